Source: an optimization exercise on an open RTL-to-GDS flow (aim: small area). Production flows keep margins and buffers that such runs may drop. Where RTL was checked, it was by simulation tests only, not by an equivalence proof against the original. The runs stand in the order in which they began. Some may have run side by side, so a run need not build on the results above it, and the first need not be the original design. The series may have gaps, and a smaller design here may also do less where the tests do not look. For runs 6, 7 and 12, only the layout was checked, not whether the RTL still works. Power and IR drop assume default switching activity.

**design/flow/config.mk**
```make
export PLATFORM = sky130hd
export DESIGN_NAME = chan_top
export DESIGN_NICKNAME = chan_top
export VERILOG_FILES = /design/flow/design.v
export SDC_FILE = /design/flow/constraint.sdc
export NUM_CORES = 4
export LEC_CHECK = 0
export CAP_MARGIN = 20
export CORE_MARGIN = 2
export CORE_UTILIZATION = 40
export SLEW_MARGIN = 20
```
**design/flow/constraint.sdc**
```tcl
create_clock -name core_clock -period 5.0 [get_ports {wb_clk}]
set_input_delay 1.0000 -clock core_clock [delete_from_list [all_inputs] [get_ports {wb_clk}]]
set_output_delay 1.0000 -clock core_clock [all_outputs]
set_load 0.01 [all_outputs]
```
**design/flow/design.v**
```verilog
`default_nettype none
module par_regs (
	input  wire logic                   wb_clk,
	input  wire logic                   rst_n_i,
	input  wire logic                   reg_we_i,
	input  wire logic [4-1:0]  reg_adr_i,
	input  wire logic [16-1:0]     reg_dat_i,
	output logic [16-1:0]          reg_dat_o,
	output logic signed [12:0]      zthr_o,
	output logic [16-1:0]          sthr_o,
	output logic [4-1:0]           mask_o,
	output logic [4-1:0]           inv_o,
	output logic [4*12-1:0]    ped_o,      
	input  wire logic [4:0]        ovf_i       
);
	logic [4:0]      stat_q;    
	logic                 rd_stat;
	logic [16-1:0]   rd_val;
	assign rd_stat = (reg_adr_i == 4'(15));
	always_comb begin
		rd_val = '0;
		case (reg_adr_i)
			0: rd_val = {{(16-12-1){zthr_o[12]}}, zthr_o};    
			1: rd_val = sthr_o;
			2: rd_val[4-1:0] = mask_o;
			3:  rd_val[4-1:0] = inv_o;
			15: rd_val[4:0] = stat_q;
			default:   rd_val = '0;
		endcase
		for (int n = 0; n < 4; n++) begin
			if (reg_adr_i == 4'(4 + n))
				rd_val = {{(16-12){1'b0}}, ped_o[n*12 +: 12]};
		end
	end
	always_ff @(posedge wb_clk) begin
		if (!rst_n_i) begin
			zthr_o    <= '0;
			sthr_o    <= '0;
			mask_o    <= '0;
			inv_o     <= '0;
			stat_q    <= '0;
			reg_dat_o <= '0;
			ped_o     <= '0;
		end else begin
			if (reg_we_i) begin
				case (reg_adr_i)
					0: zthr_o <= reg_dat_i[12:0];
					1: sthr_o <= reg_dat_i;
					2: mask_o <= reg_dat_i[4-1:0];
					3:  inv_o  <= reg_dat_i[4-1:0];
					default: ;   
				endcase
				for (int n = 0; n < 4; n++) begin
					if (reg_adr_i == 4'(4 + n))
						ped_o[n*12 +: 12] <= reg_dat_i[12-1:0];
				end
			end
			stat_q    <= (rd_stat ? '0 : stat_q) | ovf_i;
			reg_dat_o <= rd_val;
		end
	end
endmodule
`default_nettype wire
`default_nettype none
module chan_proc #(
	parameter int CHAN_NUM = 0                 
) (
	input  wire logic                      wb_clk,
	input  wire logic                      rst_n_i,
	input  wire logic                      smp_vld_i,
	input  wire logic [12-1:0]         smp_i,
	input  wire logic [12-1:0]         ped_i,
	input  wire logic signed [12:0]    zthr_i,
	input  wire logic                      mask_i,
	input  wire logic                      inv_i,
	output logic signed [12:0]         diff_o,     
	output logic                           push_o,     
	output logic [16-1:0]             word_o      
);
	logic signed [12:0]  diff_c;     
	logic signed [12:0]  diff_q;
	logic                    vld_q;      
	logic                    en_q;       
	always_comb begin
		if (inv_i)
			diff_c = $signed({1'b0, ped_i}) - $signed({1'b0, smp_i});    
		else
			diff_c = $signed({1'b0, smp_i}) - $signed({1'b0, ped_i});
	end
	always_ff @(posedge wb_clk) begin
		if (!rst_n_i) begin
			vld_q <= 1'b0;
			en_q  <= 1'b0;
		end else begin
			vld_q <= smp_vld_i;               
			if (smp_vld_i)
				en_q <= mask_i;
		end
	end
	always_ff @(posedge wb_clk) begin
		if (smp_vld_i)
			diff_q <= mask_i ? diff_c : '0;   
	end
	assign diff_o = diff_q;
	assign push_o = vld_q & en_q & (diff_q > zthr_i);
	assign word_o = {3'(CHAN_NUM), diff_q};
endmodule
`default_nettype wire
`default_nettype none
module evt_fifo #(
	parameter int  W     = 16,     
	parameter int  DEPTH = 8
) (
	input  wire logic          wb_clk,
	input  wire logic          rst_n_i,
	input  wire logic          push_i,
	input  wire logic [W-1:0]  din_i,
	output logic               ovf_o,       
	output logic               out_valid,
	output logic [W-1:0]       out_data,
	input  wire logic          out_ready
);
	localparam int PTR_W = (DEPTH > 1) ? $clog2(DEPTH) : 1;
	logic [W-1:0]        mem [DEPTH];
	logic [PTR_W-1:0]    wr_ptr;
	logic [PTR_W-1:0]    rd_ptr;
	logic [PTR_W:0]      cnt;        
	logic                full;
	logic                wr;
	logic                rd;
	assign full  = (cnt == (PTR_W+1)'(DEPTH));
	assign wr    = push_i & ~full;
	assign rd    = out_valid & out_ready;    
	assign ovf_o = push_i & full;
	always_ff @(posedge wb_clk) begin
		if (!rst_n_i) begin
			wr_ptr <= '0;
			rd_ptr <= '0;
			cnt    <= '0;
		end else begin
			if (wr)
				wr_ptr <= (wr_ptr == PTR_W'(DEPTH-1)) ? '0 : wr_ptr + 1'b1;
			if (rd)
				rd_ptr <= (rd_ptr == PTR_W'(DEPTH-1)) ? '0 : rd_ptr + 1'b1;
			cnt <= cnt + (PTR_W+1)'(wr) - (PTR_W+1)'(rd);
		end
	end
	always_ff @(posedge wb_clk) begin
		if (wr)
			mem[wr_ptr] <= din_i;
	end
	assign out_valid = (cnt != '0);
	assign out_data  = mem[rd_ptr];
endmodule
`default_nettype wire
`default_nettype none
module sum_trig (
	input  wire logic                           wb_clk,
	input  wire logic                           rst_n_i,
	input  wire logic                           diff_vld_i,    
	input  wire logic [4*(12+1)-1:0]   diff_i,        
	input  wire logic [16-1:0]             sthr_i,
	input  wire logic                           smp_vld_i,     
	output logic                                push_o,
	output logic [16-1:0]                  rec_o          
);
	localparam int SUM_W = 12 + 1 + $clog2(4);    
	logic [16-1:0]         cnt_q;     
	logic [16-1:0]         ts_d1;
	logic [16-1:0]         ts_d2;
	logic                       vld_d1;    
	logic                       vld_d2;    
	logic signed [SUM_W-1:0]    acc;
	logic signed [SUM_W-1:0]    sum_q;
	logic signed [16-1:0]  sum_ext;
	logic                       above;
	logic                       above_q;   
	always_comb begin
		acc = '0;
		for (int n = 0; n < 4; n++)
			acc = acc + SUM_W'($signed(diff_i[n*(12+1) +: (12+1)]));
	end
	assign sum_ext = 16'(sum_q);
	assign above   = sum_ext > $signed(sthr_i);
	always_ff @(posedge wb_clk) begin
		if (!rst_n_i) begin
			cnt_q   <= '0;
			vld_d1  <= 1'b0;
			vld_d2  <= 1'b0;
			above_q <= 1'b0;
		end else begin
			if (smp_vld_i)
				cnt_q <= cnt_q + 1'b1;
			vld_d1 <= diff_vld_i;
			vld_d2 <= vld_d1;
			if (vld_d2)
				above_q <= above;
		end
	end
	always_ff @(posedge wb_clk) begin
		if (diff_vld_i)
			ts_d1 <= cnt_q;           
		if (vld_d1) begin
			sum_q <= acc;
			ts_d2 <= ts_d1;
		end
	end
	assign push_o = vld_d2 & above & ~above_q;
	assign rec_o  = ts_d2;
endmodule
`default_nettype wire
`default_nettype none
module send_arb (
	input  wire logic                      wb_clk,
	input  wire logic                      rst_n_i,
	input  wire logic                      trig_valid,
	input  wire logic [16-1:0]        trig_data,
	input  wire logic                      trig_k,
	output logic                           trig_ready,
	input  wire logic [4-1:0]         chan_valid,
	input  wire logic [4*16-1:0] chan_data,
	input  wire logic [4-1:0]         chan_k,
	output logic [4-1:0]              chan_ready,
	output logic [16-1:0]             tx_dat_o,
	output logic                           tx_k_o,
	output logic                           tx_vld_o,
	input  wire logic                      tx_rdy_i
);
	localparam int IDX_W = $clog2(4);
	logic [IDX_W-1:0]    rr_q;        
	logic [IDX_W-1:0]    sel;
	logic                found;
	logic                load;        
	assign load = ~tx_vld_o | tx_rdy_i;
	always_comb begin
		logic [IDX_W-1:0] idx;
		found = 1'b0;
		sel   = rr_q;
		for (int i = 1; i <= 4; i++) begin
			idx = IDX_W'((32'(rr_q) + i) % 4);
			if (!found && chan_valid[idx]) begin
				found = 1'b1;
				sel   = idx;
			end
		end
	end
	assign trig_ready = load;
	always_comb begin
		for (int n = 0; n < 4; n++)
			chan_ready[n] = load & ~trig_valid & found & (sel == IDX_W'(n));
	end
	always_ff @(posedge wb_clk) begin
		if (!rst_n_i) begin
			tx_vld_o <= 1'b0;
			tx_k_o   <= 1'b0;
			rr_q     <= '0;
		end else if (load) begin
			tx_vld_o <= trig_valid | found;
			if (trig_valid)
				tx_k_o <= trig_k;                
			else
				tx_k_o <= found & chan_k[sel];
			if (!trig_valid && found)
				rr_q <= sel;                     
		end
	end
	always_ff @(posedge wb_clk) begin
		if (load)
			tx_dat_o <= trig_valid ? trig_data : chan_data[sel*16 +: 16];
	end
endmodule
`default_nettype wire
`default_nettype none
module chan_top (
	input  wire logic                       wb_clk,
	input  wire logic                       rst_n_i,
	input  wire logic                       reg_we_i,
	input  wire logic [4-1:0]      reg_adr_i,
	input  wire logic [16-1:0]         reg_dat_i,
	output logic [16-1:0]              reg_dat_o,
	input  wire logic                       adc_vld_i,
	input  wire logic [4*12-1:0]   adc_dat_i,
	output logic [16-1:0]              tx_dat_o,
	output logic                            tx_k_o,
	output logic                            tx_vld_o,
	input  wire logic                       tx_rdy_i
);
	logic signed [12:0]         zthr;
	logic [16-1:0]             sthr;
	logic [4-1:0]              mask;
	logic [4-1:0]              inv;
	logic [4*12-1:0]       ped;
	logic [4:0]                ovf;          
	logic [4*(12+1)-1:0]   diff;
	logic [4-1:0]              push;
	logic [4*16-1:0]      cword;
	logic                           trig_push;
	logic [16-1:0]             trig_rec;
	logic [4-1:0]              chan_valid;
	logic [4*16-1:0]      chan_data;
	logic [4-1:0]              chan_ready;
	logic                           trig_valid;
	logic [16-1:0]             trig_data;
	logic                           trig_ready;
	par_regs par_regs_i (
		.wb_clk    (wb_clk),
		.rst_n_i   (rst_n_i),
		.reg_we_i  (reg_we_i),
		.reg_adr_i (reg_adr_i),
		.reg_dat_i (reg_dat_i),
		.reg_dat_o (reg_dat_o),
		.zthr_o    (zthr),
		.sthr_o    (sthr),
		.mask_o    (mask),
		.inv_o     (inv),
		.ped_o     (ped),
		.ovf_i     (ovf)
	);
	for (genvar g = 0; g < 4; g++) begin : g_chan
		chan_proc #(.CHAN_NUM(g)) chan_proc_i (
			.wb_clk    (wb_clk),
			.rst_n_i   (rst_n_i),
			.smp_vld_i (adc_vld_i),
			.smp_i     (adc_dat_i[g*12 +: 12]),
			.ped_i     (ped[g*12 +: 12]),
			.zthr_i    (zthr),
			.mask_i    (mask[g]),
			.inv_i     (inv[g]),
			.diff_o    (diff[g*(12+1) +: (12+1)]),
			.push_o    (push[g]),
			.word_o    (cword[g*16 +: 16])
		);
		evt_fifo #(.W(16), .DEPTH(8)) chan_fifo_i (
			.wb_clk    (wb_clk),
			.rst_n_i   (rst_n_i),
			.push_i    (push[g]),
			.din_i     (cword[g*16 +: 16]),
			.ovf_o     (ovf[g]),
			.out_valid (chan_valid[g]),
			.out_data  (chan_data[g*16 +: 16]),
			.out_ready (chan_ready[g])
		);
	end
	sum_trig sum_trig_i (
		.wb_clk     (wb_clk),
		.rst_n_i    (rst_n_i),
		.diff_vld_i (adc_vld_i),
		.diff_i     (diff),
		.sthr_i     (sthr),
		.smp_vld_i  (adc_vld_i),
		.push_o     (trig_push),
		.rec_o      (trig_rec)
	);
	evt_fifo #(.W(16), .DEPTH(4)) trig_fifo_i (
		.wb_clk    (wb_clk),
		.rst_n_i   (rst_n_i),
		.push_i    (trig_push),
		.din_i     (trig_rec),
		.ovf_o     (ovf[4]),
		.out_valid (trig_valid),
		.out_data  (trig_data),
		.out_ready (trig_ready)
	);
	send_arb send_arb_i (
		.wb_clk     (wb_clk),
		.rst_n_i    (rst_n_i),
		.trig_valid (trig_valid),
		.trig_data  (trig_data),
		.trig_k     (1'b1),                  
		.trig_ready (trig_ready),
		.chan_valid (chan_valid),
		.chan_data  (chan_data),
		.chan_k     ('0),
		.chan_ready (chan_ready),
		.tx_dat_o   (tx_dat_o),
		.tx_k_o     (tx_k_o),
		.tx_vld_o   (tx_vld_o),
		.tx_rdy_i   (tx_rdy_i)
	);
endmodule
`default_nettype wire
```
**design/flow/run.sh**
```bash
#!/bin/bash
# synth_recipe.tcl (not shown) runs the flow's synth.tcl, then flattens the netlist and writes it again
# the make line also repeats each setting of config.mk as NAME=value (left out here)
make -C /OpenROAD-flow-scripts/flow DESIGN_CONFIG=/design/flow/config.mk WORK_HOME=/design/flow/orfs CLKGATE_MAP_FILE= SYNTH_SCRIPT=/design/flow/synth_recipe.tcl finish
```
==> results.sh, run 1 <==
export IMPL_vias=23301
export IMPL_finalInstanceArea_um2=43400
export IMPL_hold_viol_final=0
export IMPL_drc=0
export IMPL_start_util_pct=40.5
export IMPL_post_cts_setup_buffers=0
export IMPL_h_tree_depth=3
export IMPL_yosysUniqueCellTypes=88
export IMPL_synth_area_um2=37900
export IMPL_die_area_um2=97300
export IMPL_synth_mux_area_share_pct=10.1
export IMPL_grt_pass1_vias=23394
export IMPL_synth_area_leaders="edfxtp_1 47%, dfxtp_1 10%, ha_1 7.5%"
export IMPL_yosysTopAreaCell="edfxtp_1"
export IMPL_setup_tns_ns=0
export IMPL_syn_area_per_cell_um2=13.5
export IMPL_min_path_cells=0
export IMPL_mostFrequentLayoutCells="595 x edfxtp_1, 250 x nand2_1, 226 x ha_1"
export IMPL_wl_per_cell_um=23.0
export IMPL_final_common_cell="edfxtp_1"
export IMPL_crit_required_ns=5.35
export IMPL_grt_max_degree=91
export IMPL_max_freq_mhz=252
export IMPL_route_final_wire_length_mm=97.7
export IMPL_synth_simple_area_share_pct=8.82
export IMPL_cts_tree="built"
export IMPL_drv_cap=0
export IMPL_clock_sinks=789
export IMPL_cts_resized=0
export IMPL_synth_fa_ha_area_share_pct=9.57
export IMPL_place_congestion=0.900
export IMPL_io_pins=107
export IMPL_dr_pass1_iters=5
export IMPL_antenna_found_initial=3
export IMPL_ir_worst_vdd_v=0.000211
export IMPL_clockBufferDepth=3
export IMPL_ys_seq_area_share_pct=57.4
export IMPL_cp_start_kind="flip-flop"
export IMPL_diodes=0
export IMPL_power_density_nw_per_um2=370
export IMPL_numCtsBuffers=84
export IMPL_core_um2=93600
export IMPL_numPortBuffers=106
export IMPL_die_height_um=312
export IMPL_grt_use_total_pct=19.9
export IMPL_drt_iter0_markers=1754
export IMPL_critPathKind="flip-flop to flip-flop"
export IMPL_synth_compound_area_share_pct=9.02
export IMPL_finalSetupViolations=0
export IMPL_fin_nets=3268
export IMPL_post_route_util_pct=46.4
export IMPL_grt_pass1_wl_mm=146
export IMPL_critPathMaxFanout=10
export IMPL_via_per_inst=5.48
export IMPL_die_w_um=312
export IMPL_clk_latency_ns=0.65
export IMPL_synth_ff_type="edfxtp_1"
export IMPL_synth_comb_area_leader="multiplexers"
export IMPL_grt_setup_unrepaired="no"
export IMPL_path_clk_slew_ns=0.06
export IMPL_finalClockSkew_ns=0.0385
export IMPL_hold_class="flip-flop to flip-flop"
export IMPL_synth_xor_area_share_pct=1.39
export IMPL_post_route_period_util_pct=79.4
export IMPL_endpoint_kind="flip-flop"
export IMPL_final_max_slew_viol_count=0
export IMPL_netlist_instances=2815
export IMPL_ys_seq_elements=789
export IMPL_dp_hpwl_mm=70.3
export IMPL_synth_edf_count=595
export IMPL_status="finished clean"
export IMPL_area_growth_pct=14.5
export IMPL_relSlewSlack_pct=28.4
export IMPL_ant_nets=0
export IMPL_dpl_instance_area_um2=40600
export IMPL_timing_final_crit_period_ns=3.97
export IMPL_p_leak_uw=0.0150
export IMPL_worstMarginPinSlew_ns=1.07
export IMPL_rows=112
export IMPL_grt_ovfl_total=0
export IMPL_cts_root_buf="clkbuf_16"
export IMPL_yosysWarnings=9
export IMPL_ctsHoldBuffers=0
export IMPL_synthArstFlopShare_pct=0
export IMPL_synth_top_area_share_pct=47.1
export IMPL_worstPathArrival_ns=4.32
export IMPL_reg2reg_depth=13
export IMPL_drive_gt1_share_pct=12.8
[metrics by stage]
stage          setup slack (ns)  hold WS [ns]  cells  power [uW]
2_1_floorplan              1.10         0.400   2815        9000
3_3_place_gp               1.15         0.403   4096        9870
3_5_place_dp               1.07         0.405   4096        9900
4_1_cts                    1.04         0.417   4251       16200
5_1_grt                   0.773         0.435   4252       16700
6_report                   1.03         0.412   4252       16100
[cells by family after synthesis]
kind of cell / Yosys count
buffers and inverters: 360
adder cells (fa/ha/maj): 266
XOR/XNOR: 60
multiplexers: 231
AND/OR/NAND/NOR: 645
AO/OA/AOI/OAI: 464
flip-flops: 789
[final cells by class]
cell class                 instances  area [um2]
tap                             1254        1570
sequential                       789       21800
inverter                         225         845
fill                            8249       50200
multi-input combinational       1666       14900
clock buffer                     104        2280
clock inverter                    51         549
timing repair buffer             163        1520
[synth_stat cells, drive strengths merged, types with 9 or more instances]
cell / count
edfxtp: 595
nand2: 250
ha: 226
inv: 222
dfxtp: 194
mux4: 120
a21oi: 107
a21boi: 97
clkbuf: 94
mux2i: 94
nor2: 69
nor2b: 56
nand3: 55
a211oi: 54
and2: 51
buf: 41
fa: 40
xnor2: 37
nor3: 28
o21ai: 24
nand4: 23
xor2: 23
nand2b: 22
a21o: 21
a211o: 19
a2111oi: 17
mux2: 17
a221oi: 16
a31oi: 16
nand3b: 16
a22oi: 14
o2111a: 14
nor3b: 13
nor4: 12
and3: 10
or3b: 10
o21bai: 9
[worst paths after layout]
check                                  start                   end  slack, ns
max          g_chan[0].chan_proc_i.diff_q[1]  sum_trig_i.sum_q[13]       1.03
min                      sum_trig_i.ts_d1[9]   sum_trig_i.ts_d2[9]       0.41
max reg2reg  g_chan[0].chan_proc_i.diff_q[1]  sum_trig_i.sum_q[13]       1.03
min reg2reg              sum_trig_i.ts_d1[9]   sum_trig_i.ts_d2[9]       0.41
[per-layer routing]
metal	wire length, um	track usage (%)	vias up	share of wire [%]
met5	15	0	-	0.015
met4	4110	8.74	2	4.2
met3	5770	3.64	183	5.9
met2	46300	32.3	682	47
met1	41600	26.2	11699	43
li1	-	-	10735	-
[power breakdown]
part           internal [uW]  leakage (uW)  switching (uW)
Sequential              7260       0.00709             201
Clock                   3680       0.00137            2620
Combinational           1030       0.00657            1250
Total                  12000        0.0150            4070
[sequential cells by signal (all words and copies together), names as in the netlist, 2 cells and up, named ones only]
signal and cells:
trig_fifo_i.mem 64, g_chan.chan_fifo_i.rd_ptr 12, par_regs_i.inv_o 4, par_regs_i.stat_q 5, sum_trig_i.ts_d2 16, trig_fifo_i.rd_ptr 2
sum_trig_i.cnt_q 16, par_regs_i.mask_o 4, g_chan.chan_fifo_i.mem 416, g_chan.chan_fifo_i.wr_ptr 12, g_chan.chan_proc_i.en_q 4, sum_trig_i.sum_q 15
trig_fifo_i.cnt 3, send_arb_i.tx_dat_o 16, g_chan.chan_fifo_i.cnt 16, par_regs_i.ped_o 48, par_regs_i.reg_dat_o 16, sum_trig_i.ts_d1 16
par_regs_i.zthr_o 13, g_chan.chan_proc_i.diff_q 52, par_regs_i.sthr_o 16, trig_fifo_i.wr_ptr 2, send_arb_i.rr_q 2
[worst max-delay path, cell delays in order (launching register included)]
cell and delay (ns):
edfxtp_1 0.61, inv_1 0.13, fa_1 0.58, fa_1 0.42, inv_1 0.07, ha_1 0.20, inv_1 0.07, fa_1 0.40
nor2b_1 0.18, o31a_1 0.20, o21bai_1 0.12, a211oi_1 0.34, nand2b_1 0.18, o311ai_0 0.17
==> run 2, diff against run 1 <==
==> design/flow/design.v (replaced) <==
`default_nettype none
module chan_top (
	input  wire logic                       wb_clk,
	input  wire logic                       rst_n_i,
	input  wire logic                       reg_we_i,
	input  wire logic [4-1:0]      reg_adr_i,
	input  wire logic [16-1:0]         reg_dat_i,
	output logic [16-1:0]              reg_dat_o,
	input  wire logic                       adc_vld_i,
	input  wire logic [4*12-1:0]   adc_dat_i,
	output logic [16-1:0]              tx_dat_o,
	output logic                            tx_k_o,
	output logic                            tx_vld_o,
	input  wire logic                       tx_rdy_i
);
	logic signed [12:0]  zthr;
	logic [15:0]         sthr;
	logic [3:0]          mask;
	logic [3:0]          inv;
	logic [11:0]         ped [4];
	logic [4:0]          stat;
	logic [4:0]          ovf;
	logic wr_zthr, wr_sthr;
	assign wr_zthr = reg_we_i & (reg_adr_i == 4'd0);
	assign wr_sthr = reg_we_i & (reg_adr_i == 4'd1);
	always_ff @(posedge wb_clk) begin
		if (!rst_n_i) begin
			zthr <= '0;
			sthr <= '0;
			mask <= '0;
			inv  <= '0;
			for (int n = 0; n < 4; n++) ped[n] <= '0;
		end else if (reg_we_i) begin
			case (reg_adr_i)
				4'd0: zthr <= reg_dat_i[12:0];
				4'd1: sthr <= reg_dat_i;
				4'd2: mask <= reg_dat_i[3:0];
				4'd3: inv  <= reg_dat_i[3:0];
				4'd4: ped[0] <= reg_dat_i[11:0];
				4'd5: ped[1] <= reg_dat_i[11:0];
				4'd6: ped[2] <= reg_dat_i[11:0];
				4'd7: ped[3] <= reg_dat_i[11:0];
				default: ;
			endcase
		end
	end
	logic [15:0] rd_val;
	always_comb begin
		case (reg_adr_i)
			4'd0:  rd_val = {{3{zthr[12]}}, zthr};
			4'd1:  rd_val = sthr;
			4'd2:  rd_val = {12'd0, mask};
			4'd3:  rd_val = {12'd0, inv};
			4'd4:  rd_val = {4'd0, ped[0]};
			4'd5:  rd_val = {4'd0, ped[1]};
			4'd6:  rd_val = {4'd0, ped[2]};
			4'd7:  rd_val = {4'd0, ped[3]};
			4'd15: rd_val = {11'd0, stat};
			default: rd_val = '0;
		endcase
	end
	always_ff @(posedge wb_clk) begin
		if (!rst_n_i) begin
			stat      <= '0;
			reg_dat_o <= '0;
		end else begin
			stat      <= ((reg_adr_i == 4'd15) ? 5'd0 : stat) | ovf;
			reg_dat_o <= rd_val;
		end
	end
	logic signed [12:0] zthr_nx;
	logic [15:0]        sthr_nx;
	assign zthr_nx = wr_zthr ? reg_dat_i[12:0] : zthr;
	assign sthr_nx = wr_sthr ? reg_dat_i : sthr;
	logic       load;
	logic       tv;                 
	logic [3:0] cv;                 
	logic [3:0] cpop;
	logic       tpop;
	assign load = ~tx_vld_o | tx_rdy_i;
	logic [12:0]        slot [4][8];
	logic [3:0]         cnt  [4];      
	logic [3:0]         f0;            
	logic [3:0]         pend;          
	logic signed [12:0] dm   [4];      
	logic [7:0]         hsel [4];      
	for (genvar c = 0; c < 4; c++) begin : g_chan
		logic [12:0] w, d;
		logic        full, acc, base, room;
		logic [3:0]  cnt1;
		assign w = {1'b0, adc_dat_i[c*12 +: 12]} + {1'b1, ~ped[c]} + {12'd0, ~inv[c]};
		assign d = w ^ {13{inv[c]}};
		assign dm[c] = mask[c] ? d : 13'd0;
		assign full = cnt[c][3] & ~f0[c];
		assign acc  = pend[c] & ~full;
		assign base = f0[c] & ~acc;
		assign cnt1 = cnt[c] - {3'd0, cpop[c]};
		assign room = ~cnt1[3];
		assign ovf[c] = pend[c] & full;
		assign cv[c]  = (cnt[c] != {3'd0, f0[c]});
		always_ff @(posedge wb_clk) begin
			if (!rst_n_i) begin
				cnt[c]  <= '0;
				f0[c]   <= 1'b0;
				pend[c] <= 1'b0;
			end else begin
				pend[c] <= adc_vld_i & mask[c] & ($signed(d) > zthr_nx);
				if (adc_vld_i) begin
					f0[c]  <= base | room;
					cnt[c] <= cnt1 + {3'd0, ~base & room};
				end else begin
					f0[c]  <= base;
					cnt[c] <= cnt1;
				end
			end
		end
		always_ff @(posedge wb_clk) begin
			if (adc_vld_i & (base | room))
				slot[c][0] <= d;
			if (adc_vld_i & ~base & room)
				for (int i = 1; i < 8; i++)
					slot[c][i] <= slot[c][i-1];
		end
		for (genvar i = 0; i < 8; i++) begin : g_h
			assign hsel[c][i] = (cnt[c] == 4'(i + 1));
		end
	end
	logic signed [14:0] sum_q;
	logic               vld_q;
	logic               cmp, trig_q, last_q;
	logic [15:0]        smp_cnt;        
	always_ff @(posedge wb_clk)
		sum_q <= 15'(dm[0]) + 15'(dm[1]) + 15'(dm[2]) + 15'(dm[3]);
	assign cmp = $signed({sum_q[14], sum_q}) > $signed(sthr_nx);
	always_ff @(posedge wb_clk) begin
		if (!rst_n_i) begin
			vld_q   <= 1'b0;
			trig_q  <= 1'b0;
			last_q  <= 1'b0;
			smp_cnt <= 16'hffff;
		end else begin
			vld_q  <= adc_vld_i;
			trig_q <= vld_q & cmp & ~last_q;
			if (vld_q) begin
				last_q  <= cmp;
				smp_cnt <= smp_cnt + 16'd1;
			end
		end
	end
	logic [15:0] tslot [4];
	logic [2:0]  tcnt;
	logic        tfull, tacc;
	assign tfull  = tcnt[2];
	assign tacc   = trig_q & ~tfull;
	assign ovf[4] = trig_q & tfull;
	assign tv     = (tcnt != 3'd0);
	always_ff @(posedge wb_clk) begin
		if (!rst_n_i)
			tcnt <= '0;
		else
			tcnt <= tcnt + {2'd0, tacc} - {2'd0, tpop};
	end
	always_ff @(posedge wb_clk) begin
		if (tacc) begin
			tslot[0] <= smp_cnt;
			for (int i = 1; i < 4; i++)
				tslot[i] <= tslot[i-1];
		end
	end
	logic [1:0] rr_q;
	logic [1:0] sel;
	logic       found;
	always_comb begin
		logic [1:0] idx;
		found = 1'b0;
		sel   = rr_q;
		for (int i = 1; i <= 4; i++) begin
			idx = rr_q + 2'(i);
			if (!found && cv[idx]) begin
				found = 1'b1;
				sel   = idx;
			end
		end
	end
	assign tpop = load & tv;
	always_comb
		for (int c = 0; c < 4; c++)
			cpop[c] = load & ~tv & found & (sel == 2'(c));
	logic [15:0] nxt;
	always_comb begin
		nxt = '0;
		for (int i = 0; i < 4; i++)
			if (tcnt == 3'(i + 1)) nxt = nxt | tslot[i];
		if (!tv) begin
			nxt = {1'b0, sel, 13'd0};
			for (int c = 0; c < 4; c++)
				for (int i = 0; i < 8; i++)
					if (sel == 2'(c) && hsel[c][i]) nxt[12:0] = nxt[12:0] | slot[c][i];
		end
	end
	always_ff @(posedge wb_clk) begin
		if (!rst_n_i) begin
			tx_vld_o <= 1'b0;
			tx_k_o   <= 1'b0;
			rr_q     <= '0;
		end else if (load) begin
			tx_vld_o <= tv | found;
			tx_k_o   <= tv;
			if (!tv && found)
				rr_q <= sel;
		end
	end
	always_ff @(posedge wb_clk)
		if (load)
			tx_dat_o <= nxt;
endmodule
`default_nettype wire
==> run 2 against run 1 <==
  * Now fails the layout checks on setup timing
  * Worst setup slack got worse by 1.1 ns
  * Critical path depth grew 7
  * First-iteration DRC count is 41% higher
  * Maximum frequency decreased by 21%
  * Critical endpoint is now sum_q[14]
==> results.sh, run 2 <==
export IMPL_status="complete, but fails checks"
export IMPL_so_faults="setup timing"
export IMPL_cts_tree="built"
export IMPL_power_total_uw=20700
export IMPL_critPathMaxFanout=2
export IMPL_final_max_slew_viol_count=0
export IMPL_critPathKind="primary input to flip-flop"
export IMPL_finalSetupViolations=1
export IMPL_synth_compound_area_share_pct=12.5
export IMPL_synth_most_common_cell="edfxtp_1"
export IMPL_area_growth_pct=23.1
export IMPL_timing_final_crit_period_ns=5.02
export IMPL_relSlewSlack_pct=27.1
export IMPL_wl_per_cell_um=26.7
export IMPL_path_clk_slew_ns=0.06
export IMPL_numCtsBuffers=77
export IMPL_io_pins=107
export IMPL_synth_comb_area_leader="compound AO/OA/AOI/OAI gates"
export IMPL_antenna_found_initial=1
export IMPL_dr_pass1_iters=7
export IMPL_synth_simple_area_share_pct=11.2
export IMPL_ys_seq_area_share_pct=57.9
export IMPL_crit_buf_inv=2
export IMPL_hold_viol_final=0
export IMPL_power_density_nw_per_um2=531
export IMPL_drt_iter0_markers=2480
export IMPL_worstPathArrival_ns=5.57
export IMPL_synthArstFlopShare_pct=0
export IMPL_die_area_um2=81400
export IMPL_worstMarginPinSlew_ns=1.09
export IMPL_final_common_cell="edfxtp_1"
export IMPL_p_leak_uw=0.0145
export IMPL_cpPeakStageDelay_ns=0.53
export IMPL_synth_xor_area_share_pct=3.84
export IMPL_synth_fa_ha_area_share_pct=8.01
export IMPL_grt_ovfl_total=0
export IMPL_drive_gt1_share_pct=18.4
export IMPL_endpoint_kind="flip-flop"
export IMPL_syn_area_per_cell_um2=12.0
export IMPL_place_congestion=0.961
export IMPL_route_final_wire_length_mm=109
export IMPL_die_height_um=285
export IMPL_post_route_period_util_pct=100
export IMPL_largest_register="slot"
export IMPL_crit_chain="buf_2 > fa_2 > fa_2 > a21o_1 > a21o_1 > a2111oi_4 > nor3_2 > a21oi_2 > xnor2_2 > nand2_1 > fa_1 > inv_2 > fa_1 > ha_4 > and3_4 > a21oi_2 > o21ai_2 > or4_4 > and3_4 > a211oi_2"
export IMPL_fin_nets=3238
export IMPL_clockBufferDepth=3
export IMPL_synth_area_um2=31600
export IMPL_rows=103
export IMPL_h_tree_depth=3
export IMPL_dpl_instance_area_um2=35900
export IMPL_clock_sinks=667
export IMPL_diodes=0
export IMPL_synth_area_leaders="edfxtp_1 47%, dfxtp_1 11%, ha_1 5.7%"
export IMPL_cp_start_kind="primary input"
export IMPL_drc=0
export IMPL_crit_required_ns=5.55
export IMPL_synth_ff_type="edfxtp_1"
export IMPL_synth_top_area_share_pct=47.1
export IMPL_largest_reg_flops=416
export IMPL_grt_pass1_wl_mm=159
export IMPL_dp_cells=3939
export IMPL_yosysUniqueCellTypes=97
export IMPL_grt_pass1_vias=23547
export IMPL_dp_hpwl_mm=81.4
export IMPL_drv_cap=0
export IMPL_synth_mux_area_share_pct=3.31
export IMPL_finalInstanceArea_um2=39000
export IMPL_cts_root_buf="clkbuf_16"
export IMPL_slowest_stage="fa_1"
export IMPL_grt_setup_unrepaired="yes"
export IMPL_clk_latency_ns=0.65
export IMPL_finalClockSkew_ns=0.0522
export IMPL_yosysWarnings=7
export IMPL_ant_nets=0
export IMPL_setup_slack_ns=-0.0228
export IMPL_mostFrequentLayoutCells="496 x edfxtp_1, 279 x buf_4, 256 x nand2_1"
export IMPL_max_freq_mhz=199
export IMPL_ys_seq_elements=667
export IMPL_reg_largest_list="slot x416, tslot x64, ped x48"
export IMPL_grt_max_degree=75
export IMPL_pre_cts_slack_ns=-1.22
export IMPL_hold_class="flip-flop to flip-flop"
export IMPL_vias=23537
export IMPL_numPortBuffers=106
export IMPL_die_w_um=285
export IMPL_yosysTopAreaCell="edfxtp_1"
export IMPL_synth_commonest_cells="496 x edfxtp_1, 264 x nand2_1, 176 x a21oi_1"
export IMPL_r2r_setup_slack_ns=0
export IMPL_core_um2=78600
export IMPL_via_per_inst=5.75
export IMPL_synth_edf_count=496
export IMPL_netlist_instances=2627
export IMPL_ir_worst_vdd_v=0.000327
export IMPL_grt_use_total_pct=26.6
export IMPL_post_route_util_pct=49.6
export IMPL_critPathTopFamily="adder cells"
export IMPL_stdcell_count=4091
export IMPL_start_util_pct=40.3
-- run 2: cell types whose count changed in the layout (fill, tap and decap cells not counted), moves of 39 or more --
cell / before / now
buf_4: 57 / 279
ha_1: 226 / 138
a22oi_1: 14 / 53
a21oi_1: 107 / 168
a211oi_1: 53 / 4
a21boi_0: 81 / 1
edfxtp_1: 595 / 496
inv_1: 221 / 124
nor2_1: 67 / 161
mux4_2: 120 / 3
-- run 2: metal layers --
| metal | up-vias | wire length, um | track usage (%) |
|---|---|---|---|
| met5 | - | 0 | 0 |
| met4 | 0 | 5140 | 11.5 |
| met3 | 215 | 7940 | 4.43 |
| met2 | 1091 | 52100 | 44.4 |
| met1 | 11689 | 44200 | 34.2 |
| li1 | 10542 | - | - |
-- run 2: where the power goes --
| group | internal [uW] | total (uW) | switching [uW] |
|---|---|---|---|
| Combinational | 2140 | 6130 | 4000 |
| Clock | 3400 | 5750 | 2340 |
| Sequential | 7840 | 8800 | 960 |
| Total | 13400 | 20700 | 7300 |
-- run 2: through the flow --
stage / hold slack (ns) / TNS (ns)
floorplan: 0.417 / -0.737
global placement: 0.425 / -7.29
detailed placement: 0.432 / -7.82
CTS: 0.445 / -0.510
global route: 0.450 / -0.439
finish: 0.441 / -0.0228
-- run 2: repair_timing --
action,4_1_cts,5_1_grt
hold endpoints to repair,0,0
setup buffers,9,8
endpoints found under the setup margin,7,7
gates cloned,0,0
hold buffers,0,0
resized for setup,52,62
pin swaps,47,65
-- run 2: final cells by class --
type / instances / area [um2]
inverter: 134 / 505
timing repair buffer: 397 / 3360
clock inverter: 30 / 395
clock buffer: 106 / 2160
tap: 1050 / 1310
fill: 6984 / 39600
multi-input combinational: 1707 / 12900
sequential: 667 / 18300
-- run 2: cell families after synthesis --
logic type               after synthesis
AND/OR/NAND/NOR                      723
flip-flops                           667
AO/OA/AOI/OAI                        565
buffers and inverters                253
adder cells (fa/ha/maj)              181
XOR/XNOR                             138
multiplexers                         100
-- run 2: path summary, 6_finish.rpt --
path / cells after the start / startpoint / end
setup / recovery: 20 / adc_dat_i[12] / sum_q[14]
hold / removal: 0 / slot[17][5] / slot[18][5]
setup reg to reg: 20 / ped[2][0] / sum_q[14]
hold reg to reg: 0 / slot[17][5] / slot[18][5]
-- run 2: worst reg2reg max path, delay by kind of cell, from the launching register on --
family | cells | cell delay, ns
and+or+nand+nor | 5 | 1.02
xor gates and xnor gates | 1 | 0.16
adders and majority gates | 5 | 2.08
buffers and inverters | 2 | 0.08
DFF | 1 | 0.34
AOI/OAI and AO/OA | 7 | 1.22
==> run 3, diff against run 2 <==
--- a/design/flow/design.v
+++ b/design/flow/design.v
@@ -13,6 +13,33 @@
 	output logic                            tx_vld_o,
 	input  wire logic                       tx_rdy_i
 );
+	function automatic logic gt13(input logic [12:0] a, input logic [12:0] b);
+		logic c;
+		logic [12:0] x, y;
+		x = ~(a ^ 13'h1000);
+		y = b ^ 13'h1000;
+		c = 1'b1;
+		for (int i = 0; i < 13; i++)
+			c = (x[i] & y[i]) | (c & (x[i] | y[i]));
+		gt13 = ~c;
+	endfunction
+	function automatic logic sgn17(input logic [16:0] a, input logic [16:0] b);
+		logic c;
+		c = 1'b0;
+		for (int i = 0; i < 16; i++)
+			c = (a[i] & b[i]) | (c & (a[i] | b[i]));
+		sgn17 = a[16] ^ b[16] ^ c;
+	endfunction
+	function automatic logic [15:0] inc16(input logic [15:0] a, input logic ci);
+		logic c;
+		logic [15:0] s;
+		c = ci;
+		for (int i = 0; i < 16; i++) begin
+			s[i] = a[i] ^ c;
+			c = a[i] & c;
+		end
+		inc16 = s;
+	endfunction
 	logic signed [12:0]  zthr;
 	logic [15:0]         sthr;
 	logic [3:0]          mask;
@@ -20,8 +47,7 @@
 	logic [11:0]         ped [4];
 	logic [4:0]          stat;
 	logic [4:0]          ovf;
-	logic wr_zthr, wr_sthr;
-	assign wr_zthr = reg_we_i & (reg_adr_i == 4'd0);
+	logic wr_sthr;
 	assign wr_sthr = reg_we_i & (reg_adr_i == 4'd1);
 	always_ff @(posedge wb_clk) begin
 		if (!rst_n_i) begin
@@ -68,9 +94,7 @@
 			reg_dat_o <= rd_val;
 		end
 	end
-	logic signed [12:0] zthr_nx;
-	logic [15:0]        sthr_nx;
-	assign zthr_nx = wr_zthr ? reg_dat_i[12:0] : zthr;
+	logic [15:0] sthr_nx;
 	assign sthr_nx = wr_sthr ? reg_dat_i : sthr;
 	logic       load;
 	logic       tv;                 
@@ -80,58 +104,88 @@
 	assign load = ~tx_vld_o | tx_rdy_i;
 	logic [12:0]        slot [4][8];
 	logic [3:0]         cnt  [4];      
-	logic [3:0]         f0;            
-	logic [3:0]         pend;          
-	logic signed [12:0] dm   [4];      
+	logic [12:0]        d_q  [4];      
+	logic [3:0]         en_q;          
+	logic               vld_q;         
 	logic [7:0]         hsel [4];      
 	for (genvar c = 0; c < 4; c++) begin : g_chan
 		logic [12:0] w, d;
-		logic        full, acc, base, room;
-		logic [3:0]  cnt1;
-		assign w = {1'b0, adc_dat_i[c*12 +: 12]} + {1'b1, ~ped[c]} + {12'd0, ~inv[c]};
+		logic [11:0] a, b;
+		logic        push, full, acc;
+		assign a = adc_dat_i[c*12 +: 12];
+		assign b = ~ped[c];
+		logic [4:0] c0, c1, c2;
+		logic [3:0] s1, s2, p1, p2;
+		logic       k4, k8, k12;
+		assign c0[0] = ~inv[c];
+		assign c1[0] = 1'b0;
+		assign c2[0] = 1'b0;
+		for (genvar i = 0; i < 4; i++) begin : g_b
+			assign w[i]    = a[i] ^ b[i] ^ c0[i];
+			assign c0[i+1] = (a[i] & b[i]) | (c0[i] & (a[i] ^ b[i]));
+			assign s1[i]   = a[i+4] ^ b[i+4] ^ c1[i];
+			assign c1[i+1] = (a[i+4] & b[i+4]) | (c1[i] & (a[i+4] ^ b[i+4]));
+			assign s2[i]   = a[i+8] ^ b[i+8] ^ c2[i];
+			assign c2[i+1] = (a[i+8] & b[i+8]) | (c2[i] & (a[i+8] ^ b[i+8]));
+		end
+		assign p1 = {&s1[2:0], &s1[1:0], s1[0], 1'b1};
+		assign p2 = {&s2[2:0], &s2[1:0], s2[0], 1'b1};
+		assign k4 = c0[4];
+		assign w[7:4]  = s1 ^ (p1 & {4{k4}});
+		assign k8 = c1[4] | (k4 & (&s1));
+		assign w[11:8] = s2 ^ (p2 & {4{k8}});
+		assign k12 = c2[4] | (k8 & (&s2));
+		assign w[12] = ~k12;
 		assign d = w ^ {13{inv[c]}};
-		assign dm[c] = mask[c] ? d : 13'd0;
-		assign full = cnt[c][3] & ~f0[c];
-		assign acc  = pend[c] & ~full;
-		assign base = f0[c] & ~acc;
-		assign cnt1 = cnt[c] - {3'd0, cpop[c]};
-		assign room = ~cnt1[3];
-		assign ovf[c] = pend[c] & full;
-		assign cv[c]  = (cnt[c] != {3'd0, f0[c]});
+		always_ff @(posedge wb_clk)
+			d_q[c] <= d;
+		assign push   = en_q[c] & gt13(d_q[c], zthr);
+		assign full   = cnt[c][3];
+		assign acc    = push & ~full;
+		assign ovf[c] = push & full;
+		assign cv[c]  = (cnt[c] != 4'd0);
 		always_ff @(posedge wb_clk) begin
 			if (!rst_n_i) begin
 				cnt[c]  <= '0;
-				f0[c]   <= 1'b0;
-				pend[c] <= 1'b0;
+				en_q[c] <= 1'b0;
 			end else begin
-				pend[c] <= adc_vld_i & mask[c] & ($signed(d) > zthr_nx);
-				if (adc_vld_i) begin
-					f0[c]  <= base | room;
-					cnt[c] <= cnt1 + {3'd0, ~base & room};
-				end else begin
-					f0[c]  <= base;
-					cnt[c] <= cnt1;
-				end
+				en_q[c] <= adc_vld_i & mask[c];
+				cnt[c]  <= cnt[c] + {3'd0, acc} - {3'd0, cpop[c]};
 			end
 		end
 		always_ff @(posedge wb_clk) begin
-			if (adc_vld_i & (base | room))
-				slot[c][0] <= d;
-			if (adc_vld_i & ~base & room)
+			if (acc) begin
+				slot[c][0] <= d_q[c];
 				for (int i = 1; i < 8; i++)
 					slot[c][i] <= slot[c][i-1];
+			end
 		end
 		for (genvar i = 0; i < 8; i++) begin : g_h
 			assign hsel[c][i] = (cnt[c] == 4'(i + 1));
 		end
 	end
-	logic signed [14:0] sum_q;
-	logic               vld_q;
-	logic               cmp, trig_q, last_q;
-	logic [15:0]        smp_cnt;        
-	always_ff @(posedge wb_clk)
-		sum_q <= 15'(dm[0]) + 15'(dm[1]) + 15'(dm[2]) + 15'(dm[3]);
-	assign cmp = $signed({sum_q[14], sum_q}) > $signed(sthr_nx);
+	logic [16:0] dm [4];
+	logic [16:0] s1v, c1v, s2v, c2v, s3v, c3v, thr;
+	logic        cmp, trig_q, last_q;
+	logic [15:0] smp_cnt;        
+	always_comb begin
+		for (int c = 0; c < 4; c++)
+			dm[c] = {{4{d_q[c][12]}}, d_q[c]} & {17{en_q[c]}};
+		thr = ~{sthr_nx[15], sthr_nx};
+		for (int i = 0; i < 17; i++) begin
+			s1v[i] = dm[0][i] ^ dm[1][i] ^ dm[2][i];
+			c1v[i] = (i == 0) ? 1'b0 : ((dm[0][i-1] & dm[1][i-1]) | (dm[2][i-1] & (dm[0][i-1] ^ dm[1][i-1])));
+		end
+		for (int i = 0; i < 17; i++) begin
+			s2v[i] = s1v[i] ^ c1v[i] ^ dm[3][i];
+			c2v[i] = (i == 0) ? 1'b0 : ((s1v[i-1] & c1v[i-1]) | (dm[3][i-1] & (s1v[i-1] ^ c1v[i-1])));
+		end
+		for (int i = 0; i < 17; i++) begin
+			s3v[i] = s2v[i] ^ c2v[i] ^ thr[i];
+			c3v[i] = (i == 0) ? 1'b0 : ((s2v[i-1] & c2v[i-1]) | (thr[i-1] & (s2v[i-1] ^ c2v[i-1])));
+		end
+	end
+	assign cmp = ~sgn17(s3v, c3v);
 	always_ff @(posedge wb_clk) begin
 		if (!rst_n_i) begin
 			vld_q   <= 1'b0;
@@ -139,12 +193,11 @@
 			last_q  <= 1'b0;
 			smp_cnt <= 16'hffff;
 		end else begin
-			vld_q  <= adc_vld_i;
-			trig_q <= vld_q & cmp & ~last_q;
-			if (vld_q) begin
-				last_q  <= cmp;
-				smp_cnt <= smp_cnt + 16'd1;
-			end
+			vld_q   <= adc_vld_i;
+			trig_q  <= vld_q & cmp & ~last_q;
+			smp_cnt <= inc16(smp_cnt, vld_q);
+			if (vld_q)
+				last_q <= cmp;
 		end
 	end
 	logic [15:0] tslot [4];
==> run 3 against run 2 <==
  * Now clean on timing, DRC and antenna
  * Die area shrank 3.8%
  * Sequential power shrank 23%
  * Flip-flop and latch count grew 33
  * Global-route usage shrank 1.8 points
  * Power shrank 23%
  * Synthesized cell count shrank 9.7%
  * Sequential share of layout area grew 6.5 points
  * Core utilization shrank 2.6 points
  * Critical path depth shrank 10
  * Clock skew shrank 0.033 ns
  * Area after synthesis shrank 3.9%
  * Via count shrank 13%
==> results.sh, run 3 <==
export IMPL_ant_nets=0
export IMPL_grt_ovfl_total=0
export IMPL_timing_final_crit_period_ns=4.30
export IMPL_fin_nets=2743
export IMPL_synth_top_area_share_pct=49.0
export IMPL_synthArstFlopShare_pct=0
export IMPL_grt_use_total_pct=24.8
export IMPL_grt_pass1_vias=20527
export IMPL_ir_worst_vdd_v=0.000230
export IMPL_via_per_inst=5.77
export IMPL_die_area_um2=78300
export IMPL_final_max_slew_viol_count=0
export IMPL_antenna_found_initial=1
export IMPL_hold_slack_ns=0.429
export IMPL_clock_sinks=700
export IMPL_relSlewSlack_pct=20.2
export IMPL_ys_seq_elements=700
export IMPL_synth_edf_count=496
export IMPL_synth_ff_type="edfxtp_1"
export IMPL_yosysUniqueCellTypes=84
export IMPL_yosysTopAreaCell="edfxtp_1"
export IMPL_route_final_wire_length_mm=97.8
export IMPL_pre_cts_slack_ns=0.191
export IMPL_cts_resized=0
export IMPL_power_density_nw_per_um2=447
export IMPL_dr_pass1_iters=5
export IMPL_max_freq_mhz=232
export IMPL_post_route_period_util_pct=86.1
export IMPL_worstPathArrival_ns=4.73
export IMPL_finalClockSkew_ns=0.0191
export IMPL_synth_area_um2=30400
export IMPL_reg_largest_list="slot x416, tslot x64, d_q x52"
export IMPL_multiInputGateArea_um2=10500
export IMPL_regToRegStartpoint="cnt[3][3]"
export IMPL_grt_pass1_wl_mm=141
export IMPL_critPathMaxFanout=10
export IMPL_p_leak_uw=0.0122
export IMPL_hold_start="last_q"
export IMPL_clk_latency_ns=0.63
export IMPL_hold_viol_final=0
export IMPL_ctsHoldBuffers=0
export IMPL_post_cts_setup_buffers=0
export IMPL_yosysWarnings=8
export IMPL_numPortBuffers=106
export IMPL_synth_most_common_cell="edfxtp_1"
export IMPL_clockBufferDepth=3
export IMPL_cts_tree="built"
export IMPL_synth_commonest_cells="496 x edfxtp_1, 243 x nand2_1, 204 x dfxtp_1"
export IMPL_syn_area_per_cell_um2=12.8
export IMPL_grt_setup_unrepaired="no"
export IMPL_crit_required_ns=5.43
export IMPL_h_tree_depth=3
export IMPL_die_w_um=280
export IMPL_status="finished clean"
export IMPL_dp_hpwl_mm=71.3
export IMPL_drv_cap=0
export IMPL_ys_seq_area_share_pct=62.4
export IMPL_cp_start_kind="flip-flop"
export IMPL_finalSetupViolations=0
export IMPL_hold_class="flip-flop to flip-flop"
export IMPL_area_growth_pct=16.6
export IMPL_netlist_instances=2371
export IMPL_synth_area_leaders="edfxtp_1 49%, dfxtp_1 13%, fa_1 5.7%"
export IMPL_drt_iter0_markers=2453
export IMPL_rows=101
export IMPL_path_clk_slew_ns=0.06
export IMPL_core_um2=75600
export IMPL_wl_per_cell_um=27.5
export IMPL_largest_reg_flops=416
export IMPL_die_height_um=280
export IMPL_endpoint_kind="flip-flop"
export IMPL_grt_max_degree=106
export IMPL_power_total_uw=15900
export IMPL_setup_slack_ns=0.697
export IMPL_cts_root_buf="clkbuf_16"
export IMPL_largest_register="slot"
export IMPL_cp_startpoint="cnt[3][3]"
export IMPL_numCtsBuffers=74
export IMPL_seqCellArea_um2=19000
export IMPL_fillCellCount=6741
export IMPL_io_pins=107
export IMPL_drive_gt1_share_pct=9.06
export IMPL_start_util_pct=40.3
export IMPL_critPathKind="flip-flop to flip-flop"
export IMPL_mostFrequentLayoutCells="496 x edfxtp_1, 243 x nand2_1, 202 x dfxtp_1"
export IMPL_place_congestion=0.951
export IMPL_vias=20535
export IMPL_drc=0
export IMPL_final_common_cell="edfxtp_1"
export IMPL_worstMarginPinSlew_ns=1.20
## run 3: final cells by class
| class | count | area share [%] |
|---|---|---|
| clock inverter | 46 | 1.32 |
| tap | 978 | 3.45 |
| multi-input combinational | 1403 | 29.7 |
| inverter | 163 | 1.73 |
| antenna | 1 | 0.00705 |
| sequential | 700 | 53.5 |
| timing repair buffer | 180 | 4.74 |
| clock buffer | 90 | 5.59 |
## run 3: per-stage QoR
stage | cells | instance area (um2) | utilization (%) | TNS (ns)
finish | 3561 | 35500 | 46.9 | 0
global route | 3560 | 35500 | 46.9 | 0
CTS | 3559 | 35400 | 46.9 | 0
detailed placement | 3423 | 33000 | 43.7 | 0
global placement | 3423 | 33000 | 43.7 | 0
floorplan | 2371 | 30500 | - | -3.21
## run 3: final timing paths
kind	slack [ns]	end	cells past startpoint
setup / recovery	0.70	tx_dat_o[12]	10
hold / removal	0.43	trig_q	1
setup reg to reg	0.70	tx_dat_o[12]	10
hold reg to reg	0.43	trig_q	1
## run 3: kinds of logic (layout without fill, tap and decap cells)
logic type	count (synthesis)	in the layout	share of synthesized area, %
xor gates and xnor gates	87	87	2.50
adders and majority gates	165	165	8.78
and+or+nand+nor	580	580	9.19
muxes	64	64	2.13
AOI/OAI and AO/OA	507	507	11.6
DFF	700	700	62.4
buffers and inverters	268	479	3.37
other	0	1	0
## run 3: worst max-delay path, cell delays in order (launching register included)
cell and delay (ns):
dfxtp_1 0.34, inv_1 0.12, ha_1 0.53, nor3b_2 0.58, nand3_1 0.24, and2_1 0.39
a21oi_1 1.00, a222oi_1 0.17, buf_4 0.22, nand4_1 0.18, o31a_1 0.33
## run 3: per-layer routing
| layer | wire (um) | global-route usage (%) | vias to the layer above |
|---|---|---|---|
| met4 | 5180 | 11.6 | 0 |
| met3 | 6970 | 4.25 | 215 |
| met5 | 0 | 0 | - |
| met1 | 38900 | 31.7 | 10289 |
| met2 | 46700 | 41.2 | 989 |
| li1 | - | - | 9042 |
## run 3: power by group
part	switching, uW	internal [uW]
sequential	303	6450
combinational	2180	1320
clock	2340	3260
total	4820	11000
==> run 4, diff against run 3 <==
--- a/design/flow/config.mk
+++ b/design/flow/config.mk
@@ -7,5 +7,7 @@
 export LEC_CHECK = 0
 export CAP_MARGIN = 20
 export CORE_MARGIN = 2
-export CORE_UTILIZATION = 40
+export CORE_UTILIZATION = 60
+export CTS_BUF_LIST = sky130_fd_sc_hd__clkbuf_8
+export CTS_CLUSTER_SIZE = 24
 export SLEW_MARGIN = 20
==> run 4 against run 3 <==
  * Clock-buffer cell count is 40 higher
  * Core utilization rose by 23 points
  * Design area down 1.8%
  * Largest cell class unchanged
  * Via count rose by 1.6%
  * Power shrank 3.6%
  * Still clean on timing, DRC and antenna
  * Highest routed layer unchanged
  * Sequential share of layout area rose by 0.95 points
  * Non-clock buffer count shrank 12
  * Flip-flop and latch count is the same
  * Critical endpoint is now last_q
  * Routed wire length shrank 7.8%
==> results.sh, run 4 <==
export IMPL_post_cts_setup_buffers=0
export IMPL_p_leak_uw=0.0123
export IMPL_via_per_inst=6.30
export IMPL_hold_class="flip-flop to flip-flop"
export IMPL_grt_pass1_vias=21010
export IMPL_synth_area_leaders="edfxtp_1 49%, dfxtp_1 13%, fa_1 5.7%"
export IMPL_numPortBuffers=106
export IMPL_min_path_cells=0
export IMPL_largest_reg_flops=416
export IMPL_grt_use_total_pct=34.6
export IMPL_hold_slack_ns=0.421
export IMPL_reg_largest_list="slot x416, tslot x64, d_q x52"
export IMPL_cts_root_buf="clkbuf_8"
export IMPL_cts_tree="built"
export IMPL_drive_gt1_share_pct=10.3
export IMPL_worstPathArrival_ns=4.94
export IMPL_r2r_setup_slack_ns=0.60
export IMPL_synth_area_um2=30400
export IMPL_die_height_um=229
export IMPL_cp_startpoint="en_q[2]"
export IMPL_drv_cap=0
export IMPL_hold_viol_final=0
export IMPL_synthArstFlopShare_pct=0
export IMPL_ant_nets=0
export IMPL_dr_pass1_iters=6
export IMPL_path_clk_slew_ns=0.07
export IMPL_fillCellCount=3718
export IMPL_drt_iter0_markers=2365
export IMPL_setup_worst_path_end="last_q"
export IMPL_grt_use_met1_pct=44.9
export IMPL_clk_latency_ns=0.75
export IMPL_io_pins=107
export IMPL_grt_busiest_layer="met2"
export IMPL_power_density_nw_per_um2=438
export IMPL_grt_setup_unrepaired="no"
export IMPL_post_route_period_util_pct=88.0
export IMPL_place_congestion=0.965
export IMPL_start_util_pct=60.8
export IMPL_final_common_cell="edfxtp_1"
export IMPL_dp_hpwl_mm=65.3
export IMPL_dpl_instance_area_um2=32500
export IMPL_final_max_slew_viol_count=0
export IMPL_synth_most_common_cell="edfxtp_1"
export IMPL_route_final_wire_length_mm=90.2
export IMPL_area_growth_pct=14.6
export IMPL_rows=82
export IMPL_rr_endpoint="last_q"
export IMPL_setup_slack_ns=0.602
export IMPL_regToRegStartpoint="en_q[2]"
export IMPL_drc=0
export IMPL_grt_ovfl_total=0
export IMPL_largest_register="slot"
export IMPL_clock_sinks=700
export IMPL_ir_worst_vdd_v=0.000275
export IMPL_die_w_um=229
export IMPL_yosysWarnings=8
export IMPL_finalClockSkew_ns=0.0477
export IMPL_ys_seq_elements=700
export IMPL_relSlewSlack_pct=22.0
export IMPL_stdcell_count=3314
export IMPL_grt_max_degree=105
export IMPL_reg2reg_depth=13
export IMPL_grt_pass1_wl_mm=133
export IMPL_critPathMaxFanout=15
export IMPL_use_met3_pct=5.86
export IMPL_netlist_instances=2371
export IMPL_synth_top_area_share_pct=49.0
export IMPL_wl_per_cell_um=27.2
export IMPL_synth_ff_type="edfxtp_1"
export IMPL_ys_seq_area_share_pct=62.4
export IMPL_max_freq_mhz=227
export IMPL_cts_resized=0
export IMPL_ctsHoldBuffers=0
export IMPL_crit_required_ns=5.55
export IMPL_syn_area_per_cell_um2=12.8
export IMPL_fin_nets=2767
export IMPL_post_route_util_pct=69.6
export IMPL_clockBufferDepth=3
export IMPL_met2_usage_pct=53.8
export IMPL_critPathKind="flip-flop to flip-flop"
export IMPL_finalInstanceArea_um2=34900
export IMPL_die_area_um2=52500
export IMPL_endpoint_kind="flip-flop"
export IMPL_diodes=0
export IMPL_yosysTopAreaCell="edfxtp_1"
export IMPL_worstMarginPinSlew_ns=1.17
export IMPL_cp_start_kind="flip-flop"
export IMPL_status="finished clean"
export IMPL_timing_final_crit_period_ns=4.40
export IMPL_numCtsBuffers=110
export IMPL_synth_commonest_cells="496 x edfxtp_1, 243 x nand2_1, 204 x dfxtp_1"
export IMPL_dp_cells=3106
export IMPL_antenna_found_initial=0
export IMPL_synth_edf_count=496
export IMPL_yosysUniqueCellTypes=84
export IMPL_core_um2=50100
export IMPL_finalSetupViolations=0
export IMPL_mostFrequentLayoutCells="496 x edfxtp_1, 243 x nand2_1, 202 x dfxtp_1"
export IMPL_h_tree_depth=3
export IMPL_vias=20863
export IMPL_pre_cts_slack_ns=0.186
==> run 4: kinds of logic (layout without fill, tap and decap cells) <==
family | after synthesis | count (layout) | share of synthesized area (%)
AO/OA/AOI/OAI | 507 | 507 | 11.6
buffers and inverters | 268 | 539 | 3.37
XOR/XNOR | 87 | 87 | 2.50
adder cells (fa/ha/maj) | 165 | 165 | 8.78
multiplexers | 64 | 64 | 2.13
AND/OR/NAND/NOR | 580 | 580 | 9.19
flip-flops | 700 | 700 | 62.4
==> run 4: where the power goes <==
part           internal (uW)  switching (uW)
logic                   1300            2140
registers               6450             290
clock network           2760            2350
==> run 4: area by class of cell <==
type | instances | area (um2) | share of cell area (%)
inverter | 163 | 613 | 1.76
timing repair buffer | 168 | 1550 | 4.44
clock buffer | 130 | 1790 | 5.13
tap | 672 | 841 | 2.41
multi-input combinational | 1403 | 10500 | 30.2
clock inverter | 78 | 562 | 1.61
sequential | 700 | 19000 | 54.5
==> run 4: stage by stage <==
step	total power [uW]	TNS, ns
final	15300	0
after CTS	15300	0
after floorplan	8790	-3.21
after global placement	10100	0
after detailed placement	10200	0
after global routing	15800	0
==> run 4: worst max-delay path: stages, from the launching register on <==
cell      delay (ns)
dfxtp_1         0.68
nand2_1         0.17
fa_1            0.57
inv_1           0.05
fa_1            0.47
fa_1            0.53
o22ai_1         0.11
or4b_2          0.62
a211oi_1        0.22
o221a_2         0.29
o211ai_1        0.13
a21oi_1         0.18
nand3b_1        0.13
a21oi_1         0.06
==> run 4: how the worst min path moves through the flow <==
stage,startpoint,to,slack (ns)
2_1_floorplan,last_q,trig_q,0.40
3_3_place_gp,last_q,trig_q,0.41
3_5_place_dp,last_q,trig_q,0.43
4_1_cts,slot[2][12],slot[3][12],0.42
5_1_grt,slot[20][12],slot[21][12],0.44
6_report,slot[2][12],slot[3][12],0.42
==> run 4: per-layer routing <==
layer	vias to the layer above	wire length (um)
li1	9117	-
met3	260	8280
met5	-	0
met1	10157	33500
met2	1329	41200
met4	0	7200
==> run 5, diff against run 4 <==
--- a/design/flow/config.mk
+++ b/design/flow/config.mk
@@ -8,6 +8,6 @@
 export CAP_MARGIN = 20
 export CORE_MARGIN = 2
 export CORE_UTILIZATION = 60
-export CTS_BUF_LIST = sky130_fd_sc_hd__clkbuf_8
-export CTS_CLUSTER_SIZE = 24
+export CTS_CLUSTER_DIAMETER = 100
+export CTS_CLUSTER_SIZE = 30
 export SLEW_MARGIN = 20
==> run 5 against run 4 <==
  * Combinational power is essentially flat
  * Non-clock buffer count grew 1
  * Clock power shrank 39%
  * Hold slack gained 0.024 ns
==> results.sh, run 5 <==
export IMPL_status="finished clean"
export IMPL_cts_root_buf="clkbuf_16"
export IMPL_clk_latency_ns=0.63
export IMPL_hold_viol_final=0
export IMPL_finalSetupViolations=0
export IMPL_fin_nets=2686
export IMPL_die_height_um=229
export IMPL_drive_gt1_share_pct=6.11
export IMPL_grt_setup_unrepaired="no"
export IMPL_ctsHoldBuffers=0
export IMPL_reg_largest_list="slot x416, tslot x64, d_q x52"
export IMPL_grt_ovfl_total=0
export IMPL_drc=0
export IMPL_reg2reg_depth=12
export IMPL_route_final_wire_length_mm=88.6
export IMPL_synth_most_common_cell="edfxtp_1"
export IMPL_relSlewSlack_pct=26.5
export IMPL_netlist_instances=2371
export IMPL_power_total_uw=13300
export IMPL_largest_reg_flops=416
export IMPL_yosysTopAreaCell="edfxtp_1"
export IMPL_hold_class="flip-flop to flip-flop"
export IMPL_synth_area_leaders="edfxtp_1 49%, dfxtp_1 13%, fa_1 5.7%"
export IMPL_yosysUniqueCellTypes=84
export IMPL_critPathKind="flip-flop to flip-flop"
export IMPL_synth_top_area_share_pct=49.0
export IMPL_final_max_slew_viol_count=0
export IMPL_p_leak_uw=0.0114
export IMPL_clockBufferDepth=3
export IMPL_antenna_found_initial=0
export IMPL_drv_cap=0
export IMPL_drt_iter0_markers=2450
export IMPL_final_common_cell="edfxtp_1"
export IMPL_numCtsBuffers=28
export IMPL_mostFrequentLayoutCells="496 x edfxtp_1, 243 x nand2_1, 202 x dfxtp_1"
export IMPL_io_pins=107
export IMPL_vias=20266
export IMPL_synth_commonest_cells="496 x edfxtp_1, 243 x nand2_1, 204 x dfxtp_1"
export IMPL_numPortBuffers=106
export IMPL_min_path_cells=1
export IMPL_h_tree_depth=1
export IMPL_cts_resized=0
export IMPL_ir_worst_vdd_v=0.000279
export IMPL_rows=82
export IMPL_max_freq_mhz=228
export IMPL_timing_final_crit_period_ns=4.39
export IMPL_synthArstFlopShare_pct=0
export IMPL_critPathMaxFanout=15
export IMPL_fillCellCount=3819
export IMPL_cts_tree="built"
export IMPL_core_um2=50100
export IMPL_place_congestion=0.965
export IMPL_finalClockSkew_ns=0.0333
export IMPL_dp_hpwl_mm=65.3
export IMPL_endpoint_kind="flip-flop"
export IMPL_ys_seq_elements=700
export IMPL_post_cts_setup_buffers=0
export IMPL_path_clk_slew_ns=0.11
export IMPL_grt_pass1_vias=20140
export IMPL_dr_pass1_iters=7
export IMPL_post_route_period_util_pct=87.8
export IMPL_grt_max_degree=105
export IMPL_ys_seq_area_share_pct=62.4
export IMPL_synth_ff_type="edfxtp_1"
export IMPL_wl_per_cell_um=28.0
export IMPL_clock_sinks=700
export IMPL_synth_edf_count=496
export IMPL_crit_required_ns=5.52
export IMPL_ant_nets=0
export IMPL_power_density_nw_per_um2=397
export IMPL_area_growth_pct=10.1
export IMPL_die_area_um2=52500
export IMPL_setup_tns_ns=0
export IMPL_via_per_inst=6.42
export IMPL_worstPathArrival_ns=4.91
export IMPL_die_w_um=229
export IMPL_largest_register="slot"
export IMPL_start_util_pct=60.8
export IMPL_worstMarginPinSlew_ns=1.10
export IMPL_grt_use_total_pct=33.7
export IMPL_diodes=0
export IMPL_cp_start_kind="flip-flop"
export IMPL_synth_area_um2=30400
export IMPL_grt_pass1_wl_mm=130
export IMPL_syn_area_per_cell_um2=12.8
export IMPL_yosysWarnings=8
run 5: layout make-up:
type	count	area (um2)	area share (%)
clock buffer	45	827	2.47
clock inverter	7	136	0.407
inverter	163	613	1.83
multi-input combinational	1403	10500	31.4
sequential	700	19000	56.7
tap	672	841	2.51
timing repair buffer	169	1570	4.70
run 5: metrics by stage:
step	cells	utilization, %	hold slack (ns)	instance area, um2	setup WS (ns)
finish	3159	66.9	0.445	33500	0.610
global route	3159	66.9	0.449	33500	0.412
CTS	3158	66.8	0.444	33500	0.625
detailed placement	3106	64.9	0.425	32500	0.186
global placement	3106	64.9	0.409	32500	0.193
floorplan	2371	-	0.398	30500	-0.649
run 5: path summary, 6_finish.rpt:
path	from	endpoint	slack, ns
max reg2reg	en_q[2]	trig_q	0.61
min reg2reg	last_q	trig_q	0.44
min	last_q	trig_q	0.44
max	en_q[2]	trig_q	0.61
run 5: cell families (layout without fill, tap and decap cells):
kind of cell	count (synthesis)	after routing	synth area share, %
AND/OR/NAND/NOR	580	580	9.19
multiplexers	64	64	2.13
XOR/XNOR	87	87	2.50
adder cells (fa/ha/maj)	165	165	8.78
buffers and inverters	268	384	3.37
flip-flops	700	700	62.4
AO/OA/AOI/OAI	507	507	11.6
run 5: report_power, final:
group          leakage (uW)  switching (uW)  internal [uW]
Sequential          0.00615             291           6440
Combinational       0.00482            2130           1300
Clock              0.000460            1790           1330
run 5: worst max-delay path, stage by stage (launching register included):
cell and delay, ns:
dfxtp_1 0.69, nand2_1 0.18, fa_1 0.57, inv_1 0.05
fa_1 0.47, fa_1 0.54, o22ai_1 0.11, or4b_2 0.62
a211oi_1 0.23, o221a_2 0.29, nand4bb_1 0.16, a21oi_1 0.09
nor4b_1 0.29
run 5: metal layers:
| metal | GRT usage, % | share of wire (%) |
|---|---|---|
| met5 | 0 | 0 |
| met4 | 21.6 | 7.7 |
| met3 | 4.28 | 8.0 |
| met2 | 53.2 | 46 |
| met1 | 44.4 | 38 |
==> run 6, diff against run 5 <==
--- a/design/flow/design.v
+++ b/design/flow/design.v
@@ -239,17 +239,28 @@
 	always_comb
 		for (int c = 0; c < 4; c++)
 			cpop[c] = load & ~tv & found & (sel == 2'(c));
+	logic [35:0] gsel;
 	logic [15:0] nxt;
 	always_comb begin
-		nxt = '0;
 		for (int i = 0; i < 4; i++)
-			if (tcnt == 3'(i + 1)) nxt = nxt | tslot[i];
-		if (!tv) begin
-			nxt = {1'b0, sel, 13'd0};
-			for (int c = 0; c < 4; c++)
-				for (int i = 0; i < 8; i++)
-					if (sel == 2'(c) && hsel[c][i]) nxt[12:0] = nxt[12:0] | slot[c][i];
-		end
+			gsel[32+i] = (tcnt == 3'(i + 1));
+		for (int c = 0; c < 4; c++)
+			for (int i = 0; i < 8; i++)
+				gsel[c*8+i] = ~tv & (sel == 2'(c)) & hsel[c][i];
+	end
+	for (genvar b = 0; b < 13; b++) begin : g_nxt
+		logic [35:0] src;
+		for (genvar c = 0; c < 4; c++)
+			for (genvar i = 0; i < 8; i++)
+				assign src[c*8+i] = slot[c][i][b];
+		for (genvar i = 0; i < 4; i++)
+			assign src[32+i] = tslot[i][b];
+		and_or36 u_ao (.d_i(src), .g_i(gsel), .y_o(nxt[b]));
+	end
+	always_comb begin
+		nxt[15:13] = {1'b0, sel & {2{~tv}}};
+		for (int i = 0; i < 4; i++)
+			nxt[15:13] = nxt[15:13] | (tslot[i][15:13] & {3{gsel[32+i]}});
 	end
 	always_ff @(posedge wb_clk) begin
 		if (!rst_n_i) begin
@@ -268,3 +279,12 @@
 			tx_dat_o <= nxt;
 endmodule
 `default_nettype wire
+`default_nettype none
+module and_or36 (
+	input  wire logic [35:0] d_i,
+	input  wire logic [35:0] g_i,
+	output logic             y_o
+);
+	assign y_o = |(d_i & g_i);
+endmodule
+`default_nettype wire
--- a/design/flow/config.mk
+++ b/design/flow/config.mk
@@ -7,7 +7,9 @@
 export LEC_CHECK = 0
 export CAP_MARGIN = 20
 export CORE_MARGIN = 2
-export CORE_UTILIZATION = 60
-export CTS_CLUSTER_DIAMETER = 100
+export CORE_UTILIZATION = 72
+export CTS_CLUSTER_DIAMETER = 60
 export CTS_CLUSTER_SIZE = 30
+export PLACE_DENSITY = 0.76
 export SLEW_MARGIN = 20
+export SYNTH_HIERARCHICAL = 1
==> run 6 against run 5 <==
  * Clock-buffer cell count decreased by 2
  * Largest power group unchanged
  * Sequential share of layout area increased by 0.71 points
  * Synthesized cell count decreased by 8.0%
  * Die area decreased by 18%
  * Worst setup slack improved by 0.18 ns
  * Routed wire length decreased by 4.9%
  * Maximum frequency increased by 4.3%
  * Sequential power decreased by 1%
  * Power decreased by 6.0%
  * Flip-flop and latch count unchanged
  * Register-to-register slack improved by 0.18 ns
==> results.sh, run 6 <==
export IMPL_numPortBuffers=106
export IMPL_dr_pass1_iters=8
export IMPL_highest_layer="met4"
export IMPL_met1_length_mm=29.6
export IMPL_fin_nets=2534
export IMPL_grt_ovfl_total=0
export IMPL_largest_register="slot"
export IMPL_final_max_slew_viol_count=0
export IMPL_drv_cap=0
export IMPL_cts_root_buf="clkbuf_16"
export IMPL_synthArstFlopShare_pct=0
export IMPL_hold_class="flip-flop to flip-flop"
export IMPL_worstMarginPinSlew_ns=1.28
export IMPL_antenna_found_initial=0
export IMPL_seqCellArea_um2=19000
export IMPL_synth_commonest_cells="496 x edfxtp_1, 230 x a22oi_1, 213 x nand2_1"
export IMPL_yosysWarnings=14
export IMPL_drt_iter0_markers=2745
export IMPL_mostFrequentLayoutCells="496 x edfxtp_1, 230 x a22oi_1, 213 x nand2_1"
export IMPL_yosysUniqueCellTypes=68
export IMPL_critPathMaxFanout=13
export IMPL_grt_setup_unrepaired="no"
export IMPL_multiInputGateArea_um2=10100
export IMPL_fillCellCount=2265
export IMPL_max_freq_mhz=238
export IMPL_ctsHoldBuffers=0
export IMPL_cp_start_kind="flip-flop"
export IMPL_io_pins=107
export IMPL_crit_required_ns=5.47
export IMPL_place_congestion=0.930
export IMPL_synth_area_um2=29700
export IMPL_clk_latency_ns=0.61
export IMPL_ant_nets=0
export IMPL_yosysTopAreaCell="edfxtp_1"
export IMPL_wl_per_cell_um=29.3
export IMPL_netlist_instances=2181
export IMPL_cts_tree="built"
export IMPL_grt_pass1_vias=20150
export IMPL_grt_pass1_wl_mm=124
export IMPL_clockBufferDepth=3
export IMPL_synth_ff_type="edfxtp_1"
export IMPL_drive_gt1_share_pct=7.05
export IMPL_synth_top_area_share_pct=50.2
export IMPL_vias=19949
export IMPL_diodes=0
export IMPL_dp_hpwl_mm=56.4
export IMPL_relSlewSlack_pct=14.9
export IMPL_synth_most_common_cell="edfxtp_1"
export IMPL_grt_use_total_pct=39.3
export IMPL_largest_reg_flops=416
export IMPL_wl_met2_mm=39.2
export IMPL_grt_max_degree=105
export IMPL_power_total_uw=12500
export IMPL_ys_seq_elements=700
export IMPL_cts_resized=0
export IMPL_synth_area_leaders="edfxtp_1 50%, dfxtp_1 14%, a22oi_1 5.8%"
export IMPL_setup_tns_ns=0
export IMPL_die_height_um=207
export IMPL_die_area_um2=42900
export IMPL_rows=74
export IMPL_finalSetupViolations=0
export IMPL_h_tree_depth=2
export IMPL_post_route_period_util_pct=84.2
export IMPL_numCtsBuffers=38
export IMPL_timing_final_crit_period_ns=4.21
export IMPL_worstPathArrival_ns=4.67
export IMPL_die_w_um=207
export IMPL_ir_worst_vdd_v=0.000339
export IMPL_synth_edf_count=496
export IMPL_via_per_inst=6.94
export IMPL_finalClockSkew_ns=0.0357
export IMPL_endpoint_kind="flip-flop"
export IMPL_ys_seq_area_share_pct=63.9
export IMPL_area_growth_pct=11.5
export IMPL_core_um2=40700
export IMPL_path_clk_slew_ns=0.11
export IMPL_start_util_pct=72.9
export IMPL_route_final_wire_length_mm=84.3
export IMPL_syn_area_per_cell_um2=13.6
export IMPL_reg_largest_list="slot x416, tslot x64, d_q x52"
export IMPL_drc=0
export IMPL_p_leak_uw=0.0112
export IMPL_clock_sinks=700
export IMPL_dr_wl_met3_mm=10.0
export IMPL_final_common_cell="edfxtp_1"
export IMPL_status="finished clean"
export IMPL_power_density_nw_per_um2=377
export IMPL_post_cts_setup_buffers=0
export IMPL_hold_viol_final=0
export IMPL_critPathKind="flip-flop to flip-flop"
run 6: per-layer routing:
metal | vias to the layer above | global-route usage, %
met4 | 0 | 20.8
met3 | 331 | 8.75
li1 | 8415 | -
met5 | - | 0
met1 | 9649 | 51.6
met2 | 1554 | 62.0
run 6: final timing paths:
check	end	slack, ns	startpoint	cells past startpoint
setup reg to reg	tx_dat_o[7]	0.79	cnt[3][3]	12
hold reg to reg	slot[30][6]	0.44	slot[29][6]	0
hold / removal	slot[30][6]	0.44	slot[29][6]	0
setup / recovery	tx_dat_o[7]	0.79	cnt[3][3]	12
run 6: through the flow:
step | area (um2) | cells | utilization, % | worst slack, ns | hold WS, ns
4_1_cts | 33100 | 2872 | 81.2 | 0.883 | 0.429
5_1_grt | 33100 | 2873 | 81.2 | 0.724 | 0.454
3_5_place_dp | 31700 | 2804 | 77.8 | 0.712 | 0.415
6_report | 33100 | 2873 | 81.2 | 0.792 | 0.438
2_1_floorplan | 29700 | 2181 | - | -0.0689 | 0.389
3_3_place_gp | 31700 | 2802 | 77.7 | 0.840 | 0.406
run 6: cells by family (layout without fill, tap and decap cells):
group	Yosys count	count (layout)	share of synthesized area, %
AOI/OAI and AO/OA	474	474	12.1
adders and majority gates	155	155	8.65
and+or+nand+nor	543	543	9.38
buffers and inverters	197	357	2.50
xor gates and xnor gates	87	87	2.57
DFF	700	700	63.9
muxes	25	25	0.860
run 6: critical path, cell delays in order, from the launching register on:
cell,delay [ns]
dfxtp_1,0.34
inv_1,0.13
ha_1,0.23
nor3b_1,0.65
mux2_2,0.31
o221ai_2,0.20
inv_2,0.25
nand4_1,0.26
nor2_2,1.03
a22oi_1,0.31
nand4_1,0.22
nor4_1,0.06
nand4_1,0.09
run 6: per-module statistics from Yosys (local to each module, per instance):
module | flops+latches | cells | area, um2 | times used
and_or36 | 0 | 24 | 178 | 13
chan_top | 700 | 1869 | 27400 | 1
run 6: power breakdown:
group | total, uW | internal (uW) | switching [uW]
sequential | 6650 | 6410 | 241
clock | 3810 | 1730 | 2080
combinational | 2030 | 853 | 1180
total | 12500 | 8990 | 3500
run 6: layout make-up:
type / count / share of cell area [%]
Sequential cell: 700 / 57.4
Multi-Input combinational cell: 1284 / 30.6
Timing Repair Buffer: 151 / 4.29
Clock buffer: 43 / 3.12
Tap cell: 532 / 2.01
Inverter: 138 / 1.57
Clock inverter: 25 / 1.03
==> run 7, diff against run 6 <==
==> design/flow/config.mk (replaced) <==
export PLATFORM = sky130hd
export DESIGN_NAME = chan_top
export DESIGN_NICKNAME = chan_top
export VERILOG_FILES = /design/flow/design.v
export SDC_FILE = /design/flow/constraint.sdc
export NUM_CORES = 4
export LEC_CHECK = 0
export CAP_MARGIN = 20
export CORE_MARGIN = 2
export CORE_UTILIZATION = 65
export CTS_CLUSTER_DIAMETER = 80
export CTS_CLUSTER_SIZE = 26
export PLACE_DENSITY = 0.68
export SLEW_MARGIN = 20
export SYNTH_HIERARCHICAL = 1
==> run 7 against run 6 <==
  * Worst setup slack improved by 0.15 ns
  * Design area fell by 0.15%
  * Clock skew down 0.0083 ns
  * Area after synthesis is the same
  * Via count shrank 2.1%
  * Die area increased by 11%
  * Power shrank 2.9%
  * Sequential share of layout area grew 0.085 points
  * Non-clock buffer count grew 2
  * Clock power is 8.9% lower
  * Combinational power about the same
  * Flip-flop and latch count unchanged
  * Largest cell class unchanged
  * Largest power group unchanged
  * Highest routed layer is now met5
==> results.sh, run 7 <==
export IMPL_clock_sinks=700
export IMPL_power_total_uw=12100
export IMPL_numCtsBuffers=36
export IMPL_ys_seq_area_share_pct=63.9
export IMPL_largest_reg_flops=416
export IMPL_p_int_uw=8820
export IMPL_hold_start="last_q"
export IMPL_dr_pass1_iters=6
export IMPL_p_clk_share_pct=28.6
export IMPL_grt_max_degree=105
export IMPL_cp_start_kind="flip-flop"
export IMPL_yosysWarnings=14
export IMPL_swShare_pct=27.3
export IMPL_vias=19534
export IMPL_timing_final_crit_period_ns=4.06
export IMPL_route_final_wire_length_mm=83.5
export IMPL_yosysUniqueCellTypes=68
export IMPL_dpl_instance_area_um2=31800
export IMPL_synth_most_common_cell="edfxtp_1"
export IMPL_grt_ovfl_total=0
export IMPL_place_congestion=0.941
export IMPL_reg2reg_depth=12
export IMPL_critPathMaxFanout=13
export IMPL_h_tree_depth=2
export IMPL_cts_resized=0
export IMPL_grt_setup_unrepaired="no"
export IMPL_drv_cap=0
export IMPL_antenna_found_initial=2
export IMPL_mostFrequentLayoutCells="496 x edfxtp_1, 230 x a22oi_1, 213 x nand2_1"
export IMPL_hold_viol_final=0
export IMPL_io_pins=107
export IMPL_fin_nets=2534
export IMPL_finalInstanceArea_um2=33000
export IMPL_clk_latency_ns=0.60
export IMPL_seqPwrFrac_pct=54.9
export IMPL_cts_root_buf="clkbuf_16"
export IMPL_ctsHoldBuffers=0
export IMPL_finalClockSkew_ns=0.0274
export IMPL_post_route_util_pct=73.1
export IMPL_cp_startpoint="cnt[3][3]"
export IMPL_via_per_inst=6.64
export IMPL_synth_top_area_share_pct=50.2
export IMPL_r2r_setup_slack_ns=0.94
export IMPL_grt_use_total_pct=35.8
export IMPL_worstMarginPinSlew_ns=1.22
export IMPL_core_um2=45200
export IMPL_critPathKind="flip-flop to flip-flop"
export IMPL_dp_hpwl_mm=57.0
export IMPL_final_common_cell="edfxtp_1"
export IMPL_status="finished clean"
export IMPL_hold_class="flip-flop to flip-flop"
export IMPL_drive_gt1_share_pct=6.75
export IMPL_yosysTopAreaCell="edfxtp_1"
export IMPL_worstPathArrival_ns=4.50
export IMPL_rr_endpoint="tx_dat_o[10]"
export IMPL_syn_area_per_cell_um2=13.6
export IMPL_synthArstFlopShare_pct=0
export IMPL_synth_commonest_cells="496 x edfxtp_1, 230 x a22oi_1, 213 x nand2_1"
export IMPL_endpoint_kind="flip-flop"
export IMPL_final_max_slew_viol_count=0
export IMPL_reg_largest_list="slot x416, tslot x64, d_q x52"
export IMPL_ir_worst_vdd_v=0.000291
export IMPL_drt_iter0_markers=2290
export IMPL_max_freq_mhz=246
export IMPL_synth_area_leaders="edfxtp_1 50%, dfxtp_1 14%, a22oi_1 5.8%"
export IMPL_hold_slack_ns=0.422
export IMPL_crit_required_ns=5.44
export IMPL_start_util_pct=65.7
export IMPL_die_w_um=218
export IMPL_cts_tree="built"
export IMPL_holdPathEnd="trig_q"
export IMPL_power_density_nw_per_um2=367
export IMPL_area_growth_pct=11.3
export IMPL_grt_pass1_wl_mm=123
export IMPL_regToRegStartpoint="cnt[3][3]"
export IMPL_numPortBuffers=106
export IMPL_synth_edf_count=496
export IMPL_ys_seq_elements=700
export IMPL_post_route_period_util_pct=81.2
export IMPL_rows=78
export IMPL_netlist_instances=2181
export IMPL_clockBufferDepth=3
export IMPL_grt_pass1_vias=19302
export IMPL_ant_nets=0
export IMPL_min_path_cells=1
export IMPL_synth_ff_type="edfxtp_1"
export IMPL_drc=0
export IMPL_path_clk_slew_ns=0.10
export IMPL_wl_per_cell_um=28.4
export IMPL_largest_register="slot"
export IMPL_post_cts_setup_buffers=0
export IMPL_die_height_um=218
export IMPL_finalSetupViolations=0
export IMPL_relSlewSlack_pct=18.9
export IMPL_synth_area_um2=29700
export IMPL_p_comb_share_pct=16.5
export IMPL_p_leak_uw=0.0111
export IMPL_die_area_um2=47400
export IMPL_p_sw_uw=3310
export IMPL_diodes=0
run 7: cell counts after synthesis:
No cell type changed its count.
run 7: area by class of cell:
class	count	area [um2]
Clock inverter	13	173
Sequential cell	700	19000
Multi-Input combinational cell	1284	10100
Timing Repair Buffer	153	1440
Inverter	138	518
Fill cell	2949	12200
Clock buffer	53	1030
Tap cell	600	751
run 7: worst max-delay path by stage:
stage | end | slack, ns | depth (start not counted)
finish | tx_dat_o[10] | 0.94 | 12
global route | tx_dat_o[10] | 0.71 | 12
CTS | tx_dat_o[11] | 1.07 | 12
detailed placement | last_q | 0.72 | 12
global placement | last_q | 0.80 | 12
floorplan | cnt[0][2] | -0.07 | 11
run 7: kinds of logic after synthesis:
kind of cell / share of synthesized area (%)
AO/OA/AOI/OAI: 12.1
XOR/XNOR: 2.57
adder cells (fa/ha/maj): 8.65
buffers and inverters: 2.50
flip-flops: 63.9
multiplexers: 0.860
AND/OR/NAND/NOR: 9.38
run 7: modules after synthesis (local to each module, per instance):
module,copies in the design,flops+latches
chan_top,1,700
and_or36,13,0
run 7: worst max-delay path, cell delays in order (launching register included):
cell and delay [ns]:
dfxtp_1 0.34, inv_1 0.15, ha_1 0.25, nor3b_1 0.53, nor2_1 0.09, nor3_1 0.36
a211o_4 0.22, nand4_1 0.24, nor2_2 0.97, a22oi_1 0.33, nand4_1 0.22, nor4_1 0.07
nand4_1 0.14
run 7: power by group through the flow:
stage	combinational (uW)	sequential, uW	clock, uW
after floorplan	1190	6690	0
after global placement	1890	6760	0
after detailed placement	1960	6780	0
after CTS	1970	6640	3470
after global routing	2160	6670	3670
final	2000	6650	3470
run 7: per-stage QoR:
stage	TNS, ns	setup slack [ns]	cells
after global routing	0	0.706	2941
after detailed placement	0	0.720	2875
final	0	0.941	2941
after CTS	0	1.07	2941
after floorplan	-0.0689	-0.0689	2181
after global placement	0	0.804	2875
run 7: per-layer routing:
metal	global-route usage, %	vias up	part of all wire, %
li1	-	8403	-
met2	57.5	1249	47
met4	18.4	4	6.2
met3	6.09	296	9.6
met5	0	-	0.043
met1	47.6	9582	38
==> run 8, diff against run 7 <==
==> design/flow/design.v (replaced) <==
`default_nettype none
module chan_top (
	input  wire logic                       wb_clk,
	input  wire logic                       rst_n_i,
	input  wire logic                       reg_we_i,
	input  wire logic [4-1:0]      reg_adr_i,
	input  wire logic [16-1:0]         reg_dat_i,
	output logic [16-1:0]              reg_dat_o,
	input  wire logic                       adc_vld_i,
	input  wire logic [4*12-1:0]   adc_dat_i,
	output logic [16-1:0]              tx_dat_o,
	output logic                            tx_k_o,
	output logic                            tx_vld_o,
	input  wire logic                       tx_rdy_i
);
	function automatic logic [15:0] inc16(input logic [15:0] a, input logic ci);
		logic c;
		logic [15:0] s;
		c = ci;
		for (int i = 0; i < 16; i++) begin
			s[i] = a[i] ^ c;
			c = a[i] & c;
		end
		inc16 = s;
	endfunction
	logic [12:0]  zthr;
	logic [15:0]  sthr;
	logic [3:0]   mask;
	logic [3:0]   inv;
	logic [11:0]  pedn [4];       
	logic [4:0]   stat;
	logic [4:0]   ovf;
	logic [15:0] wdat;
	logic [7:0]  ld, ldn;
	assign wdat = reg_dat_i & {16{rst_n_i}};
	always_comb
		for (int a = 0; a < 8; a++) begin
			ld[a]  = ~rst_n_i | (reg_we_i & (reg_adr_i == 4'(a)));
			ldn[a] = ~ld[a];
		end
	logic [12:0]  zthr_d;
	logic [15:0]  sthr_d;
	logic [3:0]   mask_d, inv_d;
	logic [11:0]  pedn_d [4];
	hold_mux #(.W(13)) u_ld_zthr (.ld_i(ld[0]), .ldn_i(ldn[0]), .d_i(wdat[12:0]), .q_i(zthr), .y_o(zthr_d));
	hold_mux #(.W(16)) u_ld_sthr (.ld_i(ld[1]), .ldn_i(ldn[1]), .d_i(wdat),       .q_i(sthr), .y_o(sthr_d));
	hold_mux #(.W(4))  u_ld_mask (.ld_i(ld[2]), .ldn_i(ldn[2]), .d_i(wdat[3:0]),  .q_i(mask), .y_o(mask_d));
	hold_mux #(.W(4))  u_ld_inv  (.ld_i(ld[3]), .ldn_i(ldn[3]), .d_i(wdat[3:0]),  .q_i(inv),  .y_o(inv_d));
	for (genvar n = 0; n < 4; n++) begin : g_ped
		hold_mux #(.W(12)) u_ld_ped (.ld_i(ld[4+n]), .ldn_i(ldn[4+n]), .d_i(~wdat[11:0]), .q_i(pedn[n]), .y_o(pedn_d[n]));
	end
	always_ff @(posedge wb_clk) begin
		zthr <= zthr_d;
		sthr <= sthr_d;
		mask <= mask_d;
		inv  <= inv_d;
		for (int n = 0; n < 4; n++)
			pedn[n] <= pedn_d[n];
	end
	logic [15:0] rd_val;
	always_comb begin
		case (reg_adr_i)
			4'd0:  rd_val = {{3{zthr[12]}}, zthr};
			4'd1:  rd_val = sthr;
			4'd2:  rd_val = {12'd0, mask};
			4'd3:  rd_val = {12'd0, inv};
			4'd4:  rd_val = {4'd0, ~pedn[0]};
			4'd5:  rd_val = {4'd0, ~pedn[1]};
			4'd6:  rd_val = {4'd0, ~pedn[2]};
			4'd7:  rd_val = {4'd0, ~pedn[3]};
			4'd15: rd_val = {11'd0, stat};
			default: rd_val = '0;
		endcase
	end
	always_ff @(posedge wb_clk) begin
		if (!rst_n_i) begin
			stat      <= '0;
			reg_dat_o <= '0;
		end else begin
			stat      <= ((reg_adr_i == 4'd15) ? 5'd0 : stat) | ovf;
			reg_dat_o <= rd_val;
		end
	end
	logic [15:0] sthr_nx;
	assign sthr_nx = (reg_we_i & (reg_adr_i == 4'd1)) ? reg_dat_i : sthr;
	logic       load;
	logic       tv;                 
	logic [3:0] cv;                 
	logic [3:0] cpop;
	logic       tpop;
	assign load = ~tx_vld_o | tx_rdy_i;
	logic [12:0]        slot [4][8];
	logic [3:0]         cnt  [4];      
	logic [12:0]        d_q  [4];      
	logic [3:0]         en_q;          
	logic               vld_q;         
	logic [7:0]         hsel [4];      
	for (genvar c = 0; c < 4; c++) begin : g_chan
		logic [12:0] d;
		logic        gt, push, full, acc;
		ped_sub u_sub (
			.smp_i  (adc_dat_i[c*12 +: 12]),
			.pedn_i (pedn[c]),
			.inv_i  (inv[c]),
			.d_o    (d)
		);
		always_ff @(posedge wb_clk)
			d_q[c] <= d;
		gt_s13 u_gt (.a_i(d_q[c]), .b_i(zthr), .gt_o(gt));
		assign push   = en_q[c] & gt;
		assign full   = cnt[c][3];
		assign acc    = push & ~full;
		assign ovf[c] = push & full;
		assign cv[c]  = (cnt[c] != 4'd0);
		always_ff @(posedge wb_clk) begin
			if (!rst_n_i) begin
				cnt[c]  <= '0;
				en_q[c] <= 1'b0;
			end else begin
				en_q[c] <= adc_vld_i & mask[c];
				cnt[c]  <= cnt[c] + {3'd0, acc} - {3'd0, cpop[c]};
			end
		end
		always_ff @(posedge wb_clk) begin
			if (acc) begin
				slot[c][0] <= d_q[c];
				for (int i = 1; i < 8; i++)
					slot[c][i] <= slot[c][i-1];
			end
		end
		for (genvar i = 0; i < 8; i++) begin : g_h
			assign hsel[c][i] = (cnt[c] == 4'(i + 1));
		end
	end
	logic        cmp, trig_q, last_q;
	logic [15:0] smp_cnt;        
	sum_gt u_sum (
		.d0_i   (d_q[0]),
		.d1_i   (d_q[1]),
		.d2_i   (d_q[2]),
		.d3_i   (d_q[3]),
		.en_i   (en_q),
		.thr_i  (sthr_nx),
		.gt_o   (cmp)
	);
	always_ff @(posedge wb_clk) begin
		if (!rst_n_i) begin
			vld_q   <= 1'b0;
			trig_q  <= 1'b0;
			last_q  <= 1'b0;
			smp_cnt <= 16'hffff;
		end else begin
			vld_q   <= adc_vld_i;
			trig_q  <= vld_q & cmp & ~last_q;
			smp_cnt <= inc16(smp_cnt, vld_q);
			if (vld_q)
				last_q <= cmp;
		end
	end
	logic [15:0] tslot [4];
	logic [2:0]  tcnt;
	logic        tfull, tacc;
	assign tfull  = tcnt[2];
	assign tacc   = trig_q & ~tfull;
	assign ovf[4] = trig_q & tfull;
	assign tv     = (tcnt != 3'd0);
	always_ff @(posedge wb_clk) begin
		if (!rst_n_i)
			tcnt <= '0;
		else
			tcnt <= tcnt + {2'd0, tacc} - {2'd0, tpop};
	end
	always_ff @(posedge wb_clk) begin
		if (tacc) begin
			tslot[0] <= smp_cnt;
			for (int i = 1; i < 4; i++)
				tslot[i] <= tslot[i-1];
		end
	end
	logic [1:0] rr_q;
	logic [1:0] sel;
	logic       found;
	always_comb begin
		logic [1:0] idx;
		found = 1'b0;
		sel   = rr_q;
		for (int i = 1; i <= 4; i++) begin
			idx = rr_q + 2'(i);
			if (!found && cv[idx]) begin
				found = 1'b1;
				sel   = idx;
			end
		end
	end
	assign tpop = load & tv;
	always_comb
		for (int c = 0; c < 4; c++)
			cpop[c] = load & ~tv & found & (sel == 2'(c));
	logic [35:0] gsel;
	logic [15:0] nxt;
	always_comb begin
		for (int i = 0; i < 4; i++)
			gsel[32+i] = (tcnt == 3'(i + 1));
		for (int c = 0; c < 4; c++)
			for (int i = 0; i < 8; i++)
				gsel[c*8+i] = ~tv & (sel == 2'(c)) & hsel[c][i];
	end
	for (genvar b = 0; b < 13; b++) begin : g_nxt
		logic [35:0] src;
		for (genvar c = 0; c < 4; c++)
			for (genvar i = 0; i < 8; i++)
				assign src[c*8+i] = slot[c][i][b];
		for (genvar i = 0; i < 4; i++)
			assign src[32+i] = tslot[i][b];
		and_or36 u_ao (.d_i(src), .g_i(gsel), .y_o(nxt[b]));
	end
	always_comb begin
		nxt[15:13] = {1'b0, sel & {2{~tv}}};
		for (int i = 0; i < 4; i++)
			nxt[15:13] = nxt[15:13] | (tslot[i][15:13] & {3{gsel[32+i]}});
	end
	always_ff @(posedge wb_clk) begin
		if (!rst_n_i) begin
			tx_vld_o <= 1'b0;
			tx_k_o   <= 1'b0;
			rr_q     <= '0;
		end else if (load) begin
			tx_vld_o <= tv | found;
			tx_k_o   <= tv;
			if (!tv && found)
				rr_q <= sel;
		end
	end
	always_ff @(posedge wb_clk)
		if (load)
			tx_dat_o <= nxt;
endmodule
`default_nettype wire
`default_nettype none
module hold_mux #(
	parameter int W = 1
) (
	input  wire logic         ld_i,
	input  wire logic         ldn_i,
	input  wire logic [W-1:0] d_i,
	input  wire logic [W-1:0] q_i,
	output logic [W-1:0]      y_o
);
	assign y_o = (d_i & {W{ld_i}}) | (q_i & {W{ldn_i}});
endmodule
module fadd (
	input  wire logic a_i,
	input  wire logic b_i,
	input  wire logic c_i,
	output logic      s_o,
	output logic      c_o
);
	assign s_o = a_i ^ b_i ^ c_i;
	assign c_o = (a_i & b_i) | (c_i & (a_i ^ b_i));
endmodule
module hadd (
	input  wire logic a_i,
	input  wire logic b_i,
	output logic      s_o,
	output logic      c_o
);
	assign s_o = a_i ^ b_i;
	assign c_o = a_i & b_i;
endmodule
module ped_sub (
	input  wire logic [11:0] smp_i,
	input  wire logic [11:0] pedn_i,
	input  wire logic        inv_i,
	output logic [12:0]      d_o
);
	logic [12:0] w;
	logic [4:0]  c0, c1, c2;
	logic [3:0]  s1, s2, p1, p2;
	logic        k4, k8, k12;
	assign c0[0] = ~inv_i;
	for (genvar i = 0; i < 4; i++) begin : g_b
		fadd u_f0 (.a_i(smp_i[i]), .b_i(pedn_i[i]), .c_i(c0[i]), .s_o(w[i]), .c_o(c0[i+1]));
		if (i == 0) begin : g_h
			hadd u_h1 (.a_i(smp_i[4]), .b_i(pedn_i[4]), .s_o(s1[0]), .c_o(c1[1]));
			hadd u_h2 (.a_i(smp_i[8]), .b_i(pedn_i[8]), .s_o(s2[0]), .c_o(c2[1]));
		end else begin : g_f
			fadd u_f1 (.a_i(smp_i[i+4]), .b_i(pedn_i[i+4]), .c_i(c1[i]), .s_o(s1[i]), .c_o(c1[i+1]));
			fadd u_f2 (.a_i(smp_i[i+8]), .b_i(pedn_i[i+8]), .c_i(c2[i]), .s_o(s2[i]), .c_o(c2[i+1]));
		end
	end
	assign c1[0] = 1'b0;
	assign c2[0] = 1'b0;
	assign p1 = {&s1[2:0], &s1[1:0], s1[0], 1'b1};
	assign p2 = {&s2[2:0], &s2[1:0], s2[0], 1'b1};
	assign k4 = c0[4];
	assign w[7:4]  = s1 ^ (p1 & {4{k4}});
	assign k8 = c1[4] | (k4 & (&s1));
	assign w[11:8] = s2 ^ (p2 & {4{k8}});
	assign k12 = c2[4] | (k8 & (&s2));
	assign w[12] = ~k12;
	assign d_o = w ^ {13{inv_i}};
endmodule
module gt_s13 (
	input  wire logic [12:0] a_i,
	input  wire logic [12:0] b_i,
	output logic             gt_o
);
	logic [12:0] x, y;
	logic [13:0] c;
	assign x = ~(a_i ^ 13'h1000);
	assign y = b_i ^ 13'h1000;
	assign c[0] = 1'b1;
	for (genvar i = 0; i < 13; i++) begin : g_c
		assign c[i+1] = (x[i] & y[i]) | (c[i] & (x[i] | y[i]));
	end
	assign gt_o = ~c[13];
endmodule
module sum_gt (
	input  wire logic [12:0] d0_i,
	input  wire logic [12:0] d1_i,
	input  wire logic [12:0] d2_i,
	input  wire logic [12:0] d3_i,
	input  wire logic [3:0]  en_i,
	input  wire logic [15:0] thr_i,
	output logic             gt_o
);
	logic [12:0] nd [4];
	logic [15:0] t;
	logic [12:0] s1;
	logic [13:0] c1;
	logic [13:0] s2;
	logic [13:0] c2;
	logic [13:0] s3;
	logic [14:0] c3;
	logic [14:0] c;
	logic [2:0]  top;
	assign nd[0] = ~(d0_i & {13{en_i[0]}}) ^ 13'h1000;
	assign nd[1] = ~(d1_i & {13{en_i[1]}}) ^ 13'h1000;
	assign nd[2] = ~(d2_i & {13{en_i[2]}}) ^ 13'h1000;
	assign nd[3] = ~(d3_i & {13{en_i[3]}}) ^ 13'h1000;
	assign t = thr_i ^ 16'h8000;
	assign c1[0] = 1'b1;
	assign c2[0] = 1'b1;
	assign c3[0] = 1'b1;
	for (genvar i = 0; i < 13; i++) begin : g_r
		fadd u_r1 (.a_i(nd[0][i]), .b_i(nd[1][i]), .c_i(nd[2][i]), .s_o(s1[i]), .c_o(c1[i+1]));
		fadd u_r2 (.a_i(s1[i]), .b_i(c1[i]), .c_i(nd[3][i]), .s_o(s2[i]), .c_o(c2[i+1]));
	end
	assign s2[13] = c1[13];
	for (genvar i = 0; i < 14; i++) begin : g_r3
		fadd u_r3 (.a_i(s2[i]), .b_i(c2[i]), .c_i(t[i]), .s_o(s3[i]), .c_o(c3[i+1]));
	end
	assign c[0] = 1'b1;
	for (genvar i = 0; i < 14; i++) begin : g_s
		assign c[i+1] = (s3[i] & c3[i]) | (c[i] & (s3[i] | c3[i]));
	end
	assign top = {1'b0, t[15:14]} + 3'd1 + {2'd0, c3[14]} + {2'd0, c[14]};
	assign gt_o = ~top[2];
endmodule
module and_or36 (
	input  wire logic [35:0] d_i,
	input  wire logic [35:0] g_i,
	output logic             y_o
);
	assign y_o = |(d_i & g_i);
endmodule
`default_nettype wire
==> run 8 against run 7 <==
  * Power up 18%
  * Synthesized cell count down 5.2%
  * Largest power group unchanged
  * Critical path type is now primary input to flip-flop
  * Maximum frequency down 5.0%
  * Sequential power up 14%
  * First-iteration DRC count up 15%
  * Clock-buffer cell count up 2
  * Worst setup slack worse by 0.21 ns
  * Largest cell class unchanged
  * Register-to-register slack worse by 0.19 ns
==> results.sh, run 8 <==
export IMPL_ys_seq_area_share_pct=63.3
export IMPL_synth_simple_area_share_pct=8.06
export IMPL_crit_buf_inv=3
export IMPL_path_clk_slew_ns=0.10
export IMPL_synth_xor_area_share_pct=2.54
export IMPL_synth_edf_count=496
export IMPL_antenna_found_initial=0
export IMPL_synthArstFlopShare_pct=0
export IMPL_swShare_pct=31.7
export IMPL_clk_latency_ns=0.61
export IMPL_reg2reg_depth=13
export IMPL_h_tree_depth=2
export IMPL_syn_area_per_cell_um2=14.5
export IMPL_worstMarginPinSlew_ns=1.35
export IMPL_post_route_period_util_pct=85.5
export IMPL_finalInstanceArea_um2=33000
export IMPL_dpl_instance_area_um2=31900
export IMPL_dp_hpwl_mm=59.6
export IMPL_ant_nets=0
export IMPL_drv_cap=0
export IMPL_synth_area_leaders="edfxtp_1 50%, dfxtp_1 14%, fa_1 5.7%"
export IMPL_post_cts_setup_buffers=0
export IMPL_setup_tns_ns=0
export IMPL_path_depth=15
export IMPL_worstPathArrival_ns=4.80
export IMPL_power_total_uw=14300
export IMPL_drc=0
export IMPL_cts_tree="built"
export IMPL_min_path_cells=0
export IMPL_synth_mux_area_share_pct=1.29
export IMPL_grt_pass1_vias=19091
export IMPL_fillCellCount=3015
export IMPL_hold_viol_final=0
export IMPL_core_um2=45500
export IMPL_highest_layer="met4"
export IMPL_timing_final_crit_period_ns=4.27
export IMPL_io_pins=107
export IMPL_seqPwrFrac_pct=53.1
export IMPL_synth_most_common_cell="edfxtp_1"
export IMPL_synth_fa_ha_area_share_pct=9.04
export IMPL_final_common_cell="edfxtp_1"
export IMPL_route_final_wire_length_mm=85.3
export IMPL_critPathKind="primary input to flip-flop"
export IMPL_critPathMaxFanout=17
export IMPL_grt_pass1_wl_mm=124
export IMPL_largest_reg_flops=416
export IMPL_finalSetupViolations=0
export IMPL_cts_resized=0
export IMPL_crit_required_ns=5.53
export IMPL_cts_root_buf="clkbuf_16"
export IMPL_endpoint_kind="flip-flop"
export IMPL_die_area_um2=47800
export IMPL_relSlewSlack_pct=9.96
export IMPL_die_w_um=219
export IMPL_largest_register="slot"
export IMPL_synth_ff_type="edfxtp_1"
export IMPL_grt_use_total_pct=36.1
export IMPL_mostFrequentLayoutCells="496 x edfxtp_1, 204 x dfxtp_1, 200 x a22oi_1"
export IMPL_crit_chain="clkdlybuf4s50_1 > nor4b_2 > nand2_1 > buf_4 > mux2_1 > fa_1 > a222oi_1 > nand3_1 > a211o_1 > o21ai_2 > ha_1 > inv_1 > ha_1 > a31oi_1 > and4b_1"
export IMPL_area_growth_pct=10.2
export IMPL_dr_wl_met3_mm=9.86
export IMPL_slowest_stage="clkdlybuf4s50_1"
export IMPL_yosysTopAreaCell="edfxtp_1"
export IMPL_fin_nets=2412
export IMPL_rows=78
export IMPL_reg_largest_list="slot x416, tslot x64, d_q x52"
export IMPL_clockBufferDepth=3
export IMPL_numPortBuffers=106
export IMPL_netlist_instances=2067
export IMPL_cpPeakStageDelay_ns=0.58
export IMPL_p_comb_share_pct=24.2
export IMPL_vias=19388
export IMPL_hold_class="flip-flop to flip-flop"
export IMPL_wl_met2_mm=37.4
export IMPL_place_congestion=0.943
export IMPL_start_util_pct=65.9
export IMPL_p_sw_uw=4540
export IMPL_synth_commonest_cells="496 x edfxtp_1, 204 x dfxtp_1, 200 x a22oi_1"
export IMPL_grt_ovfl_total=0
export IMPL_cpMostUsedCell="ha_1"
export IMPL_via_per_inst=6.88
export IMPL_diodes=0
export IMPL_critPathTopFamily="compound AO/OA/AOI/OAI gates"
export IMPL_yosysUniqueCellTypes=84
export IMPL_numCtsBuffers=34
export IMPL_p_leak_uw=0.0111
export IMPL_p_clk_share_pct=22.7
export IMPL_ir_worst_vdd_v=0.000351
export IMPL_p_int_uw=9780
export IMPL_grt_max_degree=105
export IMPL_max_freq_mhz=234
export IMPL_ys_seq_elements=700
export IMPL_cp_start_kind="primary input"
export IMPL_wl_per_cell_um=30.3
export IMPL_synth_compound_area_share_pct=13.2
export IMPL_status="finished clean"
export IMPL_drt_iter0_markers=2642
export IMPL_synth_area_um2=30000
export IMPL_power_density_nw_per_um2=434
export IMPL_dr_pass1_iters=7
export IMPL_ctsHoldBuffers=0
export IMPL_die_height_um=219
export IMPL_drive_gt1_share_pct=9.66
export IMPL_grt_setup_unrepaired="no"
export IMPL_finalClockSkew_ns=0.0358
export IMPL_final_max_slew_viol_count=0
export IMPL_synth_comb_area_leader="compound AO/OA/AOI/OAI gates"
export IMPL_clock_sinks=700
export IMPL_yosysWarnings=23
export IMPL_synth_top_area_share_pct=49.7
export IMPL_met1_length_mm=32.9
## run 8: changes by cell type in the layout (fill, tap and decap cells not counted), sizes merged, moves of 14 or more
cell    previous run  this run
a21boi            69         1
a22o              19       100
inv              144       100
a22oi            243       214
nand2            213       124
mux2               4        22
nor2b             50        23
nand2b            31        47
and2              47        25
nor2              42        57
maj3               7        21
## run 8: area by class of cell
type                       count  area (um2)  share of cell area [%]
sequential                   700       19000                    57.5
clock buffer                  55         992                    3.01
inverter                     101         379                    1.15
multi-input combinational   1208       10400                    31.5
tap                          600         751                    2.27
timing repair buffer         146        1420                    4.30
clock inverter                 6        88.8                   0.269
## run 8: logic make-up after synthesis
kind of cell / after synthesis
flops: 700
compound gates: 491
simple gates: 427
fa+ha+maj: 169
buf+inv: 160
xor+xnor: 87
mux: 32
other cells: 1
## run 8: path summary, 6_finish.rpt
path	end	start	slack (ns)
worst min-delay path	slot[11][2]	slot[10][2]	0.44
worst max register to register	trig_q	en_q[0]	0.75
worst min register to register	slot[11][2]	slot[10][2]	0.44
worst max-delay path	trig_q	reg_adr_i[0]	0.73
## run 8: stage by stage
stage	hold WS [ns]	setup slack (ns)	std cells	util (%)
final	0.439	0.727	2816	72.6
after global routing	0.458	0.511	2816	72.6
after global placement	0.419	0.207	2753	70.1
after floorplan	0.412	0.651	2068	-
after detailed placement	0.424	0.158	2755	70.2
after CTS	0.451	0.751	2816	72.6
## run 8: power groups by stage
stage	clock (uW)	sequential, uW	combinational [uW]
2_1_floorplan	0	7270	2440
3_3_place_gp	0	7700	3280
3_5_place_dp	0	7720	3410
4_1_cts	3260	7590	3430
5_1_grt	3450	7650	3780
6_report	3250	7610	3470
## run 8: routing by layer
layer  up-vias  GRT usage [%]
met4         0           17.0
met3       309           8.68
met1      9495           50.6
li1       8165              -
met2      1419           53.9
met5         -              0
## run 8: modules after synthesis, one instance, submodules excluded, a selection
| module | copies in the design | cells |
|---|---|---|
| gt_s13 | 4 | 36 |
| ped_sub | 4 | 31 |
| chan_top | 1 | 1207 |
| sum_gt | 1 | 93 |
| and_or36 | 13 | 24 |
| hadd | 8 | 1 |
| fadd | 80 | 1 |
==> run 9, diff against run 8 <==
==> design/flow/flow/run.sh (new file) <==
#!/bin/bash
# Layout flow: the standard layout (standard.sh) with two changes.
#  1. Synthesis maps the logic with an area-oriented ABC script (flow/area.abc)
#     instead of ORFS's speed script. Everything else in synthesis is the standard flow's
#     own script (synth_recipe.tcl): same passes, same flip-flop mapping, same
#     flattening and renaming, so the registers are the standard ones.
#  2. The port buffers are sky130_fd_sc_hd__buf_1 (every input and output
#     port still gets one) instead of the delay cell buffer_ports picks.
# Each tool's output goes to a log file in this folder; ORFS's own per-step
# logs are under orfs/logs/.
set -euo pipefail
here=$(pwd)

# ORFS synth.tcl with the ABC script swapped after the preamble has set it up
orfs_synth="$FLOW_HOME/scripts/synth.tcl"
anchor='source $::env(SCRIPTS_DIR)/synth_preamble.tcl'
grep -qF "$anchor" "$orfs_synth"
awk -v anchor="$anchor" -v abc="$here/flow/area.abc" '
	{ print }
	$0 == anchor { print "lset abc_args 1 " abc }
' "$orfs_synth" > "$here/area_synth.tcl"
grep -q "lset abc_args 1 $here/flow/area.abc" "$here/area_synth.tcl"

# The standard flow's synthesis script, sourcing that copy instead of ORFS's synth.tcl
sed 's#^source $::env(SCRIPTS_DIR)/synth.tcl$#source '"$here"'/area_synth.tcl#' \
	"$here/synth_recipe.tcl" > "$here/area_synth_recipe.tcl"
grep -q "^source $here/area_synth.tcl\$" "$here/area_synth_recipe.tcl"

BUFFER_PORTS_ARGS="-buffer_cell sky130_fd_sc_hd__buf_1" \
	bash "$here/standard.sh" SYNTH_SCRIPT="$here/area_synth_recipe.tcl" finish \
	> "$here/standard_finish.log" 2>&1

test -s "$here/out/final.def"
==> design/flow/flow/area.abc (new file) <==
&get -n
&st
&syn2
&dch
&nf -a -R 1000
&put
topo
stime -c
==> design/flow/standard.sh (new file) <==
#!/bin/bash
# synth_recipe.tcl (not shown) runs the flow's synth.tcl, then flattens the netlist and writes it again
# the make line also repeats each setting of config.mk as NAME=value (left out here)
make -C /OpenROAD-flow-scripts/flow DESIGN_CONFIG=/design/flow/config.mk WORK_HOME=/design/flow/orfs CLKGATE_MAP_FILE= SYNTH_SCRIPT=/design/flow/synth_recipe.tcl "${@:-finish}"
removed: design/flow/run.sh
==> run 9 against run 8 <==
  * Still clean
  * Synthesized cell count is 6.5% lower
  * Design area fell by 4.6%
  * Routed wire length fell by 13%
  * Clock skew rose by 0.0086 ns
  * First-iteration DRC count fell by 29%
  * Die area shrank 4.9%
==> results.sh, run 9 <==
export IMPL_grt_ovfl_total=0
export IMPL_drt_iter0_markers=1880
export IMPL_rows=76
export IMPL_clockBufferDepth=3
export IMPL_cp_start_kind="flip-flop"
export IMPL_drive_gt1_share_pct=8.16
export IMPL_path_clk_slew_ns=0.09
export IMPL_dp_hpwl_mm=52.4
export IMPL_seqPwrFrac_pct=53.7
export IMPL_max_freq_mhz=211
export IMPL_place_congestion=0.921
export IMPL_mostFrequentLayoutCells="496 x edfxtp_1, 199 x dfxtp_1, 150 x a22o_1"
export IMPL_hold_viol_final=0
export IMPL_regToRegStartpoint="d_q[3][0]"
export IMPL_reg_largest_list="slot x416, tslot x64, d_q x52"
export IMPL_critPathKind="flip-flop to flip-flop"
export IMPL_finalSetupViolations=0
export IMPL_final_common_cell="edfxtp_1"
export IMPL_clock_sinks=700
export IMPL_die_area_um2=45500
export IMPL_status="finished clean"
export IMPL_synth_area_leaders="edfxtp_1 52%, dfxtp_1 14%, fa_1 6.0%"
export IMPL_p_sw_uw=3960
export IMPL_post_route_util_pct=73.0
export IMPL_numCtsBuffers=36
export IMPL_fillCellCount=2864
export IMPL_core_um2=43200
export IMPL_r2r_setup_slack_ns=0.26
export IMPL_grt_setup_unrepaired="no"
export IMPL_grt_use_total_pct=33.3
export IMPL_timing_final_crit_period_ns=4.74
export IMPL_die_height_um=213
export IMPL_synth_xor_area_share_pct=2.40
export IMPL_min_path_cells=1
export IMPL_yosysUniqueCellTypes=41
export IMPL_drc=0
export IMPL_synth_comb_area_leader="compound AO/OA/AOI/OAI gates"
export IMPL_hold_class="flip-flop to flip-flop"
export IMPL_synth_mux_area_share_pct=0.844
export IMPL_grt_pass1_wl_mm=110
export IMPL_grt_pass1_vias=17834
export IMPL_synth_edf_count=496
export IMPL_seqCellArea_um2=19000
export IMPL_finalInstanceArea_um2=31500
export IMPL_cpPeakStageDelay_ns=0.34
export IMPL_ctsHoldBuffers=0
export IMPL_p_leak_uw=0.0106
export IMPL_start_util_pct=65.9
export IMPL_final_max_slew_viol_count=0
export IMPL_drv_cap=0
export IMPL_cts_root_buf="clkbuf_16"
export IMPL_slowest_stage="dfxtp_2"
export IMPL_ir_worst_vdd_v=0.000370
export IMPL_yosysWarnings=23
export IMPL_p_int_uw=9550
export IMPL_diodes=0
export IMPL_swShare_pct=29.3
export IMPL_p_comb_share_pct=20.4
export IMPL_netlist_instances=1932
export IMPL_synth_top_area_share_pct=52.3
export IMPL_worstPathArrival_ns=4.87
export IMPL_die_w_um=213
export IMPL_critPathMaxFanout=104
export IMPL_h_tree_depth=2
export IMPL_ant_nets=0
export IMPL_p_clk_share_pct=26.0
export IMPL_finalClockSkew_ns=0.0444
export IMPL_dp_cells=2677
export IMPL_largest_reg_flops=416
export IMPL_numPortBuffers=106
export IMPL_synth_commonest_cells="496 x edfxtp_1, 204 x dfxtp_1, 150 x a22o_1"
export IMPL_crit_required_ns=5.12
export IMPL_post_route_period_util_pct=94.8
export IMPL_synth_compound_area_share_pct=12.5
export IMPL_fin_nets=2352
export IMPL_synth_most_common_cell="edfxtp_1"
export IMPL_yosysTopAreaCell="edfxtp_1"
export IMPL_via_per_inst=6.55
export IMPL_wl_per_cell_um=27.1
export IMPL_reg2reg_depth=23
export IMPL_power_density_nw_per_um2=429
export IMPL_endpoint_kind="flip-flop"
export IMPL_cts_tree="built"
export IMPL_route_final_wire_length_mm=74.2
export IMPL_setup_slack_ns=0.258
export IMPL_area_growth_pct=10.7
export IMPL_vias=17953
export IMPL_pre_cts_slack_ns=0.0309
export IMPL_synth_simple_area_share_pct=6.51
export IMPL_holdPathEnd="trig_q"
export IMPL_stdcell_count=2742
export IMPL_setup_tns_ns=0
export IMPL_io_pins=107
export IMPL_cpMostUsedCell="maj3_2"
export IMPL_dr_pass1_iters=8
export IMPL_rr_endpoint="slot[29][10]"
export IMPL_dpl_instance_area_um2=30200
export IMPL_largest_register="slot"
export IMPL_ys_seq_area_share_pct=66.7
export IMPL_synth_ff_type="edfxtp_1"
export IMPL_syn_area_per_cell_um2=14.7
export IMPL_relSlewSlack_pct=19.1
export IMPL_synth_area_um2=28500
export IMPL_antenna_found_initial=1
export IMPL_synth_fa_ha_area_share_pct=9.73
export IMPL_grt_max_degree=105
export IMPL_multiInputGateArea_um2=9330
export IMPL_hold_start="last_q"
export IMPL_worstMarginPinSlew_ns=1.21
export IMPL_ys_seq_elements=700
export IMPL_crit_chain="nor2b_1 > maj3_2 > maj3_2 > nor2_1 > o21ai_1 > maj3_2 > nor2_1 > o21ai_1 > maj3_2 > nor2_1 > o21ai_1 > maj3_2 > nor2_1 > nor2_1 > a21oi_2 > maj3_2 > nand2_1 > nand2_1 > o21ai_1 > maj3_2 > nand2_2 > nor2_4 > buf_12"
export IMPL_clk_latency_ns=0.60
export IMPL_synthArstFlopShare_pct=0
-- run 9: cell count changes after synthesis, moves of 26 or more --
| cell | previous run | this run |
|---|---|---|
| nand2b_1 | 47 | 21 |
| a221oi_1 | 27 | 70 |
| clkinv_1 | 4 | 99 |
| inv_1 | 92 | 0 |
| a22o_1 | 83 | 150 |
| a22oi_1 | 200 | 111 |
| nand4_1 | 58 | 27 |
-- run 9: area by class of cell --
cell class	instances	share of cell area [%]
clock buffer	53	3.23
clock inverter	11	0.671
inverter	99	1.19
multi-input combinational	1134	29.6
sequential	700	60.3
tap	585	2.32
timing repair buffer	160	2.68
-- run 9: power by group through the flow --
stage,combinational [uW],clock (uW),sequential (uW)
after global routing,3040,3740,7320
after detailed placement,2700,0,7380
after global placement,2610,0,7350
after floorplan,1790,0,7250
final,2750,3510,7250
after CTS,2720,3550,7240
-- run 9: modules after synthesis (local to each module, per instance), excerpt --
module / area (um2) / cells inside / times used / flip-flops and latches
ped_sub: 231 / 29 / 4 / 0
fadd: 20.0 / 1 / 80 / 0
hadd: 12.5 / 1 / 8 / 0
and_or36: 175 / 23 / 13 / 0
chan_top: 21800 / 1147 / 1 / 700
sum_gt: 369 / 77 / 1 / 0
gt_s13: 165 / 30 / 4 / 0
-- run 9: kinds of logic after synthesis --
group                    after synthesis
AO/OA/AOI/OAI                        467
XOR/XNOR                              78
adder cells (fa/ha/maj)              176
buffers and inverters                 99
flip-flops                           700
multiplexers                          22
other                                  1
AND/OR/NAND/NOR                      389
-- run 9: what timing repair did --
item | CTS | global route
setup buffers | 0 | 1
gates resized for setup | 0 | 12
endpoints found under the setup margin | 0 | 73
-- run 9: critical path: cells and delay by family, from the launching register on --
| family | cells | cell delay (ns) |
|---|---|---|
| flip-flops | 1 | 0.34 |
| AO/OA/AOI/OAI | 5 | 0.50 |
| buffers and inverters | 1 | 0.17 |
| AND/OR/NAND/NOR | 10 | 0.83 |
| adder cells (fa/ha/maj) | 7 | 2.15 |
-- run 9: stage by stage --
stage               hold slack, ns  total power [uW]
floorplan                    0.390              9040
global placement             0.400              9970
detailed placement           0.415             10100
CTS                          0.428             13500
global route                 0.435             14100
finish                       0.423             13500
-- run 9: worst max-delay path by stage --
stage                            start           end  slack [ns]  cells after the start
after floorplan              d_q[0][0]     cnt[0][1]       -0.48                     26
after global placement    reg_adr_i[1]        last_q        0.10                     20
after detailed placement  reg_adr_i[1]        last_q        0.03                     20
after CTS                      zthr[1]     cnt[2][1]        0.06                     24
after global routing         d_q[2][0]     cnt[2][1]       0.003                     24
final                        d_q[3][0]  slot[29][10]        0.26                     23
-- run 9: per-layer routing --
layer	vias to the layer above	track usage, %	share of wire (%)
met5	-	0	0.013
met4	2	14.0	4.7
met3	186	6.69	9.5
met2	985	53.1	47
met1	8903	45.1	39
li1	7877	-	-
==> run 10, diff against run 9 <==
--- a/design/flow/design.v
+++ b/design/flow/design.v
@@ -23,6 +23,30 @@
 		end
 		inc16 = s;
 	endfunction
+	function automatic logic [3:0] updn4(input logic [3:0] q, input logic up, input logic dn);
+		logic u, d;
+		logic [3:0] t;
+		u = up & ~dn;
+		d = dn & ~up;
+		for (int i = 0; i < 4; i++) begin
+			t[i] = u | d;
+			u = u & q[i];
+			d = d & ~q[i];
+		end
+		updn4 = q ^ t;
+	endfunction
+	function automatic logic [2:0] updn3(input logic [2:0] q, input logic up, input logic dn);
+		logic u, d;
+		logic [2:0] t;
+		u = up & ~dn;
+		d = dn & ~up;
+		for (int i = 0; i < 3; i++) begin
+			t[i] = u | d;
+			u = u & q[i];
+			d = d & ~q[i];
+		end
+		updn3 = q ^ t;
+	endfunction
 	logic [12:0]  zthr;
 	logic [15:0]  sthr;
 	logic [3:0]   mask;
@@ -82,7 +106,7 @@
 		end
 	end
 	logic [15:0] sthr_nx;
-	assign sthr_nx = (reg_we_i & (reg_adr_i == 4'd1)) ? reg_dat_i : sthr;
+	assign sthr_nx = sthr_d;
 	logic       load;
 	logic       tv;                 
 	logic [3:0] cv;                 
@@ -118,16 +142,24 @@
 				en_q[c] <= 1'b0;
 			end else begin
 				en_q[c] <= adc_vld_i & mask[c];
-				cnt[c]  <= cnt[c] + {3'd0, acc} - {3'd0, cpop[c]};
+				cnt[c]  <= updn4(cnt[c], acc, cpop[c]);
 			end
 		end
-		always_ff @(posedge wb_clk) begin
-			if (acc) begin
-				slot[c][0] <= d_q[c];
-				for (int i = 1; i < 8; i++)
-					slot[c][i] <= slot[c][i-1];
-			end
+		logic [12:0] slot_d [8];
+		logic        accn;
+		assign accn = ~acc;
+		for (genvar i = 0; i < 8; i++) begin : g_s
+			hold_mux #(.W(13)) u_ld (
+				.ld_i  (acc),
+				.ldn_i (accn),
+				.d_i   ((i == 0) ? d_q[c] : slot[c][(i == 0) ? 0 : i-1]),
+				.q_i   (slot[c][i]),
+				.y_o   (slot_d[i])
+			);
 		end
+		always_ff @(posedge wb_clk)
+			for (int i = 0; i < 8; i++)
+				slot[c][i] <= slot_d[i];
 		for (genvar i = 0; i < 8; i++) begin : g_h
 			assign hsel[c][i] = (cnt[c] == 4'(i + 1));
 		end
@@ -168,15 +200,23 @@
 		if (!rst_n_i)
 			tcnt <= '0;
 		else
-			tcnt <= tcnt + {2'd0, tacc} - {2'd0, tpop};
+			tcnt <= updn3(tcnt, tacc, tpop);
 	end
-	always_ff @(posedge wb_clk) begin
-		if (tacc) begin
-			tslot[0] <= smp_cnt;
-			for (int i = 1; i < 4; i++)
-				tslot[i] <= tslot[i-1];
-		end
+	logic [15:0] tslot_d [4];
+	logic        taccn;
+	assign taccn = ~tacc;
+	for (genvar i = 0; i < 4; i++) begin : g_ts
+		hold_mux #(.W(16)) u_ld (
+			.ld_i  (tacc),
+			.ldn_i (taccn),
+			.d_i   ((i == 0) ? smp_cnt : tslot[(i == 0) ? 0 : i-1]),
+			.q_i   (tslot[i]),
+			.y_o   (tslot_d[i])
+		);
 	end
+	always_ff @(posedge wb_clk)
+		for (int i = 0; i < 4; i++)
+			tslot[i] <= tslot_d[i];
 	logic [1:0] rr_q;
 	logic [1:0] sel;
 	logic       found;
@@ -231,9 +271,12 @@
 				rr_q <= sel;
 		end
 	end
+	logic [15:0] tx_dat_d;
+	logic        loadn;
+	assign loadn = ~load;
+	hold_mux #(.W(16)) u_ld_tx (.ld_i(load), .ldn_i(loadn), .d_i(nxt), .q_i(tx_dat_o), .y_o(tx_dat_d));
 	always_ff @(posedge wb_clk)
-		if (load)
-			tx_dat_o <= nxt;
+		tx_dat_o <= tx_dat_d;
 endmodule
 `default_nettype wire
 `default_nettype none
--- a/design/flow/config.mk
+++ b/design/flow/config.mk
@@ -11,5 +11,6 @@
 export CTS_CLUSTER_DIAMETER = 80
 export CTS_CLUSTER_SIZE = 26
 export PLACE_DENSITY = 0.68
+export SETUP_SLACK_MARGIN = 0.2
 export SLEW_MARGIN = 20
 export SYNTH_HIERARCHICAL = 1
==> run 10 against run 9 <==
  * Sequential power rose by 12%
  * Largest cell class unchanged
  * Cell count rose by 18%
  * Still clean
  * Synthesized cell count is 25% higher
  * Non-clock buffer count grew 83
  * First-iteration DRC count rose by 73%
  * Register-to-register slack lost 0.06 ns
  * Clock skew shrank 0.024 ns
  * Highest routed layer unchanged
==> results.sh, run 10 <==
export IMPL_hold_start="last_q"
export IMPL_numCtsBuffers=36
export IMPL_endpoint_kind="flip-flop"
export IMPL_slowest_stage="dfxtp_4"
export IMPL_finalInstanceArea_um2=31700
export IMPL_p_comb_share_pct=24.3
export IMPL_clk_latency_ns=0.59
export IMPL_clockBufferDepth=3
export IMPL_finalSetupViolations=0
export IMPL_ant_nets=0
export IMPL_relSlewSlack_pct=13.2
export IMPL_area_growth_pct=15.5
export IMPL_p_leak_uw=0.0122
export IMPL_final_max_slew_viol_count=0
export IMPL_route_final_wire_length_mm=94.8
export IMPL_final_common_cell="dfxtp_1"
export IMPL_grt_ovfl_total=0
export IMPL_die_area_um2=43900
export IMPL_synth_most_common_cell="dfxtp_1"
export IMPL_synth_edf_count=0
export IMPL_dp_hpwl_mm=62.7
export IMPL_largest_reg_flops=416
export IMPL_drv_cap=0
export IMPL_drt_iter0_markers=3261
export IMPL_h_tree_depth=2
export IMPL_core_um2=41800
export IMPL_rows=75
export IMPL_synth_commonest_cells="700 x dfxtp_1, 646 x a22o_1, 136 x nand2_1"
export IMPL_yosysWarnings=28
export IMPL_numPortBuffers=106
export IMPL_netlist_instances=2412
export IMPL_largest_register="slot"
export IMPL_cpPeakStageDelay_ns=0.40
export IMPL_timing_final_crit_period_ns=4.80
export IMPL_die_w_um=209
export IMPL_fin_nets=2890
export IMPL_hold_class="flip-flop to flip-flop"
export IMPL_die_height_um=209
export IMPL_finalClockSkew_ns=0.0201
export IMPL_p_sw_uw=5210
export IMPL_synth_area_um2=27400
export IMPL_dpl_instance_area_um2=29600
export IMPL_status="finished clean"
export IMPL_hold_viol_final=0
export IMPL_start_util_pct=65.7
export IMPL_seqPwrFrac_pct=53.8
export IMPL_yosysTopAreaCell="dfxtp_1"
export IMPL_post_route_period_util_pct=96.0
export IMPL_cts_tree="built"
export IMPL_io_pins=107
export IMPL_reg_largest_list="slot x416, tslot x64, d_q x52"
export IMPL_mostFrequentLayoutCells="686 x dfxtp_1, 646 x a22o_1, 134 x nand2_1"
export IMPL_clock_sinks=700
export IMPL_antenna_found_initial=3
export IMPL_synth_ff_type="dfxtp_1"
export IMPL_yosysUniqueCellTypes=36
export IMPL_path_clk_slew_ns=0.09
export IMPL_grt_setup_unrepaired="yes"
export IMPL_via_per_inst=7.21
export IMPL_power_density_nw_per_um2=475
export IMPL_grt_pass1_vias=21747
export IMPL_cp_startpoint="zthr[1]"
export IMPL_dr_pass1_iters=6
export IMPL_hold_slack_ns=0.451
export IMPL_grt_pass1_wl_mm=133
export IMPL_critPathKind="flip-flop to flip-flop"
export IMPL_syn_area_per_cell_um2=11.4
export IMPL_ys_seq_elements=700
export IMPL_p_int_uw=9860
export IMPL_grt_max_degree=105
export IMPL_grt_use_total_pct=40.0
export IMPL_power_total_uw=15100
export IMPL_worstMarginPinSlew_ns=1.30
export IMPL_r2r_setup_slack_ns=0.20
export IMPL_wl_per_cell_um=29.2
export IMPL_synth_area_leaders="dfxtp_1 51%, a22o_1 21%, fa_1 5.8%"
export IMPL_fillCellCount=2868
export IMPL_swShare_pct=34.6
export IMPL_max_freq_mhz=208
export IMPL_crit_required_ns=5.48
export IMPL_cpMostUsedCell="maj3_2"
export IMPL_cp_start_kind="flip-flop"
export IMPL_ir_worst_vdd_v=0.000604
export IMPL_place_congestion=0.999
export IMPL_synth_top_area_share_pct=51.1
export IMPL_ctsHoldBuffers=0
export IMPL_critPathMaxFanout=101
export IMPL_regToRegStartpoint="zthr[1]"
export IMPL_vias=23395
export IMPL_worstPathArrival_ns=5.28
export IMPL_synthArstFlopShare_pct=0
export IMPL_drc=0
export IMPL_drive_gt1_share_pct=11.4
export IMPL_p_clk_share_pct=22.0
export IMPL_ys_seq_area_share_pct=51.1
export IMPL_cts_root_buf="clkbuf_16"
run 10: final timing paths:
kind,to,cells past startpoint
max,slot[10][5],25
min,trig_q,1
min reg2reg,trig_q,1
max reg2reg,slot[10][5],25
run 10: what timing repair did:
| item | 4_1_cts | 5_1_grt |
|---|---|---|
| pin swaps | 8 | 113 |
| cloned | 0 | 26 |
| resized for setup | 5 | 86 |
| setup buffers | 7 | 15 |
| setup endpoints to repair | 8 | 431 |
run 10: per-stage QoR:
stage / util (%) / cells / setup WS, ns / setup TNS, ns
global route: 75.9 / 3245 / -0.0214 / -0.0551
floorplan: - / 2413 / -0.165 / -1.75
CTS: 73.7 / 3202 / 0.192 / 0
detailed placement: 71.0 / 3146 / 0.120 / 0
global placement: 71.0 / 3146 / 0.270 / 0
finish: 75.9 / 3247 / 0.201 / 0
run 10: power by group through the flow:
stage / Clock [uW] / Combinational (uW) / Sequential [uW]
after floorplan: 0 / 2390 / 7560
after global placement: 0 / 3250 / 8090
final: 3310 / 3660 / 8100
after CTS: 3300 / 3420 / 8010
after detailed placement: 0 / 3380 / 8130
after global routing: 3500 / 3930 / 8170
run 10: area by class of cell:
cell class,count,area [um2],area share (%)
clock inverters,12,141,0.446
flip-flops and latches,700,14000,44.3
repair buffers,243,1990,6.28
diodes,3,7.51,0.0237
clock buffers,37,926,2.92
inverters,83,425,1.34
multi-input cells,1630,13500,42.6
well taps,539,674,2.13
run 10: cell families (layout without fill, tap and decap cells):
logic type      after synthesis  in the layout  synth area share (%)
compound gates              980            980                  29.1
xor+xnor                     77             77                  2.46
fa+ha+maj                   151            151                  8.82
buf+inv                      83            375                  1.14
flops                       700            700                  51.1
mux                          10             10                 0.388
other cells                   1              5                0.0137
simple gates                410            410                  6.97
run 10: modules after synthesis, one instance, submodules excluded, excerpt:
module | area [um2] | flip-flops and latches | cells
gt_s13 | 165 | 0 | 30
sum_gt | 369 | 0 | 77
ped_sub | 231 | 0 | 29
and_or36 | 175 | 0 | 23
hadd | 12.5 | 0 | 1
fadd | 20.0 | 0 | 1
chan_top | 16400 | 700 | 1131
run 10: worst max-delay path, delay by kind of cell, from the launching register on:
| family | cells | cell delay (ns) |
|---|---|---|
| adder cells (fa/ha/maj) | 7 | 2.23 |
| AND/OR/NAND/NOR | 8 | 0.81 |
| AO/OA/AOI/OAI | 6 | 0.70 |
| flip-flops | 1 | 0.40 |
| buffers and inverters | 4 | 0.38 |
run 10: metal layers:
layer / track usage [%] / wire, um
met4: 17.5 / 5220
met2: 61.1 / 41300
met5: 0 / 13
met1: 55.2 / 36300
met3: 8.51 / 11900
==> run 11, diff against run 10 <==
--- a/design/flow/config.mk
+++ b/design/flow/config.mk
@@ -11,6 +11,6 @@
 export CTS_CLUSTER_DIAMETER = 80
 export CTS_CLUSTER_SIZE = 26
 export PLACE_DENSITY = 0.68
-export SETUP_SLACK_MARGIN = 0.2
+export SETUP_SLACK_MARGIN = 0.1
 export SLEW_MARGIN = 20
 export SYNTH_HIERARCHICAL = 1
==> run 11 against run 10 <==
  * Clock-buffer cell count rose by 6
  * Design area down 2.7%
  * Global-route usage decreased by 1.1 points
  * Sequential power decreased by 0.6%
  * Critical path type unchanged
==> results.sh, run 11 <==
export IMPL_final_max_slew_viol_count=0
export IMPL_synth_edf_count=0
export IMPL_setup_slack_ns=0.197
export IMPL_path_clk_slew_ns=0.10
export IMPL_vias=22622
export IMPL_synth_most_common_cell="dfxtp_1"
export IMPL_drt_iter0_markers=2778
export IMPL_synth_area_um2=27400
export IMPL_die_w_um=209
export IMPL_ant_nets=0
export IMPL_place_congestion=0.972
export IMPL_dpl_instance_area_um2=29500
export IMPL_area_growth_pct=12.4
export IMPL_grt_pass1_vias=21400
export IMPL_hold_viol_final=0
export IMPL_h_tree_depth=2
export IMPL_synth_commonest_cells="700 x dfxtp_1, 646 x a22o_1, 136 x nand2_1"
export IMPL_ys_seq_area_share_pct=51.1
export IMPL_final_common_cell="dfxtp_1"
export IMPL_synthArstFlopShare_pct=0
export IMPL_synth_top_area_share_pct=51.1
export IMPL_die_area_um2=43900
export IMPL_dr_pass1_iters=7
export IMPL_hold_class="flip-flop to flip-flop"
export IMPL_yosysTopAreaCell="dfxtp_1"
export IMPL_clock_sinks=700
export IMPL_syn_area_per_cell_um2=11.4
export IMPL_timing_final_crit_period_ns=4.80
export IMPL_route_final_wire_length_mm=87.8
export IMPL_numCtsBuffers=35
export IMPL_drc=0
export IMPL_synth_area_leaders="dfxtp_1 51%, a22o_1 21%, fa_1 5.8%"
export IMPL_yosysWarnings=28
export IMPL_grt_max_degree=105
export IMPL_largest_reg_flops=416
export IMPL_status="finished clean"
export IMPL_ys_seq_elements=700
export IMPL_ir_worst_vdd_v=0.000683
export IMPL_post_route_period_util_pct=96.1
export IMPL_post_route_util_pct=73.8
export IMPL_drive_gt1_share_pct=8.57
export IMPL_finalInstanceArea_um2=30800
export IMPL_dp_hpwl_mm=61.7
export IMPL_crit_required_ns=5.53
export IMPL_netlist_instances=2412
export IMPL_synth_ff_type="dfxtp_1"
export IMPL_drv_cap=0
export IMPL_start_util_pct=65.7
export IMPL_largest_register="slot"
export IMPL_via_per_inst=7.07
export IMPL_mostFrequentLayoutCells="693 x dfxtp_1, 646 x a22o_1, 134 x nand2_1"
export IMPL_relSlewSlack_pct=19.3
export IMPL_grt_ovfl_total=0
export IMPL_grt_pass1_wl_mm=130
export IMPL_yosysUniqueCellTypes=36
export IMPL_core_um2=41800
export IMPL_p_leak_uw=0.0118
export IMPL_antenna_found_initial=4
export IMPL_worstMarginPinSlew_ns=1.21
export IMPL_grt_setup_unrepaired="yes"
export IMPL_rows=75
export IMPL_numPortBuffers=106
export IMPL_critPathMaxFanout=104
export IMPL_cts_tree="built"
export IMPL_reg_largest_list="slot x416, tslot x64, d_q x52"
export IMPL_wl_per_cell_um=27.4
export IMPL_setup_tns_ns=0
export IMPL_fin_nets=2842
export IMPL_cp_start_kind="flip-flop"
export IMPL_grt_use_total_pct=38.9
export IMPL_finalSetupViolations=0
export IMPL_max_freq_mhz=208
export IMPL_finalClockSkew_ns=0.0214
export IMPL_die_height_um=209
export IMPL_cts_root_buf="clkbuf_16"
export IMPL_critPathKind="flip-flop to flip-flop"
export IMPL_worstPathArrival_ns=5.33
export IMPL_io_pins=107
export IMPL_clockBufferDepth=3
export IMPL_pre_cts_slack_ns=0.132
export IMPL_endpoint_kind="flip-flop"
export IMPL_clk_latency_ns=0.59
export IMPL_power_density_nw_per_um2=483
## run 11: critical path: stages, from the launching register on
cell,delay [ns]
dfxtp_4,0.41
clkinv_2,0.06
maj3_2,0.31
maj3_2,0.34
nor2_2,0.09
o21ai_1,0.08
maj3_2,0.33
nor2_1,0.09
o21ai_1,0.08
maj3_2,0.35
nor2_2,0.11
o21ai_1,0.08
maj3_2,0.33
buf_4,0.13
a21oi_1,0.16
maj3_2,0.23
nand2_1,0.05
nand2_1,0.08
o21ai_1,0.07
maj3_2,0.40
nand3_4,0.17
buf_4,0.17
buf_16,0.31
a22o_1,0.22
## run 11: layer usage
metal	GRT usage (%)	vias up	wire, um
met4	18.2	6	4350
met3	7.90	246	8940
met5	0	-	31
met2	59.8	1257	39400
met1	53.1	11204	35100
li1	-	9909	-
## run 11: kinds of logic (layout without fill, tap and decap cells)
kind of cell / count (synthesis) / in the layout / synth area share (%)
flops: 700 / 700 / 51.1
other cells: 1 / 4 / 0.0137
compound gates: 980 / 980 / 29.1
xor+xnor: 77 / 77 / 2.46
mux: 10 / 10 / 0.388
fa+ha+maj: 151 / 151 / 8.82
buf+inv: 83 / 330 / 1.14
simple gates: 410 / 410 / 6.97
## run 11: cell type report
| class | instances | area, um2 |
|---|---|---|
| Clock inverter | 8 | 116 |
| Timing Repair Buffer | 196 | 1210 |
| Multi-Input combinational cell | 1630 | 13400 |
| Tap cell | 539 | 674 |
| Fill cell | 2993 | 10900 |
| Sequential cell | 700 | 14000 |
| Inverter | 83 | 425 |
| Clock buffer | 43 | 980 |
| Antenna cell | 2 | 5.00 |
## run 11: stage by stage
stage / hold WS [ns] / std cells / total power (uW)
floorplan: 0.390 / 2413 / 9950
global placement: 0.406 / 3134 / 11300
detailed placement: 0.412 / 3135 / 11500
CTS: 0.429 / 3186 / 14700
global route: 0.450 / 3199 / 15400
finish: 0.434 / 3201 / 14900
## run 11: worst paths after layout
check | startpoint | to | slack, ns | cells after the start
setup reg to reg | zthr[1] | slot[13][5] | 0.20 | 23
setup / recovery | zthr[1] | slot[13][5] | 0.20 | 23
hold / removal | last_q | trig_q | 0.43 | 1
hold reg to reg | last_q | trig_q | 0.43 | 1
## run 11: repair_timing
action	CTS	global route
setup buffers	0	12
gates resized for setup	0	27
endpoints found under the setup margin	0	231
hold buffers	0	0
## run 11: power by group
part | switching [uW] | internal [uW]
sequential | 1330 | 6710
clock | 1840 | 1480
combinational | 1890 | 1620
total | 5060 | 9810
## run 11: modules after synthesis, one instance, submodules excluded, excerpt
module	area (um2)	flip-flops and latches
and_or36	175	0
sum_gt	369	0
hadd	12.5	0
gt_s13	165	0
ped_sub	231	0
chan_top	16400	700
fadd	20.0	0
==> run 12, diff against run 11 <==
--- a/design/flow/design.v
+++ b/design/flow/design.v
@@ -405,6 +405,17 @@
 	input  wire logic [35:0] g_i,
 	output logic             y_o
 );
-	assign y_o = |(d_i & g_i);
+	logic [11:0] n;
+	for (genvar i = 0; i < 12; i++) begin : g_t
+		aoi3 u_t (.d_i(d_i[3*i +: 3]), .g_i(g_i[3*i +: 3]), .y_o(n[i]));
+	end
+	assign y_o = ~&n;
+endmodule
+module aoi3 (
+	input  wire logic [2:0] d_i,
+	input  wire logic [2:0] g_i,
+	output logic            y_o
+);
+	assign y_o = ~|(d_i & g_i);
 endmodule
 `default_nettype wire
==> design/flow/config.mk (replaced) <==
export PLATFORM = sky130hd
export DESIGN_NAME = chan_top
export DESIGN_NICKNAME = chan_top
export VERILOG_FILES = /design/flow/design.v
export SDC_FILE = /design/flow/constraint.sdc
export NUM_CORES = 4
export LEC_CHECK = 0
export CAP_MARGIN = 20
export CORE_MARGIN = 2
export CORE_UTILIZATION = 70
export CTS_CLUSTER_DIAMETER = 60
export CTS_CLUSTER_SIZE = 32
export PLACE_DENSITY = 0.74
export SETUP_SLACK_MARGIN = 0.1
export SLEW_MARGIN = 20
export SYNTH_HIERARCHICAL = 1
==> run 12 against run 11 <==
  * Via count down 0.88%
  * Power up 2.1%
  * Area after synthesis decreased by 1.4%
  * Clock skew increased by 0.0086 ns
  * Register-to-register slack worse by 0.09 ns
  * Die area down 8.3%
==> results.sh, run 12 <==
export IMPL_status="finished clean"
export IMPL_final_max_slew_viol_count=0
export IMPL_io_pins=107
export IMPL_relSlewSlack_pct=12.3
export IMPL_syn_area_per_cell_um2=11.7
export IMPL_grt_use_total_pct=38.2
export IMPL_area_growth_pct=14.8
export IMPL_synth_most_common_cell="dfxtp_1"
export IMPL_multiInputGateArea_um2=13100
export IMPL_grt_pass1_vias=20822
export IMPL_yosysWarnings=28
export IMPL_endpoint_kind="flip-flop"
export IMPL_p_leak_uw=0.0119
export IMPL_diodes=0
export IMPL_power_density_nw_per_um2=489
export IMPL_grt_ovfl_total=0
export IMPL_drv_cap=0
export IMPL_antenna_found_initial=1
export IMPL_grt_pass1_wl_mm=121
export IMPL_numCtsBuffers=38
export IMPL_drc=0
export IMPL_hold_class="flip-flop to flip-flop"
export IMPL_grt_setup_unrepaired="yes"
export IMPL_synthArstFlopShare_pct=0
export IMPL_cp_start_kind="flip-flop"
export IMPL_core_um2=38400
export IMPL_fillCellCount=2384
export IMPL_synth_ff_type="dfxtp_1"
export IMPL_wl_per_cell_um=26.0
export IMPL_critPathMaxFanout=4
export IMPL_netlist_instances=2321
export IMPL_ant_nets=0
export IMPL_largest_register="slot"
export IMPL_synth_edf_count=0
export IMPL_setup_tns_ns=0
export IMPL_final_common_cell="dfxtp_1"
export IMPL_crit_required_ns=5.53
export IMPL_start_util_pct=70.5
export IMPL_seqCellArea_um2=14000
export IMPL_dr_pass1_iters=10
export IMPL_drt_iter0_markers=3628
export IMPL_place_congestion=0.948
export IMPL_ctsHoldBuffers=0
export IMPL_hold_start="last_q"
export IMPL_rows=72
export IMPL_ir_worst_vdd_v=0.000366
export IMPL_hold_viol_final=0
export IMPL_via_per_inst=7.20
export IMPL_numPortBuffers=106
export IMPL_slowest_stage="maj3_2"
export IMPL_ys_seq_elements=700
export IMPL_stdcell_count=3115
export IMPL_max_freq_mhz=204
export IMPL_yosysTopAreaCell="dfxtp_1"
export IMPL_yosysUniqueCellTypes=38
export IMPL_grt_max_degree=105
export IMPL_path_clk_slew_ns=0.11
export IMPL_ys_seq_area_share_pct=51.8
export IMPL_finalClockSkew_ns=0.0299
export IMPL_synth_area_leaders="dfxtp_1 52%, a22o_1 19%, fa_1 5.9%"
export IMPL_drive_gt1_share_pct=11.1
export IMPL_clock_sinks=700
export IMPL_fin_nets=2764
export IMPL_cpMostUsedCell="maj3_2"
export IMPL_synth_area_um2=27100
export IMPL_worstMarginPinSlew_ns=1.31
export IMPL_die_w_um=201
export IMPL_route_final_wire_length_mm=81.1
export IMPL_timing_final_crit_period_ns=4.89
export IMPL_synth_top_area_share_pct=51.8
export IMPL_clockBufferDepth=3
export IMPL_dp_hpwl_mm=55.0
export IMPL_cts_tree="built"
export IMPL_worstPathArrival_ns=5.42
export IMPL_clk_latency_ns=0.62
export IMPL_cts_root_buf="clkbuf_16"
export IMPL_rr_endpoint="cnt[0][3]"
export IMPL_critPathKind="flip-flop to flip-flop"
export IMPL_vias=22423
export IMPL_mostFrequentLayoutCells="691 x dfxtp_1, 581 x a22o_1, 157 x a222oi_1"
export IMPL_r2r_setup_slack_ns=0.11
export IMPL_synth_commonest_cells="700 x dfxtp_1, 581 x a22o_1, 157 x a222oi_1"
export IMPL_reg_largest_list="slot x416, tslot x64, d_q x52"
export IMPL_regToRegStartpoint="d_q[0][0]"
export IMPL_finalSetupViolations=0
export IMPL_cpPeakStageDelay_ns=0.38
export IMPL_die_height_um=201
export IMPL_dp_cells=3022
export IMPL_largest_reg_flops=416
export IMPL_die_area_um2=40200
export IMPL_post_route_period_util_pct=97.8
export IMPL_power_total_uw=15200
export IMPL_holdPathEnd="trig_q"
export IMPL_h_tree_depth=2
export IMPL_reg2reg_depth=26
export IMPL_min_path_cells=1
-- run 12: cell types whose count changed in the layout (fill, tap and decap cells not counted), moves of 26 or more --
cell	change
a222oi_1	+155
a22oi_1	-102
a221oi_1	-66
a22o_1	-65
nand3_1	-26
-- run 12: stage by stage --
step	utilization, %	instance area, um2	worst slack [ns]	hold slack [ns]
floorplan	-	27400	-0.165	0.390
global placement	75.8	29100	0.0847	0.404
detailed placement	75.8	29100	-0.0463	0.409
CTS	79.8	30600	0.0432	0.428
global route	80.9	31100	-0.0757	0.444
finish	80.9	31100	0.110	0.429
-- run 12: layout make-up --
cell class / instances / share of cell area, %
timing repair buffer: 206 / 4.34
clock inverter: 25 / 1.29
inverter: 82 / 1.35
tap: 518 / 2.09
clock buffer: 44 / 3.40
sequential: 700 / 45.2
multi-input combinational: 1540 / 42.3
-- run 12: critical path, delay by kind of cell (launching register included) --
family,cells,cell delay [ns]
adders and majority gates,8,2.44
and+or+nand+nor,8,0.94
AOI/OAI and AO/OA,8,0.86
DFF,1,0.34
buffers and inverters,2,0.21
-- run 12: kinds of logic (layout without fill, tap and decap cells) --
logic type                 after synthesis  count (layout)  synth area share (%)
AOI/OAI and AO/OA                      901             901                  28.2
DFF                                    700             700                  51.8
and+or+nand+nor                        398             398                  7.00
adders and majority gates              151             151                  8.95
buffers and inverters                   82             357                  1.14
xor gates and xnor gates                78              78                  2.53
muxes                                   10              10                 0.393
other                                    1               2                0.0139
-- run 12: how the worst max path moves through the flow --
stage | start | to | slack (ns) | cells past startpoint
CTS | d_q[1][0] | cnt[1][3] | 0.04 | 27
floorplan | d_q[1][0] | cnt[1][3] | -0.17 | 27
global route | d_q[2][0] | cnt[2][3] | -0.08 | 27
finish | d_q[0][0] | cnt[0][3] | 0.11 | 26
global placement | d_q[1][0] | cnt[1][3] | 0.08 | 27
detailed placement | d_q[1][0] | cnt[1][3] | -0.05 | 27
-- run 12: power breakdown --
group / internal (uW) / switching (uW)
clock: 1740 / 2140
sequential: 6710 / 1230
combinational: 1630 / 1740
-- run 12: Yosys stat by module (local to each module, per instance), excerpt --
module	times used	cells inside	flops+latches	area, um2
sum_gt	1	77	0	369
and_or36	13	4	0	25.0
fadd	80	1	0	20.0
ped_sub	4	29	0	231
chan_top	1	1131	700	16400
hadd	8	1	0	12.5
-- run 12: routing by layer --
metal	routed length (um)	GRT usage (%)
met1	31200	51.1
met2	37600	61.1
met3	7750	5.45
met4	4530	19.3
met5	9	0
-- run 12: timing repair --
action	CTS	global route
resized for setup	12	60
pin swaps	3	68
gates cloned	0	4
setup endpoints to repair	25	434
setup buffers	3	17
==> run 13, diff against run 12 <==
--- a/design/flow/design.v
+++ b/design/flow/design.v
@@ -81,34 +81,33 @@
 		for (int n = 0; n < 4; n++)
 			pedn[n] <= pedn_d[n];
 	end
-	logic [15:0] rd_val;
-	always_comb begin
-		case (reg_adr_i)
-			4'd0:  rd_val = {{3{zthr[12]}}, zthr};
-			4'd1:  rd_val = sthr;
-			4'd2:  rd_val = {12'd0, mask};
-			4'd3:  rd_val = {12'd0, inv};
-			4'd4:  rd_val = {4'd0, ~pedn[0]};
-			4'd5:  rd_val = {4'd0, ~pedn[1]};
-			4'd6:  rd_val = {4'd0, ~pedn[2]};
-			4'd7:  rd_val = {4'd0, ~pedn[3]};
-			4'd15: rd_val = {11'd0, stat};
-			default: rd_val = '0;
-		endcase
-	end
+	logic [15:0] rd_val;        
+	rd_mux u_rd (
+		.rst_n_i (rst_n_i),
+		.adr_i   (reg_adr_i),
+		.zthr_i  (zthr),
+		.sthr_i  (sthr),
+		.mask_i  (mask),
+		.inv_i   (inv),
+		.pedn0_i (pedn[0]),
+		.pedn1_i (pedn[1]),
+		.pedn2_i (pedn[2]),
+		.pedn3_i (pedn[3]),
+		.stat_i  (stat),
+		.val_o   (rd_val)
+	);
 	always_ff @(posedge wb_clk) begin
-		if (!rst_n_i) begin
-			stat      <= '0;
-			reg_dat_o <= '0;
-		end else begin
-			stat      <= ((reg_adr_i == 4'd15) ? 5'd0 : stat) | ovf;
-			reg_dat_o <= rd_val;
-		end
+		if (!rst_n_i)
+			stat <= '0;
+		else
+			stat <= ((reg_adr_i == 4'd15) ? 5'd0 : stat) | ovf;
+		reg_dat_o <= rd_val;
 	end
 	logic [15:0] sthr_nx;
 	assign sthr_nx = sthr_d;
 	logic       load;
 	logic       tv;                 
+	logic       tne_q;              
 	logic [3:0] cv;                 
 	logic [3:0] cpop;
 	logic       tpop;
@@ -119,6 +118,7 @@
 	logic [3:0]         en_q;          
 	logic               vld_q;         
 	logic [7:0]         hsel [4];      
+	logic [3:0]         ne_q;          
 	for (genvar c = 0; c < 4; c++) begin : g_chan
 		logic [12:0] d;
 		logic        gt, push, full, acc;
@@ -135,14 +135,16 @@
 		assign full   = cnt[c][3];
 		assign acc    = push & ~full;
 		assign ovf[c] = push & full;
-		assign cv[c]  = (cnt[c] != 4'd0);
+		assign cv[c]  = ne_q[c];
 		always_ff @(posedge wb_clk) begin
 			if (!rst_n_i) begin
 				cnt[c]  <= '0;
+				ne_q[c] <= 1'b0;
 				en_q[c] <= 1'b0;
 			end else begin
 				en_q[c] <= adc_vld_i & mask[c];
 				cnt[c]  <= updn4(cnt[c], acc, cpop[c]);
+				ne_q[c] <= acc | (ne_q[c] & ~(hsel[c][0] & cpop[c]));
 			end
 		end
 		logic [12:0] slot_d [8];
@@ -195,12 +197,15 @@
 	assign tfull  = tcnt[2];
 	assign tacc   = trig_q & ~tfull;
 	assign ovf[4] = trig_q & tfull;
-	assign tv     = (tcnt != 3'd0);
+	assign tv     = tne_q;
 	always_ff @(posedge wb_clk) begin
-		if (!rst_n_i)
-			tcnt <= '0;
-		else
-			tcnt <= updn3(tcnt, tacc, tpop);
+		if (!rst_n_i) begin
+			tcnt  <= '0;
+			tne_q <= 1'b0;
+		end else begin
+			tcnt  <= updn3(tcnt, tacc, tpop);
+			tne_q <= tacc | (tne_q & ~((tcnt == 3'd1) & tpop));
+		end
 	end
 	logic [15:0] tslot_d [4];
 	logic        taccn;
@@ -400,6 +405,36 @@
 	assign top = {1'b0, t[15:14]} + 3'd1 + {2'd0, c3[14]} + {2'd0, c[14]};
 	assign gt_o = ~top[2];
 endmodule
+module rd_mux (
+	input  wire logic        rst_n_i,
+	input  wire logic [3:0]  adr_i,
+	input  wire logic [12:0] zthr_i,
+	input  wire logic [15:0] sthr_i,
+	input  wire logic [3:0]  mask_i,
+	input  wire logic [3:0]  inv_i,
+	input  wire logic [11:0] pedn0_i,
+	input  wire logic [11:0] pedn1_i,
+	input  wire logic [11:0] pedn2_i,
+	input  wire logic [11:0] pedn3_i,
+	input  wire logic [4:0]  stat_i,
+	output logic [15:0]      val_o
+);
+	logic [8:0] s;
+	always_comb begin
+		for (int k = 0; k < 8; k++)
+			s[k] = rst_n_i & (adr_i == 4'(k));
+		s[8] = rst_n_i & (adr_i == 4'd15);
+		val_o = ({{3{zthr_i[12]}}, zthr_i} & {16{s[0]}})
+		      | (sthr_i & {16{s[1]}})
+		      | ({12'd0, mask_i} & {16{s[2]}})
+		      | ({12'd0, inv_i} & {16{s[3]}})
+		      | ({4'd0, ~pedn0_i} & {16{s[4]}})
+		      | ({4'd0, ~pedn1_i} & {16{s[5]}})
+		      | ({4'd0, ~pedn2_i} & {16{s[6]}})
+		      | ({4'd0, ~pedn3_i} & {16{s[7]}})
+		      | ({11'd0, stat_i} & {16{s[8]}});
+	end
+endmodule
 module and_or36 (
 	input  wire logic [35:0] d_i,
 	input  wire logic [35:0] g_i,
==> design/flow/config.mk (replaced) <==
export PLATFORM = sky130hd
export DESIGN_NAME = chan_top
export DESIGN_NICKNAME = chan_top
export VERILOG_FILES = /design/flow/design.v
export SDC_FILE = /design/flow/constraint.sdc
export NUM_CORES = 4
export LEC_CHECK = 0
export CAP_MARGIN = 20
export CORE_MARGIN = 2
export CORE_UTILIZATION = 65
export CTS_CLUSTER_DIAMETER = 80
export CTS_CLUSTER_SIZE = 26
export PLACE_DENSITY = 0.68
export SETUP_SLACK_MARGIN = 0.1
export SLEW_MARGIN = 20
export SYNTH_HIERARCHICAL = 1
==> run 13 against run 12 <==
  * Sequential share of layout area up 0.62 points
  * Combinational power fell by 26%
  * Clock skew rose by 0.015 ns
  * Largest cell class unchanged
  * Cell count down 0.32%
  * Flip-flop and latch count up 5
  * Clock-buffer cell count down 4
  * Still clean on timing, DRC and antenna
  * Via count grew 0.82%
  * Worst setup slack improved by 0.14 ns
  * Die area up 8.1%
==> results.sh, run 13 <==
export IMPL_status="finished clean"
export IMPL_mostFrequentLayoutCells="698 x dfxtp_1, 582 x a22o_1, 158 x a222oi_1"
export IMPL_crit_required_ns=5.52
export IMPL_power_density_nw_per_um2=452
export IMPL_setup_tns_ns=0
export IMPL_drt_iter0_markers=3881
export IMPL_worstMarginPinSlew_ns=1.23
export IMPL_final_common_cell="dfxtp_1"
export IMPL_synth_comb_area_leader="compound AO/OA/AOI/OAI gates"
export IMPL_synth_compound_area_share_pct=28.3
export IMPL_grt_setup_unrepaired="yes"
export IMPL_synth_commonest_cells="705 x dfxtp_1, 582 x a22o_1, 158 x a222oi_1"
export IMPL_p_leak_uw=0.0117
export IMPL_cp_startpoint="d_q[1][0]"
export IMPL_clockBufferDepth=3
export IMPL_grt_ovfl_total=0
export IMPL_numCtsBuffers=35
export IMPL_yosysUniqueCellTypes=47
export IMPL_regToRegStartpoint="d_q[1][0]"
export IMPL_hold_start="last_q"
export IMPL_hold_class="flip-flop to flip-flop"
export IMPL_area_growth_pct=13.4
export IMPL_fillCellCount=2807
export IMPL_critPathKind="flip-flop to flip-flop"
export IMPL_critPathMaxFanout=4
export IMPL_reg_largest_list="slot x416, tslot x64, d_q x52"
export IMPL_io_pins=107
export IMPL_die_area_um2=43500
export IMPL_largest_register="slot"
export IMPL_grt_max_degree=106
export IMPL_drv_cap=0
export IMPL_synth_most_common_cell="dfxtp_1"
export IMPL_synth_top_area_share_pct=51.9
export IMPL_max_freq_mhz=210
export IMPL_core_um2=41100
export IMPL_place_congestion=0.952
export IMPL_synth_simple_area_share_pct=6.98
export IMPL_endpoint_kind="flip-flop"
export IMPL_relSlewSlack_pct=17.6
export IMPL_grt_pass1_wl_mm=131
export IMPL_post_route_period_util_pct=95.0
export IMPL_finalClockSkew_ns=0.0451
export IMPL_syn_area_per_cell_um2=11.7
export IMPL_setup_slack_ns=0.248
export IMPL_ys_seq_elements=705
export IMPL_met2_usage_pct=61.5
export IMPL_grt_use_total_pct=39.6
export IMPL_vias=22607
export IMPL_cp_start_kind="flip-flop"
export IMPL_dr_pass1_iters=12
export IMPL_drc=0
export IMPL_synth_xor_area_share_pct=2.51
export IMPL_drive_gt1_share_pct=9.72
export IMPL_netlist_instances=2315
export IMPL_hold_viol_final=0
export IMPL_wl_per_cell_um=29.1
export IMPL_ant_nets=0
export IMPL_synth_edf_count=0
export IMPL_rows=74
export IMPL_multiInputGateArea_um2=13200
export IMPL_worstPathArrival_ns=5.28
export IMPL_stdcell_count=3105
export IMPL_seqCellArea_um2=14100
export IMPL_path_clk_slew_ns=0.10
export IMPL_diodes=0
export IMPL_finalSetupViolations=0
export IMPL_synthArstFlopShare_pct=0
export IMPL_synth_fa_ha_area_share_pct=8.90
export IMPL_clk_latency_ns=0.61
export IMPL_route_final_wire_length_mm=90.4
export IMPL_ir_worst_vdd_v=0.000265
export IMPL_ys_seq_area_share_pct=51.9
export IMPL_numPortBuffers=106
export IMPL_dp_hpwl_mm=63.2
export IMPL_synth_area_um2=27200
export IMPL_yosysWarnings=29
export IMPL_grt_busiest_layer="met2"
export IMPL_grt_use_met1_pct=52.2
export IMPL_largest_reg_flops=416
export IMPL_clock_sinks=705
export IMPL_die_w_um=209
export IMPL_h_tree_depth=2
export IMPL_grt_pass1_vias=20999
export IMPL_synth_ff_type="dfxtp_1"
export IMPL_timing_final_crit_period_ns=4.75
export IMPL_antenna_found_initial=4
export IMPL_use_met3_pct=9.58
export IMPL_via_per_inst=7.28
export IMPL_cts_tree="built"
export IMPL_dp_cells=3036
export IMPL_final_max_slew_viol_count=0
export IMPL_pre_cts_slack_ns=0.172
export IMPL_cts_root_buf="clkbuf_16"
export IMPL_synth_area_leaders="dfxtp_1 52%, a22o_1 19%, fa_1 5.9%"
export IMPL_start_util_pct=66.1
export IMPL_synth_mux_area_share_pct=0.198
export IMPL_die_height_um=209
export IMPL_yosysTopAreaCell="dfxtp_1"
export IMPL_fin_nets=2759
run 13: cell count changes after synthesis, sizes merged, moves of 5 or more:
| cell | delta |
|---|---|
| dfxtp | +5 |
| and3 | -5 |
| o211ai | +8 |
| nor2 | -24 |
| a21oi | -11 |
| nor4 | +6 |
| a21boi | +6 |
run 13: worst paths after layout:
path | to | slack (ns) | depth (start not counted)
max | cnt[1][3] | 0.25 | 27
min | trig_q | 0.42 | 1
max reg2reg | cnt[1][3] | 0.25 | 27
min reg2reg | trig_q | 0.42 | 1
run 13: critical path: stages, from the launching register on:
cell       delay, ns
dfxtp_4         0.36
nor2b_4         0.12
maj3_2          0.30
maj3_2          0.32
nor2_2          0.12
o21ai_2         0.07
maj3_2          0.33
nor2_2          0.12
o21ai_2         0.05
maj3_2          0.33
nor2_2          0.10
o21ai_1         0.08
maj3_2          0.33
nor2_1          0.11
nor2_1          0.05
a21oi_1         0.14
maj3_2          0.23
nand2_2         0.05
nand2_1         0.06
o21ai_1         0.06
maj3_2          0.36
nand3_4         0.16
clkinv_16       0.07
ha_4            0.15
and3_4          0.18
a22oi_2         0.19
o21ai_1         0.09
a21oi_1         0.14
run 13: where the power goes:
group / internal, uW / total, uW / switching (uW) / leakage [uW]
clock network: 1370 / 3230 / 1860 / 0.000503
registers: 6810 / 8210 / 1400 / 0.00578
logic: 1300 / 2500 / 1210 / 0.00546
total: 9480 / 13900 / 4470 / 0.0117
run 13: layout make-up:
class | count | share of cell area, %
inverters | 83 | 1.36
clock buffers | 40 | 3.00
multi-input cells | 1528 | 42.8
repair buffers | 210 | 4.53
clock inverters | 7 | 0.353
flip-flops and latches | 705 | 45.8
well taps | 532 | 2.16
run 13: cells by family after synthesis:
family / count (synthesis)
flops: 705
simple gates: 386
buf+inv: 83
other cells: 1
fa+ha+maj: 151
compound gates: 906
xor+xnor: 78
mux: 5
run 13: metal layers:
metal  up-vias  share of wire [%]
li1       9752                  -
met1     11052                 38
met2      1482                 45
met3       317                 11
met4         4                6.0
met5         -              0.025
run 13: modules after synthesis, one instance, submodules excluded, excerpt:
module	area [um2]	copies in the design
and_or36	25.0	13
aoi3	10.0	156
chan_top	16000	1
fadd	20.0	80
gt_s13	165	4
hadd	12.5	8
ped_sub	231	4
sum_gt	369	1
run 13: through the flow:
stage | hold slack, ns | power [uW] | area, um2 | util [%]
after floorplan | 0.390 | 9380 | 27500 | -
after global placement | 0.408 | 10500 | 29400 | 71.6
after detailed placement | 0.407 | 10600 | 29400 | 71.6
after CTS | 0.421 | 13800 | 30500 | 74.1
after global routing | 0.434 | 14400 | 30800 | 75.0
final | 0.421 | 13900 | 30800 | 75.0
run 13: repair_timing:
action                     4_1_cts  5_1_grt
setup buffers                    0       15
gates resized for setup          0       42
setup endpoints to repair        0      287
hold buffers                     0        0
==> run 14, diff against run 13 <==
--- a/design/flow/config.mk
+++ b/design/flow/config.mk
@@ -8,8 +8,8 @@
 export CAP_MARGIN = 20
 export CORE_MARGIN = 2
 export CORE_UTILIZATION = 65
-export CTS_CLUSTER_DIAMETER = 80
-export CTS_CLUSTER_SIZE = 26
+export CTS_CLUSTER_DIAMETER = 120
+export CTS_CLUSTER_SIZE = 30
 export PLACE_DENSITY = 0.68
 export SETUP_SLACK_MARGIN = 0.1
 export SLEW_MARGIN = 20
==> run 14 against run 13 <==
  * Critical path depth did not move
  * Power fell by 4.0%
  * Worst setup slack got worse by 0.057 ns
  * Design area fell by 0.91%
  * Routed wire length fell by 0.55%
  * Non-clock buffer count rose by 3
  * Combinational power barely moved
  * Clock power fell by 17%
  * Sequential share of layout area rose by 0.42 points
  * Core utilization fell by 0.68 points
  * Clock skew fell by 0.022 ns
  * Cell count fell by 0.45%
  * Critical endpoint is now cnt[3][3]
  * Highest routed layer unchanged
==> results.sh, run 14 <==
export IMPL_synth_ff_type="dfxtp_1"
export IMPL_cp_start_kind="flip-flop"
export IMPL_dpl_instance_area_um2=29400
export IMPL_ant_nets=0
export IMPL_drive_gt1_share_pct=9.42
export IMPL_numCtsBuffers=27
export IMPL_io_pins=107
export IMPL_die_area_um2=43500
export IMPL_relSlewSlack_pct=17.1
export IMPL_synth_commonest_cells="705 x dfxtp_1, 582 x a22o_1, 158 x a222oi_1"
export IMPL_ir_worst_vdd_v=0.000321
export IMPL_synth_edf_count=0
export IMPL_clk_latency_ns=0.62
export IMPL_dp_hpwl_mm=63.2
export IMPL_worstPathArrival_ns=5.36
export IMPL_grt_use_total_pct=39.0
export IMPL_p_leak_uw=0.0116
export IMPL_finalSetupViolations=0
export IMPL_synth_area_um2=27200
export IMPL_grt_pass1_vias=20838
export IMPL_crit_required_ns=5.55
export IMPL_multiInputGateArea_um2=13200
export IMPL_antenna_found_initial=6
export IMPL_ys_seq_elements=705
export IMPL_synth_top_area_share_pct=51.9
export IMPL_drt_iter0_markers=3766
export IMPL_yosysUniqueCellTypes=47
export IMPL_rows=74
export IMPL_grt_max_degree=106
export IMPL_setup_slack_ns=0.191
export IMPL_critPathKind="flip-flop to flip-flop"
export IMPL_hold_class="flip-flop to flip-flop"
export IMPL_reg_largest_list="slot x416, tslot x64, d_q x52"
export IMPL_timing_final_crit_period_ns=4.81
export IMPL_dr_pass1_iters=10
export IMPL_netlist_instances=2315
export IMPL_yosysWarnings=29
export IMPL_synth_most_common_cell="dfxtp_1"
export IMPL_path_clk_slew_ns=0.12
export IMPL_finalInstanceArea_um2=30600
export IMPL_grt_pass1_wl_mm=130
export IMPL_clock_sinks=705
export IMPL_area_growth_pct=12.4
export IMPL_largest_reg_flops=416
export IMPL_endpoint_kind="flip-flop"
export IMPL_cts_root_buf="clkbuf_16"
export IMPL_finalClockSkew_ns=0.0229
export IMPL_grt_ovfl_total=0
export IMPL_vias=22642
export IMPL_numPortBuffers=106
export IMPL_yosysTopAreaCell="dfxtp_1"
export IMPL_max_freq_mhz=208
export IMPL_power_density_nw_per_um2=438
export IMPL_syn_area_per_cell_um2=11.7
export IMPL_post_route_period_util_pct=96.2
export IMPL_cp_startpoint="zthr[1]"
export IMPL_regToRegStartpoint="zthr[1]"
export IMPL_via_per_inst=7.33
export IMPL_pre_cts_slack_ns=0.172
export IMPL_die_height_um=209
export IMPL_route_final_wire_length_mm=89.9
export IMPL_fillCellCount=2851
export IMPL_ctsHoldBuffers=0
export IMPL_core_um2=41100
export IMPL_final_common_cell="dfxtp_1"
export IMPL_drc=0
export IMPL_mostFrequentLayoutCells="697 x dfxtp_1, 582 x a22o_1, 158 x a222oi_1"
export IMPL_synth_area_leaders="dfxtp_1 52%, a22o_1 19%, fa_1 5.9%"
export IMPL_setup_tns_ns=0
export IMPL_start_util_pct=66.1
export IMPL_ys_seq_area_share_pct=51.9
export IMPL_h_tree_depth=1
export IMPL_clockBufferDepth=3
export IMPL_status="finished clean"
export IMPL_seqCellArea_um2=14100
export IMPL_worstMarginPinSlew_ns=1.23
export IMPL_hold_viol_final=0
export IMPL_diodes=0
export IMPL_final_max_slew_viol_count=0
export IMPL_drv_cap=0
export IMPL_power_total_uw=13400
export IMPL_die_w_um=209
export IMPL_critPathMaxFanout=6
export IMPL_r2r_setup_slack_ns=0.19
export IMPL_hold_start="last_q"
export IMPL_fin_nets=2754
export IMPL_synthArstFlopShare_pct=0
export IMPL_cts_tree="built"
export IMPL_largest_register="slot"
export IMPL_grt_setup_unrepaired="yes"
export IMPL_place_congestion=0.952
export IMPL_wl_per_cell_um=29.1
[run 14: logic make-up (layout without fill, tap and decap cells)]
| kind of cell | after synthesis | count (layout) | share of synthesized area (%) |
|---|---|---|---|
| buffers and inverters | 83 | 326 | 1.15 |
| DFF | 705 | 705 | 51.9 |
| adders and majority gates | 151 | 151 | 8.90 |
| xor gates and xnor gates | 78 | 78 | 2.51 |
| muxes | 5 | 5 | 0.198 |
| AOI/OAI and AO/OA | 906 | 906 | 28.3 |
| and+or+nand+nor | 386 | 386 | 6.98 |
| other | 1 | 2 | 0.0138 |
[run 14: worst paths after layout]
path          endpoint  depth (start not counted)
max          cnt[3][3]                         27
min             trig_q                          1
max reg2reg  cnt[3][3]                         27
min reg2reg     trig_q                          1
[run 14: final cells by class]
cell class / count / share of cell area (%)
Sequential cell: 705 / 46.2
Timing Repair Buffer: 213 / 4.70
Clock inverter: 2 / 0.0819
Clock buffer: 28 / 2.22
Inverter: 83 / 1.37
Tap cell: 532 / 2.18
Multi-Input combinational cell: 1528 / 43.2
[run 14: where the power goes]
group          leakage, uW  switching, uW  internal [uW]
Combinational      0.00549           1210           1300
Sequential         0.00578           1390           6810
Clock             0.000346           1700            991
Total               0.0116           4290           9100
[run 14: per-layer routing]
layer  global-route usage, %  share of wire, %
met1                    51.7                38
met2                    60.7                45
met3                    8.83                11
met4                    18.6               5.9
met5                       0             0.033
[run 14: worst max-delay path: stages, from the launching register on]
cell       delay, ns
dfxtp_4         0.42
clkinv_1        0.08
maj3_2          0.31
maj3_2          0.32
nor2_2          0.08
o21ai_1         0.07
maj3_2          0.33
nor2_2          0.07
o21ai_0         0.08
maj3_2          0.33
nor2_1          0.09
o21ai_1         0.07
maj3_2          0.33
nor2_1          0.10
nor2_1          0.05
a21oi_1         0.15
maj3_2          0.23
nand2_1         0.05
nand2_1         0.07
o21ai_0         0.09
maj3_2          0.37
nand3_4         0.19
clkinv_16       0.07
ha_4            0.16
and3_4          0.20
a22oi_2         0.20
o21ai_1         0.08
a21oi_1         0.15
[run 14: stage by stage]
step | cells | hold WS (ns) | util (%)
after floorplan | 2316 | 0.390 | -
after global placement | 3036 | 0.408 | 71.6
after detailed placement | 3036 | 0.407 | 71.6
after CTS | 3066 | 0.423 | 73.3
after global routing | 3091 | 0.433 | 74.3
final | 3091 | 0.421 | 74.3
[run 14: modules after synthesis (local to each module, per instance), excerpt]
module / times used / flip-flops and latches / cells inside / cell area, um2
aoi3: 156 / 0 / 1 / 10.0
fadd: 80 / 0 / 1 / 20.0
chan_top: 1 / 705 / 1035 / 16000
ped_sub: 4 / 0 / 29 / 231
and_or36: 13 / 0 / 4 / 25.0
rd_mux: 1 / 0 / 90 / 514
gt_s13: 4 / 0 / 30 / 165
hadd: 8 / 0 / 1 / 12.5
sum_gt: 1 / 0 / 77 / 369
[run 14: repair_timing]
action / 4_1_cts / 5_1_grt
resized for setup: 0 / 49
setup endpoints to repair: 0 / 288
hold endpoints to repair: 0 / 0
setup buffers: 0 / 16
==> run 15, diff against run 14 <==
==> design/flow/config.mk (replaced) <==
export PLATFORM = sky130hd
export DESIGN_NAME = chan_top
export DESIGN_NICKNAME = chan_top
export VERILOG_FILES = /design/flow/design.v
export SDC_FILE = /design/flow/constraint.sdc
export NUM_CORES = 4
export LEC_CHECK = 0
export CAP_MARGIN = 5
export CORE_MARGIN = 2
export CORE_UTILIZATION = 65
export CTS_CLUSTER_DIAMETER = 80
export CTS_CLUSTER_SIZE = 26
export PLACE_DENSITY = 0.68
export SETUP_SLACK_MARGIN = 0.1
export SLEW_MARGIN = 5
export SYNTH_HIERARCHICAL = 1
==> run 15 against run 14 <==
  * Still clean on timing, DRC and antenna
  * Sequential power hardly changed
  * Maximum frequency grew 0.96%
  * Clock-buffer cell count increased by 8
  * Clock power grew 16%
  * Global-route usage rose by 0.23 points
  * Hold slack improved by 0.0072 ns
  * Flip-flop and latch count unchanged
  * Area after synthesis unchanged
  * Design area rose by 0.47%
  * Sequential share of layout area decreased by 0.23 points
  * Combinational power is essentially flat
  * Highest routed layer unchanged
==> results.sh, run 15 <==
export IMPL_status="finished clean"
export IMPL_worstMarginPinSlew_ns=1.41
export IMPL_clk_latency_ns=0.60
export IMPL_synth_most_common_cell="dfxtp_1"
export IMPL_vias=22546
export IMPL_timing_final_crit_period_ns=4.76
export IMPL_synth_area_leaders="dfxtp_1 52%, a22o_1 19%, fa_1 5.9%"
export IMPL_ys_seq_elements=705
export IMPL_yosysTopAreaCell="dfxtp_1"
export IMPL_yosysUniqueCellTypes=47
export IMPL_die_area_um2=43500
export IMPL_hold_start="last_q"
export IMPL_dp_hpwl_mm=63.3
export IMPL_drc=0
export IMPL_diodes=0
export IMPL_syn_area_per_cell_um2=11.7
export IMPL_fillCellCount=2832
export IMPL_clockBufferDepth=3
export IMPL_synth_commonest_cells="705 x dfxtp_1, 582 x a22o_1, 158 x a222oi_1"
export IMPL_largest_reg_flops=416
export IMPL_reg_largest_list="slot x416, tslot x64, d_q x52"
export IMPL_cpMostUsedCell="maj3_2"
export IMPL_endpoint_kind="flip-flop"
export IMPL_crit_buf_inv=2
export IMPL_netlist_instances=2315
export IMPL_grt_pass1_vias=20886
export IMPL_drt_iter0_markers=3862
export IMPL_synth_edf_count=0
export IMPL_power_density_nw_per_um2=449
export IMPL_multiInputGateArea_um2=13200
export IMPL_numPortBuffers=106
export IMPL_io_pins=107
export IMPL_synth_area_um2=27200
export IMPL_area_growth_pct=12.9
export IMPL_drv_cap=0
export IMPL_hold_class="flip-flop to flip-flop"
export IMPL_grt_pass1_wl_mm=129
export IMPL_h_tree_depth=2
export IMPL_grt_setup_unrepaired="yes"
export IMPL_wl_per_cell_um=28.9
export IMPL_crit_required_ns=5.53
export IMPL_ant_nets=0
export IMPL_core_um2=41100
export IMPL_synth_ff_type="dfxtp_1"
export IMPL_regToRegStartpoint="zthr[1]"
export IMPL_power_total_uw=13800
export IMPL_worstPathArrival_ns=5.29
export IMPL_slowest_stage="dfxtp_4"
export IMPL_finalClockSkew_ns=0.0421
export IMPL_numCtsBuffers=34
export IMPL_cts_root_buf="clkbuf_16"
export IMPL_grt_use_total_pct=39.2
export IMPL_path_clk_slew_ns=0.11
export IMPL_final_common_cell="dfxtp_1"
export IMPL_place_congestion=0.952
export IMPL_cp_startpoint="zthr[1]"
export IMPL_die_height_um=209
export IMPL_finalSetupViolations=0
export IMPL_start_util_pct=66.1
export IMPL_drive_gt1_share_pct=9.24
export IMPL_grt_max_degree=106
export IMPL_dr_pass1_iters=10
export IMPL_final_max_slew_viol_count=0
export IMPL_mostFrequentLayoutCells="700 x dfxtp_1, 582 x a22o_1, 158 x a222oi_1"
export IMPL_largest_register="slot"
export IMPL_dp_cells=3036
export IMPL_p_leak_uw=0.0117
export IMPL_critPathTopFamily="adder cells"
export IMPL_hold_viol_final=0
export IMPL_stdcell_count=3097
export IMPL_max_freq_mhz=210
export IMPL_cpPeakStageDelay_ns=0.41
export IMPL_critPathKind="flip-flop to flip-flop"
export IMPL_grt_ovfl_total=0
export IMPL_antenna_found_initial=4
export IMPL_relSlewSlack_pct=5.67
export IMPL_ir_worst_vdd_v=0.000308
export IMPL_rows=74
export IMPL_ys_seq_area_share_pct=51.9
export IMPL_die_w_um=209
export IMPL_route_final_wire_length_mm=89.5
export IMPL_synthArstFlopShare_pct=0
export IMPL_critPathMaxFanout=6
export IMPL_via_per_inst=7.28
export IMPL_clock_sinks=705
export IMPL_yosysWarnings=29
export IMPL_synth_top_area_share_pct=51.9
export IMPL_seqCellArea_um2=14100
export IMPL_cp_start_kind="flip-flop"
export IMPL_cts_tree="built"
export IMPL_post_route_period_util_pct=95.3
export IMPL_fin_nets=2756
==> run 15: cell counts after synthesis <==
No cell type changed its count.
==> run 15: final timing paths <==
path | end | slack (ns) | cells after the start
worst max register to register | cnt[0][3] | 0.24 | 27
worst min-delay path | trig_q | 0.43 | 1
worst min register to register | trig_q | 0.43 | 1
worst max-delay path | cnt[0][3] | 0.24 | 27
==> run 15: logic make-up after synthesis <==
logic type / count (synthesis) / synth area share (%)
XOR/XNOR: 78 / 2.51
buffers and inverters: 83 / 1.15
AND/OR/NAND/NOR: 386 / 6.98
other: 1 / 0.0138
flip-flops: 705 / 51.9
adder cells (fa/ha/maj): 151 / 8.90
multiplexers: 5 / 0.198
AO/OA/AOI/OAI: 906 / 28.3
==> run 15: timing repair <==
| action | CTS | global route |
|---|---|---|
| endpoints found under the hold margin | 0 | 0 |
| setup endpoints to repair | 0 | 225 |
| resized for setup | 0 | 38 |
| hold buffers | 0 | 0 |
| setup buffers | 0 | 13 |
==> run 15: per-module statistics from Yosys (local to each module, per instance), excerpt <==
module,flip-flops and latches,area [um2]
chan_top,705,16000
fadd,0,20.0
ped_sub,0,231
and_or36,0,25.0
rd_mux,0,514
gt_s13,0,165
sum_gt,0,369
aoi3,0,10.0
==> run 15: area by class of cell <==
type / instances / share of cell area (%)
clock buffer: 36 / 2.86
clock inverter: 5 / 0.236
inverter: 83 / 1.37
multi-input combinational: 1528 / 42.9
sequential: 705 / 46.0
tap: 532 / 2.17
timing repair buffer: 208 / 4.45
==> run 15: where the power goes <==
group          leakage (uW)  internal, uW  total (uW)  switching [uW]
combinational       0.00545          1290        2480            1190
clock              0.000464          1300        3110            1810
sequential          0.00578          6810        8200            1390
total                0.0117          9400       13800            4390
==> run 15: worst reg2reg max path, delay by kind of cell, from the launching register on <==
kind | cells | cell delay (ns)
AOI/OAI and AO/OA | 7 | 0.73
adders and majority gates | 8 | 2.40
buffers and inverters | 2 | 0.14
DFF | 1 | 0.41
muxes | 1 | 0.20
and+or+nand+nor | 9 | 0.81
==> run 15: per-layer routing <==
layer  up-vias  wire length (um)  track usage, %
li1       9746                 -               -
met4         6              5530            20.3
met3       317              9780            8.75
met1     11068             34200            52.0
met5         -                35               0
met2      1409             40000            60.4
==> run 15: metrics by stage <==
stage	cell area [um2]	setup TNS [ns]	util [%]	hold WS, ns	setup WS, ns
floorplan	27500	-2.09	-	0.390	-0.302
global placement	29400	0	71.6	0.408	0.241
CTS	30400	0	73.9	0.433	0.149
finish	30700	0	74.7	0.428	0.237
global route	30700	-0.107	74.7	0.443	-0.0600
detailed placement	29400	0	71.6	0.409	0.110
==> run 16, diff against run 15 <==
==> design/flow/config.mk (replaced) <==
export PLATFORM = sky130hd
export DESIGN_NAME = chan_top
export DESIGN_NICKNAME = chan_top
export VERILOG_FILES = /design/flow/design.v
export SDC_FILE = /design/flow/constraint.sdc
export NUM_CORES = 4
export LEC_CHECK = 0
export CAP_MARGIN = 10
export CORE_MARGIN = 2
export CORE_UTILIZATION = 65
export CTS_CLUSTER_DIAMETER = 100
export CTS_CLUSTER_SIZE = 28
export PLACE_DENSITY = 0.68
export SETUP_SLACK_MARGIN = 0.1
export SLEW_MARGIN = 10
export SYNTH_HIERARCHICAL = 1
==> run 16 against run 15 <==
  * Still clean on timing, DRC and antenna
  * Hold slack lost 0.0077 ns
  * Area after synthesis is the same
  * Sequential share of layout area up 0.26 points
  * Via count up 0.55%
  * Core utilization shrank 0.41 points
  * Routed wire length is 0.48% higher
  * Worst setup slack improved by 0.0026 ns
  * Combinational power is essentially flat
  * Clock-buffer cell count decreased by 5
  * Maximum frequency about the same
  * Cell count decreased by 0.23%
  * Clock power down about 10%
  * Largest cell class unchanged
==> results.sh, run 16 <==
export IMPL_grt_ovfl_total=0
export IMPL_grt_setup_unrepaired="yes"
export IMPL_numCtsBuffers=29
export IMPL_cts_root_buf="clkbuf_16"
export IMPL_dp_hpwl_mm=63.4
export IMPL_syn_area_per_cell_um2=11.7
export IMPL_diodes=0
export IMPL_grt_use_total_pct=38.9
export IMPL_post_route_period_util_pct=95.2
export IMPL_synth_area_um2=27200
export IMPL_antenna_found_initial=3
export IMPL_dr_pass1_iters=11
export IMPL_synth_edf_count=0
export IMPL_slowest_stage="dfxtp_4"
export IMPL_drc=0
export IMPL_drive_gt1_share_pct=9.07
export IMPL_clk_latency_ns=0.63
export IMPL_max_freq_mhz=210
export IMPL_synth_top_area_share_pct=51.9
export IMPL_fin_nets=2751
export IMPL_critPathMaxFanout=5
export IMPL_dr_wl_met3_mm=10.0
export IMPL_die_height_um=209
export IMPL_yosysTopAreaCell="dfxtp_1"
export IMPL_power_density_nw_per_um2=442
export IMPL_path_clk_slew_ns=0.11
export IMPL_ys_seq_area_share_pct=51.9
export IMPL_seqCellArea_um2=14100
export IMPL_yosysWarnings=29
export IMPL_drt_iter0_markers=3784
export IMPL_die_w_um=209
export IMPL_r2r_setup_slack_ns=0.24
export IMPL_route_final_wire_length_mm=89.9
export IMPL_io_pins=107
export IMPL_synth_ff_type="dfxtp_1"
export IMPL_synth_commonest_cells="705 x dfxtp_1, 582 x a22o_1, 158 x a222oi_1"
export IMPL_wl_per_cell_um=29.1
export IMPL_area_growth_pct=12.3
export IMPL_start_util_pct=66.1
export IMPL_endpoint_kind="flip-flop"
export IMPL_synth_area_leaders="dfxtp_1 52%, a22o_1 19%, fa_1 5.9%"
export IMPL_fillCellCount=2909
export IMPL_critPathTopFamily="adder cells"
export IMPL_netlist_instances=2315
export IMPL_power_total_uw=13500
export IMPL_vias=22669
export IMPL_grt_pass1_wl_mm=130
export IMPL_via_per_inst=7.34
export IMPL_clockBufferDepth=3
export IMPL_final_common_cell="dfxtp_1"
export IMPL_status="finished clean"
export IMPL_rows=74
export IMPL_die_area_um2=43500
export IMPL_numPortBuffers=106
export IMPL_wl_met2_mm=40.0
export IMPL_critPathKind="flip-flop to flip-flop"
export IMPL_multiInputGateArea_um2=13200
export IMPL_h_tree_depth=1
export IMPL_setup_tns_ns=0
export IMPL_met1_length_mm=33.9
export IMPL_p_leak_uw=0.0116
export IMPL_synthArstFlopShare_pct=0
export IMPL_place_congestion=0.952
export IMPL_timing_final_crit_period_ns=4.76
export IMPL_largest_reg_flops=416
export IMPL_yosysUniqueCellTypes=47
export IMPL_core_um2=41100
export IMPL_grt_pass1_vias=21002
export IMPL_cpPeakStageDelay_ns=0.41
export IMPL_drv_cap=0
export IMPL_crit_buf_inv=2
export IMPL_hold_class="flip-flop to flip-flop"
export IMPL_crit_required_ns=5.56
export IMPL_ir_worst_vdd_v=0.000312
export IMPL_highest_layer="met5"
export IMPL_cp_start_kind="flip-flop"
export IMPL_final_max_slew_viol_count=0
export IMPL_largest_register="slot"
export IMPL_clock_sinks=705
export IMPL_finalSetupViolations=0
export IMPL_grt_max_degree=106
export IMPL_synth_most_common_cell="dfxtp_1"
export IMPL_cpMostUsedCell="maj3_2"
export IMPL_cts_tree="built"
export IMPL_reg_largest_list="slot x416, tslot x64, d_q x52"
export IMPL_ant_nets=0
export IMPL_ys_seq_elements=705
export IMPL_worstPathArrival_ns=5.32
export IMPL_relSlewSlack_pct=10.0
export IMPL_mostFrequentLayoutCells="699 x dfxtp_1, 582 x a22o_1, 158 x a222oi_1"
export IMPL_finalClockSkew_ns=0.0373
export IMPL_worstMarginPinSlew_ns=1.35
export IMPL_hold_viol_final=0
export IMPL_post_route_util_pct=74.3
run 16: cell counts after synthesis:
Identical to the previous run, type by type.
run 16: worst reg2reg max path: stages, from the launching register on:
cell and delay (ns):
dfxtp_4 0.41, clkinv_1 0.08, maj3_2 0.32, maj3_2 0.33, nor2_2 0.08, o21ai_1 0.06
maj3_2 0.33, nand2_1 0.07, o21ai_0 0.09, maj3_2 0.33, nor2_1 0.08, o21ai_0 0.09
maj3_2 0.34, nor2_1 0.09, nor2_1 0.04, a21oi_1 0.15, maj3_2 0.23, nand2_1 0.05
nand2_1 0.07, o21ai_0 0.09, maj3_2 0.37, nand3_4 0.17, clkinv_16 0.07, ha_4 0.16
and3_4 0.19, a22oi_2 0.20, o21ai_1 0.08, a21oi_1 0.15
run 16: modules after synthesis, one instance, submodules excluded, a selection:
module / cells / flops+latches / times used / cell area, um2
rd_mux: 90 / 0 / 1 / 514
hadd: 1 / 0 / 8 / 12.5
gt_s13: 30 / 0 / 4 / 165
aoi3: 1 / 0 / 156 / 10.0
fadd: 1 / 0 / 80 / 20.0
ped_sub: 29 / 0 / 4 / 231
chan_top: 1035 / 705 / 1 / 16000
and_or36: 4 / 0 / 13 / 25.0
sum_gt: 77 / 0 / 1 / 369
run 16: layout make-up:
class / count / share of cell area, %
clock buffers: 31 / 2.43
clock inverters: 3 / 0.111
inverters: 83 / 1.37
multi-input cells: 1528 / 43.2
flip-flops and latches: 705 / 46.3
well taps: 532 / 2.18
repair buffers: 208 / 4.48
run 16: timing repair:
action | 4_1_cts | 5_1_grt
endpoints found under the setup margin | 0 | 225
hold buffers | 0 | 0
resized for setup | 0 | 41
setup buffers | 0 | 13
run 16: cell families after synthesis:
family          after synthesis  synth area share [%]
other cells                   1                0.0138
simple gates                386                  6.98
flops                       705                  51.9
fa+ha+maj                   151                  8.90
compound gates              906                  28.3
xor+xnor                     78                  2.51
buf+inv                      83                  1.15
mux                           5                 0.198
run 16: path summary, 6_finish.rpt:
kind                              start        end  cells past startpoint
worst max-delay path            zthr[1]  cnt[3][3]                     27
worst min-delay path             last_q     trig_q                      1
worst max register to register  zthr[1]  cnt[3][3]                     27
worst min register to register   last_q     trig_q                      1
run 16: routing by layer:
layer	global-route usage, %	vias to the layer above
met2	60.8	1526
li1	-	9746
met4	20.1	4
met1	51.3	11061
met3	8.21	332
met5	0	-
run 16: per-stage QoR:
step	cell area, um2	worst slack (ns)	hold WS, ns	std cells
finish	30500	0.239	0.420	3090
global route	30500	-0.0564	0.437	3090
CTS	30200	0.162	0.424	3070
detailed placement	29400	0.117	0.409	3036
global placement	29400	0.241	0.408	3036
floorplan	27500	-0.302	0.390	2316
run 16: power by group:
part	switching, uW	internal (uW)	total, uW
sequential	1400	6810	8210
clock	1720	1080	2800
combinational	1200	1290	2500
total	4320	9180	13500
==> run 17, diff against run 16 <==
--- a/design/flow/config.mk
+++ b/design/flow/config.mk
@@ -10,7 +10,7 @@
 export CORE_UTILIZATION = 65
 export CTS_CLUSTER_DIAMETER = 100
 export CTS_CLUSTER_SIZE = 28
-export PLACE_DENSITY = 0.68
+export PLACE_DENSITY = 0.75
 export SETUP_SLACK_MARGIN = 0.1
 export SLEW_MARGIN = 10
 export SYNTH_HIERARCHICAL = 1
==> run 17 against run 16 <==
  * Die area unchanged
  * Still clean
  * Global-route usage unchanged
  * Register-to-register slack is essentially flat
  * Hold slack stayed put
  * Non-clock buffer count stayed put
==> results.sh, run 17 <==
export IMPL_place_congestion=0.952
export IMPL_yosysTopAreaCell="dfxtp_1"
export IMPL_yosysWarnings=29
export IMPL_path_clk_slew_ns=0.11
export IMPL_grt_setup_unrepaired="yes"
export IMPL_synth_most_common_cell="dfxtp_1"
export IMPL_wl_per_cell_um=29.1
export IMPL_diodes=0
export IMPL_largest_reg_flops=416
export IMPL_drv_cap=0
export IMPL_grt_busiest_layer="met2"
export IMPL_stdcell_count=3090
export IMPL_hold_slack_ns=0.420
export IMPL_antenna_found_initial=3
export IMPL_clk_latency_ns=0.63
export IMPL_final_max_slew_viol_count=0
export IMPL_netlist_instances=2315
export IMPL_fin_nets=2751
export IMPL_final_common_cell="dfxtp_1"
export IMPL_syn_area_per_cell_um2=11.7
export IMPL_dpl_instance_area_um2=29400
export IMPL_die_area_um2=43500
export IMPL_post_route_period_util_pct=95.2
export IMPL_hold_viol_final=0
export IMPL_pre_cts_slack_ns=0.117
export IMPL_yosysUniqueCellTypes=47
export IMPL_drc=0
export IMPL_finalSetupViolations=0
export IMPL_io_pins=107
export IMPL_hold_class="flip-flop to flip-flop"
export IMPL_via_per_inst=7.34
export IMPL_grt_use_total_pct=38.9
export IMPL_grt_max_degree=106
export IMPL_core_um2=41100
export IMPL_ir_worst_vdd_v=0.000312
export IMPL_die_w_um=209
export IMPL_synth_area_leaders="dfxtp_1 52%, a22o_1 19%, fa_1 5.9%"
export IMPL_grt_pass1_wl_mm=130
export IMPL_dp_hpwl_mm=63.4
export IMPL_synth_top_area_share_pct=51.9
export IMPL_ant_nets=0
export IMPL_worstPathArrival_ns=5.32
export IMPL_clockBufferDepth=3
export IMPL_synth_commonest_cells="705 x dfxtp_1, 582 x a22o_1, 158 x a222oi_1"
export IMPL_max_freq_mhz=210
export IMPL_mostFrequentLayoutCells="699 x dfxtp_1, 582 x a22o_1, 158 x a222oi_1"
export IMPL_critPathKind="flip-flop to flip-flop"
export IMPL_critPathMaxFanout=5
export IMPL_h_tree_depth=1
export IMPL_worstMarginPinSlew_ns=1.35
export IMPL_status="finished clean"
export IMPL_rows=74
export IMPL_drive_gt1_share_pct=9.07
export IMPL_power_density_nw_per_um2=442
export IMPL_crit_required_ns=5.56
export IMPL_met2_usage_pct=60.8
export IMPL_die_height_um=209
export IMPL_seqCellArea_um2=14100
export IMPL_ys_seq_elements=705
export IMPL_cts_root_buf="clkbuf_16"
export IMPL_fillCellCount=2909
export IMPL_synth_ff_type="dfxtp_1"
export IMPL_grt_pass1_vias=21002
export IMPL_route_final_wire_length_mm=89.9
export IMPL_grt_use_met1_pct=51.3
export IMPL_setup_slack_ns=0.239
export IMPL_multiInputGateArea_um2=13200
export IMPL_r2r_setup_slack_ns=0.24
export IMPL_timing_final_crit_period_ns=4.76
export IMPL_grt_ovfl_total=0
export IMPL_holdPathEnd="trig_q"
export IMPL_numPortBuffers=106
export IMPL_post_route_util_pct=74.3
export IMPL_dp_cells=3036
export IMPL_numCtsBuffers=29
export IMPL_synth_area_um2=27200
export IMPL_hold_start="last_q"
export IMPL_use_met3_pct=8.21
export IMPL_drt_iter0_markers=3784
export IMPL_reg2reg_depth=27
export IMPL_cp_start_kind="flip-flop"
export IMPL_endpoint_kind="flip-flop"
export IMPL_ys_seq_area_share_pct=51.9
export IMPL_clock_sinks=705
export IMPL_relSlewSlack_pct=10.0
export IMPL_min_path_cells=1
export IMPL_synth_edf_count=0
export IMPL_rr_endpoint="cnt[3][3]"
export IMPL_regToRegStartpoint="zthr[1]"
export IMPL_finalInstanceArea_um2=30500
export IMPL_cts_tree="built"
export IMPL_vias=22669
export IMPL_reg_largest_list="slot x416, tslot x64, d_q x52"
export IMPL_start_util_pct=66.1
export IMPL_dr_pass1_iters=11
export IMPL_finalClockSkew_ns=0.0373
export IMPL_p_leak_uw=0.0116
export IMPL_area_growth_pct=12.3
export IMPL_synthArstFlopShare_pct=0
export IMPL_largest_register="slot"
run 17: what timing repair did:
action,CTS,global route
setup buffers,0,13
hold buffers,0,0
gates resized for setup,0,41
setup endpoints to repair,0,225
run 17: cell families after synthesis:
group	count (synthesis)	share of synthesized area [%]
AOI/OAI and AO/OA	906	28.3
xor gates and xnor gates	78	2.51
adders and majority gates	151	8.90
buffers and inverters	83	1.15
DFF	705	51.9
muxes	5	0.198
other	1	0.0138
and+or+nand+nor	386	6.98
run 17: layout make-up:
type / instances / share of cell area (%)
clock inverter: 3 / 0.111
timing repair buffer: 208 / 4.48
multi-input combinational: 1528 / 43.2
tap: 532 / 2.18
sequential: 705 / 46.3
inverter: 83 / 1.37
clock buffer: 31 / 2.43
run 17: modules after synthesis, one instance, submodules excluded, a selection:
| module | cells | area [um2] |
|---|---|---|
| aoi3 | 1 | 10.0 |
| gt_s13 | 30 | 165 |
| sum_gt | 77 | 369 |
| ped_sub | 29 | 231 |
| chan_top | 1035 | 16000 |
| and_or36 | 4 | 25.0 |
| fadd | 1 | 20.0 |
run 17: power breakdown:
part	switching [uW]	leakage, uW	total [uW]	internal, uW
clock	1720	0.000384	2800	1080
sequential	1400	0.00578	8210	6810
combinational	1200	0.00545	2500	1290
total	4320	0.0116	13500	9180
run 17: worst max path at each step:
stage,start,end,slack [ns],cells past startpoint
after floorplan,d_q[2][0],cnt[2][2],-0.30,27
after global placement,zthr[1],cnt[0][3],0.24,26
after detailed placement,reg_adr_i[3],last_q,0.12,23
after CTS,d_q[1][0],cnt[1][3],0.16,27
after global routing,d_q[1][0],cnt[1][3],-0.06,27
final,zthr[1],cnt[3][3],0.24,27
run 17: through the flow:
step / total power (uW) / TNS (ns)
floorplan: 9380 / -2.09
global placement: 10500 / 0
detailed placement: 10600 / 0
CTS: 13300 / 0
global route: 14000 / -0.0896
finish: 13500 / 0
run 17: routing by layer:
layer / share of wire, % / vias up
met1: 38 / 11061
met5: 0.029 / -
met4: 6.6 / 4
li1: - / 9746
met3: 11 / 332
met2: 44 / 1526
run 17: worst max-delay path, stage by stage (launching register included):
cell and delay [ns]:
dfxtp_4 0.41, clkinv_1 0.08, maj3_2 0.32, maj3_2 0.33, nor2_2 0.08, o21ai_1 0.06, maj3_2 0.33, nand2_1 0.07
o21ai_0 0.09, maj3_2 0.33, nor2_1 0.08, o21ai_0 0.09, maj3_2 0.34, nor2_1 0.09, nor2_1 0.04, a21oi_1 0.15
maj3_2 0.23, nand2_1 0.05, nand2_1 0.07, o21ai_0 0.09, maj3_2 0.37, nand3_4 0.17, clkinv_16 0.07, ha_4 0.16
and3_4 0.19, a22oi_2 0.20, o21ai_1 0.08, a21oi_1 0.15
==> run 18, diff against run 17 <==
==> design/flow/config.mk (replaced) <==
export PLATFORM = sky130hd
export DESIGN_NAME = chan_top
export DESIGN_NICKNAME = chan_top
export VERILOG_FILES = /design/flow/design.v
export SDC_FILE = /design/flow/constraint.sdc
export NUM_CORES = 4
export LEC_CHECK = 0
export CAP_MARGIN = 20
export CORE_MARGIN = 2
export CORE_UTILIZATION = 65
export CTS_CLUSTER_DIAMETER = 100
export CTS_CLUSTER_SIZE = 28
export PLACE_DENSITY = 0.68
export SETUP_SLACK_MARGIN = 0.05
export SLEW_MARGIN = 20
export SYNTH_HIERARCHICAL = 1
==> run 18 against run 17 <==
  * Still clean
  * Combinational power hardly changed
  * Synthesized cell count did not move
  * Routed wire length decreased by 0.45%
  * Non-clock buffer count shrank 9
  * Flip-flop and latch count is the same
  * Power about the same
  * Via count shrank 0.70%
  * Critical path depth is the same
==> results.sh, run 18 <==
export IMPL_status="finished clean"
export IMPL_grt_max_degree=106
export IMPL_setup_slack_ns=0.249
export IMPL_hold_class="flip-flop to flip-flop"
export IMPL_seqCellArea_um2=14100
export IMPL_yosysWarnings=29
export IMPL_final_common_cell="dfxtp_1"
export IMPL_path_depth=27
export IMPL_rows=74
export IMPL_cp_startpoint="zthr[1]"
export IMPL_critPathKind="flip-flop to flip-flop"
export IMPL_rr_endpoint="cnt[0][3]"
export IMPL_cp_start_kind="flip-flop"
export IMPL_clk_latency_ns=0.62
export IMPL_start_util_pct=66.1
export IMPL_worstPathArrival_ns=5.31
export IMPL_p_leak_uw=0.0115
export IMPL_seqPwrFrac_pct=60.6
export IMPL_numPortBuffers=106
export IMPL_ys_seq_elements=705
export IMPL_die_height_um=209
export IMPL_power_total_uw=13500
export IMPL_fin_nets=2743
export IMPL_vias=22510
export IMPL_netlist_instances=2315
export IMPL_dr_pass1_iters=13
export IMPL_numCtsBuffers=29
export IMPL_relSlewSlack_pct=16.0
export IMPL_drive_gt1_share_pct=9.10
export IMPL_hold_start="last_q"
export IMPL_h_tree_depth=1
export IMPL_setup_worst_path_end="cnt[0][3]"
export IMPL_endpoint_kind="flip-flop"
export IMPL_grt_ovfl_total=0
export IMPL_synth_commonest_cells="705 x dfxtp_1, 582 x a22o_1, 158 x a222oi_1"
export IMPL_regToRegStartpoint="zthr[1]"
export IMPL_cts_root_buf="clkbuf_16"
export IMPL_p_int_uw=9210
export IMPL_grt_use_total_pct=39.6
export IMPL_ir_worst_vdd_v=0.000342
export IMPL_cts_tree="built"
export IMPL_grt_pass1_vias=20968
export IMPL_syn_area_per_cell_um2=11.7
export IMPL_drv_cap=0
export IMPL_yosysUniqueCellTypes=47
export IMPL_path_clk_slew_ns=0.11
export IMPL_antenna_found_initial=4
export IMPL_hold_viol_final=0
export IMPL_crit_buf_inv=2
export IMPL_reg2reg_depth=27
export IMPL_via_per_inst=7.31
export IMPL_p_clk_share_pct=20.9
export IMPL_synth_ff_type="dfxtp_1"
export IMPL_dpl_instance_area_um2=29400
export IMPL_power_density_nw_per_um2=444
export IMPL_ys_seq_area_share_pct=51.9
export IMPL_drc=0
export IMPL_swShare_pct=31.8
export IMPL_die_w_um=209
export IMPL_finalClockSkew_ns=0.0245
export IMPL_crit_required_ns=5.56
export IMPL_timing_final_crit_period_ns=4.75
export IMPL_p_sw_uw=4300
export IMPL_largest_register="slot"
export IMPL_grt_setup_unrepaired="yes"
export IMPL_largest_reg_flops=416
export IMPL_pre_cts_slack_ns=0.101
export IMPL_mostFrequentLayoutCells="698 x dfxtp_1, 582 x a22o_1, 158 x a222oi_1"
export IMPL_place_congestion=0.962
export IMPL_cpPeakStageDelay_ns=0.42
export IMPL_yosysTopAreaCell="dfxtp_1"
export IMPL_grt_pass1_wl_mm=132
export IMPL_slowest_stage="dfxtp_4"
export IMPL_multiInputGateArea_um2=13200
export IMPL_synthArstFlopShare_pct=0
export IMPL_finalInstanceArea_um2=30500
export IMPL_post_route_util_pct=74.1
export IMPL_drt_iter0_markers=3858
export IMPL_critPathMaxFanout=6
export IMPL_critPathTopFamily="adder cells"
export IMPL_synth_most_common_cell="dfxtp_1"
export IMPL_area_growth_pct=12.0
export IMPL_clockBufferDepth=3
export IMPL_diodes=0
export IMPL_die_area_um2=43500
export IMPL_synth_area_um2=27200
export IMPL_core_um2=41100
export IMPL_synth_area_leaders="dfxtp_1 52%, a22o_1 19%, fa_1 5.9%"
export IMPL_fillCellCount=2919
export IMPL_synth_edf_count=0
export IMPL_setup_tns_ns=0
export IMPL_clock_sinks=705
export IMPL_max_freq_mhz=210
export IMPL_finalSetupViolations=0
export IMPL_cpMostUsedCell="maj3_2"
export IMPL_worstMarginPinSlew_ns=1.25
export IMPL_wl_per_cell_um=29.1
export IMPL_reg_largest_list="slot x416, tslot x64, d_q x52"
export IMPL_post_route_period_util_pct=95.0
export IMPL_synth_top_area_share_pct=51.9
export IMPL_final_max_slew_viol_count=0
export IMPL_route_final_wire_length_mm=89.5
export IMPL_ant_nets=0
export IMPL_io_pins=107
export IMPL_p_comb_share_pct=18.5
export IMPL_dp_hpwl_mm=64.1
export IMPL_r2r_setup_slack_ns=0.25
run 18: repair_timing:
action	in CTS	in global routing
setup buffers	0	12
resized for setup	0	46
hold buffers	0	0
endpoints found under the setup margin	0	243
run 18: worst min-delay path by stage:
stage	endpoint	slack (ns)	cells past startpoint
6_report	trig_q	0.43	1
4_1_cts	trig_q	0.43	1
5_1_grt	trig_q	0.45	1
2_1_floorplan	trig_q	0.39	1
3_5_place_dp	trig_q	0.42	1
3_3_place_gp	trig_q	0.40	1
run 18: metrics by stage:
step,cells,hold slack [ns]
global route,3081,0.451
floorplan,2316,0.390
finish,3081,0.428
global placement,3034,0.402
CTS,3067,0.434
detailed placement,3034,0.419
run 18: layer usage:
layer  track usage (%)  share of wire [%]  vias up
met5                 0              0.020        -
met4              19.4                6.1        4
met3              7.62                 12      296
met2              61.8                 45     1485
met1              53.1                 38    10991
li1                  -                  -     9734
run 18: layout make-up:
cell class,instances,share of cell area [%]
flip-flops and latches,705,46.4
multi-input cells,1528,43.4
repair buffers,199,3.97
clock buffers,30,2.40
well taps,532,2.19
inverters,83,1.38
clock inverters,3,0.193
repair inverters,1,0.0370
run 18: Yosys stat by module (local to each module, per instance), excerpt:
module | cells inside | flip-flops and latches | cell area (um2)
hadd | 1 | 0 | 12.5
chan_top | 1035 | 705 | 16000
sum_gt | 77 | 0 | 369
gt_s13 | 30 | 0 | 165
ped_sub | 29 | 0 | 231
rd_mux | 90 | 0 | 514
aoi3 | 1 | 0 | 10.0
run 18: cell families (layout without fill, tap and decap cells):
| logic type | count (synthesis) | after routing | synth area share (%) |
|---|---|---|---|
| simple gates | 386 | 386 | 6.98 |
| other cells | 1 | 2 | 0.0138 |
| compound gates | 906 | 906 | 28.3 |
| flops | 705 | 705 | 51.9 |
| xor+xnor | 78 | 78 | 2.51 |
| mux | 5 | 5 | 0.198 |
| buf+inv | 83 | 316 | 1.15 |
| fa+ha+maj | 151 | 151 | 8.90 |
run 18: power groups by stage:
| stage | Clock (uW) | Combinational (uW) | Sequential (uW) |
|---|---|---|---|
| 6_report | 2820 | 2500 | 8190 |
| 5_1_grt | 3030 | 2720 | 8260 |
| 4_1_cts | 2840 | 2420 | 8110 |
| 3_5_place_dp | 0 | 2400 | 8230 |
| 3_3_place_gp | 0 | 2290 | 8170 |
| 2_1_floorplan | 0 | 1730 | 7650 |
==> run 19, diff against run 18 <==
--- a/design/flow/design.v
+++ b/design/flow/design.v
@@ -322,27 +322,21 @@
 	output logic [12:0]      d_o
 );
 	logic [12:0] w;
-	logic [4:0]  c0, c1, c2;
-	logic [3:0]  s1, s2, p1, p2;
-	logic        k4, k8, k12;
+	logic [8:0]  c0;
+	logic [4:0]  c2;
+	logic [3:0]  s2, p2;
+	logic        k8, k12;
 	assign c0[0] = ~inv_i;
-	for (genvar i = 0; i < 4; i++) begin : g_b
+	for (genvar i = 0; i < 8; i++) begin : g_lo
 		fadd u_f0 (.a_i(smp_i[i]), .b_i(pedn_i[i]), .c_i(c0[i]), .s_o(w[i]), .c_o(c0[i+1]));
-		if (i == 0) begin : g_h
-			hadd u_h1 (.a_i(smp_i[4]), .b_i(pedn_i[4]), .s_o(s1[0]), .c_o(c1[1]));
-			hadd u_h2 (.a_i(smp_i[8]), .b_i(pedn_i[8]), .s_o(s2[0]), .c_o(c2[1]));
-		end else begin : g_f
-			fadd u_f1 (.a_i(smp_i[i+4]), .b_i(pedn_i[i+4]), .c_i(c1[i]), .s_o(s1[i]), .c_o(c1[i+1]));
-			fadd u_f2 (.a_i(smp_i[i+8]), .b_i(pedn_i[i+8]), .c_i(c2[i]), .s_o(s2[i]), .c_o(c2[i+1]));
-		end
 	end
-	assign c1[0] = 1'b0;
+	hadd u_h2 (.a_i(smp_i[8]), .b_i(pedn_i[8]), .s_o(s2[0]), .c_o(c2[1]));
+	for (genvar i = 1; i < 4; i++) begin : g_hi
+		fadd u_f2 (.a_i(smp_i[i+8]), .b_i(pedn_i[i+8]), .c_i(c2[i]), .s_o(s2[i]), .c_o(c2[i+1]));
+	end
 	assign c2[0] = 1'b0;
-	assign p1 = {&s1[2:0], &s1[1:0], s1[0], 1'b1};
 	assign p2 = {&s2[2:0], &s2[1:0], s2[0], 1'b1};
-	assign k4 = c0[4];
-	assign w[7:4]  = s1 ^ (p1 & {4{k4}});
-	assign k8 = c1[4] | (k4 & (&s1));
+	assign k8 = c0[8];
 	assign w[11:8] = s2 ^ (p2 & {4{k8}});
 	assign k12 = c2[4] | (k8 & (&s2));
 	assign w[12] = ~k12;
==> run 19 against run 18 <==
  * Synthesized cell count shrank 1.3%
  * Clock power is 1% lower
  * Die area is 0.76% lower
  * Sequential power barely moved
  * Clock-buffer cell count did not move
  * Power down 1.3%
  * Combinational power down 5%
  * Routed wire length down 1.2%
  * Flip-flop and latch count did not move
  * Critical path type unchanged
  * Area after synthesis shrank 0.77%
  * Sequential share of layout area up 0.19 points
  * Critical endpoint is now cnt[0][2]
==> results.sh, run 19 <==
export IMPL_hold_slack_ns=0.443
export IMPL_relSlewSlack_pct=18.8
export IMPL_timing_final_crit_period_ns=4.85
export IMPL_core_um2=40900
export IMPL_cts_tree="built"
export IMPL_reg2reg_depth=29
export IMPL_ys_seq_area_share_pct=52.3
export IMPL_max_freq_mhz=206
export IMPL_yosysUniqueCellTypes=47
export IMPL_critPathKind="flip-flop to flip-flop"
export IMPL_area_growth_pct=12.4
export IMPL_grt_max_degree=106
export IMPL_clock_sinks=705
export IMPL_ant_nets=0
export IMPL_rows=74
export IMPL_yosysTopAreaCell="dfxtp_1"
export IMPL_status="finished clean"
export IMPL_start_util_pct=65.9
export IMPL_numPortBuffers=106
export IMPL_ys_seq_elements=705
export IMPL_ctsHoldBuffers=0
export IMPL_drv_cap=0
export IMPL_numCtsBuffers=29
export IMPL_path_clk_slew_ns=0.12
export IMPL_grt_use_total_pct=39.0
export IMPL_crit_required_ns=5.51
export IMPL_ir_worst_vdd_v=0.000334
export IMPL_dp_hpwl_mm=62.6
export IMPL_slowest_stage="dfxtp_4"
export IMPL_rr_endpoint="cnt[0][2]"
export IMPL_via_per_inst=7.27
export IMPL_netlist_instances=2284
export IMPL_grt_pass1_wl_mm=129
export IMPL_synth_top_area_share_pct=52.3
export IMPL_synth_most_common_cell="dfxtp_1"
export IMPL_drive_gt1_share_pct=9.22
export IMPL_grt_ovfl_total=0
export IMPL_worstMarginPinSlew_ns=1.21
export IMPL_drt_iter0_markers=4082
export IMPL_setup_slack_ns=0.153
export IMPL_clockBufferDepth=3
export IMPL_h_tree_depth=1
export IMPL_p_leak_uw=0.0115
export IMPL_hold_viol_final=0
export IMPL_power_density_nw_per_um2=440
export IMPL_critPathMaxFanout=4
export IMPL_wl_per_cell_um=28.9
export IMPL_cpMostUsedCell="maj3_2"
export IMPL_r2r_setup_slack_ns=0.15
export IMPL_cp_startpoint="d_q[0][0]"
export IMPL_vias=22278
export IMPL_drc=0
export IMPL_antenna_found_initial=6
export IMPL_final_common_cell="dfxtp_1"
export IMPL_die_w_um=208
export IMPL_largest_register="slot"
export IMPL_synthArstFlopShare_pct=0
export IMPL_power_total_uw=13300
export IMPL_hold_class="flip-flop to flip-flop"
export IMPL_io_pins=107
export IMPL_place_congestion=0.971
export IMPL_post_route_period_util_pct=96.9
export IMPL_die_area_um2=43200
export IMPL_cpPeakStageDelay_ns=0.37
export IMPL_endpoint_kind="flip-flop"
export IMPL_setup_worst_path_end="cnt[0][2]"
export IMPL_synth_edf_count=0
export IMPL_yosysWarnings=29
export IMPL_finalClockSkew_ns=0.0384
export IMPL_cts_root_buf="clkbuf_16"
export IMPL_synth_ff_type="dfxtp_1"
export IMPL_pre_cts_slack_ns=-0.0792
export IMPL_reg_largest_list="slot x416, tslot x64, d_q x52"
export IMPL_clk_latency_ns=0.63
export IMPL_final_max_slew_viol_count=0
export IMPL_synth_commonest_cells="705 x dfxtp_1, 582 x a22o_1, 159 x a222oi_1"
export IMPL_grt_pass1_vias=20695
export IMPL_syn_area_per_cell_um2=11.8
export IMPL_synth_area_leaders="dfxtp_1 52%, a22o_1 19%, fa_1 6.2%"
export IMPL_die_height_um=208
export IMPL_regToRegStartpoint="d_q[0][0]"
export IMPL_cp_start_kind="flip-flop"
export IMPL_fin_nets=2719
export IMPL_largest_reg_flops=416
export IMPL_synth_area_um2=27000
export IMPL_worstPathArrival_ns=5.36
export IMPL_mostFrequentLayoutCells="701 x dfxtp_1, 582 x a22o_1, 159 x a222oi_1"
export IMPL_finalSetupViolations=0
export IMPL_route_final_wire_length_mm=88.5
export IMPL_grt_setup_unrepaired="yes"
export IMPL_dr_pass1_iters=11
-- run 19: changes by cell type in the layout (fill, tap and decap cells not counted), sizes merged, moves of 4 or more --
cell | before | now
a21o | 4 | 0
buf | 197 | 208
diode | 0 | 4
fa | 80 | 84
ha | 43 | 35
nor2 | 66 | 60
xnor2 | 46 | 26
xor2 | 32 | 40
-- run 19: cells by family (layout without fill, tap and decap cells) --
kind of cell | after synthesis | count (layout) | synth area share (%)
other | 1 | 6 | 0.0139
adder cells (fa/ha/maj) | 147 | 147 | 8.89
flip-flops | 705 | 705 | 52.3
AO/OA/AOI/OAI | 902 | 902 | 28.4
buffers and inverters | 79 | 322 | 1.10
XOR/XNOR | 66 | 66 | 2.14
multiplexers | 5 | 5 | 0.199
AND/OR/NAND/NOR | 379 | 379 | 6.90
-- run 19: cell type report --
class,instances,area (um2)
timing repair buffer,211,1360
fill,2922,10600
sequential,705,14100
antenna,4,10.0
multi-input combinational,1501,13000
tap,532,666
clock buffer,30,729
clock inverter,2,38.8
inverter,79,404
-- run 19: how the worst min path moves through the flow --
stage,start,slack [ns],cells after the start,to
5_1_grt,last_q,0.45,1,trig_q
2_1_floorplan,last_q,0.39,1,trig_q
3_3_place_gp,last_q,0.40,1,trig_q
3_5_place_dp,last_q,0.43,1,trig_q
4_1_cts,last_q,0.45,1,trig_q
6_report,last_q,0.44,1,trig_q
-- run 19: per-stage QoR --
step / area (um2) / cells / TNS (ns) / utilization (%)
floorplan: 27200 / 2285 / -2.49 / -
global placement: 29200 / 3010 / 0 / 71.3
detailed placement: 29200 / 3010 / -0.181 / 71.3
CTS: 29900 / 3042 / 0 / 73.2
global route: 30300 / 3060 / -0.731 / 74.1
finish: 30300 / 3064 / 0 / 74.1
-- run 19: per-module statistics from Yosys (local to each module, per instance), a selection --
module	cell area, um2	flip-flops and latches	copies in the design	cells inside
and_or36	25.0	0	13	4
rd_mux	514	0	1	90
aoi3	10.0	0	156	1
chan_top	16000	705	1	1036
gt_s13	165	0	4	30
ped_sub	173	0	4	21
sum_gt	369	0	1	77
-- run 19: routing by layer --
layer  vias up  track usage, %  share of wire (%)
met5         -               0              0.014
met4         2            22.2                6.9
met3       275            7.55                 11
met2      1464            59.8                 44
met1     10908            52.0                 38
li1       9629               -                  -
-- run 19: repair_timing --
| action | 4_1_cts | 5_1_grt |
|---|---|---|
| setup endpoints to repair | 2 | 434 |
| gates cloned | 0 | 3 |
| pin swaps | 0 | 34 |
| setup buffers | 0 | 14 |
| resized for setup | 2 | 59 |
-- run 19: critical path, delay by kind of cell, from the launching register on --
family / cells / cell delay (ns)
buffers and inverters: 2 / 0.20
AND/OR/NAND/NOR: 11 / 1.03
adder cells (fa/ha/maj): 8 / 2.42
flip-flops: 1 / 0.37
AO/OA/AOI/OAI: 8 / 0.69
-- run 19: power by group --
part           internal (uW)  total (uW)  switching, uW
Combinational           1240        2380           1140
Sequential              6790        8180           1390
Clock                   1060        2780           1720
==> run 20, diff against run 19 <==
==> design/flow/flow/area.abc (replaced) <==
strash
dch
amap
topo
stime -c
==> run 20 against run 19 <==
  * Non-clock buffer count up 6
  * Clock skew down 0.0059 ns
  * Sequential share of layout area up 0.38 points
  * Worst setup slack better by 0.13 ns
  * Global-route usage down 4.7 points
  * Design area down 0.76%
  * Routed wire length down 13%
  * Critical path type unchanged
  * Combinational power up 11%
  * Still clean
  * Cell count up 5.0%
  * Largest cell class unchanged
  * Clock power about the same
  * Power down 0.39%
  * Area after synthesis up 0.57%
==> results.sh, run 20 <==
export IMPL_hold_start="last_q"
export IMPL_holdPathEnd="trig_q"
export IMPL_worstPathArrival_ns=5.22
export IMPL_relSlewSlack_pct=23.6
export IMPL_critPathMaxFanout=6
export IMPL_via_per_inst=6.94
export IMPL_h_tree_depth=1
export IMPL_max_freq_mhz=212
export IMPL_grt_max_degree=106
export IMPL_path_clk_slew_ns=0.11
export IMPL_yosysTopAreaCell="dfxtp_1"
export IMPL_reg2reg_depth=30
export IMPL_regToRegStartpoint="en_q[0]"
export IMPL_synth_edf_count=0
export IMPL_ys_seq_elements=705
export IMPL_stdcell_count=3217
export IMPL_syn_area_per_cell_um2=11.1
export IMPL_drt_iter0_markers=3699
export IMPL_reg_largest_list="slot x416, tslot x64, d_q x52"
export IMPL_synth_area_leaders="dfxtp_1 52%, a22o_1 19%, fa_1 6.2%"
export IMPL_grt_ovfl_total=0
export IMPL_grt_pass1_vias=20638
export IMPL_grt_use_total_pct=34.3
export IMPL_final_max_slew_viol_count=0
export IMPL_drive_gt1_share_pct=7.79
export IMPL_finalClockSkew_ns=0.0324
export IMPL_post_cts_setup_buffers=0
export IMPL_cpPeakStageDelay_ns=0.63
export IMPL_synth_ff_type="dfxtp_1"
export IMPL_power_total_uw=13300
export IMPL_slowest_stage="fa_2"
export IMPL_start_util_pct=66.2
export IMPL_core_um2=41000
export IMPL_vias=22320
export IMPL_route_final_wire_length_mm=77.2
export IMPL_cp_start_kind="flip-flop"
export IMPL_finalInstanceArea_um2=30100
export IMPL_area_growth_pct=10.9
export IMPL_clk_latency_ns=0.63
export IMPL_cts_root_buf="clkbuf_16"
export IMPL_dpl_instance_area_um2=29200
export IMPL_ant_nets=0
export IMPL_netlist_instances=2435
export IMPL_mostFrequentLayoutCells="690 x dfxtp_1, 581 x a22o_1, 159 x nor2_1"
export IMPL_hold_slack_ns=0.444
export IMPL_largest_register="slot"
export IMPL_drc=0
export IMPL_critPathKind="flip-flop to flip-flop"
export IMPL_dr_pass1_iters=8
export IMPL_crit_required_ns=5.50
export IMPL_status="finished clean"
export IMPL_rr_endpoint="last_q"
export IMPL_grt_setup_unrepaired="yes"
export IMPL_synth_top_area_share_pct=52.0
export IMPL_die_height_um=208
export IMPL_die_area_um2=43400
export IMPL_dp_hpwl_mm=55.0
export IMPL_ys_seq_area_share_pct=52.0
export IMPL_largest_reg_flops=416
export IMPL_finalSetupViolations=0
export IMPL_wl_per_cell_um=24.0
export IMPL_post_route_period_util_pct=94.4
export IMPL_synth_area_um2=27100
export IMPL_io_pins=107
export IMPL_grt_pass1_wl_mm=118
export IMPL_endpoint_kind="flip-flop"
export IMPL_setup_tns_ns=0
export IMPL_numCtsBuffers=29
export IMPL_power_density_nw_per_um2=442
export IMPL_r2r_setup_slack_ns=0.28
export IMPL_rows=74
export IMPL_fin_nets=2876
export IMPL_antenna_found_initial=1
export IMPL_clockBufferDepth=3
export IMPL_synth_most_common_cell="dfxtp_1"
export IMPL_hold_class="flip-flop to flip-flop"
export IMPL_synthArstFlopShare_pct=0
export IMPL_hold_viol_final=0
export IMPL_yosysUniqueCellTypes=35
export IMPL_place_congestion=0.973
export IMPL_timing_final_crit_period_ns=4.72
export IMPL_drv_cap=0
export IMPL_cts_tree="built"
export IMPL_dp_cells=3185
export IMPL_numPortBuffers=106
export IMPL_p_leak_uw=0.0113
export IMPL_min_path_cells=1
export IMPL_die_w_um=208
export IMPL_ir_worst_vdd_v=0.000355
export IMPL_synth_commonest_cells="705 x dfxtp_1, 581 x a22o_1, 166 x nor2_1"
export IMPL_worstMarginPinSlew_ns=1.14
export IMPL_final_common_cell="dfxtp_1"
export IMPL_clock_sinks=705
export IMPL_ctsHoldBuffers=0
export IMPL_yosysWarnings=29
-- run 20: cell families (layout without fill, tap and decap cells) --
group | after synthesis | after routing | share of synthesized area (%)
AOI/OAI and AO/OA | 1016 | 1016 | 30.7
DFF | 705 | 705 | 52.0
and+or+nand+nor | 448 | 448 | 7.41
buffers and inverters | 146 | 394 | 2.02
adders and majority gates | 119 | 119 | 7.81
other | 1 | 3 | 0.0138
-- run 20: where the power goes --
part / switching, uW / internal, uW / leakage (uW)
clock network: 1710 / 1060 / 0.000373
registers: 1120 / 6750 / 0.00578
logic: 1280 / 1370 / 0.00513
total: 4110 / 9180 / 0.0113
-- run 20: timing repair --
item | 4_1_cts | 5_1_grt
pin swaps | 1 | 24
cloned | 0 | 0
resized for setup | 3 | 27
endpoints found under the setup margin | 2 | 119
-- run 20: how the worst max path moves through the flow --
stage | start | to | cells past startpoint
floorplan | d_q[3][0] | cnt[3][3] | 30
global placement | reg_adr_i[3] | last_q | 33
detailed placement | reg_adr_i[3] | last_q | 32
CTS | en_q[1] | last_q | 31
global route | en_q[1] | trig_q | 29
finish | en_q[0] | last_q | 30
-- run 20: worst max-delay path: cells and delay by family, from the launching register on --
family	cells	cell delay [ns]
adders and majority gates	5	2.01
AOI/OAI and AO/OA	13	1.34
and+or+nand+nor	9	0.58
DFF	1	0.38
buffers and inverters	3	0.30
-- run 20: Yosys stat by module (local to each module, per instance), excerpt --
module	area, um2	cells	copies in the design	flops+latches
ped_sub	170	37	4	0
fadd	20.0	1	84	0
chan_top	16000	1062	1	705
gt_s13	191	39	4	0
aoi3	10.0	1	156	0
and_or36	25.0	4	13	0
hadd	12.5	1	4	0
sum_gt	400	89	1	0
rd_mux	542	103	1	0
-- run 20: per-stage QoR --
stage | setup slack (ns) | util, %
after floorplan | -1.94 | -
after global placement | -0.635 | 71.3
after detailed placement | -0.619 | 71.3
after CTS | 0.0622 | 73.1
after global routing | -0.0895 | 73.4
final | 0.278 | 73.4
-- run 20: cell type report --
type                    instances  area, um2
diodes                          1       2.50
clock buffers                  29        726
clock inverters                 2       38.8
fillers                      2965      10900
inverters                     146        556
multi-input cells            1585      12700
flip-flops and latches        705      14100
well taps                     532        666
repair buffers                217       1280
-- run 20: layer usage --
| layer | track usage [%] | share of wire (%) | up-vias |
|---|---|---|---|
| li1 | - | - | 10157 |
| met1 | 49.8 | 43 | 10857 |
| met2 | 50.9 | 43 | 1117 |
| met3 | 4.44 | 8.5 | 189 |
| met4 | 16.5 | 5.4 | 0 |
| met5 | 0 | 0 | - |
==> run 21, diff against run 20 <==
==> design/flow/flow/area.abc (replaced) <==
strash
ifraig
dc2
dch -f
amap
topo
stime -c
==> run 21 against run 20 <==
  * Still clean
  * Sequential share of layout area grew 0.22 points
  * Synthesized cell count down 1.2%
  * Clock-buffer cell count increased by 1
  * Largest power group unchanged
==> results.sh, run 21 <==
export IMPL_status="finished clean"
export IMPL_min_path_cells=1
export IMPL_power_total_uw=13400
export IMPL_drv_cap=0
export IMPL_regToRegStartpoint="inv[3]"
export IMPL_die_area_um2=43300
export IMPL_swShare_pct=31.7
export IMPL_antenna_found_initial=1
export IMPL_critPathKind="flip-flop to flip-flop"
export IMPL_slowest_stage="dfxtp_1"
export IMPL_finalSetupViolations=0
export IMPL_p_clk_share_pct=20.9
export IMPL_place_congestion=0.957
export IMPL_die_w_um=208
export IMPL_cts_root_buf="clkbuf_16"
export IMPL_ir_worst_vdd_v=0.000387
export IMPL_netlist_instances=2405
export IMPL_fillCellCount=3010
export IMPL_clockBufferDepth=3
export IMPL_core_um2=41000
export IMPL_final_common_cell="dfxtp_1"
export IMPL_grt_pass1_wl_mm=129
export IMPL_mostFrequentLayoutCells="691 x dfxtp_1, 581 x a22o_1, 176 x nand2_1"
export IMPL_largest_reg_flops=416
export IMPL_numCtsBuffers=29
export IMPL_finalInstanceArea_um2=30000
export IMPL_drc=0
export IMPL_numPortBuffers=106
export IMPL_seqCellArea_um2=14100
export IMPL_fin_nets=2837
export IMPL_yosysTopAreaCell="dfxtp_1"
export IMPL_dpl_instance_area_um2=29100
export IMPL_wl_per_cell_um=26.7
export IMPL_reg2reg_depth=14
export IMPL_clock_sinks=705
export IMPL_finalClockSkew_ns=0.0370
export IMPL_yosysUniqueCellTypes=39
export IMPL_route_final_wire_length_mm=84.9
export IMPL_dp_hpwl_mm=60.4
export IMPL_cpPeakStageDelay_ns=0.57
export IMPL_power_density_nw_per_um2=449
export IMPL_r2r_setup_slack_ns=0.22
export IMPL_reg_largest_list="slot x416, tslot x64, d_q x52"
export IMPL_synth_top_area_share_pct=52.1
export IMPL_die_height_um=208
export IMPL_synthArstFlopShare_pct=0
export IMPL_largest_register="slot"
export IMPL_p_sw_uw=4250
export IMPL_hold_viol_final=0
export IMPL_start_util_pct=66.1
export IMPL_post_route_period_util_pct=95.6
export IMPL_p_int_uw=9180
export IMPL_ys_seq_elements=705
export IMPL_ant_nets=0
export IMPL_setup_slack_ns=0.222
export IMPL_synth_edf_count=0
export IMPL_crit_chain="clkinv_1 > fa_1 > fa_1 > fa_1 > fa_1 > fa_1 > fa_1 > fa_1 > fa_1 > and3_1 > nand2_1 > nor2_1 > a21oi_1 > o21ai_0"
export IMPL_dp_cells=3145
export IMPL_drive_gt1_share_pct=6.80
export IMPL_pre_cts_slack_ns=-0.261
export IMPL_h_tree_depth=1
export IMPL_diodes=0
export IMPL_dr_pass1_iters=10
export IMPL_cpMostUsedCell="fa_1"
export IMPL_p_comb_share_pct=19.6
export IMPL_io_pins=107
export IMPL_holdPathEnd="trig_q"
export IMPL_crit_buf_inv=1
export IMPL_hold_class="flip-flop to flip-flop"
export IMPL_path_clk_slew_ns=0.11
export IMPL_stdcell_count=3178
export IMPL_grt_max_degree=107
export IMPL_rr_endpoint="d_q[3][11]"
export IMPL_multiInputGateArea_um2=12600
export IMPL_grt_ovfl_total=0
export IMPL_critPathMaxFanout=7
export IMPL_grt_use_total_pct=38.5
export IMPL_relSlewSlack_pct=20.3
export IMPL_p_leak_uw=0.0112
export IMPL_grt_pass1_vias=21916
export IMPL_hold_start="last_q"
export IMPL_syn_area_per_cell_um2=11.3
export IMPL_area_growth_pct=10.5
export IMPL_via_per_inst=7.18
export IMPL_yosysWarnings=29
export IMPL_endpoint_kind="flip-flop"
export IMPL_crit_required_ns=5.53
export IMPL_seqPwrFrac_pct=59.6
export IMPL_max_freq_mhz=209
export IMPL_critPathTopFamily="adder cells"
export IMPL_drt_iter0_markers=3288
export IMPL_synth_commonest_cells="705 x dfxtp_1, 581 x a22o_1, 177 x nand2_1"
export IMPL_vias=22828
export IMPL_timing_final_crit_period_ns=4.78
export IMPL_final_max_slew_viol_count=0
export IMPL_synth_most_common_cell="dfxtp_1"
export IMPL_ys_seq_area_share_pct=52.1
export IMPL_cts_tree="built"
export IMPL_synth_ff_type="dfxtp_1"
export IMPL_cp_start_kind="flip-flop"
export IMPL_worstPathArrival_ns=5.31
export IMPL_rows=74
export IMPL_clk_latency_ns=0.65
export IMPL_grt_setup_unrepaired="no"
export IMPL_worstMarginPinSlew_ns=1.19
export IMPL_synth_area_leaders="dfxtp_1 52%, a22o_1 19%, fa_1 6.2%"
export IMPL_synth_area_um2=27100
## run 21: changes by cell type after synthesis, sizes merged, moves of 7 or more
cell,change
a21boi,-9
nor2,-47
clkinv,-8
a221oi,+9
o221ai,+9
nand2,+40
o22ai,-16
a211oi,-8
o21ai,+30
a31oi,+7
a21oi,-59
## run 21: what timing repair did
| action | CTS | global route |
|---|---|---|
| hold buffers | 0 | 0 |
| resized for setup | 0 | 13 |
| endpoints found under the setup margin | 0 | 3 |
| setup buffers | 0 | 0 |
## run 21: layer usage
| metal | track usage (%) | routed length, um | vias to the layer above |
|---|---|---|---|
| met5 | 0 | 0 | - |
| met4 | 25.4 | 6520 | 0 |
| met3 | 5.21 | 7790 | 278 |
| met2 | 59.9 | 37800 | 1371 |
| met1 | 50.6 | 32800 | 11103 |
| li1 | - | - | 10076 |
## run 21: power by group through the flow
stage	clock network, uW	logic, uW	registers, uW
after floorplan	0	1810	7600
after global placement	0	2460	8000
after detailed placement	0	2560	8070
after CTS	2810	2580	7940
after global routing	3000	2870	8100
final	2810	2630	8000
## run 21: how the worst max path moves through the flow
| stage | startpoint | to | slack [ns] | cells past startpoint |
|---|---|---|---|---|
| after floorplan | d_q[2][2] | cnt[2][3] | -1.43 | 22 |
| after global placement | reg_adr_i[2] | last_q | -0.24 | 24 |
| after detailed placement | reg_adr_i[2] | last_q | -0.26 | 24 |
| after CTS | en_q[0] | trig_q | 0.05 | 21 |
| after global routing | d_q[0][4] | last_q | 0.03 | 22 |
| final | inv[3] | d_q[3][11] | 0.22 | 14 |
## run 21: through the flow
step / hold slack, ns / TNS, ns / util [%]
floorplan: 0.399 / -334.43 / -
global placement: 0.407 / -0.707 / 70.9
detailed placement: 0.408 / -1.99 / 71.0
CTS: 0.428 / 0 / 72.9
global route: 0.448 / 0 / 73.0
finish: 0.431 / 0 / 73.0
## run 21: kinds of logic (layout without fill, tap and decap cells)
kind of cell	after synthesis	in the layout	synth area share, %
buffers and inverters	138	378	1.91
flip-flops	705	705	52.1
adder cells (fa/ha/maj)	119	119	7.82
AND/OR/NAND/NOR	455	455	7.62
AO/OA/AOI/OAI	987	987	30.6
other	1	2	0.0138
## run 21: worst reg2reg max path: cells and delay by family (launching register included)
family / cells / cell delay (ns)
fa+ha+maj: 8 / 3.32
flops: 1 / 0.57
simple gates: 3 / 0.34
compound gates: 2 / 0.24
buf+inv: 1 / 0.19
## run 21: final cells by class
cell class / instances / share of cell area [%]
clock buffers: 30 / 2.44
multi-input cells: 1563 / 42.1
repair buffers: 208 / 4.10
flip-flops and latches: 705 / 47.2
clock inverters: 2 / 0.167
well taps: 532 / 2.22
inverters: 138 / 1.76
## run 21: per-module statistics from Yosys (local to each module, per instance), excerpt
module    flops+latches  cell area, um2  copies in the design
fadd                  0            20.0                    84
sum_gt                0             380                     1
hadd                  0            12.5                     4
rd_mux                0             561                     1
ped_sub               0             170                     4
gt_s13                0             194                     4
chan_top            705           16000                     1
and_or36              0            25.0                    13
aoi3                  0            10.0                   156
==> run 22, diff against run 21 <==
==> design/flow/flow/area.abc (replaced) <==
strash
dc2
dch
amap
topo
stime -c
==> run 22 against run 21 <==
  * Via count up 0.35%
  * Combinational power down 3%
  * First-iteration DRC count up 1.7%
  * Register-to-register slack better by 0.07 ns
  * Design area up 0.26%
  * Synthesized cell count up 0.42%
  * Die area about the same
  * Critical path type unchanged
  * Flip-flop and latch count unchanged
  * Power down 1.3%
  * Worst setup slack better by 0.066 ns
  * Clock power about the same
  * Clock-buffer cell count down 1
==> results.sh, run 22 <==
export IMPL_status="finished clean"
export IMPL_path_clk_slew_ns=0.11
export IMPL_io_pins=107
export IMPL_via_per_inst=7.15
export IMPL_start_util_pct=66.1
export IMPL_p_leak_uw=0.0113
export IMPL_ys_seq_elements=705
export IMPL_fin_nets=2861
export IMPL_hold_slack_ns=0.408
export IMPL_die_area_um2=43400
export IMPL_die_height_um=208
export IMPL_worstPathArrival_ns=5.29
export IMPL_synthArstFlopShare_pct=0
export IMPL_cts_tree="built"
export IMPL_yosysWarnings=29
export IMPL_drv_cap=0
export IMPL_max_freq_mhz=212
export IMPL_yosysUniqueCellTypes=40
export IMPL_hold_start="last_q"
export IMPL_h_tree_depth=1
export IMPL_clock_sinks=705
export IMPL_netlist_instances=2415
export IMPL_critPathMaxFanout=13
export IMPL_core_um2=41000
export IMPL_hold_viol_final=0
export IMPL_finalClockSkew_ns=0.0324
export IMPL_vias=22907
export IMPL_synth_commonest_cells="705 x dfxtp_1, 581 x a22o_1, 176 x nand2_1"
export IMPL_timing_final_crit_period_ns=4.71
export IMPL_setup_slack_ns=0.288
export IMPL_place_congestion=0.995
export IMPL_crit_required_ns=5.58
export IMPL_drc=0
export IMPL_dp_hpwl_mm=61.4
export IMPL_grt_pass1_vias=21954
export IMPL_dpl_instance_area_um2=29200
export IMPL_antenna_found_initial=0
export IMPL_largest_register="slot"
export IMPL_regToRegStartpoint="rr_q[0]"
export IMPL_syn_area_per_cell_um2=11.2
export IMPL_post_cts_setup_buffers=0
export IMPL_synth_edf_count=0
export IMPL_synth_ff_type="dfxtp_1"
export IMPL_cts_root_buf="clkbuf_16"
export IMPL_cp_startpoint="rr_q[0]"
export IMPL_largest_reg_flops=416
export IMPL_ys_seq_area_share_pct=52.0
export IMPL_post_route_util_pct=73.2
export IMPL_route_final_wire_length_mm=85.5
export IMPL_mostFrequentLayoutCells="695 x dfxtp_1, 581 x a22o_1, 175 x nand2_1"
export IMPL_numCtsBuffers=29
export IMPL_grt_setup_unrepaired="no"
export IMPL_wl_per_cell_um=26.7
export IMPL_cp_start_kind="flip-flop"
export IMPL_relSlewSlack_pct=16.7
export IMPL_area_growth_pct=10.7
export IMPL_die_w_um=208
export IMPL_ir_worst_vdd_v=0.000334
export IMPL_drive_gt1_share_pct=7.23
export IMPL_final_max_slew_viol_count=0
export IMPL_stdcell_count=3202
export IMPL_grt_max_degree=105
export IMPL_clockBufferDepth=3
export IMPL_post_route_period_util_pct=94.2
export IMPL_synth_most_common_cell="dfxtp_1"
export IMPL_drt_iter0_markers=3343
export IMPL_reg_largest_list="slot x416, tslot x64, d_q x52"
export IMPL_synth_area_leaders="dfxtp_1 52%, a22o_1 19%, fa_1 6.2%"
export IMPL_yosysTopAreaCell="dfxtp_1"
export IMPL_synth_top_area_share_pct=52.0
export IMPL_critPathKind="flip-flop to flip-flop"
export IMPL_worstMarginPinSlew_ns=1.25
export IMPL_dr_pass1_iters=9
export IMPL_rows=74
export IMPL_power_density_nw_per_um2=442
export IMPL_synth_area_um2=27100
export IMPL_pre_cts_slack_ns=-0.190
export IMPL_numPortBuffers=106
export IMPL_ant_nets=0
export IMPL_finalInstanceArea_um2=30000
export IMPL_endpoint_kind="flip-flop"
export IMPL_finalSetupViolations=0
export IMPL_clk_latency_ns=0.64
export IMPL_grt_use_total_pct=38.8
export IMPL_grt_pass1_wl_mm=131
export IMPL_final_common_cell="dfxtp_1"
export IMPL_grt_ovfl_total=0
export IMPL_dp_cells=3170
export IMPL_hold_class="flip-flop to flip-flop"
## run 22: changes by cell type after synthesis, sizes merged, moves of 5 or more
| cell | before | now |
|---|---|---|
| clkinv | 138 | 143 |
| a211oi | 12 | 21 |
| o211ai | 2 | 8 |
| nor2 | 119 | 136 |
| o21ai | 74 | 67 |
## run 22: path summary, 6_finish.rpt
kind,cells past startpoint,to,slack (ns)
setup / recovery,19,tx_dat_o[0],0.29
hold / removal,1,trig_q,0.41
setup reg to reg,19,tx_dat_o[0],0.29
hold reg to reg,1,trig_q,0.41
## run 22: cell type report
class                      count  area [um2]
multi-input combinational   1568       12600
inverter                     143         547
timing repair buffer         222        1310
antenna                        1        2.50
clock buffer                  29         726
sequential                   705       14100
tap                          532         666
clock inverter                 2        50.0
fill                        2999       11000
## run 22: kinds of logic (layout without fill, tap and decap cells)
kind of cell	Yosys count	after routing	synth area share, %
adders and majority gates	119	119	7.82
AOI/OAI and AO/OA	985	985	30.4
DFF	705	705	52.0
buffers and inverters	143	396	1.98
other	1	3	0.0138
xor gates and xnor gates	4	4	0.129
and+or+nand+nor	458	458	7.59
## run 22: per-layer routing
| metal | vias to the layer above | global-route usage [%] | wire [um] | part of all wire [%] |
|---|---|---|---|---|
| li1 | 10100 | - | - | - |
| met1 | 11191 | 51.0 | 33300 | 39 |
| met2 | 1353 | 60.6 | 38000 | 44 |
| met3 | 263 | 6.14 | 7990 | 9.3 |
| met4 | 0 | 23.7 | 6280 | 7.3 |
| met5 | - | 0 | 0 | 0 |
## run 22: Yosys stat by module, one instance, submodules excluded, excerpt
module / cells inside / flops+latches / area [um2] / copies in the design
chan_top: 1069 / 705 / 16100 / 1
rd_mux: 92 / 0 / 522 / 1
sum_gt: 81 / 0 / 380 / 1
gt_s13: 38 / 0 / 194 / 4
ped_sub: 36 / 0 / 170 / 4
and_or36: 4 / 0 / 25.0 / 13
fadd: 1 / 0 / 20.0 / 84
hadd: 1 / 0 / 12.5 / 4
aoi3: 1 / 0 / 10.0 / 156
## run 22: critical path, cell delays in order, from the launching register on
cell,delay (ns)
dfxtp_1,0.53
clkinv_1,0.26
o22ai_2,0.27
clkinv_1,0.15
o22ai_1,0.27
nor2_1,0.09
nand2_1,0.09
clkinv_1,0.08
nor2_1,0.21
nor2_1,0.11
a21oi_2,0.28
clkinv_1,0.28
or3_1,0.50
or3_1,0.43
nor2_1,0.12
buf_4,0.22
a222oi_1,0.13
nand4_1,0.32
or3_1,0.17
a22o_1,0.13
## run 22: where the power goes
part	total, uW	switching [uW]	internal [uW]	leakage (uW)
Clock	2780	1720	1060	0.000379
Combinational	2540	1230	1310	0.00510
Sequential	7940	1210	6730	0.00578
Total	13300	4160	9110	0.0113
## run 22: through the flow
step,total power (uW),setup TNS (ns)
after floorplan,9280,-324.70
after global placement,10300,-0.254
after detailed placement,10500,-1.27
after CTS,13200,0
after global routing,13800,0
final,13300,0
## run 22: repair_timing
item                                    in CTS  in global routing
hold buffers                                 0                  0
endpoints found under the setup margin       0                 15
resized for setup                            0                 11
==> run 23, diff against run 22 <==
==> design/flow/flow/area.abc (replaced) <==
strash
ifraig
dc2
dch -f
amap
topo
stime -c
--- a/design/flow/config.mk
+++ b/design/flow/config.mk
@@ -9,7 +9,7 @@
 export CORE_MARGIN = 2
 export CORE_UTILIZATION = 65
 export CTS_CLUSTER_DIAMETER = 100
-export CTS_CLUSTER_SIZE = 28
+export CTS_CLUSTER_SIZE = 30
 export PLACE_DENSITY = 0.68
 export SETUP_SLACK_MARGIN = 0.05
 export SLEW_MARGIN = 20
==> run 23 against run 22 <==
  * First-iteration DRC count down 1.5%
  * Largest power group unchanged
  * Clock power down 3%
  * Sequential share of layout area up 0.19 points
  * Area after synthesis about the same
  * Via count down 0.94%
  * Die area about the same
  * Highest routed layer unchanged
  * Still clean on timing, DRC and antenna
  * Design area down 0.34%
==> results.sh, run 23 <==
export IMPL_grt_use_total_pct=38.3
export IMPL_final_max_slew_viol_count=0
export IMPL_worstMarginPinSlew_ns=1.20
export IMPL_area_growth_pct=10.4
export IMPL_diodes=0
export IMPL_ir_worst_vdd_v=0.000278
export IMPL_synth_area_leaders="dfxtp_1 52%, a22o_1 19%, fa_1 6.2%"
export IMPL_hold_viol_final=0
export IMPL_via_per_inst=7.14
export IMPL_cts_tree="built"
export IMPL_power_total_uw=13300
export IMPL_place_congestion=0.957
export IMPL_power_density_nw_per_um2=446
export IMPL_reg2reg_depth=14
export IMPL_dpl_instance_area_um2=29100
export IMPL_post_cts_setup_buffers=0
export IMPL_netlist_instances=2405
export IMPL_start_util_pct=66.1
export IMPL_worstPathArrival_ns=5.27
export IMPL_antenna_found_initial=0
export IMPL_clock_sinks=705
export IMPL_mostFrequentLayoutCells="691 x dfxtp_1, 581 x a22o_1, 176 x nand2_1"
export IMPL_ys_seq_elements=705
export IMPL_dp_hpwl_mm=60.4
export IMPL_post_route_period_util_pct=95.4
export IMPL_die_height_um=208
export IMPL_hold_class="flip-flop to flip-flop"
export IMPL_grt_pass1_wl_mm=129
export IMPL_synth_most_common_cell="dfxtp_1"
export IMPL_synth_compound_area_share_pct=30.6
export IMPL_finalInstanceArea_um2=29900
export IMPL_clockBufferDepth=3
export IMPL_critPathMaxFanout=7
export IMPL_synth_area_um2=27100
export IMPL_syn_area_per_cell_um2=11.3
export IMPL_yosysUniqueCellTypes=39
export IMPL_core_um2=41000
export IMPL_grt_pass1_vias=21893
export IMPL_io_pins=107
export IMPL_synth_fa_ha_area_share_pct=7.82
export IMPL_max_freq_mhz=210
export IMPL_synth_simple_area_share_pct=7.62
export IMPL_crit_required_ns=5.50
export IMPL_fillCellCount=3012
export IMPL_p_leak_uw=0.0112
export IMPL_timing_final_crit_period_ns=4.77
export IMPL_rows=74
export IMPL_synth_xor_area_share_pct=0
export IMPL_synth_ff_type="dfxtp_1"
export IMPL_cts_root_buf="clkbuf_16"
export IMPL_synth_mux_area_share_pct=0
export IMPL_vias=22691
export IMPL_yosysTopAreaCell="dfxtp_1"
export IMPL_grt_setup_unrepaired="no"
export IMPL_dr_pass1_iters=13
export IMPL_die_area_um2=43300
export IMPL_yosysWarnings=29
export IMPL_numPortBuffers=106
export IMPL_h_tree_depth=1
export IMPL_grt_max_degree=107
export IMPL_ant_nets=0
export IMPL_final_common_cell="dfxtp_1"
export IMPL_grt_ovfl_total=0
export IMPL_path_clk_slew_ns=0.12
export IMPL_finalSetupViolations=0
export IMPL_relSlewSlack_pct=19.4
export IMPL_largest_reg_flops=416
export IMPL_critPathKind="flip-flop to flip-flop"
export IMPL_drv_cap=0
export IMPL_wl_per_cell_um=26.7
export IMPL_drive_gt1_share_pct=6.76
export IMPL_route_final_wire_length_mm=84.8
export IMPL_synth_edf_count=0
export IMPL_cp_start_kind="flip-flop"
export IMPL_die_w_um=208
export IMPL_synth_commonest_cells="705 x dfxtp_1, 581 x a22o_1, 177 x nand2_1"
export IMPL_status="finished clean"
export IMPL_fin_nets=2837
export IMPL_finalClockSkew_ns=0.0159
export IMPL_numCtsBuffers=27
export IMPL_synth_comb_area_leader="compound AO/OA/AOI/OAI gates"
export IMPL_endpoint_kind="flip-flop"
export IMPL_largest_register="slot"
export IMPL_min_path_cells=1
export IMPL_synthArstFlopShare_pct=0
export IMPL_ys_seq_area_share_pct=52.1
export IMPL_reg_largest_list="slot x416, tslot x64, d_q x52"
export IMPL_drt_iter0_markers=3292
export IMPL_synth_top_area_share_pct=52.1
export IMPL_clk_latency_ns=0.61
export IMPL_drc=0
==> run 23: metal layers <==
metal  part of all wire, %  vias up  GRT usage (%)
li1                      -    10065              -
met1                    39    11075           50.2
met2                    44     1307           59.7
met3                   8.8      244           5.16
met4                   7.4        0           25.8
met5                     0        -              0
==> run 23: per-module statistics from Yosys, one instance, submodules excluded, excerpt <==
module | flip-flops and latches | times used | cells | cell area [um2]
rd_mux | 0 | 1 | 94 | 561
sum_gt | 0 | 1 | 81 | 380
ped_sub | 0 | 4 | 37 | 170
aoi3 | 0 | 156 | 1 | 10.0
hadd | 0 | 4 | 1 | 12.5
fadd | 0 | 84 | 1 | 20.0
gt_s13 | 0 | 4 | 38 | 194
chan_top | 705 | 1 | 1053 | 16000
and_or36 | 0 | 13 | 4 | 25.0
==> run 23: cells by family (layout without fill, tap and decap cells) <==
group | Yosys count | count (layout)
adders and majority gates | 119 | 119
DFF | 705 | 705
and+or+nand+nor | 455 | 455
other | 1 | 2
buffers and inverters | 138 | 378
AOI/OAI and AO/OA | 987 | 987
==> run 23: worst max-delay path, cell delays in order (launching register included) <==
cell and delay, ns:
dfxtp_1 0.56, clkinv_1 0.20, fa_1 0.41, fa_1 0.40, fa_1 0.41, fa_1 0.40, fa_1 0.39, fa_1 0.45
fa_1 0.41, fa_1 0.45, and3_1 0.19, nand2_1 0.10, nor2_1 0.06, a21oi_1 0.15, o21ai_0 0.09
==> run 23: worst paths after layout <==
| kind | start | end | slack, ns |
|---|---|---|---|
| setup / recovery | inv[3] | d_q[3][11] | 0.23 |
| hold / removal | last_q | trig_q | 0.43 |
| setup reg to reg | inv[3] | d_q[3][11] | 0.23 |
| hold reg to reg | last_q | trig_q | 0.43 |
==> run 23: final cells by class <==
| class | instances | area (um2) | area share [%] |
|---|---|---|---|
| clock buffers | 28 | 679 | 2.27 |
| clock inverters | 2 | 41.3 | 0.138 |
| inverters | 138 | 528 | 1.76 |
| multi-input cells | 1563 | 12600 | 42.2 |
| flip-flops and latches | 705 | 14100 | 47.2 |
| well taps | 532 | 666 | 2.22 |
| repair buffers | 210 | 1260 | 4.21 |
==> run 23: through the flow <==
stage	instances	hold slack, ns	setup WS, ns	utilization, %	setup TNS, ns
after global placement	3144	0.407	-0.241	70.9	-0.707
after CTS	3175	0.429	0.0615	72.7	0
after floorplan	2406	0.399	-1.43	-	-334.43
after detailed placement	3145	0.408	-0.261	71.0	-1.99
final	3178	0.430	0.231	73.0	0
after global routing	3178	0.450	0.0341	73.0	0
==> run 23: where the power goes <==
part	leakage, uW	total, uW	internal (uW)	switching [uW]
Clock	0.000354	2710	1040	1670
Sequential	0.00578	8000	6770	1230
Combinational	0.00510	2630	1350	1290
Total	0.0112	13300	9160	4190
==> run 23: timing repair <==
action,in CTS,in global routing
resized for setup,0,15
hold buffers,0,0
endpoints found under the setup margin,0,3
==> run 24, diff against run 23 <==
--- a/design/flow/design.v
+++ b/design/flow/design.v
@@ -107,7 +107,6 @@
 	assign sthr_nx = sthr_d;
 	logic       load;
 	logic       tv;                 
-	logic       tne_q;              
 	logic [3:0] cv;                 
 	logic [3:0] cpop;
 	logic       tpop;
@@ -118,7 +117,6 @@
 	logic [3:0]         en_q;          
 	logic               vld_q;         
 	logic [7:0]         hsel [4];      
-	logic [3:0]         ne_q;          
 	for (genvar c = 0; c < 4; c++) begin : g_chan
 		logic [12:0] d;
 		logic        gt, push, full, acc;
@@ -135,16 +133,14 @@
 		assign full   = cnt[c][3];
 		assign acc    = push & ~full;
 		assign ovf[c] = push & full;
-		assign cv[c]  = ne_q[c];
+		assign cv[c]  = (cnt[c] != 4'd0);
 		always_ff @(posedge wb_clk) begin
 			if (!rst_n_i) begin
 				cnt[c]  <= '0;
-				ne_q[c] <= 1'b0;
 				en_q[c] <= 1'b0;
 			end else begin
 				en_q[c] <= adc_vld_i & mask[c];
 				cnt[c]  <= updn4(cnt[c], acc, cpop[c]);
-				ne_q[c] <= acc | (ne_q[c] & ~(hsel[c][0] & cpop[c]));
 			end
 		end
 		logic [12:0] slot_d [8];
@@ -197,14 +193,12 @@
 	assign tfull  = tcnt[2];
 	assign tacc   = trig_q & ~tfull;
 	assign ovf[4] = trig_q & tfull;
-	assign tv     = tne_q;
+	assign tv     = (tcnt != 3'd0);
 	always_ff @(posedge wb_clk) begin
 		if (!rst_n_i) begin
 			tcnt  <= '0;
-			tne_q <= 1'b0;
 		end else begin
 			tcnt  <= updn3(tcnt, tacc, tpop);
-			tne_q <= tacc | (tne_q & ~((tcnt == 3'd1) & tpop));
 		end
 	end
 	logic [15:0] tslot_d [4];
--- a/design/flow/config.mk
+++ b/design/flow/config.mk
@@ -9,7 +9,7 @@
 export CORE_MARGIN = 2
 export CORE_UTILIZATION = 65
 export CTS_CLUSTER_DIAMETER = 100
-export CTS_CLUSTER_SIZE = 30
+export CTS_CLUSTER_SIZE = 28
 export PLACE_DENSITY = 0.68
 export SETUP_SLACK_MARGIN = 0.05
 export SLEW_MARGIN = 20
==> run 24 against run 23 <==
  * Via count shrank 0.76%
  * Area after synthesis is 0.60% lower
  * Clock power about the same
  * Die area down 0.59%
  * Flip-flop and latch count down 5
  * Global-route usage down 0.23 points
  * Combinational power increased by 57%
  * Core utilization fell by 0.061 points
  * Sequential share of layout area is 0.074 points lower
  * Clock-buffer cell count up 1
  * Largest cell class unchanged
==> results.sh, run 24 <==
export IMPL_status="finished clean"
export IMPL_antenna_found_initial=0
export IMPL_drive_gt1_share_pct=6.96
export IMPL_fin_nets=2822
export IMPL_numPortBuffers=106
export IMPL_hold_class="flip-flop to flip-flop"
export IMPL_numCtsBuffers=28
export IMPL_syn_area_per_cell_um2=11.3
export IMPL_synth_commonest_cells="700 x dfxtp_1, 581 x a22o_1, 172 x nand2_1"
export IMPL_area_growth_pct=10.5
export IMPL_post_route_period_util_pct=94.2
export IMPL_worstPathArrival_ns=5.25
export IMPL_rows=74
export IMPL_grt_ovfl_total=0
export IMPL_crit_required_ns=5.54
export IMPL_h_tree_depth=1
export IMPL_critPathKind="flip-flop to flip-flop"
export IMPL_drv_cap=0
export IMPL_setup_tns_ns=0
export IMPL_netlist_instances=2385
export IMPL_ctsHoldBuffers=0
export IMPL_crit_buf_inv=1
export IMPL_synth_most_common_cell="dfxtp_1"
export IMPL_dp_hpwl_mm=60.2
export IMPL_critPathMaxFanout=7
export IMPL_grt_setup_unrepaired="yes"
export IMPL_final_max_slew_viol_count=0
export IMPL_via_per_inst=7.12
export IMPL_cp_start_kind="flip-flop"
export IMPL_diodes=0
export IMPL_hold_start="last_q"
export IMPL_slowest_stage="dfxtp_1"
export IMPL_power_density_nw_per_um2=499
export IMPL_path_depth=13
export IMPL_io_pins=107
export IMPL_stdcell_count=3161
export IMPL_finalSetupViolations=0
export IMPL_regToRegStartpoint="inv[1]"
export IMPL_cp_startpoint="inv[1]"
export IMPL_vias=22518
export IMPL_dr_pass1_iters=13
export IMPL_synth_area_um2=26900
export IMPL_largest_register="slot"
export IMPL_cts_tree="built"
export IMPL_wl_per_cell_um=26.7
export IMPL_worstMarginPinSlew_ns=1.12
export IMPL_largest_reg_flops=416
export IMPL_p_leak_uw=0.0112
export IMPL_synth_ff_type="dfxtp_1"
export IMPL_yosysTopAreaCell="dfxtp_1"
export IMPL_ant_nets=0
export IMPL_core_um2=40800
export IMPL_clockBufferDepth=3
export IMPL_clock_sinks=700
export IMPL_cts_root_buf="clkbuf_16"
export IMPL_cpPeakStageDelay_ns=0.60
export IMPL_synthArstFlopShare_pct=0
export IMPL_start_util_pct=66.0
export IMPL_grt_use_total_pct=38.1
export IMPL_ir_worst_vdd_v=0.000320
export IMPL_synth_top_area_share_pct=52.0
export IMPL_clk_latency_ns=0.62
export IMPL_route_final_wire_length_mm=84.5
export IMPL_grt_pass1_vias=21476
export IMPL_drc=0
export IMPL_die_height_um=208
export IMPL_synth_edf_count=0
export IMPL_grt_pass1_wl_mm=128
export IMPL_endpoint_kind="flip-flop"
export IMPL_yosysUniqueCellTypes=40
export IMPL_mostFrequentLayoutCells="684 x dfxtp_1, 581 x a22o_1, 171 x nand2_1"
export IMPL_critPathTopFamily="adder cells"
export IMPL_die_area_um2=43100
export IMPL_yosysWarnings=29
export IMPL_reg2reg_depth=13
export IMPL_reg_largest_list="slot x416, tslot x64, d_q x52"
export IMPL_relSlewSlack_pct=25.4
export IMPL_hold_viol_final=0
export IMPL_timing_final_crit_period_ns=4.71
export IMPL_die_w_um=208
export IMPL_path_clk_slew_ns=0.10
export IMPL_dp_cells=3130
export IMPL_final_common_cell="dfxtp_1"
export IMPL_finalClockSkew_ns=0.0204
export IMPL_synth_area_leaders="dfxtp_1 52%, a22o_1 19%, fa_1 6.2%"
export IMPL_drt_iter0_markers=3289
export IMPL_crit_chain="clkinv_1 > fa_1 > fa_1 > fa_1 > fa_1 > fa_1 > fa_1 > fa_1 > fa_1 > ha_1 > a21oi_1 > nor2_1 > a21oi_1"
export IMPL_place_congestion=0.969
export IMPL_grt_max_degree=106
export IMPL_cpMostUsedCell="fa_1"
export IMPL_ys_seq_elements=700
export IMPL_ys_seq_area_share_pct=52.0
export IMPL_max_freq_mhz=212
export IMPL_min_path_cells=1
[run 24: area by class of cell]
class / instances / area, um2
fillers: 2973 / 11100
multi-input cells: 1545 / 12500
clock buffers: 29 / 726
repair buffers: 214 / 1260
flip-flops and latches: 700 / 14000
well taps: 532 / 666
inverters: 141 / 536
[run 24: stage by stage]
stage | power, uW | worst slack, ns | cell area (um2) | hold slack, ns | util (%)
final | 14900 | 0.289 | 29800 | 0.441 | 72.9
after global routing | 15500 | 0.0490 | 29800 | 0.453 | 72.9
after CTS | 14700 | 0.147 | 29700 | 0.444 | 72.8
after detailed placement | 12100 | -0.489 | 29000 | 0.431 | 71.0
after global placement | 11900 | -0.453 | 29000 | 0.406 | 71.0
after floorplan | 10300 | -1.43 | 27000 | 0.399 | -
[run 24: report_power, final]
part | leakage [uW] | internal [uW] | switching, uW
clock | 0.000357 | 1040 | 1650
sequential | 0.00574 | 6760 | 1280
combinational | 0.00510 | 1850 | 2270
[run 24: cells by family after synthesis]
family | count (synthesis) | synth area share, %
compound gates | 981 | 30.6
flops | 700 | 52.0
simple gates | 443 | 7.53
buf+inv | 141 | 1.96
fa+ha+maj | 119 | 7.87
other cells | 1 | 0.0139
[run 24: worst paths after layout]
path / endpoint / slack [ns]
worst max-delay path: d_q[1][9] / 0.29
worst min-delay path: trig_q / 0.44
worst max register to register: d_q[1][9] / 0.29
worst min register to register: trig_q / 0.44
[run 24: what timing repair did]
item	in CTS	in global routing
resized for setup	0	22
setup buffers	0	2
endpoints found under the setup margin	0	3
[run 24: per-layer routing]
metal	GRT usage, %	wire length, um	vias up
li1	-	-	10006
met1	50.0	32900	11039
met2	60.4	38100	1234
met3	4.95	7380	239
met4	23.3	6170	0
met5	0	0	-
[run 24: Yosys stat by module, one instance, submodules excluded, excerpt]
module,times used,flip-flops and latches,cells inside
hadd,4,0,1
and_or36,13,0,4
rd_mux,1,0,94
aoi3,156,0,1
chan_top,1,700,1033
fadd,84,0,1
gt_s13,4,0,38
ped_sub,4,0,37
sum_gt,1,0,81
==> run 25, diff against run 24 <==
--- a/design/flow/config.mk
+++ b/design/flow/config.mk
@@ -9,7 +9,7 @@
 export CORE_MARGIN = 2
 export CORE_UTILIZATION = 65
 export CTS_CLUSTER_DIAMETER = 100
-export CTS_CLUSTER_SIZE = 28
+export CTS_CLUSTER_SIZE = 30
 export PLACE_DENSITY = 0.68
 export SETUP_SLACK_MARGIN = 0.05
 export SLEW_MARGIN = 20
==> run 25 against run 24 <==
  * Still clean on timing, DRC and antenna
  * Flip-flop and latch count is the same
  * Design area is essentially flat
  * Sequential power is essentially flat
  * Clock skew grew 0.0068 ns
  * Maximum frequency shrank 0.27%
  * Combinational power is essentially flat
  * Routed wire length grew 0.38%
  * Core utilization is essentially flat
  * Synthesized cell count is the same
  * Non-clock buffer count is the same
  * Register-to-register slack is essentially flat
  * Critical path type unchanged
==> results.sh, run 25 <==
export IMPL_yosysUniqueCellTypes=40
export IMPL_fillCellCount=2944
export IMPL_setup_tns_ns=0
export IMPL_power_density_nw_per_um2=501
export IMPL_drv_cap=0
export IMPL_synth_ff_type="dfxtp_1"
export IMPL_critPathMaxFanout=7
export IMPL_place_congestion=0.969
export IMPL_start_util_pct=66.0
export IMPL_status="finished clean"
export IMPL_dpl_instance_area_um2=29000
export IMPL_final_max_slew_viol_count=0
export IMPL_hold_viol_final=0
export IMPL_dr_pass1_iters=10
export IMPL_wl_per_cell_um=26.8
export IMPL_synth_commonest_cells="700 x dfxtp_1, 581 x a22o_1, 172 x nand2_1"
export IMPL_die_area_um2=43100
export IMPL_drt_iter0_markers=3127
export IMPL_fin_nets=2821
export IMPL_clk_latency_ns=0.64
export IMPL_ir_worst_vdd_v=0.000347
export IMPL_stdcell_count=3162
export IMPL_die_height_um=208
export IMPL_cpPeakStageDelay_ns=0.52
export IMPL_dp_cells=3130
export IMPL_cts_tree="built"
export IMPL_area_growth_pct=10.6
export IMPL_relSlewSlack_pct=18.9
export IMPL_worstPathArrival_ns=5.29
export IMPL_setup_slack_ns=0.276
export IMPL_numPortBuffers=106
export IMPL_timing_final_crit_period_ns=4.72
export IMPL_worstMarginPinSlew_ns=1.22
export IMPL_die_w_um=208
export IMPL_finalSetupViolations=0
export IMPL_ant_nets=0
export IMPL_ys_seq_area_share_pct=52.0
export IMPL_yosysWarnings=29
export IMPL_post_route_period_util_pct=94.5
export IMPL_synth_top_area_share_pct=52.0
export IMPL_clockBufferDepth=3
export IMPL_rows=74
export IMPL_h_tree_depth=1
export IMPL_dp_hpwl_mm=60.2
export IMPL_pre_cts_slack_ns=-0.489
export IMPL_synthArstFlopShare_pct=0
export IMPL_route_final_wire_length_mm=84.9
export IMPL_critPathKind="flip-flop to flip-flop"
export IMPL_vias=22621
export IMPL_numCtsBuffers=27
export IMPL_yosysTopAreaCell="dfxtp_1"
export IMPL_ys_seq_elements=700
export IMPL_drive_gt1_share_pct=7.00
export IMPL_grt_pass1_wl_mm=128
export IMPL_p_leak_uw=0.0112
export IMPL_cpMostUsedCell="fa_1"
export IMPL_via_per_inst=7.15
export IMPL_finalClockSkew_ns=0.0272
export IMPL_grt_use_total_pct=38.0
export IMPL_mostFrequentLayoutCells="684 x dfxtp_1, 581 x a22o_1, 171 x nand2_1"
export IMPL_io_pins=107
export IMPL_slowest_stage="dfxtp_1"
export IMPL_netlist_instances=2385
export IMPL_hold_slack_ns=0.444
export IMPL_cp_start_kind="flip-flop"
export IMPL_path_clk_slew_ns=0.12
export IMPL_clock_sinks=700
export IMPL_max_freq_mhz=212
export IMPL_cts_root_buf="clkbuf_16"
export IMPL_grt_setup_unrepaired="yes"
export IMPL_synth_edf_count=0
export IMPL_syn_area_per_cell_um2=11.3
export IMPL_finalInstanceArea_um2=29800
export IMPL_endpoint_kind="flip-flop"
export IMPL_reg_largest_list="slot x416, tslot x64, d_q x52"
export IMPL_antenna_found_initial=0
export IMPL_largest_register="slot"
export IMPL_diodes=0
export IMPL_synth_area_leaders="dfxtp_1 52%, a22o_1 19%, fa_1 6.2%"
export IMPL_crit_required_ns=5.56
export IMPL_drc=0
export IMPL_grt_ovfl_total=0
export IMPL_final_common_cell="dfxtp_1"
export IMPL_synth_most_common_cell="dfxtp_1"
export IMPL_core_um2=40800
export IMPL_grt_pass1_vias=21464
export IMPL_largest_reg_flops=416
export IMPL_grt_max_degree=106
export IMPL_hold_class="flip-flop to flip-flop"
export IMPL_synth_area_um2=26900
export IMPL_crit_chain="clkinv_1 > fa_1 > fa_1 > fa_1 > fa_1 > fa_1 > fa_1 > fa_1 > fa_1 > and3_1 > nand2_1 > nor2_1 > a21oi_1 > nand2_1 > o21ai_0"
==> run 25: changes by cell type in the layout (fill, tap and decap cells not counted) <==
cell	previous run	this run
o21ai_1	7	6
inv_12	0	1
bufinv_16	0	1
dfxtp_2	12	11
clkbuf_16	29	27
inv_16	0	1
dfxtp_4	4	5
o21ai_0	67	68
==> run 25: power breakdown <==
part           total [uW]  switching, uW  internal [uW]
registers            8040           1280           6760
clock network        2750           1700           1050
logic                4130           2280           1850
==> run 25: final timing paths <==
check                             from         end  slack (ns)  cells after the start
worst max register to register  inv[2]  d_q[2][11]        0.28                     15
worst max-delay path            inv[2]  d_q[2][11]        0.28                     15
worst min register to register  last_q      trig_q        0.44                      1
worst min-delay path            last_q      trig_q        0.44                      1
==> run 25: cell type report <==
class | count | area, um2 | area share, %
tap | 532 | 666 | 2.23
clock buffer | 27 | 676 | 2.27
clock inverter | 3 | 66.3 | 0.223
sequential | 700 | 14000 | 47.2
multi-input combinational | 1545 | 12500 | 42.1
timing repair buffer | 214 | 1260 | 4.23
inverter | 141 | 536 | 1.80
==> run 25: per-stage QoR <==
stage / power [uW] / util [%]
final: 14900 / 73.0
after CTS: 14800 / 72.8
after global placement: 11900 / 71.0
after detailed placement: 12100 / 71.0
after global routing: 15600 / 73.0
after floorplan: 10300 / -
==> run 25: logic make-up (layout without fill, tap and decap cells) <==
group,after synthesis,in the layout,synth area share (%)
AO/OA/AOI/OAI,981,981,30.6
adder cells (fa/ha/maj),119,119,7.87
buffers and inverters,141,385,1.96
flip-flops,700,700,52.0
other,1,2,0.0139
AND/OR/NAND/NOR,443,443,7.53
==> run 25: metal layers <==
layer	GRT usage [%]	part of all wire, %	vias to the layer above
li1	-	-	9999
met3	4.81	8.7	276
met1	49.5	38	11032
met5	0	0	-
met4	26.7	8.3	0
met2	59.3	45	1314
==> run 25: Yosys stat by module, one instance, submodules excluded, a selection <==
| module | times used | flip-flops and latches | cell area (um2) |
|---|---|---|---|
| and_or36 | 13 | 0 | 25.0 |
| aoi3 | 156 | 0 | 10.0 |
| chan_top | 1 | 700 | 15800 |
| fadd | 84 | 0 | 20.0 |
| gt_s13 | 4 | 0 | 194 |
| hadd | 4 | 0 | 12.5 |
| ped_sub | 4 | 0 | 170 |
| rd_mux | 1 | 0 | 561 |
| sum_gt | 1 | 0 | 380 |
==> run 25: worst max-delay path: cells and delay by family (launching register included) <==
kind / cells / cell delay [ns]
and+or+nand+nor: 4 / 0.43
buffers and inverters: 1 / 0.17
AOI/OAI and AO/OA: 2 / 0.27
adders and majority gates: 8 / 3.25
DFF: 1 / 0.52
==> run 25: timing repair <==
item	CTS	global route
setup buffers	0	2
hold buffers	0	0
endpoints found under the setup margin	0	4
gates resized for setup	0	22
==> run 26, diff against run 25 <==
==> design/flow/flow/area.abc (replaced) <==
strash
dch
amap
topo
stime -c
--- a/design/flow/config.mk
+++ b/design/flow/config.mk
@@ -9,7 +9,7 @@
 export CORE_MARGIN = 2
 export CORE_UTILIZATION = 65
 export CTS_CLUSTER_DIAMETER = 100
-export CTS_CLUSTER_SIZE = 30
+export CTS_CLUSTER_SIZE = 28
 export PLACE_DENSITY = 0.68
 export SETUP_SLACK_MARGIN = 0.05
 export SLEW_MARGIN = 20
==> run 26 against run 25 <==
  * Cell count rose by 0.82%
  * Clock skew fell by 0.0045 ns
  * Via count fell by 2.6%
  * Maximum frequency fell by 3.2%
  * Sequential share of layout area fell by 0.34 points
  * Critical path type unchanged
  * Largest power group unchanged
  * Sequential power is 3.2% lower
  * Synthesized cell count up 0.96%
  * Still clean
==> results.sh, run 26 <==
export IMPL_largest_reg_flops=416
export IMPL_r2r_setup_slack_ns=0.12
export IMPL_synth_commonest_cells="700 x dfxtp_1, 581 x a22o_1, 157 x a222oi_1"
export IMPL_grt_max_degree=105
export IMPL_synth_area_leaders="dfxtp_1 52%, a22o_1 19%, fa_1 6.2%"
export IMPL_ir_worst_vdd_v=0.000390
export IMPL_rr_endpoint="last_q"
export IMPL_setup_slack_ns=0.118
export IMPL_drt_iter0_markers=3588
export IMPL_yosysWarnings=29
export IMPL_finalClockSkew_ns=0.0227
export IMPL_antenna_found_initial=3
export IMPL_io_pins=107
export IMPL_syn_area_per_cell_um2=11.2
export IMPL_min_path_cells=1
export IMPL_fin_nets=2848
export IMPL_drive_gt1_share_pct=8.10
export IMPL_stdcell_count=3188
export IMPL_die_height_um=208
export IMPL_dp_hpwl_mm=54.3
export IMPL_synth_edf_count=0
export IMPL_slowest_stage="fa_1"
export IMPL_clock_sinks=700
export IMPL_ys_seq_area_share_pct=52.0
export IMPL_post_route_period_util_pct=97.6
export IMPL_grt_ovfl_total=0
export IMPL_hold_viol_final=0
export IMPL_ys_seq_elements=700
export IMPL_worstMarginPinSlew_ns=1.08
export IMPL_relSlewSlack_pct=28.1
export IMPL_holdPathEnd="trig_q"
export IMPL_multiInputGateArea_um2=12700
export IMPL_netlist_instances=2408
export IMPL_setup_tns_ns=0
export IMPL_drv_cap=0
export IMPL_reg_largest_list="slot x416, tslot x64, d_q x52"
export IMPL_seqCellArea_um2=14000
export IMPL_clk_latency_ns=0.61
export IMPL_rows=74
export IMPL_numCtsBuffers=28
export IMPL_endpoint_kind="flip-flop"
export IMPL_fillCellCount=2962
export IMPL_power_total_uw=13800
export IMPL_place_congestion=0.983
export IMPL_critPathKind="flip-flop to flip-flop"
export IMPL_synth_ff_type="dfxtp_1"
export IMPL_grt_use_total_pct=33.9
export IMPL_hold_start="last_q"
export IMPL_grt_setup_unrepaired="yes"
export IMPL_hold_class="flip-flop to flip-flop"
export IMPL_cts_tree="built"
export IMPL_vias=22029
export IMPL_yosysTopAreaCell="dfxtp_1"
export IMPL_ctsHoldBuffers=0
export IMPL_grt_pass1_vias=20202
export IMPL_h_tree_depth=1
export IMPL_finalSetupViolations=0
export IMPL_die_area_um2=43100
export IMPL_wl_per_cell_um=23.8
export IMPL_synth_most_common_cell="dfxtp_1"
export IMPL_worstPathArrival_ns=5.42
export IMPL_drc=0
export IMPL_synth_area_um2=27000
export IMPL_pre_cts_slack_ns=-0.718
export IMPL_max_freq_mhz=205
export IMPL_largest_register="slot"
export IMPL_cp_start_kind="flip-flop"
export IMPL_cts_root_buf="clkbuf_16"
export IMPL_status="finished clean"
export IMPL_timing_final_crit_period_ns=4.88
export IMPL_reg2reg_depth=30
export IMPL_area_growth_pct=11.2
export IMPL_regToRegStartpoint="en_q[0]"
export IMPL_dp_cells=3155
export IMPL_power_density_nw_per_um2=462
export IMPL_final_common_cell="dfxtp_1"
export IMPL_clockBufferDepth=3
export IMPL_route_final_wire_length_mm=75.7
export IMPL_numPortBuffers=106
export IMPL_synth_top_area_share_pct=52.0
export IMPL_start_util_pct=65.9
export IMPL_via_per_inst=6.91
export IMPL_synthArstFlopShare_pct=0
export IMPL_mostFrequentLayoutCells="688 x dfxtp_1, 581 x a22o_1, 157 x a222oi_1"
export IMPL_path_clk_slew_ns=0.11
export IMPL_die_w_um=208
export IMPL_yosysUniqueCellTypes=37
export IMPL_ant_nets=0
export IMPL_grt_pass1_wl_mm=117
export IMPL_final_max_slew_viol_count=0
export IMPL_dr_pass1_iters=15
export IMPL_crit_required_ns=5.54
export IMPL_critPathMaxFanout=6
export IMPL_p_leak_uw=0.0112
export IMPL_cpPeakStageDelay_ns=0.56
export IMPL_core_um2=40900
[run 26: cell count changes in the layout (fill, tap and decap cells not counted), moves of 8 or more]
cell | before | now
a21oi_1 | 36 | 101
o21ai_0 | 68 | 27
nand2_1 | 171 | 131
nor2_1 | 103 | 130
o22ai_1 | 32 | 44
o21ai_1 | 6 | 16
o221ai_1 | 10 | 0
a21boi_2 | 0 | 9
and3_1 | 16 | 8
[run 26: final cells by class]
class                           count  area share, %
Sequential cell                   700           46.8
Multi-Input combinational cell   1564           42.4
Timing Repair Buffer              217           4.34
Clock buffer                       29           2.42
Tap cell                          532           2.22
Inverter                          145           1.85
Antenna cell                        1        0.00835
[run 26: worst max-delay path by stage]
stage | startpoint | end | slack, ns | depth (start not counted)
2_1_floorplan | d_q[0][0] | cnt[0][3] | -1.94 | 30
3_3_place_gp | reg_adr_i[3] | last_q | -0.62 | 32
3_5_place_dp | reg_adr_i[3] | last_q | -0.72 | 32
4_1_cts | en_q[0] | last_q | 0.05 | 29
5_1_grt | en_q[0] | last_q | -0.20 | 30
6_report | en_q[0] | last_q | 0.12 | 30
[run 26: layer usage]
metal  GRT usage [%]  vias to the layer above  wire, um
met4            13.5                        0      3520
met2            51.1                     1113     33100
met3            3.90                      151      5960
met5               0                        -         0
met1            50.1                    10673     33200
li1                -                    10092         -
[run 26: critical path, delay by kind of cell (launching register included)]
family | cells | cell delay (ns)
simple gates | 9 | 0.73
flops | 1 | 0.40
buf+inv | 1 | 0.04
fa+ha+maj | 5 | 1.92
compound gates | 15 | 1.71
[run 26: stage by stage]
stage	cell area, um2	hold WS (ns)	utilization [%]
after CTS	29900	0.438	72.9
after floorplan	27100	0.407	-
after detailed placement	29100	0.423	71.2
final	30000	0.447	73.2
after global placement	29100	0.414	71.1
after global routing	30000	0.486	73.2
[run 26: modules after synthesis, one instance, submodules excluded, a selection]
module | times used | cells inside | flip-flops and latches | area [um2]
chan_top | 1 | 1035 | 700 | 15900
gt_s13 | 4 | 39 | 0 | 191
and_or36 | 13 | 4 | 0 | 25.0
fadd | 84 | 1 | 0 | 20.0
hadd | 4 | 1 | 0 | 12.5
aoi3 | 156 | 1 | 0 | 10.0
[run 26: kinds of logic after synthesis]
kind of cell | Yosys count | synth area share [%]
flip-flops | 700 | 52.0
buffers and inverters | 145 | 2.02
AND/OR/NAND/NOR | 431 | 7.30
adder cells (fa/ha/maj) | 119 | 7.86
other | 1 | 0.0139
AO/OA/AOI/OAI | 1012 | 30.8
[run 26: report_power, final]
part / internal, uW / switching [uW]
clock network: 1040 / 1630
logic: 1600 / 1780
registers: 6680 / 1110
[run 26: what timing repair did]
action	4_1_cts	5_1_grt
setup buffers	0	3
resized for setup	6	26
endpoints found under the setup margin	2	3
pin swaps	1	20
==> run 27, diff against run 26 <==
==> design/flow/flow/area.abc (replaced) <==
strash
ifraig
dc2
dch -f
amap
topo
stime -c
--- a/design/flow/config.mk
+++ b/design/flow/config.mk
@@ -11,6 +11,6 @@
 export CTS_CLUSTER_DIAMETER = 100
 export CTS_CLUSTER_SIZE = 28
 export PLACE_DENSITY = 0.68
-export SETUP_SLACK_MARGIN = 0.05
+export SETUP_SLACK_MARGIN = 0
 export SLEW_MARGIN = 20
 export SYNTH_HIERARCHICAL = 1
==> run 27 against run 26 <==
  * Still clean
  * Worst setup slack better by 0.13 ns
  * Die area hardly changed
  * Hold slack worse by 0.0060 ns
  * Sequential share of layout area is 0.35 points higher
  * Cell count is 0.85% lower
  * Flip-flop and latch count stayed put
  * Critical path depth is 15 lower
  * Power is 7.4% higher
  * Critical endpoint is now d_q[0][11]
  * Largest power group unchanged
==> results.sh, run 27 <==
export IMPL_die_w_um=208
export IMPL_critPathMaxFanout=7
export IMPL_timing_final_crit_period_ns=4.75
export IMPL_dp_hpwl_mm=60.2
export IMPL_grt_ovfl_total=0
export IMPL_core_um2=40800
export IMPL_pre_cts_slack_ns=-0.489
export IMPL_drv_cap=0
export IMPL_grt_pass1_wl_mm=128
export IMPL_vias=22515
export IMPL_io_pins=107
export IMPL_regToRegStartpoint="inv[0]"
export IMPL_drt_iter0_markers=3242
export IMPL_post_route_util_pct=72.9
export IMPL_rr_endpoint="d_q[0][11]"
export IMPL_clockBufferDepth=3
export IMPL_hold_class="flip-flop to flip-flop"
export IMPL_cts_tree="built"
export IMPL_ys_seq_area_share_pct=52.0
export IMPL_h_tree_depth=1
export IMPL_largest_reg_flops=416
export IMPL_reg2reg_depth=15
export IMPL_synth_edf_count=0
export IMPL_cts_root_buf="clkbuf_16"
export IMPL_numPortBuffers=106
export IMPL_grt_setup_unrepaired="no"
export IMPL_relSlewSlack_pct=25.5
export IMPL_clk_latency_ns=0.62
export IMPL_numCtsBuffers=28
export IMPL_netlist_instances=2385
export IMPL_dr_pass1_iters=10
export IMPL_start_util_pct=66.0
export IMPL_largest_register="slot"
export IMPL_fin_nets=2822
export IMPL_synthArstFlopShare_pct=0
export IMPL_endpoint_kind="flip-flop"
export IMPL_grt_use_total_pct=38.1
export IMPL_status="finished clean"
export IMPL_area_growth_pct=10.5
export IMPL_critPathKind="flip-flop to flip-flop"
export IMPL_synth_ff_type="dfxtp_1"
export IMPL_ir_worst_vdd_v=0.000320
export IMPL_max_freq_mhz=210
export IMPL_antenna_found_initial=0
export IMPL_p_leak_uw=0.0112
export IMPL_drive_gt1_share_pct=6.92
export IMPL_ctsHoldBuffers=0
export IMPL_wl_per_cell_um=26.8
export IMPL_fillCellCount=2974
export IMPL_synth_area_um2=26900
export IMPL_synth_top_area_share_pct=52.0
export IMPL_ant_nets=0
export IMPL_crit_required_ns=5.54
export IMPL_power_total_uw=14900
export IMPL_worstPathArrival_ns=5.29
export IMPL_worstMarginPinSlew_ns=1.12
export IMPL_drc=0
export IMPL_die_height_um=208
export IMPL_reg_largest_list="slot x416, tslot x64, d_q x52"
export IMPL_post_route_period_util_pct=95.0
export IMPL_diodes=0
export IMPL_cp_start_kind="flip-flop"
export IMPL_setup_slack_ns=0.249
export IMPL_yosysWarnings=29
export IMPL_rows=74
export IMPL_final_common_cell="dfxtp_1"
export IMPL_hold_viol_final=0
export IMPL_place_congestion=0.969
export IMPL_route_final_wire_length_mm=84.7
export IMPL_setup_tns_ns=0
export IMPL_synth_area_leaders="dfxtp_1 52%, a22o_1 19%, fa_1 6.2%"
export IMPL_mostFrequentLayoutCells="685 x dfxtp_1, 581 x a22o_1, 171 x nand2_1"
export IMPL_cp_startpoint="inv[0]"
export IMPL_r2r_setup_slack_ns=0.25
export IMPL_yosysUniqueCellTypes=40
export IMPL_power_density_nw_per_um2=499
export IMPL_die_area_um2=43100
export IMPL_path_clk_slew_ns=0.11
export IMPL_synth_most_common_cell="dfxtp_1"
export IMPL_grt_max_degree=106
export IMPL_syn_area_per_cell_um2=11.3
export IMPL_ys_seq_elements=700
export IMPL_yosysTopAreaCell="dfxtp_1"
export IMPL_finalClockSkew_ns=0.0229
export IMPL_hold_start="last_q"
export IMPL_grt_pass1_vias=21476
export IMPL_hold_slack_ns=0.441
export IMPL_via_per_inst=7.12
export IMPL_setup_worst_path_end="d_q[0][11]"
export IMPL_clock_sinks=700
export IMPL_synth_commonest_cells="700 x dfxtp_1, 581 x a22o_1, 172 x nand2_1"
export IMPL_finalSetupViolations=0
export IMPL_final_max_slew_viol_count=0
## run 27: routing by layer
layer / wire length [um] / GRT usage [%]
met1: 33000 / 50.0
met2: 38200 / 60.4
met3: 7320 / 4.95
met4: 6180 / 23.3
met5: 0 / 0
## run 27: logic make-up after synthesis
family          share of synthesized area (%)
compound gates                           30.6
fa+ha+maj                                7.87
buf+inv                                  1.96
flops                                    52.0
other cells                            0.0139
simple gates                             7.53
## run 27: how the worst min path moves through the flow
| stage | to | slack, ns | depth (start not counted) |
|---|---|---|---|
| floorplan | trig_q | 0.40 | 1 |
| global placement | trig_q | 0.41 | 1 |
| detailed placement | trig_q | 0.43 | 1 |
| CTS | trig_q | 0.44 | 1 |
| global route | trig_q | 0.45 | 1 |
| finish | trig_q | 0.44 | 1 |
## run 27: area by class of cell
class | instances | area [um2] | share of cell area, %
flip-flops and latches | 700 | 14000 | 47.2
multi-input cells | 1545 | 12500 | 42.1
repair buffers | 214 | 1260 | 4.23
clock buffers | 29 | 726 | 2.44
well taps | 532 | 666 | 2.24
inverters | 141 | 536 | 1.80
## run 27: repair_timing
action / CTS / global route
setup endpoints to repair: 0 / 2
setup buffers: 0 / 2
gates resized for setup: 0 / 21
## run 27: per-module statistics from Yosys, one instance, submodules excluded, a selection
module,cells inside,flops+latches
sum_gt,81,0
chan_top,1033,700
ped_sub,37,0
hadd,1,0
gt_s13,38,0
fadd,1,0
rd_mux,94,0
aoi3,1,0
and_or36,4,0
## run 27: per-stage QoR
| stage | instances | cell area (um2) |
|---|---|---|
| 2_1_floorplan | 2386 | 27000 |
| 3_3_place_gp | 3130 | 29000 |
| 3_5_place_dp | 3130 | 29000 |
| 4_1_cts | 3159 | 29700 |
| 5_1_grt | 3161 | 29800 |
| 6_report | 3161 | 29800 |
## run 27: worst max-delay path: stages (launching register included)
cell and delay (ns):
dfxtp_1 0.59, clkinv_1 0.18, fa_1 0.41, fa_1 0.39, fa_1 0.39, fa_1 0.39
fa_1 0.40, fa_1 0.46, fa_1 0.44, fa_1 0.41, and3_1 0.17, nand2_1 0.09
nor2_1 0.06, a21oi_1 0.16, nand2_1 0.07, o21ai_0 0.09
## run 27: power by group
group          total [uW]  switching (uW)  internal, uW
combinational        4130            2270          1850
sequential           8040            1280          6760
clock                2700            1660          1040
total               14900            5220          9650

-- static timing again, ports no longer ideal --
In the flow no input, the clock included, has a driving cell. The finished layouts below were timed again as built, in two steps.
Step 1 assumes that a clkbuf_16 drives the clock port and a buf_2 every other input.
Step 2 adds t to the input delays and takes it off the output delays; t is the mean of the earliest and latest rising clock arrival at the registers after step 1. Input paths then give back, and output paths get back, about the clock's delay inside the block.
Slacks: ideal / step 1 / step 2; pairs: ideal / step 1.
run	t (ns)	setup slack, ns	worst setup path at the end	worst data-port slew with drivers (ns)
run 1	0.703	1.028 / 1.028 / 1.028	register to register	0.04
run 2	0.690	-0.023 / -0.001 / -0.675	input to register	0.04
run 3	0.683	0.697 / 0.697 / 0.184	input to register	0.05
run 4	0.779	0.602 / 0.602 / 0.138	input to register	0.04
run 5	0.672	0.610 / 0.610 / 0.187	input to register	0.05
run 6	0.657	0.792 / 0.792 / 0.645	input to register	0.05
run 7	0.648	0.941 / 0.941 / 0.643	input to register	0.05
run 8	0.649	0.727 / 0.746 / 0.110	input to register	0.07
run 9	0.635	0.258 / 0.258 / 0.030	input to register	0.05
run 10	0.640	0.201 / 0.201 / 0.126	input to register	0.04
run 11	0.637	0.197 / 0.197 / 0.062	input to register	0.06
run 12	0.659	0.110 / 0.110 / 0.110	register to register	0.05
run 13	0.649	0.248 / 0.248 / 0.117	input to register	0.05
run 14	0.671	0.191 / 0.191 / 0.011	input to register	0.05
run 15	0.644	0.237 / 0.237 / 0.036	input to register	0.04
run 16	0.670	0.239 / 0.239 / 0.078	input to register	0.04
run 17	0.670	0.239 / 0.239 / 0.078	input to register	0.04
run 18	0.676	0.249 / 0.249 / 0.036	input to register	0.05
run 19	0.674	0.153 / 0.153 / -0.079	input to register	0.10
run 20	0.672	0.278 / 0.278 / -0.287	input to register	0.04
run 21	0.697	0.222 / 0.222 / -0.206	input to register	0.06
run 22	0.690	0.288 / 0.288 / -0.284	input to register	0.05
run 23	0.661	0.231 / 0.231 / -0.201	input to register	0.06
run 24	0.675	0.289 / 0.289 / -0.196	input to register	0.05
run 25	0.689	0.276 / 0.276 / -0.231	input to register	0.06
run 26	0.663	0.118 / 0.118 / -0.490	input to register	0.05
run 27	0.677	0.249 / 0.249 / -0.175	input to register	0.05
Met with ideal ports but missed after step 2: setup timing in 9 of these runs. The setup slack of run 2, which loses most, moves by +0.022 ns with the drivers and by -0.652 ns with both steps.
